This is an optimization exercise on Yosys and OpenROAD, whose aim is small area, a short achievable clock period and few clock cycles, not a production implementation.
Where RTL was checked, it was by simulation tests only, not by an equivalence proof against the original.
The runs stand in the order in which they began. Some may have run side by side, so a run need not build on the results above it, and the first need not be the original design.
The series may have gaps, and a smaller design here may also do less where the tests do not look.
Only the layout flow was run in runs 4 to 6, 8 to 16, 21, 22 and 25; the RTL was not checked for function there.

`design/flow/config.mk`:
```
export PLATFORM = sky130hd
export DESIGN_NAME = rational_arithmetic_unit
export DESIGN_NICKNAME = rational_arithmetic_unit
export VERILOG_FILES = /design/flow/design.v
export SDC_FILE = /design/flow/constraint.sdc
export NUM_CORES = 4
export LEC_CHECK = 0
export CAP_MARGIN = 20
export CORE_MARGIN = 2
export CORE_UTILIZATION = 40
export SLEW_MARGIN = 20
```
`design/flow/constraint.sdc`:
```
create_clock -name core_clock -period 11.0 [get_ports {clk}]
set_input_delay 2.2000 -clock core_clock [delete_from_list [all_inputs] [get_ports {clk}]]
set_output_delay 2.2000 -clock core_clock [all_outputs]
set_load 0.01 [all_outputs]
```
`design/flow/design.v`:
```
`timescale 1ns / 1ps
package rau_pkg;
  localparam logic [1:0] ACT_REDUCE = 2'd0;
  localparam logic [1:0] ACT_ADD    = 2'd1;
  localparam logic [1:0] ACT_MUL    = 2'd2;
  localparam logic [1:0] ACT_EQUAL  = 2'd3;
  typedef enum logic [3:0] {
    CMD_NONE,
    CMD_LOAD,
    CMD_MUL1,
    CMD_MUL2,
    CMD_SETUP,
    CMD_DIV_START,
    CMD_DIV_STEP,
    CMD_REM_TAKE,
    CMD_Q_START,
    CMD_QP_TAKE,
    CMD_QQ_TAKE,
    CMD_FINISH
  } cmd_t;
  typedef struct packed {
    cmd_t cmd;
  } ctrl_t;
  typedef struct packed {
    logic [1:0] action;
    logic       zero_zero;
    logic       mb_zero;
    logic       div_done;
  } stat_t;
endpackage
`timescale 1ns / 1ps
module rau_ctrl (
  input  logic           clk,
  input  logic           rst,
  input  logic           in_valid,
  output logic           in_stall,
  output logic           out_valid,
  input  logic           out_stall,
  input  rau_pkg::stat_t stat,
  output rau_pkg::ctrl_t ctrl
);
  localparam logic [3:0] S_IDLE = 4'd0, S_MUL1 = 4'd1, S_MUL2 = 4'd2, S_CHK = 4'd3,
                         S_SETUP = 4'd4, S_LOOP = 4'd5, S_DIV = 4'd6, S_QP = 4'd7,
                         S_QQ = 4'd8, S_DONE = 4'd9;
  logic [3:0] state, state_next;
  assign in_stall = (state != S_IDLE) || out_valid;
  always_comb begin
    state_next = state;
    ctrl.cmd = rau_pkg::CMD_NONE;
    case (state)
      S_IDLE: if (in_valid && !out_valid) begin
        ctrl.cmd = rau_pkg::CMD_LOAD;
        state_next = S_MUL1;
      end
      S_MUL1: begin ctrl.cmd = rau_pkg::CMD_MUL1; state_next = S_MUL2; end
      S_MUL2: begin ctrl.cmd = rau_pkg::CMD_MUL2; state_next = S_CHK; end
      S_CHK: begin
        if (stat.action == rau_pkg::ACT_EQUAL || stat.zero_zero) begin
          ctrl.cmd = rau_pkg::CMD_FINISH;
          state_next = S_DONE;
        end else begin
          ctrl.cmd = rau_pkg::CMD_SETUP;
          state_next = S_SETUP;
        end
      end
      S_SETUP: begin
        if (stat.mb_zero) begin
          ctrl.cmd = rau_pkg::CMD_Q_START;
          state_next = S_QP;
        end else begin
          ctrl.cmd = rau_pkg::CMD_DIV_START;
          state_next = S_LOOP;
        end
      end
      S_LOOP: begin
        if (stat.div_done) begin
          ctrl.cmd = rau_pkg::CMD_REM_TAKE;
          state_next = S_SETUP;
        end else ctrl.cmd = rau_pkg::CMD_DIV_STEP;
      end
      S_QP: begin
        if (stat.div_done) begin
          ctrl.cmd = rau_pkg::CMD_QP_TAKE;
          state_next = S_QQ;
        end else ctrl.cmd = rau_pkg::CMD_DIV_STEP;
      end
      S_QQ: begin
        if (stat.div_done) begin
          ctrl.cmd = rau_pkg::CMD_QQ_TAKE;
          state_next = S_DONE;
        end else ctrl.cmd = rau_pkg::CMD_DIV_STEP;
      end
      S_DONE: state_next = S_IDLE;
      default: state_next = S_IDLE;
    endcase
  end
  always_ff @(posedge clk) begin
    if (rst) begin
      state <= S_IDLE;
      out_valid <= 1'b0;
    end else begin
      state <= state_next;
      if (state == S_DONE) out_valid <= 1'b1;
      else if (!out_stall) out_valid <= 1'b0;
    end
  end
endmodule
`timescale 1ns / 1ps
module rau_datapath #(
  parameter int OPERAND_WIDTH = 32
) (
  input  logic                clk,
  input  logic                rst,
  input  rau_pkg::ctrl_t      ctrl,
  output rau_pkg::stat_t      stat,
  input  logic [1:0]          action,
  input  logic signed [31:0]  first_num,
  input  logic signed [31:0]  first_den,
  input  logic signed [31:0]  second_num,
  input  logic signed [31:0]  second_den,
  output logic signed [63:0]  out_num,
  output logic signed [63:0]  out_den,
  output logic                is_equal,
  output logic                status
);
  logic [1:0]  act;
  logic [63:0] a, b, c, d;
  logic [63:0] p, q;
  logic [63:0] pr0, pr1;
  logic [63:0] ma, mb;
  logic        na, nb;
  logic [63:0] dividend, divisor, rem, quo;
  logic [6:0]  cnt;
  logic [63:0] qp;
  function automatic logic [63:0] sext(input logic [31:0] raw);
    logic [OPERAND_WIDTH-1:0] v;
    v = raw[OPERAND_WIDTH-1:0];
    sext = {{(64-OPERAND_WIDTH){v[OPERAND_WIDTH-1]}}, v};
  endfunction
  function automatic logic [63:0] mag(input logic [63:0] v);
    mag = v[63] ? (64'd0 - v) : v;
  endfunction
  logic [63:0] rem_sh, rem_sub;
  assign rem_sh  = {rem[62:0], dividend[63]};
  assign rem_sub = rem_sh - divisor;
  assign stat.action    = act;
  assign stat.zero_zero = (p == 64'd0) && (q == 64'd0);
  assign stat.mb_zero   = (mb == 64'd0);
  assign stat.div_done  = (cnt == 7'd0);
  always_ff @(posedge clk) begin
    if (rst) begin
      cnt <= 7'd0;
    end else begin
      case (ctrl.cmd)
        rau_pkg::CMD_LOAD: begin
          act <= action;
          a <= sext(first_num);
          b <= sext(first_den);
          c <= sext(second_num);
          d <= sext(second_den);
        end
        rau_pkg::CMD_MUL1: begin
          pr0 <= 64'($signed(a[31:0]) * $signed(act == rau_pkg::ACT_MUL ? c[31:0] : d[31:0]));
          pr1 <= 64'($signed(c[31:0]) * $signed(b[31:0]));
          q   <= 64'($signed(b[31:0]) * $signed(d[31:0]));
        end
        rau_pkg::CMD_MUL2: begin
          case (act)
            rau_pkg::ACT_ADD: p <= pr0 + pr1;
            rau_pkg::ACT_MUL: p <= pr0;
            default: begin
              p <= a;
              q <= b;
            end
          endcase
        end
        rau_pkg::CMD_SETUP: begin
          ma <= mag(p);
          mb <= mag(q);
          na <= p[63];
          nb <= q[63];
        end
        rau_pkg::CMD_DIV_START: begin
          dividend <= ma;
          divisor  <= mb;
          rem <= 64'd0;
          cnt <= 7'd64;
        end
        rau_pkg::CMD_DIV_STEP: begin
          dividend <= {dividend[62:0], 1'b0};
          if (!rem_sub[63] || rem_sh[63]) begin
            rem <= rem_sub;
            quo <= {quo[62:0], 1'b1};
          end else begin
            rem <= rem_sh;
            quo <= {quo[62:0], 1'b0};
          end
          cnt <= cnt - 7'd1;
        end
        rau_pkg::CMD_REM_TAKE: begin
          ma <= mb;
          na <= nb;
          mb <= rem;
          nb <= (rem != 64'd0) && na;
        end
        rau_pkg::CMD_Q_START: begin
          dividend <= mag(p);
          divisor  <= ma;
          rem <= 64'd0;
          cnt <= 7'd64;
        end
        rau_pkg::CMD_QP_TAKE: begin
          qp <= quo;
          dividend <= mag(q);
          rem <= 64'd0;
          cnt <= 7'd64;
        end
        rau_pkg::CMD_QQ_TAKE: begin
          out_num <= (p[63] != na) ? (64'd0 - qp) : qp;
          out_den <= (q[63] != na) ? (64'd0 - quo) : quo;
          is_equal <= 1'b0;
          status <= 1'b0;
        end
        rau_pkg::CMD_FINISH: begin
          if (act == rau_pkg::ACT_EQUAL) begin
            out_num <= 64'd0;
            out_den <= 64'd0;
            is_equal <= (a == c) && (b == d);
            status <= 1'b0;
          end else begin
            out_num <= p;
            out_den <= q;
            is_equal <= 1'b0;
            status <= 1'b1;
          end
        end
        default: ;
      endcase
    end
  end
endmodule
`timescale 1ns / 1ps
module rational_arithmetic_unit #(
  parameter int OPERAND_WIDTH = 32
) (
  input  logic               clk,
  input  logic               rst,
  input  logic               in_valid,
  output logic               in_stall,
  input  logic [1:0]         action,
  input  logic signed [31:0] first_num,
  input  logic signed [31:0] first_den,
  input  logic signed [31:0] second_num,
  input  logic signed [31:0] second_den,
  output logic               out_valid,
  input  logic               out_stall,
  output logic signed [63:0] out_num,
  output logic signed [63:0] out_den,
  output logic               is_equal,
  output logic               status
);
  rau_pkg::ctrl_t ctrl;
  rau_pkg::stat_t stat;
  rau_ctrl u_ctrl (.clk, .rst, .in_valid, .in_stall, .out_valid, .out_stall,
    .stat, .ctrl);
  rau_datapath #(.OPERAND_WIDTH(OPERAND_WIDTH)) u_dp (.clk, .rst, .ctrl, .stat,
    .action, .first_num, .first_den, .second_num, .second_den,
    .out_num, .out_den, .is_equal, .status);
endmodule
```
`design/flow/run.sh`:
```
#!/bin/bash
# synth_recipe.tcl (not shown) runs the flow's synth.tcl, then flattens the netlist and writes it again
# the make line also repeats each setting of config.mk as NAME=value (left out here)
make -C /OpenROAD-flow-scripts/flow DESIGN_CONFIG=/design/flow/config.mk WORK_HOME=/design/flow/orfs CLKGATE_MAP_FILE= SYNTH_SCRIPT=/design/flow/synth_recipe.tcl finish
```
==> results of run 1 <==
logic make-up after synthesis:
group                      after synthesis  synth area share
xor gates and xnor gates               599            0.0333
muxes                                   50           0.00337
adders and majority gates             3967             0.470
buffers and inverters                 4172            0.0997
and+or+nand+nor                       4676             0.137
AOI/OAI and AO/OA                     1794            0.0714
DFF                                    978             0.186
stage by stage:
| step | instance area [um^2] | cells | setup WS [ps] | hold WS, ps |
|---|---|---|---|---|
| 3_3_place_gp | 167000 | 21200 | 1180 | 456 |
| 6_report | 170000 | 21400 | 1030 | 436 |
| 2_1_floorplan | 158000 | 16200 | 1350 | 449 |
| 3_5_place_dp | 167000 | 21200 | 1130 | 468 |
| 4_1_cts | 170000 | 21400 | 1110 | 436 |
| 5_1_grt | 170000 | 21400 | 523 | 460 |
cell type report:
cell class	instances	area [um^2]	share of cell area
multi-input combinational	11100	113000	0.662
sequential	978	29200	0.172
inverter	3273	12300	0.0721
tap	5220	6530	0.0383
timing repair buffer	596	5580	0.0327
clock buffer	139	3110	0.0182
clock inverter	79	776	0.00455
antenna	13	32.5	0.000191
placed cells by master, fill, tap and decap left out, types with 160 or more instances in the layout:
cell type | netlist | final
inv_1 | 3261 | 3260
nor2_1 | 822 | 816
and2_1 | 773 | 772
fa_1 | 3248 | 3248
buf_4 | 2 | 296
nor2b_1 | 160 | 160
xor2_1 | 302 | 300
xnor2_1 | 297 | 295
edfxtp_1 | 966 | 966
a21o_1 | 249 | 249
nand2_1 | 2249 | 2247
ha_1 | 718 | 717
clkdlybuf4s50_1 | 0 | 265
a21oi_1 | 633 | 632
o21ai_0 | 348 | 340
worst max-delay path, delay by kind of cell, from the launching register on:
family                   cells  cell delay (ps)
AO/OA/AOI/OAI                7             1820
adder cells (fa/ha/maj)     10             4870
buffers and inverters        6              910
flip-flops                   1              430
multiplexers                 1              870
AND/OR/NAND/NOR              4              740
worst max path at each step:
stage                     cells after the start                endpoint                  start  slack [ps]
after global placement                       30  u_dp.pr0[63]$_DFFE_PP_  u_dp.act[0]$_DFFE_PP_        1180
after detailed placement                     28  u_dp.pr0[50]$_DFFE_PP_  u_dp.act[0]$_DFFE_PP_        1130
final                                        28  u_dp.pr0[50]$_DFFE_PP_  u_dp.act[0]$_DFFE_PP_        1030
after global routing                         30  u_dp.pr0[63]$_DFFE_PP_  u_dp.act[0]$_DFFE_PP_         520
after floorplan                              10     u_dp.a[0]$_DFFE_PP_    u_dp.p[0]$_DFFE_PP_        1350
after CTS                                    30  u_dp.pr0[63]$_DFFE_PP_  u_dp.act[0]$_DFFE_PP_        1110
layer usage:
layer,GRT usage,part of all wire,vias to the layer above
met5,0,0.00028,-
met3,0.0470,0.084,1072
met2,0.420,0.47,4799
met4,0.120,0.058,18
li1,-,-,49500
met1,0.332,0.39,59400
registers in the layout, indices dropped and copies added, names as in the netlist, 4 cells and up:
name	count
u_dp.p	64
u_dp.pr0	64
u_dp.c	32
u_dp.q	64
u_dp.out_num	64
u_dp.dividend	64
u_dp.ma	64
u_dp.b	32
u_dp.qp	64
u_ctrl.state	4
u_dp.rem	64
u_dp.pr1	64
u_dp.quo	64
u_dp.d	32
u_dp.divisor	64
u_dp.cnt	7
u_dp.out_den	64
u_dp.a	32
u_dp.mb	64
==> run notes, run 1 <==
- Synth Register Bits: 978
- CTS max path bufs: 4
- Worst path arrival time: 10550 ps
- Largest area contributor in the netlist: fa_1
- Initial antenna violation count: 35
- Layout fillers: 37700
- Netlist Area Pre-Place: 158000 um^2
- Crit Path Max Fanout: 32
- Std cell rows: 230
- Most used cell along the critical path: fa_1
- Most common cell in the netlist: inv_1
- # nets final: 20200
- CTS resizes: 0
- CP max stage cell: mux2_2
- CTS clk-pin slew, worst paths: 60 ps
- Io pins: 266
- Final wirelength: 507000 um
- Total GRT Usage: 0.257
- Initial Utilization: 0.402
- CP required: 11580 ps
- Setup violators final: 0
- Final ANT Viol Nets: 0
- Clock sink count: 978
- RSZ-0062 raised after global routing: false
- Remaining DRCs: 0
- Yosys cell types: slightly below 90
- Synthesis Warnings: 2
- EDFF count, synth: 966
- Area growth, synth to finish: 8.19%
- Die X: 632 um
- Max-slew violation count: 0
- Setup Buffers After CTS: 0
- Top_reg_cell synth: edfxtp_1
- Core Util, Final: 0.435
- Status: no timing/DRC/antenna violations
- Mapped Nets: 20300
- Crit path time final: 9970 ps
- Hold Path Origin: u_dp.dividend[43]$_DFFE_PP_
- Cells after Synth: 16200
- Grt total ovfl: 0
- CTS tree: done
- Vias: 115000
- Critical path launch point type: flip-flop
- Core area: 392000 um^2
- Pin count of the biggest net entering global routing: about 230
- DR iter-0 viols: 10000
- Die height: 632 um
- Reg-to-Reg End: u_dp.pr0[50]$_DFFE_PP_
- Total CTS buffers: 119
- Worst min-delay path class: reg -> reg
- Sequential fraction of the synthesis area: 0.186
- Final hold violation count: 0
- Max cap viols: 0
- Avg Cell Area, Syn: 9.71 um^2
- Synth cell count leaders: inv_1 (3261), fa_1 (3248), nand2_1 (2249), edfxtp_1 (966), clkbuf_1 (878)
- Worst-Margin Slew: 1360 ps
- Hold Path Depth: 2
- DRT Pass-1 Iters: 6
- FF-to-FF setup slack: 1030 ps
- Max Freq: between 100 and 150 MHz
- Cts hold-fix bufs: 0
- Final GP Congestion: 0.988
- H-tree level count: 3
- Vias/cell: about 5.4
- Top post-synthesis cells by area: fa_1 (41%), edfxtp_1 (18%), inv_1 (7.8%)
- First-pass GRT wire length: 769000 um
- Slew Limit Headroom: 0.0820
- Final TNS setup: 0 ps
- Wirelength per Cell: between 20 and 25 um
- Period Utilization, post-route: 0.907
- Die ar.: 399000 um^2
- Async set-reset flop share out of synthesis: 0
- Root Buffer: clkbuf_16
- Vias in the first global route: 121000
- Dpl hpwl: 399000 um
- Worst-Skew Late Latency: 910 ps
- R2R Path Start: u_dp.act[0]$_DFFE_PP_
- Kind of critical path: reg -> reg
- WHS Endpoint: u_dp.dividend[44]$_DFFE_PP_
- Share of layout cells above drive strength 1: 0.0388
- # port buffers: ~270
- Synth top area share: 0.413
- Clock Skews: 97.8 ps
- CP max stage delay: 870 ps
- R2r worst-path depth: 28
- Type of element capturing the critical path: flip-flop
Testbench counts, summed over its fixed seeds: cycles 382,324.
Power of run 1 is left out: the tool's default activity adds up to more than one toggle a clock period on the data nets, which glitch-free logic cannot reach.
==> run 2: changes to the inputs <==
==> design/flow/design.v (replaced) <==
`timescale 1ns / 1ps
package rau_pkg;
  localparam logic [1:0] ACT_REDUCE = 2'd0;
  localparam logic [1:0] ACT_ADD    = 2'd1;
  localparam logic [1:0] ACT_MUL    = 2'd2;
  localparam logic [1:0] ACT_EQUAL  = 2'd3;
endpackage
`timescale 1ns / 1ps
module rau_ctrl (
  input  logic               clk,
  input  logic               rst,
  input  logic               in_valid,
  output logic               in_stall,
  input  logic [1:0]         action,
  input  logic [31:0]        first_num,
  input  logic [31:0]        first_den,
  input  logic [31:0]        second_num,
  input  logic [31:0]        second_den,
  input  logic               take,       
  output logic               full,       
  output logic               pq_eq,      
  output logic               pq_eqv,     
  output logic [63:0]        p,
  output logic [63:0]        q
);
  logic        busy, acc_now;
  logic [4:0]  cnt;
  logic [1:0]  act;
  logic [34:0] p_hi;
  logic [31:0] p_lo;
  logic [33:0] q_hi;
  logic [31:0] q_lo;
  assign in_stall = !acc_now;
  assign p = {p_hi[31:0], p_lo};
  assign q = {q_hi[31:0], q_lo};
  wire free  = !full || take;
  wire start = !busy && !acc_now && in_valid && free;
  wire run   = start || busy;
  wire [1:0] a_now = busy ? act : action;
  wire is_add = (a_now == rau_pkg::ACT_ADD);
  wire last  = (cnt == 5'd31);
  wire y1 = is_add ? second_den[cnt] : second_num[cnt];
  wire y2 = is_add & first_den[cnt];
  wire yq = second_den[cnt];
  wire [34:0] ta = y1 ? {{3{first_num[31]}}, first_num} : 35'd0;
  wire [34:0] tc = y2 ? {{3{second_num[31]}}, second_num} : 35'd0;
  wire [33:0] tb = yq ? {{2{first_den[31]}}, first_den} : 34'd0;
  wire [34:0] pacc = busy ? p_hi : 35'd0;
  wire [33:0] qacc = busy ? q_hi : 34'd0;
  wire [34:0] psum = pacc + (ta ^ {35{last}}) + (tc ^ {35{last}}) + {33'd0, last, 1'b0};
  wire [33:0] qsum = qacc + (tb ^ {34{last}}) + {33'd0, last};
  always_ff @(posedge clk) begin
    if (rst) begin
      busy <= 1'b0;
      acc_now <= 1'b0;
      full <= 1'b0;
      cnt <= 5'd0;
    end else begin
      acc_now <= 1'b0;
      if (take) full <= 1'b0;
      if (acc_now && in_valid) full <= 1'b1;
      if (start) begin
        act <= action;
        pq_eq <= (action == rau_pkg::ACT_EQUAL);
        if (action == rau_pkg::ACT_ADD || action == rau_pkg::ACT_MUL) begin
          busy <= 1'b1;
          cnt <= 5'd1;
        end else begin
          acc_now <= 1'b1;
        end
      end else if (busy) begin
        if (!in_valid) begin
          busy <= 1'b0;
          cnt <= 5'd0;
        end else begin
          cnt <= cnt + 5'd1;
          if (cnt == 5'd30) acc_now <= 1'b1;
          if (last) busy <= 1'b0;
        end
      end
    end
  end
  always_ff @(posedge clk) begin
    if (start && (action == rau_pkg::ACT_EQUAL))
      pq_eqv <= (first_num == second_num) && (first_den == second_den);
    if (start && action == rau_pkg::ACT_REDUCE) begin
      p_hi <= {{3{first_num[31]}}, {32{first_num[31]}}};
      p_lo <= first_num;
      q_hi <= {{2{first_den[31]}}, {32{first_den[31]}}};
      q_lo <= first_den;
    end else if (run && (busy || a_now[1] != a_now[0])) begin
      p_hi <= {psum[34], psum[34:1]};
      p_lo <= {psum[0], p_lo[31:1]};
      q_hi <= {qsum[33], qsum[33:1]};
      q_lo <= {qsum[0], q_lo[31:1]};
    end
  end
endmodule
`timescale 1ns / 1ps
module rau_datapath (
  input  logic               clk,
  input  logic               rst,
  input  logic               full,
  input  logic               pq_eq,
  input  logic               pq_eqv,
  input  logic [63:0]        p,
  input  logic [63:0]        q,
  output logic               take,
  output logic               out_valid,
  input  logic               out_stall,
  output logic [63:0]        out_num,
  output logic [63:0]        out_den,
  output logic               is_equal,
  output logic               status
);
  logic        busy, up, mode;
  logic [5:0]  s;
  logic [63:0] ra, rb;
  logic [64:0] xa, xb, ya, yb;
  wire done = (rb == 64'd0);
  assign out_valid = busy && done;
  assign out_num = yb[63:0];
  assign out_den = xb[63:0];
  assign take = full && (!busy || (done && !out_stall));
  wire [63:0] pm = p[63] ? (64'd0 - p) : p;
  wire [63:0] qm = q[63] ? (64'd0 - q) : q;
  wire zz = (p == 64'd0) && (q == 64'd0);
  wire [64:0] d1 = {1'b0, ra} - {1'b0, rb};
  wire [65:0] d2 = {2'b0, ra} - {1'b0, rb, 1'b0};
  wire c1 = !d1[64];
  wire c2 = !d2[65];
  wire [64:0] xs = mode ? (xa - xb) : (xa + xb);
  wire [64:0] ys = mode ? (ya - yb) : (ya + yb);
  wire [63:0] ra_n = c1 ? d1[63:0] : ra;
  wire [64:0] xa_n = c1 ? xs : xa;
  wire [64:0] ya_n = c1 ? ys : ya;
  wire shift_up = up && c2;
  wire swap = !shift_up && (s == 6'd0);
  always_ff @(posedge clk) begin
    if (rst) begin
      busy <= 1'b0;
    end else if (take) begin
      busy <= 1'b1;
    end else if (busy && done && !out_stall) begin
      busy <= 1'b0;
    end
  end
  always_ff @(posedge clk) begin
    if (take) begin
      s <= 6'd0;
      up <= 1'b1;
      is_equal <= pq_eq && pq_eqv;
      status <= !pq_eq && zz;
      mode <= p[63] ^ q[63];
      ra <= pm;
      rb <= pq_eq ? 64'd0 : qm;
      xa <= 65'd1;
      xb <= 65'd0;
      ya <= 65'd0;
      yb <= (pq_eq || zz) ? 65'd0 : 65'd1;
    end else begin
      if (shift_up) begin
        ra <= ra;
        xa <= xa;
        ya <= ya;
      end else if (swap) begin
        ra <= rb;
        xa <= xb;
        ya <= yb;
      end else begin
        ra <= ra_n;
        xa <= xa_n;
        ya <= ya_n;
      end
      if (!done) begin
        if (shift_up) begin
          s <= s + 6'd1;
          rb <= {rb[62:0], 1'b0};
          xb <= {xb[63:0], 1'b0};
          yb <= {yb[63:0], 1'b0};
        end else if (swap) begin
          up <= 1'b1;
          rb <= ra_n;
          xb <= xa_n;
          yb <= ya_n;
        end else begin
          s <= s - 6'd1;
          up <= 1'b0;
          rb <= {1'b0, rb[63:1]};
          xb <= {xb[64], xb[64:1]};
          yb <= {yb[64], yb[64:1]};
        end
      end
    end
  end
endmodule
`timescale 1ns / 1ps
module rational_arithmetic_unit #(
  parameter int OPERAND_WIDTH = 32
) (
  input  logic               clk,
  input  logic               rst,
  input  logic               in_valid,
  output logic               in_stall,
  input  logic [1:0]         action,
  input  logic signed [31:0] first_num,
  input  logic signed [31:0] first_den,
  input  logic signed [31:0] second_num,
  input  logic signed [31:0] second_den,
  output logic               out_valid,
  input  logic               out_stall,
  output logic signed [63:0] out_num,
  output logic signed [63:0] out_den,
  output logic               is_equal,
  output logic               status
);
  logic        take, full, pq_eq, pq_eqv;
  logic [63:0] p, q;
  rau_ctrl u_ctrl (.clk, .rst, .in_valid, .in_stall, .action, .first_num,
    .first_den, .second_num, .second_den, .take, .full, .pq_eq, .pq_eqv, .p, .q);
  rau_datapath u_dp (.clk, .rst, .full, .pq_eq, .pq_eqv, .p, .q, .take,
    .out_valid, .out_stall, .out_num, .out_den, .is_equal, .status);
endmodule
==> run 2 against run 1 <==
Final cell count shrank 60%. Critical path type is now in -> reg. Register-to-register slack gained 2700 ps. Via count shrank 55%. Critical path depth shrank 5. Worst setup slack gained 2100 ps. Area after synthesis shrank 66%. Die area shrank 66%. Maximum frequency grew 26%. Wire length shrank 61%. Still clean on timing, DRC and antenna. Global-route usage grew 2.0 points. Largest cell class unchanged. Synthesized cell count shrank 57%. Highest routed layer is now met4. Critical endpoint is now u_ctrl.p_hi[33]$_DFFE_PP_.
==> run notes, run 2 <==
- Buffers & Inverters on Critical Path: 3
- Final TNS setup: 0 ps
- Root Buffer: clkbuf_16
- CP required: 11380 ps
- CTS max path bufs: 3
- Period Utilization, post-route: 0.720
- Mapped Nets: between 7000 and 8000
- Total GRT Usage: 0.277
- Io pins: 266
- Crit. path cell count: 23
- Worst-Margin Slew: 1140 ps
- CP startpoint: second_num[28]
- Status: no timing/DRC/antenna violations
- Grt total ovfl: 0
- H-tree level count: 3
- Top post-synthesis cells by area: edfxtp_1 (18%), dfxtp_1 (7.9%), ha_1 (7.8%)
- DR iter-0 viols: 5415
- Mux contribution to synthesized area: 0.0241
- Top_reg_cell synth: edfxtp_1
- Die X: between 300 and 400 um
- CP max stage delay: 570 ps
- # port buffers: 265
- Final GP Congestion: 0.928
- Netlist Area Pre-Place: 53800 um^2
- Crit Path Max Fanout: 32
- Yosys cell types: 96
- Type of element capturing the critical path: flip-flop
- R2R Path Start: u_dp.yb[21]$_SDFFCE_PP0P_
- Vias: 51500
- Largest family of logic cells by synthesized area: compound AO/OA/AOI/OAI gates
- Max cap viols: 0
- Simple-gate area share of the yosys netlist: 0.186
- Initial antenna violation count: 1
- Pin count of the biggest net entering global routing: roughly 210
- Storage cell area: 14200 um^2
- Kind of critical path: in -> reg
- Final ANT Viol Nets: 0
- Die height: 371 um
- Wirelength per Cell: 23.0 um
- Slew Limit Headroom: 0.240
- CTS resizes: 0
- Worst-path cell chain: clkdlybuf4s50_1, mux4_2, mux4_2, mux2i_1, o21ai_2, buf_4, nand2_1, xnor2_1, fa_1, inv_1, ha_1, nor2b_1, o21a_1, o21ai_0, a21oi_1, o211a_1, a211oi_1, o211ai_1, a31o_2, a21o_1, a21oi_1, mux2i_1, nand2_1
- Synth cell count leaders: nand2_1 (803), a21oi_1 (702), nor2_1 (660), o21ai_0 (513), xnor2_1 (415)
- Area growth, synth to finish: 9.38%
- First-pass GRT wire length: 299000 um
- FF-to-FF setup slack: roughly 3800 ps
- Compound-gate portion of the synthesized area: 0.260
- Sequential fraction of the synthesis area: 0.263
- Max-slew violation count: 0
- EDFF count, synth: about 330
- Avg Cell Area, Syn: about 7.8 um^2
- # nets final: 7219
- Setup Buffers After CTS: 0
- DRT Pass-1 Iters: 7
- Vias in the first global route: 48400
- Clock Skews: 45.1 ps
- Synth Register Bits: 542
- Total CTS buffers: 73
- Synth top area share: 0.185
- Remaining DRCs: 0
- Clock sink count: about 540
- Crit path time final: slightly below 8000 ps
- R2r worst-path depth: 20
- Layout fillers: between 10000 and 15000
- Most frequent cells in the layout: nand2_1 (799), a21oi_1 (700), nor2_1 (655), o21ai_0 (512), xnor2_1 (415)
- Max Freq: 126 MHz
- Share of layout cells above drive strength 1: 0.0434
- Crit path to: u_ctrl.p_hi[33]$_DFFE_PP_
- Async set-reset flop share out of synthesis: 0
- Cells after Synth: 6926
- RSZ-0062 raised after global routing: false
- Vias/cell: 6.03
- Die ar.: 137000 um^2
- Multi-input gate area: 36000 um^2
- Worst path arrival time: 8290 ps
- Setup violators final: 0
- Worst-Skew Late Latency: around 700 ps
- Dpl hpwl: 145000 um
- Commonest non-fill, non-tap cell in the layout: nand2_1
- Worst min-delay path class: reg -> reg
- Largest area contributor in the netlist: edfxtp_1
- Ant. Diodes: 0
- Hold Path Depth: 2
- CTS tree: done
- CP max stage cell: fa_1
- Synthesis Warnings: 2
- Reg-to-Reg End: u_dp.yb[60]$_SDFFCE_PP0P_
- CTS clk-pin slew, worst paths: roughly 60 ps
- Area share of fa/ha/maj cells after synthesis: 0.0926
- XOR/XNOR Fraction of Synth Area: 0.105
- Cts hold-fix bufs: 0
- Critical path launch point type: input pin
- Most common cell in the netlist: nand2_1
- Initial Utilization: 0.403
- Crit-path leading delay family: compound AO/OA/AOI/OAI gates
- Final hold violation count: 0
- Final wirelength: 196000 um
- Core area: 133000 um^2
- Std cell rows: 134
==> run 2: changes by cell type in the layout (fill, tap and decap cells not counted), sizes merged, moves of 274 or more <==
cell	delta
and2	-702
buf	-274
edfxtp	-635
fa	-3208
ha	-384
inv	-3032
nand2	-1446
==> run 2: stage by stage <==
step,util,cell area [um^2],std cells,setup slack (ps),hold WS (ps)
2_1_floorplan,-,53800,6926,3600,448
5_1_grt,0.441,58800,8535,2770,499
3_3_place_gp,0.423,56500,8404,2410,460
4_1_cts,0.441,58800,8535,3140,481
6_report,0.441,58800,8535,3080,477
3_5_place_dp,0.423,56500,8404,2430,467
==> run 2: area by class of cell <==
class / count / share of cell area
Multi-Input combinational cell: 5534 / 0.613
Sequential cell: 542 / 0.241
Timing Repair Buffer: 322 / 0.0536
Tap cell: 1768 / 0.0376
Clock buffer: 92 / 0.0339
Inverter: 238 / 0.0155
Clock inverter: 39 / 0.00579
==> run 2: worst min-delay path by stage <==
stage | from | endpoint | slack, ps
5_1_grt | u_dp.ya[51]$_SDFFE_PP0N_ | u_dp.ya[51]$_SDFFE_PP0N_ | 500
4_1_cts | u_dp.s[4]$_SDFFE_PP0P_ | u_dp.s[4]$_SDFFE_PP0P_ | 480
6_report | u_dp.s[4]$_SDFFE_PP0P_ | u_dp.s[4]$_SDFFE_PP0P_ | 480
3_5_place_dp | u_dp.ya[50]$_SDFFE_PP0N_ | u_dp.ya[50]$_SDFFE_PP0N_ | 470
2_1_floorplan | u_dp.ya[51]$_SDFFE_PP0N_ | u_dp.ya[51]$_SDFFE_PP0N_ | 450
3_3_place_gp | u_dp.s[4]$_SDFFE_PP0P_ | u_dp.s[4]$_SDFFE_PP0P_ | 460
==> run 2: worst min-delay path: cells and delay by family, from the launching register on <==
kind / cells / cell delay (ps)
flops: 1 / 320
simple gates: 1 / 60
compound gates: 1 / 50
==> run 2: routing by layer <==
metal / GRT usage / up-vias / routed length [um] / share of wire
met5: 0 / - / 0 / 0
met4: 0.106 / 0 / 7980 / 0.041
met3: 0.0365 / 307 / 13300 / 0.068
met2: 0.446 / 1984 / 88800 / 0.45
met1: 0.375 / 24600 / 86100 / 0.44
li1: - / 24500 / - / -
==> run 2: kinds of logic after synthesis <==
kind of cell | count (synthesis)
compound gates | 2232
xor+xnor | 642
fa+ha+maj | 374
buf+inv | 850
flops | 542
mux | 94
simple gates | 2192
Testbench counts for the RTL of run 2, summed over its fixed seeds: cycles 19,214.
Power of run 2 is not shown: the default activity estimate is doubtful for this run.
==> run 3: changes to the inputs <==
--- a/design/flow/config.mk
+++ b/design/flow/config.mk
@@ -10,2 +10,3 @@
 export CORE_UTILIZATION = 40
+export SETUP_SLACK_MARGIN = 4
 export SLEW_MARGIN = 20
==> run 3 against run 2 <==
Critical path depth is the same. Worst hold slack lost 1.4 ps. Register-to-register slack gained 610 ps. Via count grew 0.61%. Non-clock buffer count grew 19. Count of clock-buffer cells in the layout grew 10. Die area is the same. Wire length grew 0.30%. Maximum frequency grew 15%. Largest cell class unchanged.
==> run notes, run 3 <==
- Status: no timing/DRC/antenna violations
- Final ANT Viol Nets: 0
- CTS max path bufs: 3
- # nets final: 7236
- FF-to-FF setup slack: about 4400 ps
- Clock sink count: 542
- Remaining DRCs: 0
- DR iter-0 viols: 5383
- Die ar.: 137000 um^2
- Die X: 371 um
- Top_reg_cell synth: edfxtp_1
- Area post-placement: 56600 um^2
- Critical path launch point type: input pin
- Std cell rows: about 130
- Mapped Nets: 7434
- Max Freq: 145 MHz
- CTS tree: done
- Synth cell count leaders: nand2_1 (803), a21oi_1 (702), nor2_1 (660), o21ai_0 (513), xnor2_1 (415)
- Most common cell in the netlist: nand2_1
- Layout fillers: 13500
- CP required: 11410 ps
- Buffers & Inverters on Critical Path: 2
- Vias: between 50000 and 60000
- Crit-path leading delay family: compound AO/OA/AOI/OAI gates
- R2R Path Start: u_dp.yb[22]$_SDFFCE_PP0P_
- Synthesis Warnings: 2
- Vias in the first global route: just under 50000
- Most used cell along the critical path: a21o_1
- First-pass GRT wire length: approximately 300000 um
- Crit Path Max Fanout: 8
- Final wirelength: 197000 um
- CTS clk-pin slew, worst paths: around 60 ps
- Commonest non-fill, non-tap cell in the layout: nand2_1
- # port buffers: between 200 and 300
- Netlist Area Pre-Place: ~54000 um^2
- CP max stage delay: 530 ps
- Core area: 133000 um^2
- Period Utilization, post-route: 0.627
- Final TNS setup: 0 ps
- Cells after Synth: 6926
- Root Buffer: clkbuf_16
- Type of element capturing the critical path: flip-flop
- Setup violators final: 0
- Worst-Skew Late Latency: 690 ps
- Total CTS buffers: 71
- Initial antenna violation count: 0
- Max-slew violation count: 0
- Worst-Margin Slew: 1100 ps
- Vias/cell: 6.06
- Worst path arrival time: 7300 ps
- Dpl hpwl: 145000 um
- Most frequent cells in the layout: nand2_1 (794), a21oi_1 (693), nor2_1 (655), o21ai_0 (506), xnor2_1 (413)
- Crit path time final: 6890 ps
- Largest area contributor in the netlist: edfxtp_1
- Share of layout cells above drive strength 1: 0.0526
- Initial Utilization: 0.403
- Area growth, synth to finish: 10.5%
- Worst-path cell chain: dlygate4sd2_1, mux4_2, mux4_2, o32a_1, nand2_2, o21ai_4, clkbuf_16, nand2_1, xnor2_1, fa_1, ha_4, a21o_1, a21o_1, a21oi_2, o211ai_1, a31o_2, a221o_1, a221oi_2, o21ai_2, a21o_1, a21oi_2, xor2_1, o21ai_1
- EDFF count, synth: 331
- Io pins: 266
- Pin count of the biggest net entering global routing: 185
- Avg Cell Area, Syn: 7.76 um^2
- RSZ-0062 raised after global routing: true
- Post-route cell area: between 50000 and 60000 um^2
- CP max stage cell: fa_1
- Sequential fraction of the synthesis area: 0.263
- Grt total ovfl: 0
- Die height: ~370 um
- Synth top area share: 0.185
- Max cap viols: 0
- Final GP Congestion: 0.959
- Worst min-delay path class: reg -> reg
- Kind of critical path: in -> reg
- Total GRT Usage: 0.276
- Clock Skews: 47.4 ps
- Hold Path Origin: u_dp.s[4]$_SDFFE_PP0P_
- Async set-reset flop share out of synthesis: 0
- Wirelength per Cell: 23.0 um
- Slew Limit Headroom: 0.264
- DRT Pass-1 Iters: 6
- Final hold violation count: 0
- CP startpoint: second_den[10]
- Ant. Diodes: 0
- Top post-synthesis cells by area: edfxtp_1 (18%), dfxtp_1 (7.9%), ha_1 (7.8%)
- H-tree level count: 3
- Yosys cell types: 96
- Synth Register Bits: 542
==> run 3: cell types whose count changed in the layout (fill, tap and decap cells not counted), sizes merged <==
cell	previous run	this run
clkdlybuf4s15	0	1
clkbuf	92	110
buf	57	74
clkinv	30	17
dlygate4sd2	0	29
dlymetal6s2s	0	56
bufinv	5	7
clkdlybuf4s50	265	173
clkinvlp	3	1
==> run 3: per-stage QoR <==
stage	hold WS [ps]	setup slack, ps	util	instances
3_5_place_dp	470	2740	0.424	8411
2_1_floorplan	448	4000	-	6926
6_report	476	4110	0.445	8551
3_3_place_gp	463	2730	0.424	8411
5_1_grt	498	3870	0.445	8551
4_1_cts	481	3960	0.443	8546
==> run 3: final cells by class <==
| class | instances | area, um^2 | area share |
|---|---|---|---|
| flip-flops and latches | 542 | 14200 | 0.238 |
| multi-input cells | 5534 | 36300 | 0.611 |
| repair buffers | 341 | 3390 | 0.0571 |
| inverters | 238 | 912 | 0.0153 |
| clock buffers | 102 | 2040 | 0.0342 |
| clock inverters | 26 | 388 | 0.00653 |
| well taps | 1768 | 2210 | 0.0372 |
==> run 3: logic make-up after synthesis <==
group                    after synthesis  synth area share
multiplexers                          94            0.0241
AO/OA/AOI/OAI                       2232             0.260
flip-flops                           542             0.263
buffers and inverters                850            0.0693
AND/OR/NAND/NOR                     2192             0.186
XOR/XNOR                             642             0.105
adder cells (fa/ha/maj)              374            0.0926
==> run 3: layer usage <==
| layer | part of all wire | up-vias | track usage |
|---|---|---|---|
| met5 | 0 | - | 0 |
| met4 | 0.036 | 0 | 0.0983 |
| met3 | 0.068 | 303 | 0.0351 |
| met2 | 0.46 | 1987 | 0.448 |
| met1 | 0.44 | 24900 | 0.375 |
| li1 | - | 24600 | - |
==> run 3: final timing paths <==
check,end,cells past startpoint
setup / recovery,u_ctrl.p_hi[32]$_DFFE_PP_,23
hold / removal,u_dp.s[4]$_SDFFE_PP0P_,2
setup reg to reg,u_dp.yb[61]$_SDFFCE_PP0P_,19
hold reg to reg,u_dp.s[4]$_SDFFE_PP0P_,2
==> run 3: what timing repair did <==
| action | 4_1_cts | 5_1_grt |
|---|---|---|
| setup buffers | 7 | 3 |
| hold buffers | 0 | 0 |
| gates resized for setup | 54 | 91 |
| cloned | 0 | 2 |
| setup endpoints to repair | 9 | 80 |
| pin swaps | 9 | 28 |
==> run 3: worst register-to-register path, delay by kind of cell (launching register included) <==
kind / cells / cell delay [ps]
compound gates: 4 / 730
simple gates: 12 / 4350
fa+ha+maj: 1 / 440
xor+xnor: 1 / 160
flops: 1 / 520
mux: 1 / 300
Power of run 3 is not shown: the default activity estimate is doubtful for this run.
==> run 4: changes to the inputs <==
--- a/design/flow/design.v
+++ b/design/flow/design.v
@@ -25,5 +25,5 @@
 );
-  logic        busy, acc_now;
+  logic        busy, run, acc_now, last, is_add;
   logic [4:0]  cnt;
-  logic [1:0]  act;
+  logic        da, dc, dq;
   logic [34:0] p_hi;
@@ -35,16 +35,10 @@
   assign q = {q_hi[31:0], q_lo};
-  wire free  = !full || take;
-  wire start = !busy && !acc_now && in_valid && free;
-  wire run   = start || busy;
-  wire [1:0] a_now = busy ? act : action;
-  wire is_add = (a_now == rau_pkg::ACT_ADD);
-  wire last  = (cnt == 5'd31);
-  wire y1 = is_add ? second_den[cnt] : second_num[cnt];
-  wire y2 = is_add & first_den[cnt];
-  wire yq = second_den[cnt];
-  wire [34:0] ta = y1 ? {{3{first_num[31]}}, first_num} : 35'd0;
-  wire [34:0] tc = y2 ? {{3{second_num[31]}}, second_num} : 35'd0;
-  wire [33:0] tb = yq ? {{2{first_den[31]}}, first_den} : 34'd0;
-  wire [34:0] pacc = busy ? p_hi : 35'd0;
-  wire [33:0] qacc = busy ? q_hi : 34'd0;
+  wire start = !busy && !acc_now && in_valid && (!full || take);
+  wire [4:0] nxt = busy ? cnt + 5'd1 : 5'd0;
+  wire add_now = busy ? is_add : (action == rau_pkg::ACT_ADD);
+  wire [34:0] ta = da ? {{3{first_num[31]}}, first_num} : 35'd0;
+  wire [34:0] tc = dc ? {{3{second_num[31]}}, second_num} : 35'd0;
+  wire [33:0] tb = dq ? {{2{first_den[31]}}, first_den} : 34'd0;
+  wire [34:0] pacc = run ? p_hi : 35'd0;
+  wire [33:0] qacc = run ? q_hi : 34'd0;
   wire [34:0] psum = pacc + (ta ^ {35{last}}) + (tc ^ {35{last}}) + {33'd0, last, 1'b0};
@@ -56,3 +50,2 @@
       full <= 1'b0;
-      cnt <= 5'd0;
     end else begin
@@ -62,19 +55,7 @@
       if (start) begin
-        act <= action;
-        pq_eq <= (action == rau_pkg::ACT_EQUAL);
-        if (action == rau_pkg::ACT_ADD || action == rau_pkg::ACT_MUL) begin
-          busy <= 1'b1;
-          cnt <= 5'd1;
-        end else begin
-          acc_now <= 1'b1;
-        end
+        if (action == rau_pkg::ACT_ADD || action == rau_pkg::ACT_MUL) busy <= 1'b1;
+        else acc_now <= 1'b1;
       end else if (busy) begin
-        if (!in_valid) begin
-          busy <= 1'b0;
-          cnt <= 5'd0;
-        end else begin
-          cnt <= cnt + 5'd1;
-          if (cnt == 5'd30) acc_now <= 1'b1;
-          if (last) busy <= 1'b0;
-        end
+        if (!in_valid || last) busy <= 1'b0;
+        if (in_valid && cnt == 5'd30) acc_now <= 1'b1;
       end
@@ -83,5 +64,18 @@
   always_ff @(posedge clk) begin
-    if (start && (action == rau_pkg::ACT_EQUAL))
+    da <= add_now ? second_den[nxt] : second_num[nxt];
+    dc <= add_now & first_den[nxt];
+    dq <= second_den[nxt];
+    if (start) begin
+      cnt <= 5'd0;
+      run <= 1'b0;
+      last <= 1'b0;
+      is_add <= (action == rau_pkg::ACT_ADD);
+      pq_eq <= (action == rau_pkg::ACT_EQUAL);
       pq_eqv <= (first_num == second_num) && (first_den == second_den);
-    if (start && action == rau_pkg::ACT_REDUCE) begin
+    end else if (busy) begin
+      run <= 1'b1;
+      cnt <= cnt + 5'd1;
+      last <= (cnt == 5'd30);
+    end
+    if (start) begin
       p_hi <= {{3{first_num[31]}}, {32{first_num[31]}}};
@@ -90,3 +84,3 @@
       q_lo <= first_den;
-    end else if (run && (busy || a_now[1] != a_now[0])) begin
+    end else if (busy) begin
       p_hi <= {psum[34], psum[34:1]};
@@ -131,4 +125,8 @@
   wire c2 = !d2[65];
-  wire [64:0] xs = mode ? (xa - xb) : (xa + xb);
-  wire [64:0] ys = mode ? (ya - yb) : (ya + yb);
+  wire [66:0] d4 = {3'b0, ra} - {1'b0, rb, 2'b0};
+  wire c4 = !d4[66];
+  wire [65:0] xs1 = {xa, 1'b1} + {xb ^ {65{mode}}, mode};
+  wire [65:0] ys1 = {ya, 1'b1} + {yb ^ {65{mode}}, mode};
+  wire [64:0] xs = xs1[65:1];
+  wire [64:0] ys = ys1[65:1];
   wire [63:0] ra_n = c1 ? d1[63:0] : ra;
@@ -137,2 +135,3 @@
   wire shift_up = up && c2;
+  wire shift_two = up && c4;
   wire swap = !shift_up && (s == 6'd0);
@@ -175,3 +174,8 @@
       if (!done) begin
-        if (shift_up) begin
+        if (shift_two) begin
+          s <= s + 6'd2;
+          rb <= {rb[61:0], 2'b0};
+          xb <= {xb[62:0], 2'b0};
+          yb <= {yb[62:0], 2'b0};
+        end else if (shift_up) begin
           s <= s + 6'd1;
--- a/design/flow/config.mk
+++ b/design/flow/config.mk
@@ -10,3 +10,2 @@
 export CORE_UTILIZATION = 40
-export SETUP_SLACK_MARGIN = 4
 export SLEW_MARGIN = 20
==> run 4 against run 3 <==
Critical path type unchanged. Maximum frequency grew 1.4%. Global-route usage increased by 2.2 points. Critical endpoint is now u_ctrl.p_hi[33]$_DFFE_PP_. Synthesized cell count is 2.1% higher. Sequential share of layout area fell by 0.29 points. Register-to-register slack better by 190 ps. Worst hold slack worse by 9.5 ps. Flip-flop and latch count up 4. First-iteration DRC count is 9.6% higher. Via count rose by 5.9%. Core utilization decreased by 0.39 points. Wire length is 11% higher. Area after synthesis rose by 2.4%.
==> run notes, run 4 <==
- Kind of critical path: in -> reg
- Crit path time final: a little under 7000 ps
- H-tree level count: 3
- Worst-Margin Slew: approximately 1200 ps
- Most used cell along the critical path: a21oi_1
- Hold Path Depth: 2
- Io pins: 266
- Vias/cell: 6.27
- Wirelength per Cell: between 20 and 25 um
- Slew Limit Headroom: 0.230
- Max Freq: 147 MHz
- First-pass GRT wire length: 327000 um
- Worst-Skew Late Latency: roughly 700 ps
- Worst path arrival time: 7190 ps
- CP max stage delay: 580 ps
- Largest area contributor in the netlist: edfxtp_1
- Worst min-delay path class: reg -> reg
- Grt total ovfl: 0
- Period Utilization, post-route: 0.618
- Final GP Congestion: roughly 1
- Final TNS setup: 0 ps
- Mapped Nets: 7635
- Clock sink count: roughly 550
- Netlist Area Pre-Place: 55100 um^2
- Final ANT Viol Nets: 0
- Die X: 375 um
- Synth top area share: 0.180
- Cells after Synth: 7070
- Die height: about 380 um
- Max cap viols: 0
- CP max stage cell: fa_1
- Vias in the first global route: 51700
- Area growth, synth to finish: 9.84%
- Area post-placement: 58000 um^2
- Remaining DRCs: 0
- Setup Buffers After CTS: 0
- Cts hold-fix bufs: 0
- EDFF count, synth: 330
- DRT Pass-1 Iters: 9
- Vias: 54800
- Final wirelength: between 200000 and 250000 um
- R2r worst-path depth: 11
- Status: no timing/DRC/antenna violations
- Top post-synthesis cells by area: edfxtp_1 (18%), ha_1 (8.9%), dfxtp_1 (7.9%)
- CP required: 11390 ps
- Synth Register Bits: 546
- Die ar.: 141000 um^2
- CTS clk-pin slew, worst paths: 60 ps
- Final hold slack: 466 ps
- # nets final: 7452
- Share of layout cells above drive strength 1: 0.0416
- Clock Skews: between 30 and 40 ps
- Final hold violation count: 0
- Critical path launch point type: input pin
- Worst-path cell chain: clkdlybuf4s50_1, nand2_1, xnor2_1, fa_1, inv_1, ha_1, or2_2, fa_1, a21oi_1, o21ai_0, a21oi_1, o31ai_1, a311oi_1, a211oi_1, o211ai_1, nand2_1, a21oi_1, a31o_2, a211oi_1
- Most common cell in the netlist: nand2_1
- # port buffers: 265
- Avg Cell Area, Syn: 7.79 um^2
- CTS resizes: 0
- Std cell rows: 136
- RSZ-0062 raised after global routing: false
- Total CTS buffers: 74
- Max-slew violation count: 0
- Post-route cell area: 60500 um^2
- Commonest non-fill, non-tap cell in the layout: nand2_1
- Most frequent cells in the layout: nand2_1 (870), o21ai_0 (669), a21oi_1 (666), nor2_1 (532), ha_1 (393)
- Dpl hpwl: 157000 um
- Setup violators final: 0
- Layout fillers: 13700
- Initial antenna violation count: 2
- Initial Utilization: 0.402
- Root Buffer: clkbuf_16
- CTS tree: done
- Async set-reset flop share out of synthesis: 0
- Core area: 137000 um^2
- Total GRT Usage: 0.298
- Synth cell count leaders: nand2_1 (875), o21ai_0 (670), a21oi_1 (667), nor2_1 (545), clkbuf_1 (403)
- Type of element capturing the critical path: flip-flop
- Crit Path Max Fanout: 3
- Top_reg_cell synth: edfxtp_1
- Yosys cell types: between 80 and 90
- DR iter-0 viols: 5900
- Synthesis Warnings: 2
- CTS max path bufs: 3
- Pin count of the biggest net entering global routing: ~180
- Sequential fraction of the synthesis area: 0.259
run 4: logic make-up (layout without fill, tap and decap cells):
family,count (synthesis),after routing,synth area share
compound gates,2410,2410,0.273
simple gates,2141,2141,0.176
buf+inv,779,656,0.0619
xor+xnor,651,651,0.104
flops,546,546,0.259
fa+ha+maj,431,431,0.103
mux,112,112,0.0244
other cells,0,3,0
run 4: per-stage QoR:
stage | setup WS (ps) | utilization | cells
after global routing | 3830 | 0.441 | 8741
final | 4200 | 0.442 | 8744
after detailed placement | 3580 | 0.424 | 8605
after CTS | 4280 | 0.441 | 8741
after global placement | 3550 | 0.423 | 8605
after floorplan | 4610 | - | 7070
run 4: layer usage:
layer,global-route usage,wire length (um),up-vias,share of wire
met3,0.0435,17600,453,0.081
met2,0.475,96900,2600,0.45
met4,0.144,11400,2,0.053
met1,0.395,91600,26300,0.42
li1,-,-,25500,-
met5,0,13,-,0.000060
run 4: worst paths after layout:
path | start | to | slack (ps)
max | first_num[0] | u_ctrl.p_hi[33]$_DFFE_PP_ | 4200
min | u_dp.ya[46]$_SDFFE_PP0N_ | u_dp.ya[46]$_SDFFE_PP0N_ | 470
max reg2reg | u_dp.rb[33]$_DFFE_PP_ | u_ctrl.p_lo[5]$_DFFE_PP_ | 4560
min reg2reg | u_dp.ya[46]$_SDFFE_PP0N_ | u_dp.ya[46]$_SDFFE_PP0N_ | 470
run 4: worst max-delay path, delay by kind of cell:
family | cells | cell delay [ps]
compound gates | 10 | 2530
xor+xnor | 1 | 160
fa+ha+maj | 3 | 1170
buf+inv | 2 | 600
simple gates | 3 | 520
run 4: area by class of cell:
class	instances	area [um^2]	area share
tap	1794	2240	0.0371
clock buffer	103	2080	0.0344
timing repair buffer	336	3240	0.0535
multi-input combinational	5745	37600	0.622
inverter	184	707	0.0117
clock inverter	33	374	0.00619
antenna	3	7.51	0.000124
sequential	546	14200	0.235
Power of run 4 is not shown: the default activity estimate is doubtful for this run.
==> run 5: changes to the inputs <==
--- a/design/flow/config.mk
+++ b/design/flow/config.mk
@@ -10,2 +10,3 @@
 export CORE_UTILIZATION = 40
+export SETUP_SLACK_MARGIN = 5
 export SLEW_MARGIN = 20
==> run 5 against run 4 <==
Worst hold slack better by 8.8 ps. Wire length up 0.78%. Critical path type is now reg -> reg. Maximum frequency up 14%. Global-route usage up 0.16 points. Area after synthesis unchanged. Non-clock buffer count up 11. Synthesized cell count unchanged. Critical endpoint is now u_dp.rb[21]$_DFFE_PP_. Core utilization up 0.12 points. Register-to-register slack better by 460 ps. Highest routed layer unchanged.
==> run notes, run 5 <==
- Status: no timing/DRC/antenna violations
- Sequential fraction of the synthesis area: 0.259
- Grt total ovfl: 0
- Synthesis Warnings: 2
- Largest area contributor in the netlist: edfxtp_1
- RSZ-0062 raised after global routing: true
- Most common cell in the netlist: nand2_1
- Remaining DRCs: 0
- Slew Limit Headroom: 0.237
- Area growth, synth to finish: 10.1%
- Pin count of the biggest net entering global routing: 178
- Worst-Skew Late Latency: 690 ps
- Post-Place Cells: 8608
- Type of element capturing the critical path: flip-flop
- Final wirelength: between 200000 and 250000 um
- Yosys cell types: 86
- CTS clk-pin slew, worst paths: 60 ps
- Final TNS setup: 0 ps
- Final hold violation count: 0
- Netlist Area Pre-Place: 55100 um^2
- DR iter-0 viols: 5903
- Most frequent cells in the layout: nand2_1 (867), o21ai_0 (667), a21oi_1 (660), nor2_1 (533), ha_1 (392)
- Max Freq: about 170 MHz
- EDFF count, synth: 330
- Crit Path Max Fanout: between 100 and 150
- Setup violators final: 0
- Kind of critical path: reg -> reg
- Initial antenna violation count: 6
- CTS tree: done
- Worst-Margin Slew: 1140 ps
- Clock sink count: 546
- Clock Skews: 35.5 ps
- Final ANT Viol Nets: 0
- Cells after Synth: 7070
- CP required: 11410 ps
- Top_reg_cell synth: edfxtp_1
- Max cap viols: 0
- Worst path arrival time: 6390 ps
- Vias/cell: 6.27
- Core area: about 140000 um^2
- Avg Cell Area, Syn: 7.79 um^2
- Synth top area share: 0.180
- Die X: 375 um
- Layout fillers: 13800
- Total GRT Usage: 0.300
- Std cell rows: 136
- Top post-synthesis cells by area: edfxtp_1 (18%), ha_1 (8.9%), dfxtp_1 (7.9%)
- Synth cell count leaders: nand2_1 (875), o21ai_0 (670), a21oi_1 (667), nor2_1 (545), clkbuf_1 (403)
- Vias in the first global route: between 50000 and 60000
- Share of layout cells above drive strength 1: 0.0444
- Synth Register Bits: approximately 550
- DRT Pass-1 Iters: 9
- Initial Utilization: 0.402
- Dpl hpwl: 156000 um
- H-tree level count: 3
- Wirelength per Cell: 25.1 um
- Crit path time final: 5980 ps
- Worst min-delay path class: reg -> reg
- # nets final: 7462
- Die height: 375 um
- Total CTS buffers: 73
- # port buffers: about 270
- Final GP Congestion: 0.963
- Async set-reset flop share out of synthesis: 0
- Critical path launch point type: flip-flop
- Vias: 54900
- Die ar.: 141000 um^2
- Commonest non-fill, non-tap cell in the layout: nand2_1
- CTS max path bufs: 3
- Cell Count, Final, Fillers Out: 8748
- Period Utilization, post-route: 0.544
- Max-slew violation count: 0
- Mapped Nets: 7635
- First-pass GRT wire length: around 330000 um
- Root Buffer: clkbuf_16
- Io pins: around 270
run 5: cell counts after synthesis:
No cell type changed its count.
run 5: logic make-up after synthesis:
logic type	count (synthesis)	synth area share
compound gates	2410	0.273
xor+xnor	651	0.104
fa+ha+maj	431	0.103
buf+inv	779	0.0619
flops	546	0.259
mux	112	0.0244
simple gates	2141	0.176
run 5: path summary, 6_finish.rpt:
kind | start | to | slack [ps] | depth (start not counted)
min reg2reg | u_dp.xa[43]$_SDFFE_PP0N_ | u_dp.xa[43]$_SDFFE_PP0N_ | 470 | 2
min | u_dp.xa[43]$_SDFFE_PP0N_ | u_dp.xa[43]$_SDFFE_PP0N_ | 470 | 2
max | u_dp.rb[57]$_DFFE_PP_ | u_dp.rb[21]$_DFFE_PP_ | 5020 | 13
max reg2reg | u_dp.rb[57]$_DFFE_PP_ | u_dp.rb[21]$_DFFE_PP_ | 5020 | 13
run 5: stage by stage:
step | util | hold WS, ps | area [um^2] | setup slack [ps]
2_1_floorplan | - | 433 | 55100 | 5030
3_3_place_gp | 0.424 | 454 | 58000 | 3750
3_5_place_dp | 0.424 | 463 | 58100 | 3800
4_1_cts | 0.442 | 471 | 60500 | 5050
5_1_grt | 0.443 | 486 | 60600 | 4900
6_report | 0.443 | 475 | 60600 | 5020
run 5: worst max-delay path, cell delays in order (launching register included):
cell and delay, ps:
edfxtp_1 600, inv_1 230, ha_1 350, nand3_1 70, nor3_1 470, nand4b_1 310, a211oi_1 400, o21ai_0 270
a21boi_4 540, buf_12 400, nand2_4 830, o221ai_1 480, o31a_1 200, a31oi_1 40
run 5: routing by layer:
| metal | vias to the layer above | wire (um) | GRT usage | part of all wire |
|---|---|---|---|---|
| li1 | 25500 | - | - | - |
| met1 | 26300 | 91900 | 0.397 | 0.42 |
| met2 | 2596 | 96900 | 0.471 | 0.44 |
| met3 | 478 | 18500 | 0.0477 | 0.084 |
| met4 | 6 | 11800 | 0.152 | 0.054 |
| met5 | - | 40 | 0 | 0.00018 |
run 5: final cells by class:
class	instances	area, um^2	area share
Antenna cell	2	5.00	0.0000825
Clock buffer	100	2030	0.0335
Clock inverter	30	359	0.00592
Inverter	184	709	0.0117
Multi-Input combinational cell	5745	37700	0.621
Sequential cell	546	14200	0.235
Tap cell	1794	2240	0.0370
Timing Repair Buffer	347	3370	0.0555
run 5: repair_timing:
action,in CTS,in global routing
hold buffers,0,0
pin swaps,9,16
setup buffers,5,3
endpoints found under the setup margin,58,91
gates resized for setup,12,33
Power of run 5 is not shown: the default activity estimate is doubtful for this run.
==> run 6: changes to the inputs <==
==> design/flow/flow/run.sh (new file) <==
#!/bin/bash
# Standard layout, with the timing repair aimed below the clock period.
set -euo pipefail
bash standard.sh finish SETUP_SLACK_MARGIN=7 > flow_orfs.log 2>&1
==> design/flow/standard.sh (new file) <==
#!/bin/bash
# synth_recipe.tcl (not shown) runs the flow's synth.tcl, then flattens the netlist and writes it again
# the make line also repeats each setting of config.mk as NAME=value (left out here)
make -C /OpenROAD-flow-scripts/flow DESIGN_CONFIG=/design/flow/config.mk WORK_HOME=/design/flow/orfs CLKGATE_MAP_FILE= SYNTH_SCRIPT=/design/flow/synth_recipe.tcl "${@:-finish}"
--- a/design/flow/config.mk
+++ b/design/flow/config.mk
@@ -10,3 +10,2 @@
 export CORE_UTILIZATION = 40
-export SETUP_SLACK_MARGIN = 5
 export SLEW_MARGIN = 20
removed: design/flow/run.sh
==> run 6 against run 5 <==
Still clean. Final area rose by 31%. Die area did not move. Critical path depth rose by 6. Area after synthesis did not move. Wire length rose by 40%. Worst hold slack improved by 0.65 ps. Global-route usage rose by 6.9 points. Critical endpoint is now u_ctrl.p_hi[33]$_DFFE_PP_.
==> run notes, run 6 <==
- Worst path arrival time: 5850 ps
- Initial antenna violation count: 21
- Max-slew violation count: 0
- Synthesis Warnings: 2
- CP required: ~11000 ps
- Post-Place Cells: 8607
- Sequential fraction of the synthesis area: 0.259
- Die ar.: 141000 um^2
- Setup violators final: 0
- Status: no timing/DRC/antenna violations
- Cells after Synth: approximately 7000
- Clock Skews: between 40 and 50 ps
- Final hold violation count: 0
- Worst-Margin Slew: 1330 ps
- Core area: 137000 um^2
- DRT Pass-1 Iters: 9
- Synth top area share: 0.180
- Most common cell in the netlist: nand2_1
- Grt total ovfl: 0
- # nets final: between 8000 and 9000
- Yosys cell types: 86
- Commonest non-fill, non-tap cell in the layout: nand2_1
- Max Freq: 184 MHz
- Netlist Area Pre-Place: 55100 um^2
- Final wirelength: 307000 um
- Async set-reset flop share out of synthesis: 0
- Synth Register Bits: ~550
- Slew Limit Headroom: 0.108
- Vias in the first global route: roughly 58000
- Most frequent cells in the layout: nand2_1 (774), a21oi_1 (509), nor2_1 (460), buf_4 (432), xor2_1 (360)
- Final TNS setup: 0 ps
- Worst-path cell chain: buf_8, nand2_4, xnor2_4, fa_1, inv_1, ha_2, or2_4, fa_2, a21oi_2, o21ai_1, a21oi_2, o31ai_4, a311oi_4, a211oi_2, o211ai_1, nand2_1, a21oi_2, a31o_2, a211oi_2
- Max cap viols: 0
- CTS max path bufs: 3
- Layout fillers: 11600
- Initial Utilization: 0.402
- Type of element capturing the critical path: flip-flop
- Core Util, Final: 0.578
- Dpl hpwl: 161000 um
- Total CTS buffers: 73
- CTS tree: done
- CP max stage delay: 600 ps
- H-tree level count: 3
- Mapped Nets: between 7000 and 8000
- CTS clk-pin slew, worst paths: approximately 60 ps
- DR iter-0 viols: 9352
- Crit path time final: between 5000 and 6000 ps
- Clock sink count: 546
- Buffers & Inverters on Critical Path: 2
- Cell Count, Final, Fillers Out: 9579
- Crit-path leading delay family: compound AO/OA/AOI/OAI gates
- # port buffers: 265
- Io pins: 266
- Final ANT Viol Nets: 0
- Pin count of the biggest net entering global routing: 103
- Synth cell count leaders: nand2_1 (875), o21ai_0 (670), a21oi_1 (667), nor2_1 (545), clkbuf_1 (403)
- Share of layout cells above drive strength 1: 0.290
- Vias: 64600
- Largest area contributor in the netlist: edfxtp_1
- Die height: 375 um
- Root Buffer: clkbuf_16
- Kind of critical path: in -> reg
- Wirelength per Cell: between 30 and 40 um
- Top_reg_cell synth: edfxtp_1
- CP max stage cell: fa_1
- Critical path launch point type: input pin
- Area growth, synth to finish: 43.8%
- Worst min-delay path class: reg -> reg
- Remaining DRCs: 0
- Top post-synthesis cells by area: edfxtp_1 (18%), ha_1 (8.9%), dfxtp_1 (7.9%)
- Std cell rows: 136
- Die X: 375 um
- FF-to-FF setup slack: 5620 ps
- Vias/cell: 6.75
- RSZ-0062 raised after global routing: true
- Total GRT Usage: 0.368
- Most used cell along the critical path: a21oi_2
- Cts hold-fix bufs: 0
- Worst-Skew Late Latency: 710 ps
- Final GP Congestion: 0.974
- First-pass GRT wire length: 390000 um
- Avg Cell Area, Syn: 7.79 um^2
- Crit Path Max Fanout: 3
- Period Utilization, post-route: 0.495
- EDFF count, synth: 330
[run 6: cell type report]
class | count | area (um^2) | share of cell area
Inverter | 184 | 786 | 0.00992
Multi-Input combinational cell | 5763 | 44800 | 0.566
Sequential cell | 546 | 14300 | 0.181
Tap cell | 1794 | 2240 | 0.0284
Antenna cell | 8 | 20.0 | 0.000253
Clock inverter | 41 | 462 | 0.00583
Timing Repair Buffer | 1144 | 14400 | 0.182
Timing Repair inverter | 4 | 35.0 | 0.000442
Clock buffer | 95 | 2130 | 0.0269
[run 6: per-layer routing]
metal  up-vias  share of wire  wire length, um  track usage
met4        24           0.11            33900        0.272
met1     30700           0.34           104000        0.448
met2      4985           0.41           127000        0.574
met3      1666           0.13            40700       0.0798
met5         -         0.0013              386            0
li1      27300              -                -            -
[run 6: final timing paths]
kind,start,cells after the start,to
hold / removal,u_dp.xa[17]$_SDFFE_PP0N_,2,u_dp.xa[17]$_SDFFE_PP0N_
setup / recovery,first_num[0],19,u_ctrl.p_hi[33]$_DFFE_PP_
setup reg to reg,u_ctrl.last$_SDFFE_PP0P_,18,u_ctrl.p_hi[33]$_DFFE_PP_
hold reg to reg,u_dp.xa[17]$_SDFFE_PP0N_,2,u_dp.xa[17]$_SDFFE_PP0N_
[run 6: through the flow]
step           instance area (um^2)  worst slack [ps]  hold WS [ps]
2_1_floorplan                 55700              5300           436
3_3_place_gp                  58500              4120           449
3_5_place_dp                  58500              4110           458
4_1_cts                       70100              5560           468
5_1_grt                       79200              5420           495
6_report                      79200              5550           476
[run 6: worst min-delay path: stages, from the launching register on]
cell	delay, ps
dfxtp_1	320
nand2_1	60
a21oi_1	50
[run 6: kinds of logic (layout without fill, tap and decap cells)]
kind of cell | count (synthesis) | count (layout) | share of synthesized area
mux | 112 | 112 | 0.0244
other cells | 0 | 8 | 0
flops | 546 | 546 | 0.259
buf+inv | 779 | 1468 | 0.0619
simple gates | 2141 | 2159 | 0.176
fa+ha+maj | 431 | 431 | 0.103
xor+xnor | 651 | 651 | 0.104
compound gates | 2410 | 2410 | 0.273
[run 6: what timing repair did]
item | CTS | global route
hold endpoints to repair | 0 | 0
pin swaps | 286 | 575
setup buffers | 398 | 264
endpoints found under the setup margin | 918 | 607
resized for setup | 1106 | 1326
cloned | 86 | 80
Power of run 6 is not shown: the default activity estimate is doubtful for this run.
==> run 7: changes to the inputs <==
--- a/design/flow/design.v
+++ b/design/flow/design.v
@@ -109,3 +109,3 @@
 );
-  logic        busy, up, mode;
+  logic        busy, up, mode, done;
   logic [5:0]  s;
@@ -113,3 +113,2 @@
   logic [64:0] xa, xb, ya, yb;
-  wire done = (rb == 64'd0);
   assign out_valid = busy && done;
@@ -137,2 +136,3 @@
   wire swap = !shift_up && (s == 6'd0);
+  wire rem_zero = c1 ? (ra == rb) : (ra == 64'd0);
   always_ff @(posedge clk) begin
@@ -148,2 +148,3 @@
     if (take) begin
+      done <= pq_eq || (q == 64'd0);
       s <= 6'd0;
@@ -185,2 +186,3 @@
         end else if (swap) begin
+          done <= rem_zero;
           up <= 1'b1;
==> design/flow/run.sh (new file) <==
#!/bin/bash
# synth_recipe.tcl (not shown) runs the flow's synth.tcl, then flattens the netlist and writes it again
# the make line also repeats each setting of config.mk as NAME=value (left out here)
make -C /OpenROAD-flow-scripts/flow DESIGN_CONFIG=/design/flow/config.mk WORK_HOME=/design/flow/orfs CLKGATE_MAP_FILE= SYNTH_SCRIPT=/design/flow/synth_recipe.tcl finish
--- a/design/flow/config.mk
+++ b/design/flow/config.mk
@@ -10,2 +10,3 @@
 export CORE_UTILIZATION = 40
+export SETUP_SLACK_MARGIN = 5
 export SLEW_MARGIN = 20
removed: design/flow/flow/run.sh
removed: design/flow/standard.sh
==> run 7 against run 6 <==
Still clean on timing, DRC and antenna. Global-route usage shrank 7.2 points. Area after synthesis grew 0.34%. Die area grew 0.34%. Critical path depth shrank 5. Synthesized cell count is essentially flat. Non-clock buffer count shrank 787. Register-to-register slack lost 580 ps. Critical endpoint is now u_dp.rb[53]$_DFFE_PP_. Via count shrank 15%. Count of clock-buffer cells in the layout grew 3. Worst hold slack gained 1.9 ps. Wire length shrank 29%.
==> run notes, run 7 <==
- First-pass GRT wire length: 326000 um
- Area growth, synth to finish: 10.1%
- Mux contribution to synthesized area: 0.0193
- Vias: 54800
- Layout fillers: 13800
- CP required: 11460 ps
- Setup violators final: 0
- Initial Utilization: 0.402
- Worst-Skew Late Latency: a little under 700 ps
- Period Utilization, post-route: 0.542
- Wirelength per Cell: 25.0 um
- Compound-gate portion of the synthesized area: 0.284
- CP max stage delay: 870 ps
- Kind of critical path: reg -> reg
- Final TNS setup: 0 ps
- Post-route cell area: 60800 um^2
- DR iter-0 viols: 5940
- Most used cell along the critical path: buf_4
- Clock Skews: about 35 ps
- Top post-synthesis cells by area: edfxtp_1 (18%), ha_1 (8.9%), dfxtp_1 (7.9%)
- Worst min-delay path class: reg -> reg
- # nets final: 7443
- Synth Register Bits: around 550
- Grt total ovfl: 0
- Total CTS buffers: 73
- Final ANT Viol Nets: 0
- Mapped Nets: roughly 7600
- Simple-gate area share of the yosys netlist: 0.170
- Cts hold-fix bufs: 0
- Initial antenna violation count: 4
- DRT Pass-1 Iters: 10
- Most common cell in the netlist: nand2_1
- H-tree level count: 3
- Pin count of the biggest net entering global routing: approximately 180
- Slew Limit Headroom: 0.248
- Critical path launch point type: flip-flop
- Crit Path Max Fanout: 50
- Avg Cell Area, Syn: 7.81 um^2
- Remaining DRCs: 0
- EDFF count, synth: 330
- Largest family of logic cells by synthesized area: compound AO/OA/AOI/OAI gates
- Yosys cell types: 86
- Share of layout cells above drive strength 1: 0.0506
- Synth top area share: 0.179
- Type of element capturing the critical path: flip-flop
- Most frequent cells in the layout: nand2_1 (853), o21ai_0 (682), a21oi_1 (665), nor2_1 (500), ha_1 (389)
- Core area: between 100000 and 150000 um^2
- Io pins: 266
- CTS max path bufs: 3
- Status: no timing/DRC/antenna violations
- Final wirelength: 219000 um
- Vias in the first global route: 51600
- Area share of fa/ha/maj cells after synthesis: 0.103
- Commonest non-fill, non-tap cell in the layout: nand2_1
- Largest area contributor in the netlist: edfxtp_1
- Dpl hpwl: 157000 um
- Std cell rows: 136
- Crit path time final: 5960 ps
- Final GP Congestion: 0.981
- Total GRT Usage: 0.296
- CP max stage cell: a221oi_1
- Netlist Area Pre-Place: 55200 um^2
- XOR/XNOR Fraction of Synth Area: 0.103
- Synthesis Warnings: 2
- Buffers & Inverters on Critical Path: 4
- CTS clk-pin slew, worst paths: around 60 ps
- Max-slew violation count: 0
- Root Buffer: clkbuf_16
- Worst-Margin Slew: between 1000 and 1500 ps
- Clock sink count: 547
- Top_reg_cell synth: edfxtp_1
- Vias/cell: 6.28
- Async set-reset flop share out of synthesis: 0
- Max cap viols: 0
- Sequential fraction of the synthesis area: 0.258
- Synth cell count leaders: nand2_1 (860), o21ai_0 (683), a21oi_1 (672), nor2_1 (510), clkbuf_1 (447)
- Max Freq: 168 MHz
- Worst path arrival time: 6430 ps
- Area post-placement: 58100 um^2
- Crit-path leading delay family: simple AND/OR/NAND/NOR gates
- Die height: 376 um
- Cells after Synth: 7071
- Ant. Diodes: 0
- Die ar.: 141000 um^2
- CTS tree: done
- RSZ-0062 raised after global routing: true
- Die X: 376 um
- Worst-path cell chain: inv_1, ha_1, nand4_1, nor4_1, nand2_1, a221oi_1, o31ai_4, and2_4, buf_4, buf_4, nor2_2, buf_4, a22oi_1, o311ai_0
- # port buffers: about 270
- Final hold violation count: 0
[run 7: changes by cell type after synthesis, sizes merged, moves of 19 or more]
cell | before | now
a21o | 142 | 208
clkbuf | 403 | 448
nor3 | 125 | 82
a211oi | 124 | 162
a22oi | 74 | 36
nor2 | 545 | 510
a222oi | 7 | 38
a221oi | 30 | 55
mux2i | 89 | 64
xnor2 | 284 | 262
nand4 | 101 | 120
xor2 | 367 | 386
[run 7: cells by family after synthesis]
family                   Yosys count
AO/OA/AOI/OAI                   2494
buffers and inverters            796
XOR/XNOR                         648
adder cells (fa/ha/maj)          431
AND/OR/NAND/NOR                 2067
flip-flops                       547
multiplexers                      88
[run 7: area by class of cell]
cell class	instances	area, um^2	share of cell area
repair buffers	357	3450	0.0567
clock buffers	98	2130	0.0350
flip-flops and latches	547	14300	0.234
clock inverters	32	206	0.00339
well taps	1794	2240	0.0369
multi-input cells	5731	37900	0.623
inverters	168	651	0.0107
[run 7: timing repair]
item | CTS | global route
cloned | 1 | 2
setup endpoints to repair | 38 | 202
setup buffers | 1 | 9
resized for setup | 20 | 44
pin swaps | 12 | 19
[run 7: stage by stage]
step | instances | hold WS [ps] | worst slack (ps) | utilization
final | 8727 | 477 | 5040 | 0.443
after detailed placement | 8583 | 471 | 3680 | 0.423
after global placement | 8583 | 458 | 3680 | 0.423
after floorplan | 7071 | 433 | 4840 | -
after CTS | 8715 | 480 | 4920 | 0.441
after global routing | 8727 | 500 | 4950 | 0.443
[run 7: metal layers]
| metal | vias up | GRT usage | part of all wire |
|---|---|---|---|
| li1 | 25500 | - | - |
| met1 | 26400 | 0.396 | 0.43 |
| met2 | 2437 | 0.478 | 0.45 |
| met3 | 442 | 0.0367 | 0.074 |
| met4 | 4 | 0.134 | 0.048 |
| met5 | - | 0 | 0.00014 |
[run 7: worst paths after layout]
kind,startpoint,endpoint,slack (ps),cells after the start
setup / recovery,u_dp.rb[29]$_DFFE_PP_,u_dp.rb[53]$_DFFE_PP_,5040,14
hold / removal,u_dp.xa[31]$_SDFFE_PP0N_,u_dp.xa[31]$_SDFFE_PP0N_,480,2
setup reg to reg,u_dp.rb[29]$_DFFE_PP_,u_dp.rb[53]$_DFFE_PP_,5040,14
hold reg to reg,u_dp.xa[31]$_SDFFE_PP0N_,u_dp.xa[31]$_SDFFE_PP0N_,480,2
[run 7: worst register-to-register path, delay by kind of cell, from the launching register on]
kind,cells,cell delay [ps]
flip-flops,1,450
AO/OA/AOI/OAI,4,1500
adder cells (fa/ha/maj),1,350
AND/OR/NAND/NOR,5,2120
buffers and inverters,4,1330
Testbench counts for the RTL of run 7, summed over its fixed seeds: cycles 17,495.
Power of run 7 is not shown: the default activity estimate is doubtful for this run.
==> run 8: changes to the inputs <==
--- a/design/flow/design.v
+++ b/design/flow/design.v
@@ -25,3 +25,5 @@
 );
-  logic        busy, run, acc_now, last, is_add;
+  logic        ofull, busy, run, last, is_add;
+  logic [1:0]  oact;
+  logic [31:0] oa, ob, oc, od;
   logic [4:0]  cnt;
@@ -32,11 +34,13 @@
   logic [31:0] q_lo;
-  assign in_stall = !acc_now;
+  assign in_stall = ofull;
   assign p = {p_hi[31:0], p_lo};
   assign q = {q_hi[31:0], q_lo};
-  wire start = !busy && !acc_now && in_valid && (!full || take);
+  wire accept = in_valid && !ofull;
+  wire prod = (oact == rau_pkg::ACT_ADD) || (oact == rau_pkg::ACT_MUL);
+  wire start = ofull && !busy && (!full || take);
   wire [4:0] nxt = busy ? cnt + 5'd1 : 5'd0;
-  wire add_now = busy ? is_add : (action == rau_pkg::ACT_ADD);
-  wire [34:0] ta = da ? {{3{first_num[31]}}, first_num} : 35'd0;
-  wire [34:0] tc = dc ? {{3{second_num[31]}}, second_num} : 35'd0;
-  wire [33:0] tb = dq ? {{2{first_den[31]}}, first_den} : 34'd0;
+  wire add_now = (oact == rau_pkg::ACT_ADD);
+  wire [34:0] ta = da ? {{3{oa[31]}}, oa} : 35'd0;
+  wire [34:0] tc = dc ? {{3{oc[31]}}, oc} : 35'd0;
+  wire [33:0] tb = dq ? {{2{ob[31]}}, ob} : 34'd0;
   wire [34:0] pacc = run ? p_hi : 35'd0;
@@ -47,15 +51,19 @@
     if (rst) begin
+      ofull <= 1'b0;
       busy <= 1'b0;
-      acc_now <= 1'b0;
       full <= 1'b0;
     end else begin
-      acc_now <= 1'b0;
       if (take) full <= 1'b0;
-      if (acc_now && in_valid) full <= 1'b1;
+      if (accept) ofull <= 1'b1;
       if (start) begin
-        if (action == rau_pkg::ACT_ADD || action == rau_pkg::ACT_MUL) busy <= 1'b1;
-        else acc_now <= 1'b1;
-      end else if (busy) begin
-        if (!in_valid || last) busy <= 1'b0;
-        if (in_valid && cnt == 5'd30) acc_now <= 1'b1;
+        if (prod) begin
+          busy <= 1'b1;
+        end else begin
+          ofull <= 1'b0;
+          full <= 1'b1;
+        end
+      end else if (busy && last) begin
+        busy <= 1'b0;
+        ofull <= 1'b0;
+        full <= 1'b1;
       end
@@ -64,5 +72,12 @@
   always_ff @(posedge clk) begin
-    da <= add_now ? second_den[nxt] : second_num[nxt];
-    dc <= add_now & first_den[nxt];
-    dq <= second_den[nxt];
+    if (accept) begin
+      oact <= action;
+      oa <= first_num;
+      ob <= first_den;
+      oc <= second_num;
+      od <= second_den;
+    end
+    da <= add_now ? od[nxt] : oc[nxt];
+    dc <= add_now & ob[nxt];
+    dq <= od[nxt];
     if (start) begin
@@ -71,5 +86,4 @@
       last <= 1'b0;
-      is_add <= (action == rau_pkg::ACT_ADD);
-      pq_eq <= (action == rau_pkg::ACT_EQUAL);
-      pq_eqv <= (first_num == second_num) && (first_den == second_den);
+      pq_eq <= (oact == rau_pkg::ACT_EQUAL);
+      pq_eqv <= (oa == oc) && (ob == od);
     end else if (busy) begin
@@ -80,6 +94,6 @@
     if (start) begin
-      p_hi <= {{3{first_num[31]}}, {32{first_num[31]}}};
-      p_lo <= first_num;
-      q_hi <= {{2{first_den[31]}}, {32{first_den[31]}}};
-      q_lo <= first_den;
+      p_hi <= {{3{oa[31]}}, {32{oa[31]}}};
+      p_lo <= oa;
+      q_hi <= {{2{ob[31]}}, {32{ob[31]}}};
+      q_lo <= ob;
     end else if (busy) begin
==> design/flow/flow/run.sh (new file) <==
#!/bin/bash
# Standard layout, with the timing repair aimed below the clock period.
set -euo pipefail
bash standard.sh finish SETUP_SLACK_MARGIN=6.5 > flow_orfs.log 2>&1
==> design/flow/standard.sh (new file) <==
#!/bin/bash
# synth_recipe.tcl (not shown) runs the flow's synth.tcl, then flattens the netlist and writes it again
# the make line also repeats each setting of config.mk as NAME=value (left out here)
make -C /OpenROAD-flow-scripts/flow DESIGN_CONFIG=/design/flow/config.mk WORK_HOME=/design/flow/orfs CLKGATE_MAP_FILE= SYNTH_SCRIPT=/design/flow/synth_recipe.tcl "${@:-finish}"
--- a/design/flow/config.mk
+++ b/design/flow/config.mk
@@ -10,3 +10,2 @@
 export CORE_UTILIZATION = 40
-export SETUP_SLACK_MARGIN = 5
 export SLEW_MARGIN = 20
removed: design/flow/run.sh
==> run 8 against run 7 <==
Final cell count rose by 4.2%. Register-to-register slack improved by 1300 ps. Critical path depth rose by 3. Sequential share of layout area is 3.5 points higher. Largest cell class unchanged.
==> run notes, run 8 <==
- Final GP Congestion: between 1 and 1.5
- Max Freq: approximately 210 MHz
- RSZ-0062 raised after global routing: true
- Hold Path Depth: 2
- Netlist Area Pre-Place: just under 60000 um^2
- Status: no timing/DRC/antenna violations
- Final ANT Viol Nets: 0
- Core area: 146000 um^2
- GRT busiest layer: met2
- Vias in the first global route: 53100
- DRT Pass-1 Iters: 8
- Clock Skews: just under 40 ps
- Die X: 387 um
- Slew Limit Headroom: 0.231
- # port buffers: around 270
- Pin count of the biggest net entering global routing: around 130
- Clock sink count: slightly below 700
- CP required: ~12000 ps
- CTS clk-pin slew, worst paths: 60 ps
- Sequential fraction of the synthesis area: 0.309
- Avg Cell Area, Syn: 8.19 um^2
- Wirelength per Cell: between 20 and 30 um
- Std cell rows: 140
- Total GRT Usage: 0.294
- Final hold violation count: 0
- Top post-synthesis cells by area: edfxtp_1 (24%), ha_1 (8.4%), dfxtp_1 (7.4%)
- Max-slew violation count: 0
- Area post-placement: between 60000 and 70000 um^2
- DR iter-0 viols: between 6000 and 7000
- First-pass GRT wire length: 341000 um
- EDFF count, synth: between 400 and 500
- M3 GR Usage: 0.0515
- Async set-reset flop share out of synthesis: 0
- Synth Register Bits: 676
- H-tree level count: 3
- Synth top area share: 0.235
- R2r worst-path depth: 17
- Area growth, synth to finish: 14.9%
- Worst-Skew Late Latency: 720 ps
- Initial antenna violation count: 6
- Total CTS buffers: 83
- Max cap viols: 0
- Vias: about 57000
- GR Layer Usage met1: 0.396
- Worst path arrival time: 5270 ps
- Synth cell count leaders: nand2_1 (866), a21oi_1 (676), o21ai_0 (651), nor2_1 (585), edfxtp_1 (459)
- M2 GR Usage: 0.462
- Crit Path Max Fanout: 43
- Initial Utilization: 0.403
- Yosys cell types: 87
- Most common cell in the netlist: nand2_1
- Post-route cell area: about 67000 um^2
- Die ar.: between 100000 and 150000 um^2
- Kind of critical path: reg -> reg
- Largest area contributor in the netlist: edfxtp_1
- Vias/cell: about 6.3
- Top_reg_cell synth: edfxtp_1
- Synthesis Warnings: 2
- Setup violators final: 0
- Root Buffer: clkbuf_16
- Final wirelength: between 200000 and 250000 um
- CTS tree: done
- Share of layout cells above drive strength 1: 0.0771
- Critical path launch point type: flip-flop
- Period Utilization, post-route: 0.427
- Remaining DRCs: 0
- Commonest non-fill, non-tap cell in the layout: nand2_1
- Cts hold-fix bufs: 0
- CTS max path bufs: 3
- Die height: 387 um
- Cells after Synth: a little over 7000
- Io pins: 266
- Mapped Nets: approximately 7700
- Dpl hpwl: roughly 160000 um
- Worst-Margin Slew: 1150 ps
- # nets final: 7679
- Grt total ovfl: 0
- Most frequent cells in the layout: nand2_1 (850), a21oi_1 (659), o21ai_0 (622), nor2_1 (569), edfxtp_1 (459)
- Crit path time final: 4700 ps
- Final TNS setup: 0 ps
- Worst min-delay path class: reg -> reg
- Type of element capturing the critical path: flip-flop
run 8: cell types whose count changed after synthesis, sizes merged, moves of 20 or more:
cell and delta:
xor2 -48, nor2 +76, clkbuf -50, edfxtp +129, inv +20, o221ai -21, a221oi -28, nor3 +27
or3 -22, o21ai -23, xnor2 +52
run 8: metrics by stage:
stage | hold slack [ps] | util | cells | setup WS [ps]
after floorplan | 437 | - | 7164 | 5760
after global placement | 446 | 0.424 | 8823 | 4340
after detailed placement | 455 | 0.424 | 8823 | 4370
after CTS | 466 | 0.455 | 9034 | 6330
after global routing | 495 | 0.463 | 9094 | 6280
final | 472 | 0.463 | 9096 | 6300
run 8: path summary, 6_finish.rpt:
kind	endpoint	slack [ps]	from
hold / removal	u_dp.ya[28]$_SDFFE_PP0N_	470	u_dp.ya[28]$_SDFFE_PP0N_
setup / recovery	u_dp.s[5]$_SDFFE_PP0P_	6300	u_dp.ra[20]$_DFFE_PP_
hold reg to reg	u_dp.ya[28]$_SDFFE_PP0N_	470	u_dp.ya[28]$_SDFFE_PP0N_
setup reg to reg	u_dp.s[5]$_SDFFE_PP0P_	6300	u_dp.ra[20]$_DFFE_PP_
run 8: logic make-up (layout without fill, tap and decap cells):
kind of cell | Yosys count | after routing | synth area share
AO/OA/AOI/OAI | 2409 | 2411 | 0.257
AND/OR/NAND/NOR | 2131 | 2137 | 0.163
buffers and inverters | 778 | 783 | 0.0581
flip-flops | 676 | 676 | 0.309
XOR/XNOR | 652 | 652 | 0.0974
adder cells (fa/ha/maj) | 431 | 431 | 0.0968
multiplexers | 87 | 87 | 0.0179
other | 0 | 2 | 0
run 8: what timing repair did:
action | 4_1_cts | 5_1_grt
setup endpoints to repair | 767 | 557
pin swaps | 23 | 44
endpoints found under the hold margin | 0 | 0
gates cloned | 26 | 12
resized for setup | 198 | 127
setup buffers | 37 | 48
run 8: worst max-delay path, stage by stage (launching register included):
cell	delay, ps
edfxtp_1	520
ha_1	360
a21oi_1	160
nor2b_1	60
o21ai_0	330
a21oi_2	170
a2111oi_4	500
o211a_4	300
o211ai_1	140
bufbuf_16	380
buf_16	230
buf_16	200
nor2_1	160
buf_4	330
a21oi_1	140
a211oi_2	260
xnor2_1	140
nor2_1	50
run 8: per-layer routing:
layer,wire length [um],part of all wire
met4,11900,0.051
met2,102000,0.44
met3,21900,0.093
met5,26,0.00011
met1,97500,0.42
run 8: layout make-up:
type	instances	area, um^2
timing repair buffer	439	5030
multi-input combinational	5718	38300
inverter	189	778
clock inverter	38	399
fill	14300	78200
sequential	676	18100
tap	1917	2400
timing repair inverter	7	52.6
antenna	2	5.00
clock buffer	110	2270
Power of run 8 is not shown: the default activity estimate is doubtful for this run.
==> run 9: changes to the inputs <==
==> design/flow/run.sh (new file) <==
#!/bin/bash
# synth_recipe.tcl (not shown) runs the flow's synth.tcl, then flattens the netlist and writes it again
# the make line also repeats each setting of config.mk as NAME=value (left out here)
make -C /OpenROAD-flow-scripts/flow DESIGN_CONFIG=/design/flow/config.mk WORK_HOME=/design/flow/orfs CLKGATE_MAP_FILE= SYNTH_SCRIPT=/design/flow/synth_recipe.tcl finish
--- a/design/flow/config.mk
+++ b/design/flow/config.mk
@@ -10,2 +10,3 @@
 export CORE_UTILIZATION = 40
+export SETUP_SLACK_MARGIN = 5
 export SLEW_MARGIN = 20
removed: design/flow/flow/run.sh
removed: design/flow/standard.sh
==> run 9 against run 8 <==
Clock skew fell by 2.5 ps. Core utilization fell by 1.8 points. Critical path depth decreased by 7. Final cell count shrank 1.2%. Area after synthesis unchanged. Synthesized cell count did not move. Still clean on timing, DRC and antenna. Worst setup slack got worse by 1100 ps. Non-clock buffer count fell by 99. Flip-flop and latch count unchanged. Worst hold slack got worse by 5.0 ps. Maximum frequency down 19%. Wire length down 6.2%.
==> run notes, run 9 <==
- Status: no timing/DRC/antenna violations
- Slew Limit Headroom: 0.216
- Io pins: around 270
- Final TNS setup: 0 ps
- Final GP Congestion: 0.996
- DRT met1 WL: 93900 um
- Max cap viols: 0
- Clock sink count: 676
- Top_reg_cell synth: edfxtp_1
- Sequential fraction of the synthesis area: 0.309
- Total GRT Usage: 0.281
- Top post-synthesis cells by area: edfxtp_1 (24%), ha_1 (8.4%), dfxtp_1 (7.4%)
- Synth Register Bits: 676
- Synth top area share: 0.235
- Dpl hpwl: 157000 um
- Total CTS buffers: 86
- Core Util, Final: 0.445
- CTS clk-pin slew, worst paths: approximately 70 ps
- Synth cell count leaders: nand2_1 (866), a21oi_1 (676), o21ai_0 (651), nor2_1 (585), edfxtp_1 (459)
- Cts hold-fix bufs: 0
- Worst path arrival time: 6250 ps
- Mapped Nets: 7729
- Commonest non-fill, non-tap cell in the layout: nand2_1
- Crit Path Max Fanout: 73
- EDFF count, synth: approximately 460
- Cell Count, Final, Fillers Out: 8989
- Worst min-delay path class: reg -> reg
- Grt total ovfl: 0
- Kind of critical path: in -> reg
- Area post-placement: 61700 um^2
- Worst-Margin Slew: 1170 ps
- Setup violators final: 0
- CTS max path bufs: 3
- Post-Place Cells: 8829
- Cells after Synth: 7164
- Final wirelength: 219000 um
- Metal3 WL: around 18000 um
- # port buffers: between 200 and 300
- Clock Skews: 36.3 ps
- H-tree level count: 3
- Max Freq: roughly 170 MHz
- Pin count of the biggest net entering global routing: about 150
- Max-slew violation count: 0
- Critical path launch point type: input pin
- Vias: 55500
- Synthesis Warnings: 2
- Vias/cell: between 6 and 7
- Vias in the first global route: a little over 50000
- CP required: 11450 ps
- Root Buffer: clkbuf_16
- Std cell rows: 140
- Post-route cell area: 64800 um^2
- Die X: 387 um
- First-pass GRT wire length: 329000 um
- Crit path time final: between 5000 and 6000 ps
- Avg Cell Area, Syn: 8.19 um^2
- DRT Pass-1 Iters: 10
- Share of layout cells above drive strength 1: 0.0445
- Die ar.: 150000 um^2
- # nets final: 7568
- DR iter-0 viols: ~5600
- Worst-Skew Late Latency: 720 ps
- Type of element capturing the critical path: flip-flop
- Final hold violation count: 0
- Top sig layer: met5
- Die height: ~390 um
- Async set-reset flop share out of synthesis: 0
- Yosys cell types: 87
- Most common cell in the netlist: nand2_1
- Most frequent cells in the layout: nand2_1 (861), a21oi_1 (675), o21ai_0 (650), nor2_1 (573), edfxtp_1 (459)
- Area growth, synth to finish: 10.5%
- Largest area contributor in the netlist: edfxtp_1
- Initial antenna violation count: 6
- RSZ-0062 raised after global routing: true
- CTS tree: done
- Netlist Area Pre-Place: 58600 um^2
- Period Utilization, post-route: 0.527
- Met2 WL: 96700 um
- Core area: 146000 um^2
- Wirelength per Cell: 24.4 um
- Final ANT Viol Nets: 0
- Ant. Diodes: 0
- Remaining DRCs: 0
- Initial Utilization: 0.403
[run 9: changes by cell type in the layout (fill, tap and decap cells not counted), moves of 9 or more]
cell	change
a21oi_1	+16
ha_2	-9
buf_16	-13
o21ai_1	-15
bufbuf_16	-14
buf_4	-39
nand2_1	+11
buf_12	-13
nor3_1	+11
ha_1	+10
a31oi_1	+9
a21oi_2	-13
o21ai_0	+28
[run 9: path summary, 6_finish.rpt]
| path | from | slack (ps) | end | cells past startpoint |
|---|---|---|---|---|
| setup / recovery | out_stall | 5200 | u_dp.rb[46]$_DFFE_PP_ | 10 |
| hold / removal | u_dp.ya[28]$_SDFFE_PP0N_ | 470 | u_dp.ya[28]$_SDFFE_PP0N_ | 2 |
| setup reg to reg | u_dp.mode$_DFFE_PP_ | 5210 | u_dp.yb[61]$_SDFFCE_PP0P_ | 16 |
| hold reg to reg | u_dp.ya[28]$_SDFFE_PP0N_ | 470 | u_dp.ya[28]$_SDFFE_PP0N_ | 2 |
[run 9: per-layer routing]
layer  global-route usage  vias to the layer above
li1                     -                    25900
met2                0.438                     2596
met4                0.125                        2
met5                    0                        -
met3               0.0391                      419
met1                0.385                    26600
[run 9: repair_timing]
item	4_1_cts	5_1_grt
pin swaps	1	0
endpoints found under the setup margin	13	118
setup buffers	0	1
gates resized for setup	3	10
[run 9: per-stage QoR]
stage,setup WS (ps),hold WS [ps]
after CTS,5070,468
after detailed placement,4210,459
after global placement,4250,451
after floorplan,5110,433
final,5200,467
after global routing,4960,480
[run 9: cells by family after synthesis]
group	count (synthesis)	synth area share
compound gates	2409	0.257
xor+xnor	652	0.0974
fa+ha+maj	431	0.0968
buf+inv	778	0.0581
flops	676	0.309
mux	87	0.0179
simple gates	2131	0.163
[run 9: final cells by class]
type | count | area [um^2]
fill | 14500 | 80800
tap | 1917 | 2400
clock inverter | 45 | 542
clock buffer | 112 | 2390
timing repair buffer | 340 | 3310
inverter | 189 | 732
multi-input combinational | 5710 | 37300
sequential | 676 | 18100
[run 9: worst max-delay path: stages]
cell	delay (ps)
clkdlybuf4s50_1	460
o21ai_0	450
nand2_4	440
inv_8	600
buf_6	520
buf_6	560
nor3_2	100
buf_4	270
nand2_1	340
o211ai_1	150
Power of run 9 is not shown: the default activity estimate is doubtful for this run.
==> run 10: changes to the inputs <==
--- a/design/flow/design.v
+++ b/design/flow/design.v
@@ -25,10 +25,10 @@
 );
-  logic        ofull, busy, run, last, is_add;
+  logic        ofull, busy, run, last;
   logic [1:0]  oact;
   logic [31:0] oa, ob, oc, od;
-  logic [4:0]  cnt;
-  logic        da, dc, dq;
-  logic [34:0] p_hi;
+  logic [3:0]  cnt;
+  logic [2:0]  da, dc, dq;      
+  logic [35:0] p_hi;
   logic [31:0] p_lo;
-  logic [33:0] q_hi;
+  logic [34:0] q_hi;
   logic [31:0] q_lo;
@@ -40,11 +40,29 @@
   wire start = ofull && !busy && (!full || take);
-  wire [4:0] nxt = busy ? cnt + 5'd1 : 5'd0;
+  wire [3:0] nxt = busy ? cnt + 4'd1 : 4'd0;
   wire add_now = (oact == rau_pkg::ACT_ADD);
-  wire [34:0] ta = da ? {{3{oa[31]}}, oa} : 35'd0;
-  wire [34:0] tc = dc ? {{3{oc[31]}}, oc} : 35'd0;
-  wire [33:0] tb = dq ? {{2{ob[31]}}, ob} : 34'd0;
-  wire [34:0] pacc = run ? p_hi : 35'd0;
-  wire [33:0] qacc = run ? q_hi : 34'd0;
-  wire [34:0] psum = pacc + (ta ^ {35{last}}) + (tc ^ {35{last}}) + {33'd0, last, 1'b0};
-  wire [33:0] qsum = qacc + (tb ^ {34{last}}) + {33'd0, last};
+  function automatic logic [2:0] bdig(input logic [31:0] y, input logic [3:0] j);
+    logic [32:0] ye;
+    ye = {y, 1'b0};
+    bdig = {ye[{1'b0, j, 1'b0} + 6'd2], ye[{1'b0, j, 1'b0} + 6'd1], ye[{1'b0, j, 1'b0}]};
+  endfunction
+  function automatic logic [35:0] bpp(input logic [31:0] x, input logic [2:0] b);
+    logic [35:0] xe, m;
+    logic one, two, neg;
+    xe = {{4{x[31]}}, x};
+    one = b[1] ^ b[0];
+    two = (b == 3'b100) || (b == 3'b011);
+    neg = b[2] && !(b == 3'b111);
+    m = one ? xe : (two ? {xe[34:0], 1'b0} : 36'd0);
+    bpp = m ^ {36{neg}};
+  endfunction
+  wire na = da[2] && !(da == 3'b111);
+  wire nc = dc[2] && !(dc == 3'b111);
+  wire nq = dq[2] && !(dq == 3'b111);
+  wire [35:0] ta = bpp(oa, da);
+  wire [35:0] tc = bpp(oc, dc);
+  wire [35:0] tb = bpp(ob, dq);
+  wire [35:0] pacc = run ? p_hi : 36'd0;
+  wire [34:0] qacc = run ? q_hi : 35'd0;
+  wire [35:0] psum = pacc + ta + tc + {34'd0, na & nc, na ^ nc};
+  wire [34:0] qsum = qacc + tb[34:0] + {34'd0, nq};
   always_ff @(posedge clk) begin
@@ -79,7 +97,7 @@
     end
-    da <= add_now ? od[nxt] : oc[nxt];
-    dc <= add_now & ob[nxt];
-    dq <= od[nxt];
+    da <= bdig(add_now ? od : oc, nxt);
+    dc <= add_now ? bdig(ob, nxt) : 3'b000;
+    dq <= bdig(od, nxt);
     if (start) begin
-      cnt <= 5'd0;
+      cnt <= 4'd0;
       run <= 1'b0;
@@ -90,15 +108,15 @@
       run <= 1'b1;
-      cnt <= cnt + 5'd1;
-      last <= (cnt == 5'd30);
+      cnt <= cnt + 4'd1;
+      last <= (cnt == 4'd14);
     end
     if (start) begin
-      p_hi <= {{3{oa[31]}}, {32{oa[31]}}};
+      p_hi <= {{4{oa[31]}}, {32{oa[31]}}};
       p_lo <= oa;
-      q_hi <= {{2{ob[31]}}, {32{ob[31]}}};
+      q_hi <= {{3{ob[31]}}, {32{ob[31]}}};
       q_lo <= ob;
     end else if (busy) begin
-      p_hi <= {psum[34], psum[34:1]};
-      p_lo <= {psum[0], p_lo[31:1]};
-      q_hi <= {qsum[33], qsum[33:1]};
-      q_lo <= {qsum[0], q_lo[31:1]};
+      p_hi <= {{2{psum[35]}}, psum[35:2]};
+      p_lo <= {psum[1:0], p_lo[31:2]};
+      q_hi <= {{2{qsum[34]}}, qsum[34:2]};
+      q_lo <= {qsum[1:0], q_lo[31:2]};
     end
==> design/flow/flow/run.sh (new file) <==
#!/bin/bash
# Standard layout, with the timing repair aimed below the clock period.
set -euo pipefail
bash standard.sh finish SETUP_SLACK_MARGIN=7.5 > flow_orfs.log 2>&1
==> design/flow/standard.sh (new file) <==
#!/bin/bash
# synth_recipe.tcl (not shown) runs the flow's synth.tcl, then flattens the netlist and writes it again
# the make line also repeats each setting of config.mk as NAME=value (left out here)
make -C /OpenROAD-flow-scripts/flow DESIGN_CONFIG=/design/flow/config.mk WORK_HOME=/design/flow/orfs CLKGATE_MAP_FILE= SYNTH_SCRIPT=/design/flow/synth_recipe.tcl "${@:-finish}"
--- a/design/flow/config.mk
+++ b/design/flow/config.mk
@@ -10,3 +10,2 @@
 export CORE_UTILIZATION = 40
-export SETUP_SLACK_MARGIN = 5
 export SLEW_MARGIN = 20
removed: design/flow/run.sh
==> run 10 against run 9 <==
Count of clock-buffer cells in the layout is 11 lower. Sequential share of layout area is 7.4 points lower. Global-route usage rose by 8.1 points. Die area rose by 2.4%. Synthesized cell count is 0.29% higher. Flip-flop and latch count increased by 5. First-iteration DRC count grew 78%.
==> run notes, run 10 <==
- Final TNS setup: 0 ps
- Max cap viols: 0
- Metal3 WL: 38800 um
- # nets final: 8861
- Largest area contributor in the netlist: edfxtp_1
- CP startpoint: u_ctrl.dc[0]$_SDFF_PN0_
- Netlist Area Pre-Place: about 60000 um^2
- Area share of fa/ha/maj cells after synthesis: 0.103
- Most frequent cells in the layout: buf_4 (732), nand2_1 (620), nor2_1 (475), edfxtp_1 (459), a21oi_1 (432)
- Met2 WL: between 100000 and 150000 um
- H-tree level count: 3
- Most common cell in the netlist: nand2_1
- Top sig layer: met5
- Synthesis Warnings: 2
- CTS tree: done
- Crit path time final: 5100 ps
- Compound-gate portion of the synthesized area: 0.260
- Root Buffer: clkbuf_16
- Largest family of logic cells by synthesized area: compound AO/OA/AOI/OAI gates
- Sequential fraction of the synthesis area: 0.304
- Worst-Margin Slew: roughly 1300 ps
- Cells after Synth: just over 7000
- Max Freq: between 150 and 200 MHz
- Slew Limit Headroom: 0.124
- Die X: 391 um
- Remaining DRCs: 0
- Crit Path Max Fanout: 5
- Clock sink count: about 680
- Reg-to-Reg End: u_ctrl.p_hi[34]$_DFFE_PP_
- Critical path launch point type: flip-flop
- Cts hold-fix bufs: 0
- Async set-reset flop share out of synthesis: 0
- Worst path arrival time: 5560 ps
- Area growth, synth to finish: 49.7%
- First-pass GRT wire length: 416000 um
- Io pins: 266
- Total GRT Usage: 0.361
- Initial Utilization: 0.402
- Avg Cell Area, Syn: roughly 8.4 um^2
- Crit path to: u_ctrl.p_hi[34]$_DFFE_PP_
- Initial antenna violation count: 11
- Share of layout cells above drive strength 1: 0.365
- Core area: 149000 um^2
- Wirelength per Cell: between 20 and 30 um
- Final ANT Viol Nets: 0
- Pre-CTS setup slack: 4500 ps
- Setup violators final: 0
- Dpl hpwl: 161000 um
- Type of element capturing the critical path: flip-flop
- R2R Path Start: u_ctrl.dc[0]$_SDFF_PN0_
- Mux contribution to synthesized area: 0.0299
- Status: no timing/DRC/antenna violations
- Die ar.: approximately 150000 um^2
- # port buffers: approximately 270
- Fin worst setup slack: 5900 ps
- RSZ-0062 raised after global routing: true
- Std cell rows: 142
- Vias in the first global route: 62200
- Vias: 68000
- Storage cell area: 18500 um^2
- Period Utilization, post-route: 0.464
- Clock Skews: 35.0 ps
- Synth Register Bits: 681
- Grt total ovfl: 0
- Synth top area share: 0.230
- CTS clk-pin slew, worst paths: ~60 ps
- Top post-synthesis cells by area: edfxtp_1 (23%), ha_1 (9.0%), dfxtp_1 (7.4%)
- EDFF count, synth: 459
- Top_reg_cell synth: edfxtp_1
- Layout fillers: around 12000
- Yosys cell types: 88
- Worst-Skew Late Latency: 730 ps
- Max-slew violation count: 0
- Simple-gate area share of the yosys netlist: 0.150
- Worst min-delay path class: reg -> reg
- DR iter-0 viols: 9986
- Kind of critical path: reg -> reg
- Commonest non-fill, non-tap cell in the layout: buf_4
- DRT met1 WL: approximately 110000 um
- Final wirelength: between 300000 and 400000 um
- Final hold violation count: 0
- Die height: 391 um
- Final GP Congestion: just under 1
- Synth cell count leaders: nand2_1 (743), o21ai_0 (632), a21oi_1 (630), nor2_1 (564), edfxtp_1 (459)
- Multi-input gate area: 47500 um^2
- Mapped Nets: 7792
- Total CTS buffers: 84
- R2r worst-path depth: 24
- XOR/XNOR Fraction of Synth Area: 0.0961
- CTS max path bufs: 3
- DRT Pass-1 Iters: 11
- Vias/cell: 6.57
- Pin count of the biggest net entering global routing: 196
- FF-to-FF setup slack: 5900 ps
- CP required: 11460 ps
[run 10: timing repair]
| action | 4_1_cts | 5_1_grt |
|---|---|---|
| pin swaps | 664 | 537 |
| setup buffers | 780 | 288 |
| endpoints found under the setup margin | 1065 | 885 |
| gates resized for setup | 2507 | 750 |
| cloned | 134 | 30 |
[run 10: cell type report]
type	count	area share
sequential	681	0.206
inverter	196	0.00881
clock buffer	101	0.0256
multi-input combinational	5737	0.528
timing repair buffer	1549	0.198
antenna	5	0.000139
timing repair inverter	5	0.000431
clock inverter	52	0.00559
tap	2016	0.0281
[run 10: worst min path at each step]
| stage | cells past startpoint | slack, ps | endpoint | start |
|---|---|---|---|---|
| floorplan | 2 | 440 | u_dp.xa[46]$_SDFFE_PP0N_ | u_dp.xa[46]$_SDFFE_PP0N_ |
| global placement | 2 | 450 | u_dp.xa[46]$_SDFFE_PP0N_ | u_dp.xa[46]$_SDFFE_PP0N_ |
| detailed placement | 2 | 460 | u_dp.xa[46]$_SDFFE_PP0N_ | u_dp.xa[46]$_SDFFE_PP0N_ |
| CTS | 2 | 470 | u_dp.xa[46]$_SDFFE_PP0N_ | u_dp.xa[46]$_SDFFE_PP0N_ |
| global route | 2 | 500 | u_dp.xa[39]$_SDFFE_PP0N_ | u_dp.xa[39]$_SDFFE_PP0N_ |
| finish | 2 | 480 | u_dp.xa[39]$_SDFFE_PP0N_ | u_dp.xa[39]$_SDFFE_PP0N_ |
[run 10: through the flow]
| step | utilization | cells | hold WS, ps | instance area (um^2) |
|---|---|---|---|---|
| final | 0.602 | 10300 | 477 | 89900 |
| after global routing | 0.602 | 10300 | 500 | 89900 |
| after CTS | 0.560 | 10000 | 467 | 83600 |
| after detailed placement | 0.429 | 8952 | 457 | 64100 |
| after global placement | 0.429 | 8952 | 453 | 64100 |
| after floorplan | - | 7185 | 437 | 61500 |
[run 10: critical path, cell delays in order, from the launching register on]
cell and delay, ps:
dfxtp_2 350, inv_2 50, ha_4 280, nor2_4 180, a22oi_2 90, xor2_1 170
fa_1 500, inv_2 40, fa_2 530, inv_2 40, ha_4 150, inv_2 50
fa_2 200, nor2b_2 50, o21ai_2 170, a21oi_2 100, o211ai_1 250, or4b_4 530
a21oi_4 190, nor3_4 70, o41ai_4 270, o2111ai_1 170, a21oi_1 210, xnor2_1 140
a21oi_1 80
[run 10: cells by family (layout without fill, tap and decap cells)]
family / Yosys count / in the layout
other: 0 / 5
DFF: 681 / 681
adders and majority gates: 473 / 473
xor gates and xnor gates: 659 / 659
buffers and inverters: 783 / 1903
muxes: 153 / 153
AOI/OAI and AO/OA: 2457 / 2464
and+or+nand+nor: 1979 / 1988
[run 10: metal layers]
| metal | track usage | vias to the layer above |
|---|---|---|
| met4 | 0.263 | 12 |
| met2 | 0.539 | 5188 |
| met5 | 0 | - |
| met1 | 0.451 | 32300 |
| met3 | 0.0928 | 1719 |
| li1 | - | 28700 |
Power of run 10 is not shown: the default activity estimate is doubtful for this run.
==> run 11: changes to the inputs <==
==> design/flow/flow/run.sh (replaced) <==
#!/bin/bash
# Standard layout, with the timing repair aimed below the clock period.
set -euo pipefail
bash standard.sh finish SETUP_SLACK_MARGIN=6.5 > flow_orfs.log 2>&1
==> run 11 against run 10 <==
Global-route usage shrank 6.7 points. Critical endpoint is now u_ctrl.p_hi[31]$_DFFE_PP_. Die area is the same. Core utilization fell by 14 points. Highest routed layer is now met4. Still clean on timing, DRC and antenna. Register-to-register slack lost 100 ps. Largest cell class unchanged.
==> run notes, run 11 <==
- Status: no timing/DRC/antenna violations
- # nets final: 7783
- CP max stage delay: 540 ps
- CP required: 11440 ps
- Std cell rows: 142
- Die height: 391 um
- Cells after Synth: 7185
- Worst min-delay path class: reg -> reg
- Vias in the first global route: 53400
- Crit-path leading delay family: adder cells
- Synth top area share: 0.230
- Period Utilization, post-route: 0.473
- Top_reg_cell synth: edfxtp_1
- Yosys cell types: 88
- Top post-synthesis cells by area: edfxtp_1 (23%), ha_1 (9.0%), dfxtp_1 (7.4%)
- EDFF count, synth: between 400 and 500
- Crit path time final: ~5200 ps
- Critical path launch point type: flip-flop
- Most frequent cells in the layout: nand2_1 (730), a21oi_1 (601), o21ai_0 (598), nor2_1 (539), edfxtp_1 (459)
- Setup violators final: 0
- Hold Path Depth: 2
- Pin count of the biggest net entering global routing: between 150 and 200
- R2r worst-path depth: 26
- Multi-input gate area: roughly 40000 um^2
- DRT Pass-1 Iters: 9
- Die X: 391 um
- Initial antenna violation count: 4
- Total GRT Usage: 0.295
- Storage cell area: between 15000 and 20000 um^2
- Crit Path Max Fanout: 5
- Root Buffer: clkbuf_16
- Commonest non-fill, non-tap cell in the layout: nand2_1
- Layout fillers: 14500
- First-pass GRT wire length: ~350000 um
- Final ANT Viol Nets: 0
- Clock sink count: 681
- Wirelength per Cell: 25.7 um
- Total CTS buffers: 87
- Ant. Diodes: 0
- Max Freq: 192 MHz
- Core area: 149000 um^2
- Core Util, Final: 0.466
- Final wirelength: 238000 um
- Buffers & Inverters on Critical Path: 6
- CTS tree: done
- Dpl hpwl: 162000 um
- DR iter-0 viols: 6208
- Final hold violation count: 0
- Vias/cell: 6.20
- CP max stage cell: or4b_4
- Crit. path cell count: 26
- Most common cell in the netlist: nand2_1
- CTS max path bufs: 3
- Remaining DRCs: 0
- # port buffers: between 200 and 300
- Async set-reset flop share out of synthesis: 0
- Synthesis Warnings: 2
- Sequential fraction of the synthesis area: 0.304
- Worst-Skew Late Latency: 730 ps
- Vias: 57400
- Largest area contributor in the netlist: edfxtp_1
- Initial Utilization: 0.402
- Cts hold-fix bufs: 0
- Worst-Margin Slew: between 1000 and 1500 ps
- Worst path arrival time: 5650 ps
- Max cap viols: 0
- Grt total ovfl: 0
- Die ar.: roughly 150000 um^2
- Avg Cell Area, Syn: 8.36 um^2
- Slew Limit Headroom: 0.130
- H-tree level count: 3
- CTS clk-pin slew, worst paths: 60 ps
- Final GP Congestion: 0.992
- Mapped Nets: 7792
- Max-slew violation count: 0
- Final TNS setup: 0 ps
- Type of element capturing the critical path: flip-flop
- Io pins: 266
- Netlist Area Pre-Place: between 60000 and 70000 um^2
- Kind of critical path: reg -> reg
- Synth cell count leaders: nand2_1 (743), o21ai_0 (632), a21oi_1 (630), nor2_1 (564), edfxtp_1 (459)
- Synth Register Bits: 681
- Share of layout cells above drive strength 1: 0.0939
- RSZ-0062 raised after global routing: true
- Area growth, synth to finish: 16.0%
- Clock Skews: 41.0 ps
[run 11: path summary, 6_finish.rpt]
path / to / start / slack (ps)
worst min-delay path: u_dp.xa[46]$_SDFFE_PP0N_ / u_dp.xa[46]$_SDFFE_PP0N_ / 470
worst max-delay path: u_ctrl.p_hi[31]$_DFFE_PP_ / u_ctrl.dc[0]$_SDFF_PN0_ / 5790
worst max register to register: u_ctrl.p_hi[31]$_DFFE_PP_ / u_ctrl.dc[0]$_SDFF_PN0_ / 5790
worst min register to register: u_dp.xa[46]$_SDFFE_PP0N_ / u_dp.xa[46]$_SDFFE_PP0N_ / 470
[run 11: area by class of cell]
| type | count | share of cell area |
|---|---|---|
| Sequential cell | 681 | 0.262 |
| Multi-Input combinational cell | 5729 | 0.577 |
| Tap cell | 2016 | 0.0362 |
| Inverter | 196 | 0.0110 |
| Clock buffer | 109 | 0.0329 |
| Timing Repair inverter | 1 | 0.000126 |
| Timing Repair Buffer | 480 | 0.0756 |
| Clock inverter | 45 | 0.00593 |
[run 11: kinds of logic (layout without fill, tap and decap cells)]
kind of cell	count (synthesis)	count (layout)	share of synthesized area
AO/OA/AOI/OAI	2457	2462	0.260
XOR/XNOR	659	659	0.0961
adder cells (fa/ha/maj)	473	473	0.103
buffers and inverters	783	831	0.0572
flip-flops	681	681	0.304
multiplexers	153	153	0.0299
AND/OR/NAND/NOR	1979	1982	0.150
[run 11: worst reg2reg max path: stages, from the launching register on]
cell	delay, ps
dfxtp_2	350
inv_2	50
ha_4	240
buf_12	140
nor2_4	180
a22oi_2	100
xor2_1	170
fa_1	480
inv_1	50
fa_1	490
inv_1	40
ha_2	170
inv_2	50
fa_2	200
nor2b_2	50
o21ai_2	150
a21oi_2	90
o211ai_1	260
or4b_4	540
a21oi_4	200
nor3_4	60
o41ai_2	260
buf_4	170
o21bai_1	50
a21oi_1	170
xor2_1	150
o21ai_1	70
[run 11: stage by stage]
step | std cells | area, um^2 | setup WS [ps] | hold slack (ps)
2_1_floorplan | 7185 | 60300 | 5900 | 432
3_3_place_gp | 8961 | 63500 | 4850 | 451
3_5_place_dp | 8961 | 63500 | 4790 | 461
4_1_cts | 9183 | 68000 | 5780 | 469
5_1_grt | 9257 | 69700 | 5650 | 490
6_report | 9257 | 69700 | 5790 | 474
[run 11: repair_timing]
action,4_1_cts,5_1_grt
setup buffers,46,63
endpoints found under the setup margin,776,560
gates resized for setup,204,217
pin swaps,45,72
cloned,22,11
endpoints found under the hold margin,0,0
[run 11: metal layers]
metal / share of wire / vias to the layer above / GRT usage
met5: 0 / - / 0
met1: 0.42 / 27700 / 0.399
met3: 0.085 / 490 / 0.0514
met4: 0.055 / 0 / 0.139
met2: 0.44 / 2681 / 0.455
li1: - / 26500 / -
Power of run 11 is not shown: the default activity estimate is doubtful for this run.
==> run 12: changes to the inputs <==
--- a/design/flow/design.v
+++ b/design/flow/design.v
@@ -7,2 +7,33 @@
 endpackage
+module rau_add #(
+  parameter int W = 64
+) (
+  input  logic [W-1:0] a,
+  input  logic [W-1:0] b,
+  input  logic         cin,
+  output logic [W-1:0] s,
+  output logic         cout
+);
+  localparam int L = $clog2(W);
+  logic [W-1:0] g [0:L];
+  logic [W-1:0] p [0:L];
+  logic [W-1:0] p0;
+  assign p0 = a ^ b;
+  assign g[0] = {a[W-1:1] & b[W-1:1], (a[0] & b[0]) | (p0[0] & cin)};
+  assign p[0] = p0;
+  for (genvar l = 0; l < L; l++) begin : g_lv
+    for (genvar i = 0; i < W; i++) begin : g_bit
+      if (((i >> l) & 1) != 0) begin : g_node
+        localparam int J = ((i >> l) << l) - 1;
+        assign g[l+1][i] = g[l][i] | (p[l][i] & g[l][J]);
+        assign p[l+1][i] = p[l][i] & p[l][J];
+      end else begin : g_pass
+        assign g[l+1][i] = g[l][i];
+        assign p[l+1][i] = p[l][i];
+      end
+    end
+  end
+  assign s = p0 ^ {g[L][W-2:0], cin};
+  assign cout = g[L][W-1];
+endmodule
 `timescale 1ns / 1ps
@@ -25,7 +56,6 @@
 );
-  logic        ofull, busy, run, last;
-  logic [1:0]  oact;
-  logic [31:0] oa, ob, oc, od;
+  logic        ready, busy, last, is_add;
+  logic [31:0] oa, ob, oc;      
   logic [3:0]  cnt;
-  logic [2:0]  da, dc, dq;      
+  logic        pbit, qbit;      
   logic [35:0] p_hi;
@@ -34,15 +64,7 @@
   logic [31:0] q_lo;
-  assign in_stall = ofull;
+  assign in_stall = !ready;
   assign p = {p_hi[31:0], p_lo};
   assign q = {q_hi[31:0], q_lo};
-  wire accept = in_valid && !ofull;
-  wire prod = (oact == rau_pkg::ACT_ADD) || (oact == rau_pkg::ACT_MUL);
-  wire start = ofull && !busy && (!full || take);
-  wire [3:0] nxt = busy ? cnt + 4'd1 : 4'd0;
-  wire add_now = (oact == rau_pkg::ACT_ADD);
-  function automatic logic [2:0] bdig(input logic [31:0] y, input logic [3:0] j);
-    logic [32:0] ye;
-    ye = {y, 1'b0};
-    bdig = {ye[{1'b0, j, 1'b0} + 6'd2], ye[{1'b0, j, 1'b0} + 6'd1], ye[{1'b0, j, 1'b0}]};
-  endfunction
+  wire accept = in_valid && ready;
+  wire prod_in = (action == rau_pkg::ACT_ADD) || (action == rau_pkg::ACT_MUL);
   function automatic logic [35:0] bpp(input logic [31:0] x, input logic [2:0] b);
@@ -57,15 +79,23 @@
   endfunction
+  wire [2:0] pd = {p_lo[1:0], pbit};
+  wire [2:0] qd = {q_lo[1:0], qbit};
+  wire [2:0] da = is_add ? qd : pd;
+  wire [2:0] dc = is_add ? pd : 3'b000;
   wire na = da[2] && !(da == 3'b111);
   wire nc = dc[2] && !(dc == 3'b111);
-  wire nq = dq[2] && !(dq == 3'b111);
+  wire nq = qd[2] && !(qd == 3'b111);
   wire [35:0] ta = bpp(oa, da);
   wire [35:0] tc = bpp(oc, dc);
-  wire [35:0] tb = bpp(ob, dq);
-  wire [35:0] pacc = run ? p_hi : 36'd0;
-  wire [34:0] qacc = run ? q_hi : 35'd0;
-  wire [35:0] psum = pacc + ta + tc + {34'd0, na & nc, na ^ nc};
-  wire [34:0] qsum = qacc + tb[34:0] + {34'd0, nq};
+  wire [35:0] tb = bpp(ob, qd);
+  wire [35:0] cs_s = p_hi ^ ta ^ tc;
+  wire [35:0] cs_c = {(p_hi[34:0] & ta[34:0]) | (p_hi[34:0] & tc[34:0]) | (ta[34:0] & tc[34:0]), na};
+  wire [35:0] psum;
+  wire [34:0] qsum;
+  rau_add #(.W(36)) u_p (.a(cs_s), .b(cs_c), .cin(nc), .s(psum), .cout());
+  rau_add #(.W(35)) u_q (.a(q_hi), .b(tb[34:0]), .cin(nq), .s(qsum), .cout());
+  wire full_n = (full && !take) || (accept && !prod_in) || (busy && last);
+  wire busy_n = (busy && !last) || (accept && prod_in);
   always_ff @(posedge clk) begin
     if (rst) begin
-      ofull <= 1'b0;
+      ready <= 1'b1;
       busy <= 1'b0;
@@ -73,16 +103,5 @@
     end else begin
-      if (take) full <= 1'b0;
-      if (accept) ofull <= 1'b1;
-      if (start) begin
-        if (prod) begin
-          busy <= 1'b1;
-        end else begin
-          ofull <= 1'b0;
-          full <= 1'b1;
-        end
-      end else if (busy && last) begin
-        busy <= 1'b0;
-        ofull <= 1'b0;
-        full <= 1'b1;
-      end
+      ready <= !busy_n && !full_n;
+      busy <= busy_n;
+      full <= full_n;
     end
@@ -91,3 +110,5 @@
     if (accept) begin
-      oact <= action;
+      is_add <= (action == rau_pkg::ACT_ADD);
+      pq_eq <= (action == rau_pkg::ACT_EQUAL);
+      pq_eqv <= (first_num == second_num) && (first_den == second_den);
       oa <= first_num;
@@ -95,24 +116,22 @@
       oc <= second_num;
-      od <= second_den;
-    end
-    da <= bdig(add_now ? od : oc, nxt);
-    dc <= add_now ? bdig(ob, nxt) : 3'b000;
-    dq <= bdig(od, nxt);
-    if (start) begin
       cnt <= 4'd0;
-      run <= 1'b0;
       last <= 1'b0;
-      pq_eq <= (oact == rau_pkg::ACT_EQUAL);
-      pq_eqv <= (oa == oc) && (ob == od);
+      pbit <= 1'b0;
+      qbit <= 1'b0;
+      if (prod_in) begin
+        p_hi <= 36'd0;
+        p_lo <= (action == rau_pkg::ACT_ADD) ? first_den : second_num;
+        q_hi <= 35'd0;
+        q_lo <= second_den;
+      end else begin
+        p_hi <= {{4{first_num[31]}}, {32{first_num[31]}}};
+        p_lo <= first_num;
+        q_hi <= {{3{first_den[31]}}, {32{first_den[31]}}};
+        q_lo <= first_den;
+      end
     end else if (busy) begin
-      run <= 1'b1;
       cnt <= cnt + 4'd1;
       last <= (cnt == 4'd14);
-    end
-    if (start) begin
-      p_hi <= {{4{oa[31]}}, {32{oa[31]}}};
-      p_lo <= oa;
-      q_hi <= {{3{ob[31]}}, {32{ob[31]}}};
-      q_lo <= ob;
-    end else if (busy) begin
+      pbit <= p_lo[1];
+      qbit <= q_lo[1];
       p_hi <= {{2{psum[35]}}, psum[35:2]};
@@ -152,13 +171,11 @@
   wire zz = (p == 64'd0) && (q == 64'd0);
-  wire [64:0] d1 = {1'b0, ra} - {1'b0, rb};
-  wire [65:0] d2 = {2'b0, ra} - {1'b0, rb, 1'b0};
-  wire c1 = !d1[64];
-  wire c2 = !d2[65];
-  wire [66:0] d4 = {3'b0, ra} - {1'b0, rb, 2'b0};
-  wire c4 = !d4[66];
-  wire [65:0] xs1 = {xa, 1'b1} + {xb ^ {65{mode}}, mode};
-  wire [65:0] ys1 = {ya, 1'b1} + {yb ^ {65{mode}}, mode};
-  wire [64:0] xs = xs1[65:1];
-  wire [64:0] ys = ys1[65:1];
-  wire [63:0] ra_n = c1 ? d1[63:0] : ra;
+  wire [63:0] d1;
+  wire c1, c2, c4;
+  wire [64:0] xs, ys;
+  rau_add #(.W(64)) u_d1 (.a(ra), .b(~rb), .cin(1'b1), .s(d1), .cout(c1));
+  rau_add #(.W(65)) u_c2 (.a({1'b0, ra}), .b(~{rb, 1'b0}), .cin(1'b1), .s(), .cout(c2));
+  rau_add #(.W(66)) u_c4 (.a({2'b0, ra}), .b(~{rb, 2'b0}), .cin(1'b1), .s(), .cout(c4));
+  rau_add #(.W(65)) u_xs (.a(xa), .b(xb ^ {65{mode}}), .cin(mode), .s(xs), .cout());
+  rau_add #(.W(65)) u_ys (.a(ya), .b(yb ^ {65{mode}}), .cin(mode), .s(ys), .cout());
+  wire [63:0] ra_n = c1 ? d1 : ra;
   wire [64:0] xa_n = c1 ? xs : xa;
==> design/flow/run.sh (new file) <==
#!/bin/bash
# synth_recipe.tcl (not shown) runs the flow's synth.tcl, then flattens the netlist and writes it again
# the make line also repeats each setting of config.mk as NAME=value (left out here)
make -C /OpenROAD-flow-scripts/flow DESIGN_CONFIG=/design/flow/config.mk WORK_HOME=/design/flow/orfs CLKGATE_MAP_FILE= SYNTH_SCRIPT=/design/flow/synth_recipe.tcl finish
--- a/design/flow/config.mk
+++ b/design/flow/config.mk
@@ -10,2 +10,3 @@
 export CORE_UTILIZATION = 40
+export SETUP_SLACK_MARGIN = 5
 export SLEW_MARGIN = 20
removed: design/flow/flow/run.sh
removed: design/flow/standard.sh
==> run 12 against run 11 <==
Via count shrank 15%. Final area is 14% lower. Final cell count shrank 14%. Global-route usage is 1.3 points lower. Count of clock-buffer cells in the layout down 1. Non-clock buffer count fell by 146. Critical path depth decreased by 11. Worst setup slack lost 650 ps.
==> run notes, run 12 <==
- Sequential fraction of the synthesis area: 0.317
- Async set-reset flop share out of synthesis: 0
- Area growth, synth to finish: 11.2%
- Max cap viols: 0
- Die X: 370 um
- Final ANT Viol Nets: 0
- Commonest non-fill, non-tap cell in the layout: o21ai_0
- Total GRT Usage: 0.282
- Kind of critical path: reg -> reg
- Largest area contributor in the netlist: edfxtp_1
- Max-slew violation count: 0
- Multi-input gate area: 33800 um^2
- Initial Utilization: 0.403
- Wirelength per Cell: 24.9 um
- First-pass GRT wire length: 297000 um
- R2R Path Start: u_dp.rb[0]$_DFFE_PP_
- Yosys cell types: 90
- RSZ-0062 raised after global routing: true
- CP max stage delay: 700 ps
- EDFF count, synth: 425
- Synth top area share: 0.238
- CP required: 11440 ps
- Synthesis Warnings: 17
- Vias/cell: 6.14
- Hold Path Depth: 2
- Total CTS buffers: 82
- Most frequent cells in the layout: o21ai_0 (591), a21oi_1 (526), nand2_1 (521), nor2_1 (489), edfxtp_1 (425)
- Most used cell along the critical path: o21a_1
- Worst-path cell chain: inv_1, ha_1, o21a_1, o21a_1, o21a_1, o21ai_0, a41oi_1, o31a_1, o21ai_0, a21o_4, buf_4, buf_6, nand2_1, o221ai_1, a21oi_1
- GRT busiest layer: met2
- M2 GR Usage: 0.446
- Initial antenna violation count: 0
- Vias in the first global route: 45600
- Vias: 49000
- Top post-synthesis cells by area: edfxtp_1 (24%), ha_1 (9.1%), dfxtp_1 (8.0%)
- Status: no timing/DRC/antenna violations
- CP max stage cell: o21ai_0
- DR iter-0 viols: about 5800
- Hold Path Origin: u_dp.ya[30]$_SDFFE_PP0N_
- Slew Limit Headroom: 0.232
- Dpl hpwl: between 100000 and 150000 um
- CTS max path bufs: 3
- Setup violators final: 0
- Crit path time final: 5860 ps
- WHS Endpoint: u_dp.ya[30]$_SDFFE_PP0N_
- Critical path launch point type: flip-flop
- Final wirelength: 199000 um
- Io pins: 266
- Remaining DRCs: 0
- Synth cell count leaders: o21ai_0 (591), a21oi_1 (530), nand2_1 (525), nor2_1 (502), edfxtp_1 (425)
- Synth Register Bits: approximately 640
- M3 GR Usage: 0.0374
- CTS clk-pin slew, worst paths: 60 ps
- H-tree level count: 3
- Grt total ovfl: 0
- Layout fillers: 13200
- Pin count of the biggest net entering global routing: 117
- Top_reg_cell synth: edfxtp_1
- Avg Cell Area, Syn: ~8.6 um^2
- Share of layout cells above drive strength 1: 0.0496
- Final GP Congestion: 0.992
- # port buffers: 265
- Crit Path Max Fanout: 79
- Die ar.: 137000 um^2
- CP startpoint: u_dp.rb[0]$_DFFE_PP_
- Mapped Nets: 6831
- Storage cell area: 17000 um^2
- DRT Pass-1 Iters: 5
- Root Buffer: clkbuf_16
- Netlist Area Pre-Place: 53700 um^2
- CTS tree: done
- Core area: between 100000 and 150000 um^2
- GR Layer Usage met1: 0.388
- Worst min-delay path class: reg -> reg
- # nets final: 6737
- Most common cell in the netlist: o21ai_0
- Ant. Diodes: 0
- Final hold violation count: 0
- Worst path arrival time: 6290 ps
- Cells after Synth: roughly 6200
- Worst-Margin Slew: 1150 ps
- Clock sink count: approximately 640
- FF-to-FF setup slack: 5140 ps
- Type of element capturing the critical path: flip-flop
- Die height: 370 um
- Worst-Skew Late Latency: 710 ps
- Std cell rows: 134
- Reg-to-Reg End: u_dp.yb[50]$_SDFFCE_PP0P_
- Period Utilization, post-route: 0.532
- Clock Skews: 33.0 ps
- Final TNS setup: 0 ps
- R2r worst-path depth: 15
- Max Freq: 171 MHz
-- run 12: changes by cell type after synthesis, moves of 42 or more --
cell      previous run  this run
and2_1              91        17
nor2_1             564       502
a211oi_1           222       143
ha_1               434       392
clkbuf_1           384       321
xor2_1             444       367
a21oi_1            630       530
xnor2_1            215       259
nand2_1            743       525
-- run 12: per-layer routing --
| layer | share of wire | vias to the layer above |
|---|---|---|
| li1 | - | 22800 |
| met1 | 0.43 | 23700 |
| met2 | 0.45 | 2220 |
| met3 | 0.075 | 331 |
| met4 | 0.044 | 0 |
| met5 | 0 | - |
-- run 12: worst max-delay path: cells and delay by family (launching register included) --
| kind | cells | cell delay, ps |
|---|---|---|
| AO/OA/AOI/OAI | 10 | 3170 |
| buffers and inverters | 3 | 1220 |
| AND/OR/NAND/NOR | 1 | 380 |
| flip-flops | 1 | 450 |
| adder cells (fa/ha/maj) | 1 | 300 |
-- run 12: kinds of logic (layout without fill, tap and decap cells) --
kind of cell	count (synthesis)	count (layout)	share of synthesized area
compound gates	2111	2112	0.249
xor+xnor	626	626	0.102
fa+ha+maj	459	459	0.116
buf+inv	721	694	0.0600
flops	639	639	0.317
mux	122	122	0.0230
simple gates	1560	1561	0.133
-- run 12: worst max-delay path by stage --
stage,endpoint,slack (ps)
2_1_floorplan,u_dp.rb[0]$_DFFE_PP_,5110
3_5_place_dp,u_dp.rb[61]$_DFFE_PP_,4440
5_1_grt,u_ctrl.p_hi[34]$_DFFE_PP_,4990
3_3_place_gp,u_dp.rb[28]$_DFFE_PP_,4480
4_1_cts,u_ctrl.p_hi[31]$_DFFE_PP_,5050
6_report,u_dp.yb[50]$_SDFFCE_PP0P_,5140
-- run 12: timing repair --
| item | in CTS | in global routing |
|---|---|---|
| resized for setup | 11 | 21 |
| hold buffers | 0 | 0 |
| pin swaps | 1 | 1 |
| hold endpoints to repair | 0 | 0 |
| cloned | 2 | 0 |
| endpoints found under the setup margin | 111 | 181 |
| setup buffers | 0 | 2 |
-- run 12: area by class of cell --
class,count,area share
Inverter,207,0.0136
Timing Repair Buffer,334,0.0543
Multi-Input combinational cell,4880,0.565
Sequential cell,639,0.285
Clock inverter,45,0.00766
Tap cell,1768,0.0370
Clock buffer,108,0.0373
-- run 12: metrics by stage --
stage	hold slack, ps	instance area (um^2)	cells	util	worst slack (ps)
6_report	471	59800	7981	0.448	5140
4_1_cts	473	59600	7978	0.447	5050
5_1_grt	492	59800	7981	0.448	4990
3_5_place_dp	465	56900	7823	0.426	4440
3_3_place_gp	459	56900	7823	0.426	4480
2_1_floorplan	433	53700	6238	-	5110
Power of run 12 is not shown: the default activity estimate is doubtful for this run.
==> run 13: changes to the inputs <==
==> design/flow/flow/run.sh (new file) <==
#!/bin/bash
# Standard layout, with the timing repair aimed below the clock period.
set -euo pipefail
bash standard.sh finish SETUP_SLACK_MARGIN=6.5 > flow_orfs.log 2>&1
==> design/flow/standard.sh (new file) <==
#!/bin/bash
# synth_recipe.tcl (not shown) runs the flow's synth.tcl, then flattens the netlist and writes it again
# the make line also repeats each setting of config.mk as NAME=value (left out here)
make -C /OpenROAD-flow-scripts/flow DESIGN_CONFIG=/design/flow/config.mk WORK_HOME=/design/flow/orfs CLKGATE_MAP_FILE= SYNTH_SCRIPT=/design/flow/synth_recipe.tcl "${@:-finish}"
--- a/design/flow/config.mk
+++ b/design/flow/config.mk
@@ -10,3 +10,2 @@
 export CORE_UTILIZATION = 40
-export SETUP_SLACK_MARGIN = 5
 export SLEW_MARGIN = 20
removed: design/flow/run.sh
==> run 13 against run 12 <==
Count of clock-buffer cells in the layout up 2. Worst setup slack better by 720 ps. Maximum frequency up 14%. Area after synthesis unchanged. Sequential share of layout area down 2.4 points. Wire length up 8.6%. Synthesized cell count unchanged. Critical endpoint is now u_ctrl.p_hi[25]$_DFFE_PP_. Largest cell class unchanged.
==> run notes, run 13 <==
- Status: no timing/DRC/antenna violations
- Setup violators final: 0
- RSZ-0062 raised after global routing: true
- Buffers & Inverters on Critical Path: 5
- R2R Path Start: u_ctrl.is_add$_DFFE_PP_
- Synth cell count leaders: o21ai_0 (591), a21oi_1 (530), nand2_1 (525), nor2_1 (502), edfxtp_1 (425)
- Netlist Area Pre-Place: 53700 um^2
- Worst-path cell chain: buf_6, o21a_4, ha_4, buf_12, nor2_4, a22oi_2, xor2_1, fa_1, inv_1, fa_2, a21o_1, a21o_1, a211oi_2, or3_4, and3_4, o211ai_1, buf_4, buf_4, and2_4, a31o_4, a21oi_2, xor2_1, o21ai_1
- Crit-path leading delay family: compound AO/OA/AOI/OAI gates
- # port buffers: 265
- Avg Cell Area, Syn: 8.61 um^2
- Final GP Congestion: 1.02
- Synth top area share: 0.238
- Initial antenna violation count: 4
- DR iter-0 viols: 5708
- CTS max path bufs: 3
- Final TNS setup: 0 ps
- Pin count of the biggest net entering global routing: 100
- Worst-Margin Slew: 1150 ps
- Max cap viols: 0
- WHS Endpoint: u_dp.xa[25]$_SDFFE_PP0N_
- Async set-reset flop share out of synthesis: 0
- R2r worst-path depth: 23
- Worst-Skew Late Latency: 730 ps
- Initial Utilization: 0.403
- Clock sink count: 639
- Most common cell in the netlist: o21ai_0
- Post-route cell area: 65200 um^2
- Top post-synthesis cells by area: edfxtp_1 (24%), ha_1 (9.1%), dfxtp_1 (8.0%)
- Worst min-delay path class: reg -> reg
- Final wirelength: 216000 um
- Area growth, synth to finish: 21.5%
- CTS tree: done
- Total GRT Usage: 0.298
- Grt total ovfl: 0
- Core area: 133000 um^2
- Die X: 370 um
- CTS clk-pin slew, worst paths: approximately 60 ps
- Crit Path Max Fanout: 5
- Area post-placement: around 57000 um^2
- Die ar.: 137000 um^2
- Hold Path Origin: u_dp.xa[25]$_SDFFE_PP0N_
- Max Freq: approximately 190 MHz
- Vias/cell: 6.21
- Total CTS buffers: around 80
- CP max stage delay: 530 ps
- Yosys cell types: 90
- Most frequent cells in the layout: o21ai_0 (541), nand2_1 (512), a21oi_1 (494), nor2_1 (484), edfxtp_1 (425)
- # nets final: 7042
- Mapped Nets: between 6000 and 7000
- FF-to-FF setup slack: 5870 ps
- Remaining DRCs: 0
- Clock Skews: roughly 28 ps
- Dpl hpwl: 139000 um
- Wirelength per Cell: ~26 um
- Cells after Synth: 6238
- Share of layout cells above drive strength 1: 0.135
- Type of element capturing the critical path: flip-flop
- Synth Register Bits: 639
- EDFF count, synth: 425
- First-pass GRT wire length: 312000 um
- Critical path launch point type: flip-flop
- H-tree level count: 3
- Reg-to-Reg End: u_ctrl.p_hi[25]$_DFFE_PP_
- Largest area contributor in the netlist: edfxtp_1
- Final ANT Viol Nets: 0
- Commonest non-fill, non-tap cell in the layout: o21ai_0
- Synthesis Warnings: 17
- Slew Limit Headroom: 0.232
- Sequential fraction of the synthesis area: 0.317
- Root Buffer: clkbuf_16
- Worst path arrival time: 5570 ps
- Vias in the first global route: 47900
- Final hold violation count: 0
- Final hold slack: 481 ps
- DRT Pass-1 Iters: 9
- Max-slew violation count: 0
- Crit path time final: 5130 ps
- CP max stage cell: fa_1
- CP required: roughly 11000 ps
- Kind of critical path: reg -> reg
- Die height: 370 um
- Vias: 51400
- Period Utilization, post-route: 0.467
- Top_reg_cell synth: edfxtp_1
- Hold Path Depth: 2
- Io pins: 266
- Std cell rows: 134
[run 13: cell types whose count changed in the layout (fill, tap and decap cells not counted), sizes merged]
cell,delta
a211o,+1
buf,+268
bufbuf,+8
bufinv,+1
clkbuf,+18
clkinv,-7
clkinvlp,+6
diode,+1
inv,+1
nand2,+5
nor2,+2
[run 13: what timing repair did]
action | CTS | global route
setup endpoints to repair | 649 | 416
pin swaps | 130 | 152
setup buffers | 146 | 116
hold endpoints to repair | 0 | 0
gates resized for setup | 281 | 237
hold buffers | 0 | 0
cloned | 30 | 17
[run 13: worst max path at each step]
stage / slack [ps] / depth (start not counted) / from / endpoint
2_1_floorplan: 5760 / 7 / out_stall / u_dp.rb[0]$_DFFE_PP_
3_3_place_gp: 4210 / 10 / out_stall / u_dp.rb[30]$_DFFE_PP_
3_5_place_dp: 4100 / 10 / out_stall / u_dp.rb[37]$_DFFE_PP_
4_1_cts: 6020 / 22 / u_ctrl.is_add$_DFFE_PP_ / u_ctrl.p_hi[30]$_DFFE_PP_
5_1_grt: 5650 / 23 / u_ctrl.is_add$_DFFE_PP_ / u_ctrl.p_hi[25]$_DFFE_PP_
6_report: 5870 / 23 / u_ctrl.is_add$_DFFE_PP_ / u_ctrl.p_hi[25]$_DFFE_PP_
[run 13: layout make-up]
class                   count  area, um^2
fillers                 12500       68200
multi-input cells        4888       35500
flip-flops and latches    639       17000
repair buffers            626        6760
clock buffers             110        2240
well taps                1768        2210
inverters                 207         888
clock inverters            40         517
repair inverters            6        51.3
diodes                      1        2.50
[run 13: cells by family after synthesis]
| kind of cell | synth area share |
|---|---|
| compound gates | 0.249 |
| simple gates | 0.133 |
| buf+inv | 0.0600 |
| flops | 0.317 |
| xor+xnor | 0.102 |
| fa+ha+maj | 0.116 |
| mux | 0.0230 |
[run 13: worst register-to-register path: stages (launching register included)]
cell and delay (ps):
edfxtp_1 460, buf_6 170, o21a_4 210, ha_4 250
buf_12 130, nor2_4 190, a22oi_2 90, xor2_1 190
fa_1 530, inv_1 60, fa_2 400, a21o_1 170
a21o_1 210, a211oi_2 270, or3_4 180, and3_4 200
o211ai_1 130, buf_4 160, buf_4 120, and2_4 170
a31o_4 230, a21oi_2 120, xor2_1 140, o21ai_1 70
[run 13: per-stage QoR]
| stage | utilization | worst slack, ps | cells |
|---|---|---|---|
| 6_report | 0.489 | 5870 | 8285 |
| 5_1_grt | 0.489 | 5650 | 8284 |
| 4_1_cts | 0.471 | 6020 | 8150 |
| 3_5_place_dp | 0.427 | 4100 | 7824 |
| 3_3_place_gp | 0.427 | 4210 | 7824 |
| 2_1_floorplan | - | 5760 | 6238 |
[run 13: metal layers]
metal | up-vias | track usage | part of all wire
met4 | 2 | 0.165 | 0.063
met1 | 24800 | 0.387 | 0.40
met2 | 2664 | 0.466 | 0.45
li1 | 23400 | - | -
met3 | 528 | 0.0551 | 0.089
met5 | - | 0 | 0.000065
Power of run 13 is not shown: the default activity estimate is doubtful for this run.
==> run 14: changes to the inputs <==
--- a/design/flow/design.v
+++ b/design/flow/design.v
@@ -53,7 +53,9 @@
   output logic               pq_eqv,     
-  output logic [63:0]        p,
-  output logic [63:0]        q
-);
-  logic        ready, busy, last, is_add;
-  logic [31:0] oa, ob, oc;      
+  output logic [63:0]        p,          
+  output logic [63:0]        q,          
+  output logic               sp,         
+  output logic               sq,         
+  output logic               pfix        
+);
+  logic        ready, busy, acc_now, last, is_add, is_red, flip_p, flip_q;
   logic [3:0]  cnt;
@@ -64,8 +66,12 @@
   logic [31:0] q_lo;
-  assign in_stall = !ready;
+  assign in_stall = !acc_now;
   assign p = {p_hi[31:0], p_lo};
   assign q = {q_hi[31:0], q_lo};
-  wire accept = in_valid && ready;
-  wire prod_in = (action == rau_pkg::ACT_ADD) || (action == rau_pkg::ACT_MUL);
-  function automatic logic [35:0] bpp(input logic [31:0] x, input logic [2:0] b);
+  wire start = in_valid && ready;
+  wire prod_in = (action != rau_pkg::ACT_EQUAL);
+  assign sp = is_add ? p_hi[31] : flip_p;
+  assign sq = flip_q;
+  assign pfix = is_add && p_hi[31];
+  function automatic logic [36:0] bpp(input logic [31:0] x, input logic [2:0] b,
+                                      input logic f);
     logic [35:0] xe, m;
@@ -75,5 +81,5 @@
     two = (b == 3'b100) || (b == 3'b011);
-    neg = b[2] && !(b == 3'b111);
+    neg = (b[2] ^ f) && (one || two);
     m = one ? xe : (two ? {xe[34:0], 1'b0} : 36'd0);
-    bpp = m ^ {36{neg}};
+    bpp = {neg, m ^ {36{neg}}};
   endfunction
@@ -83,8 +89,7 @@
   wire [2:0] dc = is_add ? pd : 3'b000;
-  wire na = da[2] && !(da == 3'b111);
-  wire nc = dc[2] && !(dc == 3'b111);
-  wire nq = qd[2] && !(qd == 3'b111);
-  wire [35:0] ta = bpp(oa, da);
-  wire [35:0] tc = bpp(oc, dc);
-  wire [35:0] tb = bpp(ob, qd);
+  wire [35:0] ta, tc, tb;
+  wire na, nc, nq;
+  assign {na, ta} = bpp(first_num, da, flip_p);
+  assign {nc, tc} = bpp(second_num, dc, flip_p);
+  assign {nq, tb} = bpp(first_den, qd, flip_q);
   wire [35:0] cs_s = p_hi ^ ta ^ tc;
@@ -95,4 +100,7 @@
   rau_add #(.W(35)) u_q (.a(q_hi), .b(tb[34:0]), .cin(nq), .s(qsum), .cout());
-  wire full_n = (full && !take) || (accept && !prod_in) || (busy && last);
-  wire busy_n = (busy && !last) || (accept && prod_in);
+  wire abort = (busy || acc_now) && !in_valid;
+  wire full_n = (full && !take) || (acc_now && in_valid);
+  wire busy_n = !abort && ((busy && !last) || (start && prod_in));
+  wire acc_n = !abort && ((start && (!prod_in || action == rau_pkg::ACT_REDUCE)) ||
+                          (busy && cnt == 4'd14 && !is_red));
   always_ff @(posedge clk) begin
@@ -101,6 +109,8 @@
       busy <= 1'b0;
+      acc_now <= 1'b0;
       full <= 1'b0;
     end else begin
-      ready <= !busy_n && !full_n;
+      ready <= !busy_n && !acc_n && !full_n;
       busy <= busy_n;
+      acc_now <= acc_n;
       full <= full_n;
@@ -109,24 +119,23 @@
   always_ff @(posedge clk) begin
-    if (accept) begin
+    if (start) begin
       is_add <= (action == rau_pkg::ACT_ADD);
+      is_red <= (action == rau_pkg::ACT_REDUCE);
+      flip_p <= (action == rau_pkg::ACT_REDUCE) ? first_num[31] :
+                (action == rau_pkg::ACT_MUL) && (first_num[31] ^ second_num[31]);
+      flip_q <= (action == rau_pkg::ACT_REDUCE) ? first_den[31] :
+                (first_den[31] ^ second_den[31]);
       pq_eq <= (action == rau_pkg::ACT_EQUAL);
       pq_eqv <= (first_num == second_num) && (first_den == second_den);
-      oa <= first_num;
-      ob <= first_den;
-      oc <= second_num;
       cnt <= 4'd0;
-      last <= 1'b0;
+      last <= (action == rau_pkg::ACT_REDUCE);
       pbit <= 1'b0;
       qbit <= 1'b0;
-      if (prod_in) begin
-        p_hi <= 36'd0;
-        p_lo <= (action == rau_pkg::ACT_ADD) ? first_den : second_num;
-        q_hi <= 35'd0;
-        q_lo <= second_den;
-      end else begin
-        p_hi <= {{4{first_num[31]}}, {32{first_num[31]}}};
-        p_lo <= first_num;
-        q_hi <= {{3{first_den[31]}}, {32{first_den[31]}}};
-        q_lo <= first_den;
-      end
+      p_hi <= 36'd0;
+      q_hi <= 35'd0;
+      p_lo <= (action == rau_pkg::ACT_ADD) ? first_den :
+              (action == rau_pkg::ACT_MUL) ? second_num : 32'd1;
+      q_lo <= (action == rau_pkg::ACT_REDUCE) ? 32'd1 : second_den;
+    end else if (busy && is_red) begin
+      p_lo <= psum[31:0];
+      q_lo <= qsum[31:0];
     end else if (busy) begin
@@ -152,3 +161,6 @@
   input  logic [63:0]        q,
-  output logic               take,
+  input  logic               sp,
+  input  logic               sq,
+  input  logic               pfix,
+  output logic               take,       
   output logic               out_valid,
@@ -160,3 +172,3 @@
 );
-  logic        busy, up, mode, done;
+  logic        busy, up, mode, done, fix;
   logic [5:0]  s;
@@ -167,5 +179,4 @@
   assign out_den = xb[63:0];
-  assign take = full && (!busy || (done && !out_stall));
-  wire [63:0] pm = p[63] ? (64'd0 - p) : p;
-  wire [63:0] qm = q[63] ? (64'd0 - q) : q;
+  wire load = full && !fix && (!busy || (done && !out_stall));
+  assign take = (load && !pfix) || fix;
   wire zz = (p == 64'd0) && (q == 64'd0);
@@ -189,3 +200,3 @@
       busy <= 1'b0;
-    end else if (take) begin
+    end else if (load) begin
       busy <= 1'b1;
@@ -196,4 +207,5 @@
   always_ff @(posedge clk) begin
-    if (take) begin
-      done <= pq_eq || (q == 64'd0);
+    fix <= load && pfix && !rst;
+    if (load) begin
+      done <= pq_eq || (!pfix && q == 64'd0);
       s <= 6'd0;
@@ -202,5 +214,5 @@
       status <= !pq_eq && zz;
-      mode <= p[63] ^ q[63];
-      ra <= pm;
-      rb <= pq_eq ? 64'd0 : qm;
+      mode <= sp ^ sq;
+      ra <= pfix ? 64'd0 : p;
+      rb <= pq_eq ? 64'd0 : (pfix ? p : q);
       xa <= 65'd1;
@@ -209,2 +221,6 @@
       yb <= (pq_eq || zz) ? 65'd0 : 65'd1;
+    end else if (fix) begin
+      done <= (q == 64'd0);
+      ra <= d1;
+      rb <= q;
     end else begin
@@ -271,7 +287,7 @@
 );
-  logic        take, full, pq_eq, pq_eqv;
+  logic        take, full, pq_eq, pq_eqv, sp, sq, pfix;
   logic [63:0] p, q;
   rau_ctrl u_ctrl (.clk, .rst, .in_valid, .in_stall, .action, .first_num,
-    .first_den, .second_num, .second_den, .take, .full, .pq_eq, .pq_eqv, .p, .q);
-  rau_datapath u_dp (.clk, .rst, .full, .pq_eq, .pq_eqv, .p, .q, .take,
+    .first_den, .second_num, .second_den, .take, .full, .pq_eq, .pq_eqv, .p, .q, .sp, .sq, .pfix);
+  rau_datapath u_dp (.clk, .rst, .full, .pq_eq, .pq_eqv, .p, .q, .sp, .sq, .pfix, .take,
     .out_valid, .out_stall, .out_num, .out_den, .is_equal, .status);
==> run 14 against run 13 <==
Still clean on timing, DRC and antenna. Final cell count down 2.2%. First-iteration DRC count rose by 26%. Core utilization fell by 0.89 points. Maximum frequency is 4.3% lower. Die area is 5.7% lower. Flip-flop and latch count decreased by 91. Worst hold slack got worse by 15 ps.
==> run notes, run 14 <==
- Mux contribution to synthesized area: 0.0351
- Die X: 360 um
- Top_reg_cell synth: dfxtp_1
- DR iter-0 viols: 7178
- # port buffers: 265
- Total GRT Usage: 0.325
- Worst min-delay path class: reg -> reg
- Area growth, synth to finish: 19.1%
- Die ar.: 129000 um^2
- Crit Path Max Fanout: 4
- Area post-placement: 53700 um^2
- CP required: 11630 ps
- CTS clk-pin slew, worst paths: 60 ps
- Yosys cell types: 94
- Synthesis Warnings: 17
- CTS tree: done
- Post-route cell area: around 60000 um^2
- Worst-Margin Slew: 1430 ps
- Commonest non-fill, non-tap cell in the layout: nand2_1
- Most frequent cells in the layout: nand2_1 (650), a21oi_1 (573), nor2_1 (537), o21ai_0 (470), ha_1 (365)
- Compound-gate portion of the synthesized area: 0.267
- Status: no timing/DRC/antenna violations
- Total CTS buffers: 72
- Final ANT Viol Nets: 0
- Max cap viols: 0
- Critical path launch point type: input pin
- Core Util, Final: 0.480
- Type of element capturing the critical path: flip-flop
- Fin worst setup slack: 5630 ps
- Std cell rows: 130
- Die height: 360 um
- Cells after Synth: 6284
- Share of layout cells above drive strength 1: 0.126
- Async set-reset flop share out of synthesis: 0
- EDFF count, synth: 267
- Final TNS setup: 0 ps
- Pre-CTS setup slack: 4410 ps
- Crit path time final: 5370 ps
- DRT Pass-1 Iters: 9
- Sequential fraction of the synthesis area: 0.270
- Top post-synthesis cells by area: edfxtp_1 (16%), dfxtp_1 (11%), ha_1 (9.7%)
- Vias: between 50000 and 60000
- Vias/cell: 6.50
- Wirelength per Cell: around 28 um
- Remaining DRCs: 0
- Netlist Area Pre-Place: 50600 um^2
- Dpl hpwl: 145000 um
- Largest family of logic cells by synthesized area: compound AO/OA/AOI/OAI gates
- Initial Utilization: 0.403
- Worst path arrival time: between 5000 and 6000 ps
- Io pins: 266
- H-tree level count: 3
- Most common cell in the netlist: nand2_1
- Final GP Congestion: 0.961
- Pin count of the biggest net entering global routing: a little over 200
- Worst-Skew Late Latency: just over 700 ps
- # nets final: about 7000
- CTS max path bufs: 3
- Grt total ovfl: 0
- Core area: 126000 um^2
- Final wirelength: 223000 um
- Simple-gate area share of the yosys netlist: 0.159
- Mapped Nets: 6877
- Max-slew violation count: 0
- Initial antenna violation count: 4
- Final hold violation count: 0
- Synth Register Bits: 548
- Clock sink count: 548
- Largest area contributor in the netlist: edfxtp_1
- Clock Skews: 58.3 ps
- First-pass GRT wire length: 325000 um
- Synth top area share: 0.158
- Area share of fa/ha/maj cells after synthesis: 0.123
- Root Buffer: clkbuf_16
- Vias in the first global route: 49700
- Synth cell count leaders: nand2_1 (673), a21oi_1 (621), nor2_1 (568), o21ai_0 (497), ha_1 (392)
- Kind of critical path: in -> reg
- RSZ-0062 raised after global routing: true
- XOR/XNOR Fraction of Synth Area: 0.0810
- Slew Limit Headroom: 0.0441
- Cts hold-fix bufs: 0
- Setup violators final: 0
- Period Utilization, post-route: 0.488
- Max Freq: 186 MHz
- Avg Cell Area, Syn: 8.05 um^2
run 14: worst max-delay path, cell delays in order:
cell and delay [ps]:
clkdlybuf4s15_1 240, mux2i_1 200, xnor2_1 140, nor2_1 70
fa_1 500, ha_2 310, o21ai_0 190, nand2b_1 90
a21oi_2 330, o31ai_4 130, o21ai_2 190, a21o_1 220
a31oi_4 130, a41oi_2 190, nand2b_1 110, fa_2 540
nand2_1 50, a21oi_1 160
run 14: path summary, 6_finish.rpt:
| kind | startpoint | to | slack (ps) | cells after the start |
|---|---|---|---|---|
| min reg2reg | u_dp.xa[61]$_SDFFE_PP0P_ | u_dp.xa[61]$_SDFFE_PP0P_ | 470 | 2 |
| max | second_num[5] | u_ctrl.p_hi[30]$_SDFFE_PP0P_ | 5630 | 18 |
| max reg2reg | u_ctrl.is_add$_DFFE_PP_ | u_ctrl.p_hi[30]$_SDFFE_PP0P_ | 5660 | 27 |
| min | u_dp.xa[61]$_SDFFE_PP0P_ | u_dp.xa[61]$_SDFFE_PP0P_ | 470 | 2 |
run 14: stage by stage:
| stage | std cells | hold WS [ps] |
|---|---|---|
| finish | 8101 | 466 |
| global route | 8099 | 479 |
| CTS | 7997 | 466 |
| detailed placement | 7744 | 457 |
| global placement | 7743 | 454 |
| floorplan | 6284 | 426 |
run 14: repair_timing:
| action | CTS | global route |
|---|---|---|
| endpoints found under the setup margin | 704 | 377 |
| resized for setup | 454 | 200 |
| cloned | 18 | 9 |
| pin swaps | 140 | 129 |
| hold endpoints to repair | 0 | 0 |
| setup buffers | 104 | 93 |
run 14: area by class of cell:
| type | count | area, um^2 |
|---|---|---|
| flip-flops and latches | 548 | 13600 |
| multi-input cells | 5034 | 35700 |
| inverters | 176 | 712 |
| well taps | 1650 | 2060 |
| diodes | 2 | 5.00 |
| fillers | 12100 | 65300 |
| clock inverters | 34 | 364 |
| repair inverters | 4 | 37.5 |
| repair buffers | 556 | 5680 |
| clock buffers | 97 | 2040 |
run 14: cells by family (layout without fill, tap and decap cells):
logic type	count (synthesis)	count (layout)
compound gates	2111	2111
xor+xnor	468	468
fa+ha+maj	459	459
buf+inv	708	867
flops	548	548
mux	176	176
other cells	0	2
simple gates	1814	1820
run 14: routing by layer:
| metal | routed length (um) | track usage | vias to the layer above |
|---|---|---|---|
| met5 | 26 | 0 | - |
| met3 | 22200 | 0.0589 | 735 |
| li1 | - | - | 23400 |
| met2 | 98200 | 0.508 | 3214 |
| met1 | 85700 | 0.412 | 25400 |
| met4 | 16800 | 0.215 | 4 |
Power of run 14 is not shown: the default activity estimate is doubtful for this run.
==> run 15: changes to the inputs <==
--- a/design/flow/design.v
+++ b/design/flow/design.v
@@ -59,5 +59,5 @@
 );
-  logic        ready, busy, acc_now, last, is_add, is_red, flip_p, flip_q;
+  logic        ready, busy, last, is_add, is_red, flip_p, flip_q;
+  logic [31:0] oa, ob, oc;      
   logic [3:0]  cnt;
-  logic        pbit, qbit;      
   logic [35:0] p_hi;
@@ -66,6 +66,6 @@
   logic [31:0] q_lo;
-  assign in_stall = !acc_now;
+  assign in_stall = !ready;
   assign p = {p_hi[31:0], p_lo};
   assign q = {q_hi[31:0], q_lo};
-  wire start = in_valid && ready;
+  wire accept = in_valid && ready;
   wire prod_in = (action != rau_pkg::ACT_EQUAL);
@@ -74,22 +74,39 @@
   assign pfix = is_add && p_hi[31];
-  function automatic logic [36:0] bpp(input logic [31:0] x, input logic [2:0] b,
-                                      input logic f);
-    logic [35:0] xe, m;
-    logic one, two, neg;
-    xe = {{4{x[31]}}, x};
+  function automatic logic [2:0] bdec(input logic [2:0] b, input logic f);
+    logic one, two;
     one = b[1] ^ b[0];
     two = (b == 3'b100) || (b == 3'b011);
-    neg = (b[2] ^ f) && (one || two);
-    m = one ? xe : (two ? {xe[34:0], 1'b0} : 36'd0);
-    bpp = {neg, m ^ {36{neg}}};
+    bdec = {one, two, (b[2] ^ f) && (one || two)};
   endfunction
-  wire [2:0] pd = {p_lo[1:0], pbit};
-  wire [2:0] qd = {q_lo[1:0], qbit};
-  wire [2:0] da = is_add ? qd : pd;
-  wire [2:0] dc = is_add ? pd : 3'b000;
-  wire [35:0] ta, tc, tb;
-  wire na, nc, nq;
-  assign {na, ta} = bpp(first_num, da, flip_p);
-  assign {nc, tc} = bpp(second_num, dc, flip_p);
-  assign {nq, tb} = bpp(first_den, qd, flip_q);
+  function automatic logic [35:0] bpp(input logic [31:0] x, input logic [2:0] d);
+    logic [35:0] xe, m;
+    xe = {{4{x[31]}}, x};
+    m = d[2] ? xe : (d[1] ? {xe[34:0], 1'b0} : 36'd0);
+    bpp = m ^ {36{d[0]}};
+  endfunction
+  logic [2:0] ka, kc, kq;       
+  wire        add_in = (action == rau_pkg::ACT_ADD);
+  wire        red_in = (action == rau_pkg::ACT_REDUCE);
+  wire [31:0] pl_in = add_in ? first_den :
+                      (action == rau_pkg::ACT_MUL) ? second_num : 32'd1;
+  wire [31:0] ql_in = red_in ? 32'd1 : second_den;
+  wire        fp_in = red_in ? first_num[31] :
+                      (action == rau_pkg::ACT_MUL) && (first_num[31] ^ second_num[31]);
+  wire        fq_in = red_in ? first_den[31] : (first_den[31] ^ second_den[31]);
+  wire [2:0]  pd_n = accept ? {pl_in[1:0], 1'b0} : {p_lo[3:2], p_lo[1]};
+  wire [2:0]  qd_n = accept ? {ql_in[1:0], 1'b0} : {q_lo[3:2], q_lo[1]};
+  wire        add_n = accept ? add_in : is_add;
+  wire        fp_n = accept ? fp_in : flip_p;
+  wire        fq_n = accept ? fq_in : flip_q;
+  always_ff @(posedge clk) begin
+    ka <= bdec(add_n ? qd_n : pd_n, fp_n);
+    kc <= add_n ? bdec(pd_n, fp_n) : 3'b000;
+    kq <= bdec(qd_n, fq_n);
+  end
+  wire [35:0] ta = bpp(oa, ka);
+  wire [35:0] tc = bpp(oc, kc);
+  wire [35:0] tb = bpp(ob, kq);
+  wire na = ka[0];
+  wire nc = kc[0];
+  wire nq = kq[0];
   wire [35:0] cs_s = p_hi ^ ta ^ tc;
@@ -100,7 +117,4 @@
   rau_add #(.W(35)) u_q (.a(q_hi), .b(tb[34:0]), .cin(nq), .s(qsum), .cout());
-  wire abort = (busy || acc_now) && !in_valid;
-  wire full_n = (full && !take) || (acc_now && in_valid);
-  wire busy_n = !abort && ((busy && !last) || (start && prod_in));
-  wire acc_n = !abort && ((start && (!prod_in || action == rau_pkg::ACT_REDUCE)) ||
-                          (busy && cnt == 4'd14 && !is_red));
+  wire full_n = (full && !take) || (accept && !prod_in) || (busy && last);
+  wire busy_n = (busy && !last) || (accept && prod_in);
   always_ff @(posedge clk) begin
@@ -109,8 +123,6 @@
       busy <= 1'b0;
-      acc_now <= 1'b0;
       full <= 1'b0;
     end else begin
-      ready <= !busy_n && !acc_n && !full_n;
+      ready <= !busy_n && !full_n;
       busy <= busy_n;
-      acc_now <= acc_n;
       full <= full_n;
@@ -119,20 +131,18 @@
   always_ff @(posedge clk) begin
-    if (start) begin
-      is_add <= (action == rau_pkg::ACT_ADD);
-      is_red <= (action == rau_pkg::ACT_REDUCE);
-      flip_p <= (action == rau_pkg::ACT_REDUCE) ? first_num[31] :
-                (action == rau_pkg::ACT_MUL) && (first_num[31] ^ second_num[31]);
-      flip_q <= (action == rau_pkg::ACT_REDUCE) ? first_den[31] :
-                (first_den[31] ^ second_den[31]);
+    if (accept) begin
+      is_add <= add_in;
+      is_red <= red_in;
+      flip_p <= fp_in;
+      flip_q <= fq_in;
       pq_eq <= (action == rau_pkg::ACT_EQUAL);
       pq_eqv <= (first_num == second_num) && (first_den == second_den);
+      oa <= first_num;
+      ob <= first_den;
+      oc <= second_num;
       cnt <= 4'd0;
       last <= (action == rau_pkg::ACT_REDUCE);
-      pbit <= 1'b0;
-      qbit <= 1'b0;
       p_hi <= 36'd0;
       q_hi <= 35'd0;
-      p_lo <= (action == rau_pkg::ACT_ADD) ? first_den :
-              (action == rau_pkg::ACT_MUL) ? second_num : 32'd1;
-      q_lo <= (action == rau_pkg::ACT_REDUCE) ? 32'd1 : second_den;
+      p_lo <= pl_in;
+      q_lo <= ql_in;
     end else if (busy && is_red) begin
@@ -143,4 +153,2 @@
       last <= (cnt == 4'd14);
-      pbit <= p_lo[1];
-      qbit <= q_lo[1];
       p_hi <= {{2{psum[35]}}, psum[35:2]};
==> run 15 against run 14 <==
Non-clock buffer count down 70. Synthesized cell count decreased by 3.3%. Still clean on timing, DRC and antenna. Core utilization down 1.1 points. Worst hold slack improved by 6.6 ps.
==> run notes, run 15 <==
- Vias in the first global route: 47400
- Synth top area share: 0.206
- Worst-Skew Late Latency: ~710 ps
- Remaining DRCs: 0
- Wirelength per Cell: 27.1 um
- Core Util, Final: 0.469
- Share of layout cells above drive strength 1: 0.0965
- Grt total ovfl: 0
- Crit Path Max Fanout: 27
- Most frequent cells in the layout: nand2_1 (589), a21oi_1 (526), nor2_1 (466), o21ai_0 (398), ha_1 (383)
- R2r worst-path depth: 18
- Final hold slack: between 400 and 500 ps
- RSZ-0062 raised after global routing: true
- Hold Path Origin: u_dp.xa[40]$_SDFFE_PP0P_
- Post-route cell area: 60900 um^2
- Final ANT Viol Nets: 0
- Max-slew violation count: 0
- Crit path time final: roughly 4500 ps
- CP startpoint: u_ctrl.ka[2]$_DFF_P_
- # port buffers: 265
- First-pass GRT wire length: ~320000 um
- Root Buffer: clkbuf_16
- Mapped Nets: 6667
- H-tree level count: 3
- Reg-to-Reg End: u_ctrl.p_hi[30]$_SDFFE_PP0P_
- Initial Utilization: 0.404
- Max Freq: between 200 and 250 MHz
- Top_reg_cell synth: edfxtp_1
- Total CTS buffers: 81
- Ant. Diodes: 0
- R2R Path Start: u_ctrl.ka[2]$_DFF_P_
- Area growth, synth to finish: 16.2%
- FF-to-FF setup slack: 6500 ps
- Netlist Area Pre-Place: 52400 um^2
- Commonest non-fill, non-tap cell in the layout: nand2_1
- Area post-placement: between 50000 and 60000 um^2
- Hold Path Depth: 2
- Die height: 366 um
- Critical path launch point type: flip-flop
- Final hold violation count: 0
- Top post-synthesis cells by area: edfxtp_1 (21%), dfxtp_1 (11%), ha_1 (9.3%)
- Type of element capturing the critical path: flip-flop
- Setup violators final: 0
- Sequential fraction of the synthesis area: 0.317
- Synthesis Warnings: 17
- Worst min-delay path class: reg -> reg
- Status: no timing/DRC/antenna violations
- CTS tree: done
- Synth cell count leaders: nand2_1 (601), a21oi_1 (546), nor2_1 (487), o21ai_0 (415), ha_1 (388)
- Vias: 50900
- Cells after Synth: 6078
- Max cap viols: 0
- Pin count of the biggest net entering global routing: about 150
- CP required: 11620 ps
- Slew Limit Headroom: 0.308
- Final TNS setup: 0 ps
- Clock sink count: 650
- Clock Skews: 35.1 ps
- Kind of critical path: reg -> reg
- Die X: 366 um
- CTS clk-pin slew, worst paths: around 60 ps
- Std cell rows: about 130
- Io pins: 266
- Largest area contributor in the netlist: edfxtp_1
- Layout fillers: 12500
- # nets final: 6720
- Worst-Margin Slew: about 1000 ps
- Initial antenna violation count: 2
- Final wirelength: 215000 um
- Async set-reset flop share out of synthesis: 0
- Worst path arrival time: 5130 ps
- Vias/cell: around 6.4
- Core area: roughly 130000 um^2
- DRT Pass-1 Iters: 11
- Most common cell in the netlist: nand2_1
- Synth Register Bits: 650
- DR iter-0 viols: 7584
- EDFF count, synth: 360
- Total GRT Usage: 0.305
- WHS Endpoint: u_dp.xa[40]$_SDFFE_PP0P_
- Cts hold-fix bufs: 0
- Avg Cell Area, Syn: 8.62 um^2
- Period Utilization, post-route: 0.409
- Die ar.: 134000 um^2
- CTS max path bufs: 3
- Dpl hpwl: 143000 um
- Yosys cell types: 102
- Final GP Congestion: 0.984
-- run 15: cell count changes after synthesis, sizes merged, moves of 30 or more --
cell and delta:
nand2 -70, a21o +47, a21oi -73, mux2i -68, o21ai -68, edfxtp +93
a22oi +63, clkbuf -58, buf +48, a31oi -30, nor2 -76, a211oi -33
-- run 15: per-layer routing --
metal	GRT usage	wire [um]
met1	0.406	85300
met2	0.487	96900
met4	0.137	11600
met5	0	0
met3	0.0487	21600
-- run 15: layout make-up --
| class | count | area, um^2 | area share |
|---|---|---|---|
| repair buffers | 486 | 5250 | 0.0862 |
| clock inverters | 41 | 409 | 0.00671 |
| well taps | 1742 | 2180 | 0.0358 |
| repair inverters | 2 | 17.5 | 0.000287 |
| flip-flops and latches | 650 | 16600 | 0.273 |
| inverters | 173 | 704 | 0.0116 |
| multi-input cells | 4737 | 33400 | 0.548 |
| clock buffers | 110 | 2350 | 0.0386 |
-- run 15: kinds of logic after synthesis --
family          Yosys count  share of synthesized area
compound gates         2019                      0.255
simple gates           1649                      0.141
buf+inv                 695                     0.0633
flops                   650                      0.317
xor+xnor                494                     0.0825
fa+ha+maj               455                      0.118
mux                     116                     0.0226
-- run 15: worst max path at each step --
| stage | endpoint | slack (ps) |
|---|---|---|
| 2_1_floorplan | u_dp.rb[0]$_DFFE_PP_ | 6140 |
| 3_3_place_gp | u_dp.rb[31]$_DFFE_PP_ | 4890 |
| 3_5_place_dp | u_dp.rb[31]$_DFFE_PP_ | 4820 |
| 4_1_cts | u_ctrl.p_hi[30]$_SDFFE_PP0P_ | 6470 |
| 5_1_grt | u_ctrl.p_hi[30]$_SDFFE_PP0P_ | 6380 |
| 6_report | u_ctrl.p_hi[30]$_SDFFE_PP0P_ | 6500 |
-- run 15: critical path, cell delays in order (launching register included) --
cell	delay, ps
dfxtp_4	350
buf_12	140
nor2b_4	170
buf_12	200
a22oi_1	100
xnor2_1	300
fa_1	480
ha_1	330
a21o_1	230
a2111oi_4	390
o2bb2ai_4	150
and3_4	240
o21ai_2	110
and2_4	160
o211a_4	210
a21oi_4	80
fa_2	540
nand2_1	50
a21oi_1	160
-- run 15: through the flow --
step | setup WS [ps] | cells
floorplan | 6140 | 6078
global placement | 4890 | 7643
detailed placement | 4820 | 7643
CTS | 6470 | 7849
global route | 6380 | 7941
finish | 6500 | 7941
-- run 15: repair_timing --
action	CTS	global route
setup endpoints to repair	576	405
cloned	19	6
pin swaps	28	41
setup buffers	36	86
resized for setup	158	111
endpoints found under the hold margin	0	0
Power of run 15 is not shown: the default activity estimate is doubtful for this run.
==> run 16: changes to the inputs <==
--- a/design/flow/design.v
+++ b/design/flow/design.v
@@ -59,4 +59,3 @@
 );
-  logic        ready, busy, last, is_add, is_red, flip_p, flip_q;
-  logic [31:0] oa, ob, oc;      
+  logic        ready, busy, acc_now, last, is_add, is_red, flip_p, flip_q;
   logic [3:0]  cnt;
@@ -66,6 +65,6 @@
   logic [31:0] q_lo;
-  assign in_stall = !ready;
+  assign in_stall = !acc_now;
   assign p = {p_hi[31:0], p_lo};
   assign q = {q_hi[31:0], q_lo};
-  wire accept = in_valid && ready;
+  wire start = in_valid && ready;
   wire prod_in = (action != rau_pkg::ACT_EQUAL);
@@ -95,7 +94,7 @@
   wire        fq_in = red_in ? first_den[31] : (first_den[31] ^ second_den[31]);
-  wire [2:0]  pd_n = accept ? {pl_in[1:0], 1'b0} : {p_lo[3:2], p_lo[1]};
-  wire [2:0]  qd_n = accept ? {ql_in[1:0], 1'b0} : {q_lo[3:2], q_lo[1]};
-  wire        add_n = accept ? add_in : is_add;
-  wire        fp_n = accept ? fp_in : flip_p;
-  wire        fq_n = accept ? fq_in : flip_q;
+  wire [2:0]  pd_n = start ? {pl_in[1:0], 1'b0} : {p_lo[3:2], p_lo[1]};
+  wire [2:0]  qd_n = start ? {ql_in[1:0], 1'b0} : {q_lo[3:2], q_lo[1]};
+  wire        add_n = start ? add_in : is_add;
+  wire        fp_n = start ? fp_in : flip_p;
+  wire        fq_n = start ? fq_in : flip_q;
   always_ff @(posedge clk) begin
@@ -105,5 +104,5 @@
   end
-  wire [35:0] ta = bpp(oa, ka);
-  wire [35:0] tc = bpp(oc, kc);
-  wire [35:0] tb = bpp(ob, kq);
+  wire [35:0] ta = bpp(first_num, ka);
+  wire [35:0] tc = bpp(second_num, kc);
+  wire [35:0] tb = bpp(first_den, kq);
   wire na = ka[0];
@@ -117,4 +116,7 @@
   rau_add #(.W(35)) u_q (.a(q_hi), .b(tb[34:0]), .cin(nq), .s(qsum), .cout());
-  wire full_n = (full && !take) || (accept && !prod_in) || (busy && last);
-  wire busy_n = (busy && !last) || (accept && prod_in);
+  wire abort = (busy || acc_now) && !in_valid;
+  wire full_n = (full && !take) || (acc_now && in_valid);
+  wire busy_n = !abort && ((busy && !last) || (start && prod_in));
+  wire acc_n = !abort && ((start && (!prod_in || action == rau_pkg::ACT_REDUCE)) ||
+                          (busy && cnt == 4'd14 && !is_red));
   always_ff @(posedge clk) begin
@@ -123,6 +125,8 @@
       busy <= 1'b0;
+      acc_now <= 1'b0;
       full <= 1'b0;
     end else begin
-      ready <= !busy_n && !full_n;
+      ready <= !busy_n && !acc_n && !full_n;
       busy <= busy_n;
+      acc_now <= acc_n;
       full <= full_n;
@@ -131,3 +135,3 @@
   always_ff @(posedge clk) begin
-    if (accept) begin
+    if (start) begin
       is_add <= add_in;
@@ -138,5 +142,2 @@
       pq_eqv <= (first_num == second_num) && (first_den == second_den);
-      oa <= first_num;
-      ob <= first_den;
-      oc <= second_num;
       cnt <= 4'd0;
==> run 16 against run 15 <==
Largest cell class unchanged. Global-route usage up 1.3 points. First-iteration DRC count down 12%. Worst hold slack worse by 1.8 ps. Non-clock buffer count up 6. Worst setup slack worse by 1300 ps. Wire length down 0.36%. Critical path depth down 1. Critical endpoint unchanged. Sequential share of layout area down 3.7 points. Final cell count down 1.4%. Register-to-register slack worse by 520 ps.
==> run notes, run 16 <==
- Max-slew violation count: 0
- Yosys cell types: 96
- Mapped Nets: 6663
- Final TNS setup: 0 ps
- Vias in the first global route: 47500
- Post-Place Cells: ~7500
- Max Freq: 172 MHz
- Largest area contributor in the netlist: edfxtp_1
- Synth Register Bits: 555
- CTS max path bufs: 3
- Area growth, synth to finish: 17.3%
- Kind of critical path: in -> reg
- Cts hold-fix bufs: 0
- Max cap viols: 0
- CTS clk-pin slew, worst paths: around 60 ps
- Setup violators final: 0
- Layout fillers: 12000
- Worst path arrival time: 6400 ps
- Most common cell in the netlist: nand2_1
- Crit Path Max Fanout: 3
- Clock sink count: 555
- CP required: roughly 12000 ps
- Async set-reset flop share out of synthesis: 0
- Critical path launch point type: input pin
- H-tree level count: 3
- Final hold violation count: 0
- Worst-Margin Slew: 1360 ps
- Final ANT Viol Nets: 0
- Die X: 357 um
- Period Utilization, post-route: 0.529
- Root Buffer: clkbuf_16
- Crit path time final: 5820 ps
- Io pins: ~270
- Synthesis Warnings: 17
- Final GP Congestion: ~0.98
- DRT Pass-1 Iters: 8
- Worst-Skew Late Latency: 690 ps
- Type of element capturing the critical path: flip-flop
- Total GRT Usage: 0.318
- CTS tree: done
- Vias: 50800
- Cells after Synth: 6070
- Pin count of the biggest net entering global routing: 203
- Remaining DRCs: 0
- Wirelength per Cell: 27.4 um
- EDFF count, synth: 264
- Top_reg_cell synth: dfxtp_1
- Synth top area share: 0.159
- Final wirelength: roughly 210000 um
- Slew Limit Headroom: 0.0935
- Cell Count, Final, Fillers Out: between 7000 and 8000
- Initial antenna violation count: 8
- RSZ-0062 raised after global routing: true
- # port buffers: 265
- Die height: 357 um
- Most frequent cells in the layout: nand2_1 (567), a21oi_1 (539), nor2_1 (478), o21ai_0 (409), ha_1 (384)
- Synth cell count leaders: nand2_1 (592), a21oi_1 (569), nor2_1 (503), o21ai_0 (440), ha_1 (392)
- Status: no timing/DRC/antenna violations
- DR iter-0 viols: 6638
- Grt total ovfl: 0
- Std cell rows: 129
- Share of layout cells above drive strength 1: 0.109
- Clock Skews: 42.8 ps
- Initial Utilization: 0.403
- Die ar.: 127000 um^2
- # nets final: 6722
- Vias/cell: 6.48
- Netlist Area Pre-Place: ~50000 um^2
- First-pass GRT wire length: 310000 um
- Worst min-delay path class: reg -> reg
- Dpl hpwl: 139000 um
- Avg Cell Area, Syn: 8.20 um^2
- Top post-synthesis cells by area: edfxtp_1 (16%), dfxtp_1 (12%), ha_1 (9.9%)
- Commonest non-fill, non-tap cell in the layout: nand2_1
- Core area: 124000 um^2
- Total CTS buffers: just over 70
- Sequential fraction of the synthesis area: 0.276
-- run 16: cell types whose count changed after synthesis, sizes merged, moves of 16 or more --
cell | previous run | this run
edfxtp | 360 | 264
buf | 273 | 223
clkbuf | 249 | 291
a311oi | 56 | 15
nand3 | 127 | 159
a211oi | 98 | 119
a21oi | 550 | 570
o211ai | 103 | 85
a221oi | 31 | 15
-- run 16: per-layer routing --
metal  global-route usage  vias up  part of all wire
met3               0.0654      671              0.10
met2                0.504     3024              0.45
met5                    0        -           0.00012
met1                0.403    24400              0.39
li1                     -    22700                 -
met4                0.178        4             0.063
-- run 16: logic make-up (layout without fill, tap and decap cells) --
family,count (synthesis),after routing,share of synthesized area
AOI/OAI and AO/OA,2059,2060,0.272
xor gates and xnor gates,487,487,0.0857
adders and majority gates,459,459,0.125
buffers and inverters,689,802,0.0639
DFF,555,555,0.276
muxes,106,106,0.0215
other,0,6,0
and+or+nand+nor,1715,1720,0.156
-- run 16: cell type report --
class                      instances  area [um^2]  share of cell area
timing repair inverter             1         11.3            0.000193
clock buffer                     104         2040              0.0350
multi-input combinational       4832        34500               0.591
sequential                       555        13800               0.236
tap                             1637         2050              0.0351
timing repair buffer             492         5030              0.0862
inverter                         175          701              0.0120
antenna                            6         15.0            0.000257
clock inverter                    30          293             0.00501
-- run 16: what timing repair did --
action | 4_1_cts | 5_1_grt
setup buffers | 70 | 65
pin swaps | 101 | 98
setup endpoints to repair | 671 | 419
endpoints found under the hold margin | 0 | 0
resized for setup | 330 | 175
gates cloned | 14 | 10
-- run 16: final timing paths --
path	to	depth (start not counted)	from	slack, ps
max	u_ctrl.p_hi[30]$_SDFFE_PP0P_	17	first_num[3]	5180
min	u_dp.ya[17]$_SDFFE_PP0P_	2	u_dp.ya[17]$_SDFFE_PP0P_	470
max reg2reg	u_ctrl.p_hi[30]$_SDFFE_PP0P_	20	u_ctrl.kc[2]$_SDFF_PN0_	5980
min reg2reg	u_dp.ya[17]$_SDFFE_PP0P_	2	u_dp.ya[17]$_SDFFE_PP0P_	470
-- run 16: critical path, cell delays in order --
cell             delay [ps]
clkdlybuf4s50_1         500
a22oi_2                 280
xnor2_2                 150
fa_1                    440
ha_1                    340
a21o_1                  230
a2111oi_4               290
buf_4                   190
o21ai_4                  70
o21a_1                  230
o2111ai_2               240
a211o_1                 210
nand2_2                  70
or2_4                   240
fa_2                    510
nand2_1                  50
a21oi_1                 140
-- run 16: metrics by stage --
stage                     hold slack, ps   util  setup WS [ps]  area [um^2]
final                                471  0.472           5180        58400
after global routing                 494  0.472           5070        58400
after CTS                            474  0.461           5200        57000
after detailed placement             465  0.429           3940        53000
after global placement               456  0.429           3950        53000
after floorplan                      426      -           5000        50000
Power of run 16 is not shown: the default activity estimate is doubtful for this run.
==> run 17: changes to the inputs <==
--- a/design/flow/design.v
+++ b/design/flow/design.v
@@ -16,3 +16,7 @@
 );
-  localparam int L = $clog2(W);
+  function automatic int levels(input int w);
+    levels = 0;
+    for (int i = 0; i < 31; i++) if ((1 << i) < w) levels = i + 1;
+  endfunction
+  localparam int L = levels(W);
   logic [W-1:0] g [0:L];
@@ -59,3 +63,4 @@
 );
-  logic        ready, busy, acc_now, last, is_add, is_red, flip_p, flip_q;
+  logic        ready, busy, last, is_add, is_red, flip_p, flip_q;
+  logic [31:0] oa, ob, oc;      
   logic [3:0]  cnt;
@@ -65,6 +70,6 @@
   logic [31:0] q_lo;
-  assign in_stall = !acc_now;
+  assign in_stall = !ready;
   assign p = {p_hi[31:0], p_lo};
   assign q = {q_hi[31:0], q_lo};
-  wire start = in_valid && ready;
+  wire accept = in_valid && ready;
   wire prod_in = (action != rau_pkg::ACT_EQUAL);
@@ -94,7 +99,7 @@
   wire        fq_in = red_in ? first_den[31] : (first_den[31] ^ second_den[31]);
-  wire [2:0]  pd_n = start ? {pl_in[1:0], 1'b0} : {p_lo[3:2], p_lo[1]};
-  wire [2:0]  qd_n = start ? {ql_in[1:0], 1'b0} : {q_lo[3:2], q_lo[1]};
-  wire        add_n = start ? add_in : is_add;
-  wire        fp_n = start ? fp_in : flip_p;
-  wire        fq_n = start ? fq_in : flip_q;
+  wire [2:0]  pd_n = accept ? {pl_in[1:0], 1'b0} : {p_lo[3:2], p_lo[1]};
+  wire [2:0]  qd_n = accept ? {ql_in[1:0], 1'b0} : {q_lo[3:2], q_lo[1]};
+  wire        add_n = accept ? add_in : is_add;
+  wire        fp_n = accept ? fp_in : flip_p;
+  wire        fq_n = accept ? fq_in : flip_q;
   always_ff @(posedge clk) begin
@@ -104,5 +109,5 @@
   end
-  wire [35:0] ta = bpp(first_num, ka);
-  wire [35:0] tc = bpp(second_num, kc);
-  wire [35:0] tb = bpp(first_den, kq);
+  wire [35:0] ta = bpp(oa, ka);
+  wire [35:0] tc = bpp(oc, kc);
+  wire [35:0] tb = bpp(ob, kq);
   wire na = ka[0];
@@ -116,7 +121,4 @@
   rau_add #(.W(35)) u_q (.a(q_hi), .b(tb[34:0]), .cin(nq), .s(qsum), .cout());
-  wire abort = (busy || acc_now) && !in_valid;
-  wire full_n = (full && !take) || (acc_now && in_valid);
-  wire busy_n = !abort && ((busy && !last) || (start && prod_in));
-  wire acc_n = !abort && ((start && (!prod_in || action == rau_pkg::ACT_REDUCE)) ||
-                          (busy && cnt == 4'd14 && !is_red));
+  wire full_n = (full && !take) || (accept && !prod_in) || (busy && last);
+  wire busy_n = (busy && !last) || (accept && prod_in);
   always_ff @(posedge clk) begin
@@ -125,8 +127,6 @@
       busy <= 1'b0;
-      acc_now <= 1'b0;
       full <= 1'b0;
     end else begin
-      ready <= !busy_n && !acc_n && !full_n;
+      ready <= !busy_n && !full_n;
       busy <= busy_n;
-      acc_now <= acc_n;
       full <= full_n;
@@ -135,3 +135,3 @@
   always_ff @(posedge clk) begin
-    if (start) begin
+    if (accept) begin
       is_add <= add_in;
@@ -142,2 +142,5 @@
       pq_eqv <= (first_num == second_num) && (first_den == second_den);
+      oa <= first_num;
+      ob <= first_den;
+      oc <= second_num;
       cnt <= 4'd0;
==> run 17 against run 16 <==
Final cell count grew 1.4%. Wire length up 0.36%. Via count rose by 0.21%. Worst hold slack gained 1.8 ps. Clock skew fell by 7.7 ps. Count of clock-buffer cells in the layout increased by 6. Maximum frequency is 29% higher.
==> run notes, run 17 <==
- Top_reg_cell synth: edfxtp_1
- Std cell rows: 132
- Max-slew violation count: 0
- Buffers & Inverters on Critical Path: 2
- Root Buffer: clkbuf_16
- Cts hold-fix bufs: 0
- Vias/cell: 6.41
- Final hold violation count: 0
- Synthesis Warnings: 17
- Final TNS setup: 0 ps
- Total GRT Usage: 0.305
- First-pass GRT wire length: 315000 um
- Dpl hpwl: 143000 um
- CTS tree: done
- R2R Path Start: u_ctrl.ka[2]$_DFF_P_
- Worst min-delay path class: reg -> reg
- Grt total ovfl: 0
- Final wirelength: about 220000 um
- CTS max path bufs: 3
- Final GP Congestion: just under 1
- Clock Skews: 35.1 ps
- CP max stage cell: fa_2
- Cells after Synth: between 6000 and 7000
- Avg Cell Area, Syn: 8.62 um^2
- CP required: 11620 ps
- RSZ-0062 raised after global routing: true
- Most common cell in the netlist: nand2_1
- Crit path time final: 4500 ps
- Total CTS buffers: 81
- Remaining DRCs: 0
- Period Utilization, post-route: 0.409
- Synth top area share: 0.206
- Final hold slack: 473 ps
- Clock sink count: 650
- Core area: 130000 um^2
- Pin count of the biggest net entering global routing: 152
- Worst-Margin Slew: 1040 ps
- Area growth, synth to finish: 16.2%
- Top post-synthesis cells by area: edfxtp_1 (21%), dfxtp_1 (11%), ha_1 (9.3%)
- Wirelength per Cell: 27.1 um
- H-tree level count: 3
- Async set-reset flop share out of synthesis: 0
- EDFF count, synth: 360
- Max Freq: about 220 MHz
- Hold Path Origin: u_dp.xa[40]$_SDFFE_PP0P_
- CTS clk-pin slew, worst paths: 60 ps
- Die height: 366 um
- Synth Register Bits: 650
- Ant. Diodes: 0
- # port buffers: 265
- Vias in the first global route: 47400
- Slew Limit Headroom: 0.308
- Max cap viols: 0
- Critical path launch point type: flip-flop
- Mapped Nets: 6667
- Kind of critical path: reg -> reg
- Crit Path Max Fanout: 27
- Type of element capturing the critical path: flip-flop
- Sequential fraction of the synthesis area: 0.317
- Vias: between 50000 and 60000
- Initial Utilization: 0.404
- Share of layout cells above drive strength 1: 0.0965
- Largest area contributor in the netlist: edfxtp_1
- Worst path arrival time: 5130 ps
- Synth cell count leaders: nand2_1 (601), a21oi_1 (546), nor2_1 (487), o21ai_0 (415), ha_1 (388)
- DRT Pass-1 Iters: 11
- Io pins: 266
- Setup violators final: 0
- # nets final: 6720
- Die X: 366 um
- CP max stage delay: 540 ps
- Commonest non-fill, non-tap cell in the layout: nand2_1
- CP startpoint: u_ctrl.ka[2]$_DFF_P_
- Initial antenna violation count: 2
- Status: no timing/DRC/antenna violations
- Most used cell along the critical path: buf_12
- Worst-Skew Late Latency: roughly 710 ps
- Layout fillers: 12500
- Worst-path cell chain: buf_12, nor2b_4, buf_12, a22oi_1, xnor2_1, fa_1, ha_1, a21o_1, a2111oi_4, o2bb2ai_4, and3_4, o21ai_2, and2_4, o211a_4, a21oi_4, fa_2, nand2_1, a21oi_1
- Yosys cell types: between 100 and 150
- Most frequent cells in the layout: nand2_1 (589), a21oi_1 (526), nor2_1 (466), o21ai_0 (398), ha_1 (383)
- DR iter-0 viols: 7584
- Netlist Area Pre-Place: around 52000 um^2
- Crit-path leading delay family: compound AO/OA/AOI/OAI gates
- Die ar.: 134000 um^2
- Final ANT Viol Nets: 0
[run 17: changes by cell type in the layout (fill, tap and decap cells not counted), moves of 17 or more]
cell / before / now
a311oi_1: 15 / 53
o211ai_1: 85 / 102
buf_4: 169 / 151
edfxtp_1: 264 / 360
nand3_1: 153 / 126
clkdlybuf4s50_1: 220 / 265
a21o_1: 124 / 141
a22oi_2: 29 / 2
a221oi_1: 12 / 29
a22oi_1: 103 / 130
xnor2_1: 175 / 205
a211oi_1: 108 / 89
nand2_1: 567 / 589
[run 17: worst reg2reg max path, cell delays in order, from the launching register on]
cell and delay, ps:
dfxtp_4 350, buf_12 140, nor2b_4 180, buf_12 200
a22oi_1 110, xnor2_1 300, fa_1 480, ha_1 330
a21o_1 230, a2111oi_4 390, o2bb2ai_4 150, and3_4 240
o21ai_2 110, and2_4 160, o211a_4 210, a21oi_4 80
fa_2 540, nand2_1 50, a21oi_1 160
[run 17: logic make-up after synthesis]
group,count (synthesis),synth area share
adders and majority gates,455,0.118
xor gates and xnor gates,494,0.0825
DFF,650,0.317
and+or+nand+nor,1649,0.141
AOI/OAI and AO/OA,2019,0.255
buffers and inverters,695,0.0633
muxes,116,0.0226
[run 17: per-layer routing]
metal  part of all wire  routed length, um  global-route usage
met3               0.10              21600              0.0487
met2               0.45              96900               0.487
met1               0.40              85300               0.406
met4              0.054              11600               0.137
met5                  0                  0                   0
[run 17: metrics by stage]
step	cell area (um^2)	cells	setup WS, ps	utilization
6_report	60900	7941	6500	0.469
2_1_floorplan	52500	6078	6140	-
4_1_cts	59600	7849	6470	0.459
3_5_place_dp	55400	7643	4820	0.427
5_1_grt	60900	7941	6380	0.469
3_3_place_gp	55400	7643	4890	0.427
[run 17: layout make-up]
type                    count  area [um^2]  area share
clock inverters            41          409     0.00671
repair buffers            486         5250      0.0862
flip-flops and latches    650        16600       0.273
clock buffers             110         2350      0.0386
well taps                1742         2180      0.0358
inverters                 173          704      0.0116
multi-input cells        4737        33400       0.548
repair inverters            2         17.5    0.000287
[run 17: worst paths after layout]
kind         cells after the start  slack [ps]                      endpoint
max                             18        6500  u_ctrl.p_hi[30]$_SDFFE_PP0P_
min                              2         470      u_dp.xa[40]$_SDFFE_PP0P_
max reg2reg                     18        6500  u_ctrl.p_hi[30]$_SDFFE_PP0P_
min reg2reg                      2         470      u_dp.xa[40]$_SDFFE_PP0P_
[run 17: what timing repair did]
item | CTS | global route
pin swaps | 28 | 41
setup buffers | 36 | 86
gates resized for setup | 158 | 111
gates cloned | 19 | 6
endpoints found under the setup margin | 576 | 405
Testbench counts for the RTL of run 17, summed over its fixed seeds: cycles 16,243.
Power of run 17 is not shown: the default activity estimate is doubtful for this run.
==> run 18: changes to the inputs <==
==> design/flow/flow/run.sh (replaced) <==
#!/bin/bash
# Standard layout, with the timing repair aimed below the clock period.
set -euo pipefail
bash standard.sh finish SETUP_SLACK_MARGIN=7.0 > flow_orfs.log 2>&1
==> run 18 against run 17 <==
Global-route usage increased by 3.9 points. Register-to-register slack got worse by 50 ps. Wire length up 24%. Via count up 13%. Synthesized cell count unchanged. Die area unchanged. Core utilization grew 9.1 points. Clock skew rose by 7.8 ps. Area after synthesis unchanged. First-iteration DRC count increased by 25%. Largest cell class unchanged. Highest routed layer is now met5.
==> run notes, run 18 <==
- Status: no timing/DRC/antenna violations
- Area growth, synth to finish: 38.9%
- CP startpoint: u_dp.rb[46]$_DFFE_PP_
- Synthesis Warnings: 17
- Crit Path Max Fanout: 7
- Slew Limit Headroom: 0.0932
- DRT Pass-1 Iters: 13
- Root Buffer: clkbuf_16
- Yosys cell types: 102
- Storage cell area: 16700 um^2
- Cell Count, Final, Fillers Out: 8532
- Final hold violation count: 0
- Type of element capturing the critical path: flip-flop
- CTS tree: done
- Grt total ovfl: 0
- R2R Path Start: u_dp.rb[46]$_DFFE_PP_
- Synth Register Bits: between 600 and 700
- H-tree level count: 3
- Vias in the first global route: between 50000 and 60000
- Async set-reset flop share out of synthesis: 0
- Dpl hpwl: around 140000 um
- Crit-path leading delay family: compound AO/OA/AOI/OAI gates
- Layout fillers: 11000
- Remaining DRCs: 0
- Vias/cell: 6.74
- Buffers & Inverters on Critical Path: 4
- Die X: 366 um
- Most used cell along the critical path: ha_1
- Synth top area share: 0.206
- Top_reg_cell synth: edfxtp_1
- Netlist Area Pre-Place: 52400 um^2
- Initial antenna violation count: 15
- Worst min-delay path class: reg -> reg
- Std cell rows: 132
- Total GRT Usage: 0.344
- Final TNS setup: 0 ps
- Wirelength per Cell: about 31 um
- Post-route cell area: 72800 um^2
- Cts hold-fix bufs: 0
- Crit path time final: about 4500 ps
- Crit. path cell count: 19
- Post-Place Cells: 7640
- Total CTS buffers: 83
- # port buffers: 265
- R2r worst-path depth: 19
- Core area: 130000 um^2
- Multi-input gate area: about 38000 um^2
- Pin count of the biggest net entering global routing: 145
- Die ar.: 134000 um^2
- Final ANT Viol Nets: 0
- Reg-to-Reg End: u_dp.s[5]$_SDFFE_PP0P_
- Commonest non-fill, non-tap cell in the layout: nand2_1
- Sequential fraction of the synthesis area: 0.317
- Kind of critical path: reg -> reg
- FF-to-FF setup slack: approximately 6500 ps
- Worst-Skew Late Latency: 740 ps
- Top post-synthesis cells by area: edfxtp_1 (21%), dfxtp_1 (11%), ha_1 (9.3%)
- Max-slew violation count: 0
- CP max stage delay: between 400 and 500 ps
- Worst-path cell chain: inv_2, ha_1, nand4_1, or3_4, o32ai_2, a211o_1, a221o_1, a41oi_4, nor2_4, clkinv_8, buf_4, ha_1, inv_1, o21bai_1, a21oi_2, xnor2_1, o21ai_1, a21oi_1, a31o_2
- Io pins: ~270
- Most common cell in the netlist: nand2_1
- Crit path to: u_dp.s[5]$_SDFFE_PP0P_
- Worst-Margin Slew: 1350 ps
- Setup violators final: 0
- Most frequent cells in the layout: nand2_1 (547), buf_4 (476), a21oi_1 (422), nor2_1 (416), edfxtp_1 (360)
- # nets final: 7303
- Share of layout cells above drive strength 1: 0.268
- First-pass GRT wire length: 349000 um
- Max cap viols: 0
- EDFF count, synth: 360
- CP required: 11600 ps
- Mapped Nets: around 6700
- Clock Skews: ~43 ps
- Initial Utilization: 0.404
- Largest area contributor in the netlist: edfxtp_1
- Die height: between 300 and 400 um
- Critical path launch point type: flip-flop
- Vias: 57500
- Final GP Congestion: just under 1
- CTS max path bufs: 3
- Period Utilization, post-route: 0.414
- CTS clk-pin slew, worst paths: roughly 60 ps
- Synth cell count leaders: nand2_1 (601), a21oi_1 (546), nor2_1 (487), o21ai_0 (415), ha_1 (388)
- Max Freq: 220 MHz
- CP max stage cell: edfxtp_1
- Final wirelength: 267000 um
- Clock sink count: 650
- Area post-placement: 55600 um^2
- Avg Cell Area, Syn: about 8.6 um^2
- DR iter-0 viols: 9450
- RSZ-0062 raised after global routing: true
- Cells after Synth: approximately 6100
- Worst path arrival time: 5150 ps
==> run 18: final cells by class <==
| cell class | instances | area share |
|---|---|---|
| well taps | 1742 | 0.0299 |
| diodes | 7 | 0.000241 |
| inverters | 173 | 0.00988 |
| repair buffers | 1057 | 0.174 |
| clock buffers | 124 | 0.0334 |
| multi-input cells | 4745 | 0.517 |
| repair inverters | 4 | 0.000687 |
| clock inverters | 30 | 0.00461 |
| flip-flops and latches | 650 | 0.230 |
==> run 18: worst min-delay path by stage <==
stage                              from                        to  slack [ps]  cells after the start
2_1_floorplan    u_ctrl.full$_SDFF_PP0_    u_dp.busy$_SDFFE_PP0P_         430                      2
3_3_place_gp   u_dp.xa[40]$_SDFFE_PP0P_  u_dp.xa[40]$_SDFFE_PP0P_         460                      2
3_5_place_dp     u_ctrl.full$_SDFF_PP0_    u_dp.busy$_SDFFE_PP0P_         460                      2
4_1_cts        u_dp.ya[31]$_SDFFE_PP0P_  u_dp.ya[31]$_SDFFE_PP0P_         470                      2
5_1_grt        u_dp.xa[40]$_SDFFE_PP0P_  u_dp.xa[40]$_SDFFE_PP0P_         490                      2
6_report       u_dp.xa[12]$_SDFFE_PP0P_  u_dp.xa[12]$_SDFFE_PP0P_         470                      2
==> run 18: logic make-up (layout without fill, tap and decap cells) <==
logic type,count (synthesis),count (layout),synth area share
adders and majority gates,455,455,0.118
other,0,7,0
DFF,650,650,0.317
and+or+nand+nor,1649,1657,0.141
AOI/OAI and AO/OA,2019,2023,0.255
muxes,116,116,0.0226
xor gates and xnor gates,494,494,0.0825
buffers and inverters,695,1388,0.0633
==> run 18: timing repair <==
action	in CTS	in global routing
gates resized for setup	553	973
setup buffers	318	284
endpoints found under the setup margin	851	496
gates cloned	81	48
pin swaps	178	491
==> run 18: through the flow <==
stage           util  hold WS [ps]  worst slack, ps
2_1_floorplan      -           426             6750
5_1_grt        0.561           486             6500
4_1_cts        0.502           473             6470
6_report       0.561           474             6450
3_3_place_gp   0.429           456             4650
3_5_place_dp   0.429           458             4570
==> run 18: layer usage <==
| metal | vias to the layer above | track usage | wire length (um) |
|---|---|---|---|
| met5 | - | 0 | 100 |
| met4 | 16 | 0.245 | 27200 |
| met3 | 1485 | 0.0820 | 36500 |
| met2 | 4770 | 0.533 | 112000 |
| met1 | 27400 | 0.419 | 90800 |
| li1 | 23900 | - | - |
==> run 18: worst reg2reg max path, cell delays in order, from the launching register on <==
cell	delay, ps
edfxtp_1	450
inv_2	120
ha_1	320
nand4_1	160
or3_4	400
o32ai_2	150
a211o_1	370
a221o_1	340
a41oi_4	90
nor2_4	290
clkinv_8	120
buf_4	170
ha_1	380
inv_1	80
o21bai_1	200
a21oi_2	90
xnor2_1	130
o21ai_1	230
a21oi_1	120
a31o_2	240
Power of run 18 is not shown: the default activity estimate is doubtful for this run.
==> run 19: changes to the inputs <==
--- a/design/flow/design.v
+++ b/design/flow/design.v
@@ -64,3 +64,3 @@
   logic        ready, busy, last, is_add, is_red, flip_p, flip_q;
-  logic [31:0] oa, ob, oc;      
+  logic [31:0] oa, ob;          
   logic [3:0]  cnt;
@@ -93,4 +93,3 @@
   wire        red_in = (action == rau_pkg::ACT_REDUCE);
-  wire [31:0] pl_in = add_in ? first_den :
-                      (action == rau_pkg::ACT_MUL) ? second_num : 32'd1;
+  wire [31:0] pl_in = red_in ? 32'd1 : second_num;
   wire [31:0] ql_in = red_in ? 32'd1 : second_den;
@@ -110,3 +109,3 @@
   wire [35:0] ta = bpp(oa, ka);
-  wire [35:0] tc = bpp(oc, kc);
+  wire [35:0] tc = bpp(ob, kc);
   wire [35:0] tb = bpp(ob, kq);
@@ -144,3 +143,2 @@
       ob <= first_den;
-      oc <= second_num;
       cnt <= 4'd0;
==> design/flow/flow/run.sh (replaced) <==
#!/bin/bash
# Standard layout, with the timing repair aimed below the clock period.
set -euo pipefail
bash standard.sh finish SETUP_SLACK_MARGIN=6.5 > flow_orfs.log 2>&1
==> run 19 against run 18 <==
Maximum frequency grew 1.3%. First-iteration DRC count shrank 30%. Register-to-register slack gained 60 ps. Clock skew shrank 7.5 ps. Final area shrank 18%. Critical endpoint is now u_dp.yb[59]$_SDFFCE_PP0P_. Final cell count shrank 8.6%. Still clean on timing, DRC and antenna. Wire length shrank 20%. Non-clock buffer count shrank 609. Core utilization shrank 9.1 points. Global-route usage shrank 3.7 points.
==> run notes, run 19 <==
- Max Freq: 223 MHz
- Final hold violation count: 0
- Initial antenna violation count: 5
- RSZ-0062 raised after global routing: true
- Synth cell count leaders: nand2_1 (618), a21oi_1 (567), o21ai_0 (515), nor2_1 (436), ha_1 (388)
- Top_reg_cell synth: edfxtp_1
- Final hold slack: 470 ps
- Async set-reset flop share out of synthesis: 0
- Share of layout cells above drive strength 1: 0.0901
- CTS max path bufs: 3
- Worst min-delay path class: reg -> reg
- Period Utilization, post-route: 0.408
- Final ANT Viol Nets: 0
- Status: no timing/DRC/antenna violations
- Core area: 127000 um^2
- Synth Register Bits: 618
- R2R Path Start: u_dp.rb[2]$_DFFE_PP_
- Die X: around 360 um
- Most frequent cells in the layout: nand2_1 (604), a21oi_1 (551), o21ai_0 (501), nor2_1 (423), ha_1 (378)
- Max-slew violation count: 0
- Die ar.: 131000 um^2
- Crit path time final: 4490 ps
- Std cell rows: between 100 and 150
- Layout fillers: around 12000
- Worst-Skew Late Latency: 710 ps
- Commonest non-fill, non-tap cell in the layout: nand2_1
- Final TNS setup: 0 ps
- Final GP Congestion: 0.944
- # nets final: 6666
- Grt total ovfl: 0
- Critical path launch point type: flip-flop
- Kind of critical path: reg -> reg
- DR iter-0 viols: 6659
- CP max stage cell: o41ai_4
- Most common cell in the netlist: nand2_1
- First-pass GRT wire length: 308000 um
- Type of element capturing the critical path: flip-flop
- EDFF count, synth: between 300 and 400
- Slew Limit Headroom: 0.164
- Pin count of the biggest net entering global routing: 87
- CTS tree: done
- Cts hold-fix bufs: 0
- Mapped Nets: about 6600
- Largest area contributor in the netlist: edfxtp_1
- H-tree level count: 3
- Total GRT Usage: 0.307
- Yosys cell types: 99
- Wirelength per Cell: 27.3 um
- Cells after Synth: 6038
- Worst-path cell chain: inv_2, ha_1, nand2_1, o21ai_2, a31oi_2, o41ai_4, o211ai_1, buf_4, and3_4, nor2_4, buf_8, buf_12, a21oi_4, nand2_1, buf_8, nor2_1, a2111oi_2
- Max cap viols: 0
- # port buffers: approximately 270
- Clock sink count: 618
- Io pins: 266
- Vias: 50300
- Worst path arrival time: 4990 ps
- Vias in the first global route: 47300
- Die height: about 360 um
- Final wirelength: approximately 210000 um
- Sequential fraction of the synthesis area: 0.305
- Synthesis Warnings: 17
- Setup violators final: 0
- CP required: 11500 ps
- Area growth, synth to finish: 16.7%
- Initial Utilization: 0.403
- DRT Pass-1 Iters: 11
- Netlist Area Pre-Place: just over 50000 um^2
- Clock Skews: between 30 and 40 ps
- Remaining DRCs: 0
- Total CTS buffers: 77
- Hold Path Origin: u_dp.ya[58]$_SDFFE_PP0P_
- Dpl hpwl: 141000 um
- CP max stage delay: 500 ps
- Top post-synthesis cells by area: edfxtp_1 (19%), dfxtp_1 (11%), ha_1 (9.5%)
- CTS clk-pin slew, worst paths: 60 ps
- Synth top area share: 0.192
- Vias/cell: approximately 6.4
- CP startpoint: u_dp.rb[2]$_DFFE_PP_
- Worst-Margin Slew: between 1000 and 1500 ps
- Avg Cell Area, Syn: 8.49 um^2
- Crit Path Max Fanout: 43
- Root Buffer: clkbuf_16
## run 19: cell types whose count changed in the layout (fill, tap and decap cells not counted), sizes merged, moves of 39 or more
cell    delta
clkbuf    -54
a311oi    -41
buf      -559
o21ai     +85
xnor2     -43
a211oi    -39
mux2i     +43
nor2      -59
## run 19: per-stage QoR
stage	cell area [um^2]	utilization	std cells	setup WS (ps)
2_1_floorplan	51300	-	6038	5960
3_3_place_gp	54400	0.427	7546	4500
3_5_place_dp	54400	0.427	7547	4420
4_1_cts	58300	0.458	7731	6470
5_1_grt	59800	0.470	7801	6430
6_report	59800	0.470	7802	6510
## run 19: cells by family after synthesis
kind of cell | count (synthesis) | share of synthesized area
AOI/OAI and AO/OA | 2042 | 0.258
xor gates and xnor gates | 486 | 0.0832
adders and majority gates | 455 | 0.121
buffers and inverters | 669 | 0.0603
DFF | 618 | 0.305
muxes | 152 | 0.0300
and+or+nand+nor | 1616 | 0.142
## run 19: cell type report
type	instances	area [um^2]	area share
clock buffer	102	2140	0.0358
inverter	171	689	0.0115
tap	1662	2080	0.0348
clock inverter	39	468	0.00782
timing repair buffer	448	4940	0.0826
sequential	618	15700	0.262
antenna	1	2.50	0.0000418
multi-input combinational	4759	33800	0.565
timing repair inverter	2	17.5	0.000293
## run 19: routing by layer
metal	up-vias	global-route usage	part of all wire	routed length (um)
met4	2	0.159	0.060	12800
met2	2862	0.490	0.45	96500
met3	623	0.0592	0.097	20600
met5	-	0	0.000061	13
li1	22400	-	-	-
met1	24300	0.393	0.39	83100
## run 19: repair_timing
| action | in CTS | in global routing |
|---|---|---|
| resized for setup | 162 | 143 |
| setup buffers | 26 | 59 |
| endpoints found under the setup margin | 659 | 284 |
| cloned | 17 | 11 |
| pin swaps | 24 | 74 |
## run 19: critical path: cells and delay by family, from the launching register on
family / cells / cell delay (ps)
fa+ha+maj: 1 / 310
simple gates: 5 / 840
compound gates: 6 / 1390
buf+inv: 5 / 1270
flops: 1 / 450
## run 19: worst paths after layout
kind                               end  slack, ps  cells past startpoint
min reg2reg   u_dp.ya[58]$_SDFFE_PP0P_        470                      2
max          u_dp.yb[59]$_SDFFCE_PP0P_       6510                     17
max reg2reg  u_dp.yb[59]$_SDFFCE_PP0P_       6510                     17
min           u_dp.ya[58]$_SDFFE_PP0P_        470                      2
Testbench counts for the RTL of run 19, summed over its fixed seeds: cycles 16,243.
Power of run 19 is not shown: the default activity estimate is doubtful for this run.
==> run 20: changes to the inputs <==
==> design/flow/flow/run.sh (replaced) <==
#!/bin/bash
# Standard layout, with the timing repair aimed below the clock period and
# plain buffers on the ports.
set -euo pipefail
bash standard.sh finish SETUP_SLACK_MARGIN=6.5 "BUFFER_PORTS_ARGS=-buffer_cell sky130_fd_sc_hd__buf_1" > flow_orfs.log 2>&1
--- a/design/flow/config.mk
+++ b/design/flow/config.mk
@@ -10,2 +10,4 @@
 export CORE_UTILIZATION = 40
+export CTS_CLUSTER_DIAMETER = 100
+export CTS_CLUSTER_SIZE = 30
 export SLEW_MARGIN = 20
==> run 20 against run 19 <==
Via count fell by 0.45%. Critical path depth is 1 higher. Area after synthesis stayed put. Core utilization shrank 2.7 points. Synthesized cell count unchanged. Final area is 5.8% lower. Non-clock buffer count down 21. Maximum frequency increased by 0.76%. First-iteration DRC count down 7.2%. Wire length fell by 1.1%.
==> run notes, run 20 <==
- Status: no timing/DRC/antenna violations
- Crit Path Max Fanout: 33
- Core area: 127000 um^2
- EDFF count, synth: 328
- Layout fillers: 12500
- Type of element capturing the critical path: flip-flop
- Final ANT Viol Nets: 0
- Wirelength per Cell: about 27 um
- First-pass GRT wire length: around 300000 um
- Buffers & Inverters on Critical Path: 6
- Remaining DRCs: 0
- Total GRT Usage: 0.303
- Synth cell count leaders: nand2_1 (618), a21oi_1 (567), o21ai_0 (515), nor2_1 (436), ha_1 (388)
- Root Buffer: clkbuf_16
- Share of layout cells above drive strength 1: 0.0732
- Final GP Congestion: between 1 and 1.5
- DR iter-0 viols: 6182
- Met2 WL: 94300 um
- Metal3 WL: 20200 um
- Commonest non-fill, non-tap cell in the layout: nand2_1
- Max-slew violation count: 0
- Dpl hpwl: 138000 um
- Worst-Skew Late Latency: 670 ps
- Final TNS setup: 0 ps
- Most used cell along the critical path: buf_4
- Worst min-delay path class: reg -> reg
- DRT Pass-1 Iters: 9
- Setup violators final: 0
- CTS clk-pin slew, worst paths: 110 ps
- Cells after Synth: 6038
- Critical path launch point type: flip-flop
- Sequential fraction of the synthesis area: 0.305
- Async set-reset flop share out of synthesis: 0
- Worst-Margin Slew: 1110 ps
- Crit-path leading delay family: compound AO/OA/AOI/OAI gates
- DRT met1 WL: 83200 um
- RSZ-0062 raised after global routing: true
- Area growth, synth to finish: 9.84%
- Kind of critical path: reg -> reg
- CP max stage cell: o41ai_2
- Post-route cell area: 56300 um^2
- Area post-placement: 52800 um^2
- Std cell rows: 131
- # nets final: 6602
- Fin worst setup slack: around 6500 ps
- Synth top area share: 0.192
- Vias/cell: 6.49
- Top_reg_cell synth: edfxtp_1
- Vias in the first global route: 47000
- Final wirelength: 211000 um
- Vias: 50000
- Clock sink count: 618
- Synthesis Warnings: 17
- Initial Utilization: 0.403
- Slew Limit Headroom: 0.259
- Max Freq: 224 MHz
- Synth Register Bits: 618
- Most frequent cells in the layout: nand2_1 (606), a21oi_1 (550), o21ai_0 (500), nor2_1 (421), ha_1 (385)
- Worst path arrival time: 4920 ps
- CTS tree: done
- Largest area contributor in the netlist: edfxtp_1
- Avg Cell Area, Syn: about 8.5 um^2
- CP max stage delay: 510 ps
- Grt total ovfl: 0
- Die height: 362 um
- Most common cell in the netlist: nand2_1
- CP required: around 11000 ps
- Io pins: about 270
- Cts hold-fix bufs: 0
- Mapped Nets: 6627
- Max cap viols: 0
- Period Utilization, post-route: 0.405
- Die ar.: between 100000 and 150000 um^2
- Total CTS buffers: 39
- Worst-path cell chain: inv_2, ha_1, nand2_1, o21ai_1, a31oi_1, o41ai_2, o211ai_1, buf_4, and3_4, nor2_4, buf_4, buf_12, a21oi_1, buf_4, nand2_4, buf_6, nor2_1, a2111oi_2
- Die X: 362 um
- Initial antenna violation count: 5
- # port buffers: between 200 and 300
- Clock Skews: 36.7 ps
- Top sig layer: met5
- Top post-synthesis cells by area: edfxtp_1 (19%), dfxtp_1 (11%), ha_1 (9.5%)
- Pre-CTS setup slack: 5240 ps
- CTS max path bufs: 3
- Crit path time final: 4460 ps
- H-tree level count: 2
- Final hold violation count: 0
- Netlist Area Pre-Place: 51300 um^2
- Yosys cell types: 99
- Pin count of the biggest net entering global routing: 116
## run 20: cell counts after synthesis
Identical to the previous run, type by type.
## run 20: final timing paths
kind / depth (start not counted) / slack [ps] / end / start
max: 18 / 6540 / u_dp.yb[59]$_SDFFCE_PP0P_ / u_dp.rb[2]$_DFFE_PP_
min: 2 / 480 / u_dp.ya[58]$_SDFFE_PP0P_ / u_dp.ya[58]$_SDFFE_PP0P_
max reg2reg: 18 / 6540 / u_dp.yb[59]$_SDFFCE_PP0P_ / u_dp.rb[2]$_DFFE_PP_
min reg2reg: 2 / 480 / u_dp.ya[58]$_SDFFE_PP0P_ / u_dp.ya[58]$_SDFFE_PP0P_
## run 20: kinds of logic after synthesis
| family | after synthesis | share of synthesized area |
|---|---|---|
| xor gates and xnor gates | 486 | 0.0832 |
| and+or+nand+nor | 1616 | 0.142 |
| buffers and inverters | 669 | 0.0603 |
| DFF | 618 | 0.305 |
| AOI/OAI and AO/OA | 2042 | 0.258 |
| muxes | 152 | 0.0300 |
| adders and majority gates | 455 | 0.121 |
## run 20: worst min-delay path, stage by stage, from the launching register on
cell,delay [ps]
dfxtp_1,340
nand2_1,60
nand2_1,40
## run 20: layout make-up
| cell class | instances | area [um^2] | share of cell area |
|---|---|---|---|
| Inverter | 171 | 681 | 0.0121 |
| Clock buffer | 45 | 1050 | 0.0187 |
| Tap cell | 1662 | 2080 | 0.0369 |
| Sequential cell | 618 | 15700 | 0.278 |
| Antenna cell | 3 | 7.51 | 0.000133 |
| Timing Repair inverter | 2 | 17.5 | 0.000311 |
| Timing Repair Buffer | 427 | 3000 | 0.0532 |
| Clock inverter | 25 | 359 | 0.00638 |
| Multi-Input combinational cell | 4754 | 33500 | 0.594 |
## run 20: per-stage QoR
stage          cells  utilization  hold slack [ps]
2_1_floorplan   6038            -              426
3_3_place_gp    7542        0.414              456
3_5_place_dp    7542        0.414              462
4_1_cts         7648        0.434              476
5_1_grt         7704        0.442              494
6_report        7707        0.442              476
## run 20: layer usage
metal,global-route usage,up-vias
met5,0.00777,-
met4,0.163,6
met3,0.0495,616
met2,0.483,2840
met1,0.390,24300
li1,-,22300
## run 20: what timing repair did
item,in CTS,in global routing
pin swaps,22,43
endpoints found under the setup margin,508,354
gates resized for setup,121,112
setup buffers,24,44
gates cloned,12,12
Power of run 20 is not shown: the default activity estimate is doubtful for this run.
==> run 21: changes to the inputs <==
--- a/design/flow/design.v
+++ b/design/flow/design.v
@@ -185,6 +185,6 @@
   logic [63:0] ra, rb;
-  logic [64:0] xa, xb, ya, yb;
+  logic [63:0] xa, xb, ya, yb;
   assign out_valid = busy && done;
-  assign out_num = yb[63:0];
-  assign out_den = xb[63:0];
+  assign out_num = yb;
+  assign out_den = xb;
   wire load = full && !fix && (!busy || (done && !out_stall));
@@ -194,3 +194,3 @@
   wire c1, c2, c4;
-  wire [64:0] xs, ys;
+  wire [63:0] xs, ys;
   rau_add #(.W(64)) u_d1 (.a(ra), .b(~rb), .cin(1'b1), .s(d1), .cout(c1));
@@ -198,7 +198,7 @@
   rau_add #(.W(66)) u_c4 (.a({2'b0, ra}), .b(~{rb, 2'b0}), .cin(1'b1), .s(), .cout(c4));
-  rau_add #(.W(65)) u_xs (.a(xa), .b(xb ^ {65{mode}}), .cin(mode), .s(xs), .cout());
-  rau_add #(.W(65)) u_ys (.a(ya), .b(yb ^ {65{mode}}), .cin(mode), .s(ys), .cout());
+  rau_add #(.W(64)) u_xs (.a(xa), .b(xb ^ {64{mode}}), .cin(mode), .s(xs), .cout());
+  rau_add #(.W(64)) u_ys (.a(ya), .b(yb ^ {64{mode}}), .cin(mode), .s(ys), .cout());
   wire [63:0] ra_n = c1 ? d1 : ra;
-  wire [64:0] xa_n = c1 ? xs : xa;
-  wire [64:0] ya_n = c1 ? ys : ya;
+  wire [63:0] xa_n = c1 ? xs : xa;
+  wire [63:0] ya_n = c1 ? ys : ya;
   wire shift_up = up && c2;
@@ -227,6 +227,6 @@
       rb <= pq_eq ? 64'd0 : (pfix ? p : q);
-      xa <= 65'd1;
-      xb <= 65'd0;
-      ya <= 65'd0;
-      yb <= (pq_eq || zz) ? 65'd0 : 65'd1;
+      xa <= 64'd1;
+      xb <= 64'd0;
+      ya <= 64'd0;
+      yb <= (pq_eq || zz) ? 64'd0 : 64'd1;
     end else if (fix) begin
@@ -253,4 +253,4 @@
           rb <= {rb[61:0], 2'b0};
-          xb <= {xb[62:0], 2'b0};
-          yb <= {yb[62:0], 2'b0};
+          xb <= {xb[61:0], 2'b0};
+          yb <= {yb[61:0], 2'b0};
         end else if (shift_up) begin
@@ -258,4 +258,4 @@
           rb <= {rb[62:0], 1'b0};
-          xb <= {xb[63:0], 1'b0};
-          yb <= {yb[63:0], 1'b0};
+          xb <= {xb[62:0], 1'b0};
+          yb <= {yb[62:0], 1'b0};
         end else if (swap) begin
@@ -270,4 +270,4 @@
           rb <= {1'b0, rb[63:1]};
-          xb <= {xb[64], xb[64:1]};
-          yb <= {yb[64], yb[64:1]};
+          xb <= {xb[63], xb[63:1]};
+          yb <= {yb[63], yb[63:1]};
         end
--- a/design/flow/config.mk
+++ b/design/flow/config.mk
@@ -10,4 +10,2 @@
 export CORE_UTILIZATION = 40
-export CTS_CLUSTER_DIAMETER = 100
-export CTS_CLUSTER_SIZE = 30
 export SLEW_MARGIN = 20
==> run 21 against run 20 <==
Clock skew is 11 ps higher. Maximum frequency fell by 1.4%. Worst hold slack worse by 3.5 ps. Worst setup slack worse by 63 ps. First-iteration DRC count rose by 5.5%. Die area is 1.1% lower. Largest cell class unchanged. Still clean. Area after synthesis is 1.1% lower. Via count rose by 2.0%. Register-to-register slack worse by 60 ps. Non-clock buffer count increased by 30. Final cell count rose by 2.5%.
==> run notes, run 21 <==
- Status: no timing/DRC/antenna violations
- Worst-path cell chain: buf_12, nor2b_4, buf_12, buf_12, buf_4, a22oi_1, xnor2_1, fa_1, ha_1, a21o_1, a21o_1, a21oi_2, o21a_1, o22ai_1, nor2_2, a311oi_2, a31o_2, fa_2, nand2_1, a21oi_1
- Crit-path leading delay family: compound AO/OA/AOI/OAI gates
- Async set-reset flop share out of synthesis: 0
- Synth Register Bits: 614
- Grt total ovfl: 0
- Area growth, synth to finish: 14.9%
- Post-Place Cells: 7629
- Netlist Area Pre-Place: 50700 um^2
- Mapped Nets: between 6000 and 7000
- FF-to-FF setup slack: between 6000 and 7000 ps
- Clock sink count: 614
- WHS Endpoint: u_dp.ya[3]$_SDFFE_PP0P_
- Cell Count, Final, Fillers Out: 7903
- Wirelength per Cell: between 20 and 30 um
- Crit path time final: 4520 ps
- Max Freq: 221 MHz
- Simple-gate area share of the yosys netlist: 0.150
- Critical path launch point type: flip-flop
- Period Utilization, post-route: 0.411
- Total CTS buffers: 80
- Worst-Skew Late Latency: 710 ps
- Root Buffer: clkbuf_16
- Ant. Diodes: 0
- Largest area contributor in the netlist: edfxtp_1
- Compound-gate portion of the synthesized area: 0.265
- Final ANT Viol Nets: 0
- # nets final: 6775
- Io pins: approximately 270
- Clock Skews: 47.6 ps
- Kind of critical path: reg -> reg
- Remaining DRCs: 0
- Buffers & Inverters on Critical Path: 4
- CTS tree: done
- Slew Limit Headroom: 0.162
- Final TNS setup: 0 ps
- Vias in the first global route: 47900
- CP max stage delay: roughly 550 ps
- Final hold violation count: 0
- DR iter-0 viols: 6520
- Type of element capturing the critical path: flip-flop
- Sequential fraction of the synthesis area: 0.307
- Pin count of the biggest net entering global routing: 159
- CP max stage cell: fa_2
- Die height: 360 um
- Mux contribution to synthesized area: 0.0258
- Max-slew violation count: 0
- Top post-synthesis cells by area: edfxtp_1 (19%), dfxtp_1 (11%), ha_1 (9.5%)
- Std cell rows: 130
- Area share of fa/ha/maj cells after synthesis: 0.122
- Synth cell count leaders: nand2_1 (632), a21oi_1 (580), o21ai_0 (543), nor2_1 (456), ha_1 (386)
- Final wirelength: 215000 um
- Final GP Congestion: 0.957
- Core area: 126000 um^2
- Most used cell along the critical path: buf_12
- RSZ-0062 raised after global routing: true
- Synth top area share: 0.194
- Most common cell in the netlist: nand2_1
- Die ar.: 130000 um^2
- Avg Cell Area, Syn: around 8.4 um^2
- Worst-Margin Slew: 1250 ps
- Largest family of logic cells by synthesized area: compound AO/OA/AOI/OAI gates
- Layout fillers: 12300
- Hold Path Depth: 2
- Initial antenna violation count: 2
- EDFF count, synth: 327
- Vias: 51000
- DRT Pass-1 Iters: 12
- CTS clk-pin slew, worst paths: 60 ps
- Commonest non-fill, non-tap cell in the layout: nand2_1
- CTS max path bufs: 3
- Reg-to-Reg End: u_ctrl.p_hi[30]$_SDFFE_PP0P_
- Crit Path Max Fanout: 7
- Most frequent cells in the layout: nand2_1 (618), a21oi_1 (564), o21ai_0 (529), nor2_1 (434), ha_1 (380)
- CP required: around 12000 ps
- Total GRT Usage: 0.315
- Vias/cell: around 6.5
- Yosys cell types: 102
- Die X: 360 um
- Hold Path Origin: u_dp.ya[3]$_SDFFE_PP0P_
- Final hold slack: ~470 ps
- Max cap viols: 0
- XOR/XNOR Fraction of Synth Area: 0.0841
- Worst min-delay path class: reg -> reg
- Share of layout cells above drive strength 1: 0.0872
- Cts hold-fix bufs: 0
- R2r worst-path depth: 20
- Initial Utilization: 0.403
- Dpl hpwl: 141000 um
- Setup violators final: 0
- H-tree level count: 3
- First-pass GRT wire length: 313000 um
- Worst path arrival time: 5130 ps
- Cells after Synth: 6044
- # port buffers: 265
- Synthesis Warnings: 17
- Top_reg_cell synth: edfxtp_1
- R2R Path Start: u_ctrl.ka[2]$_DFF_P_
[run 21: changes by cell type after synthesis, moves of 23 or more]
| cell | previous run | this run |
|---|---|---|
| a31oi_1 | 37 | 62 |
| a211oi_1 | 57 | 128 |
| a222oi_1 | 79 | 49 |
| mux2i_1 | 139 | 106 |
| a22oi_1 | 135 | 112 |
| o21ai_0 | 515 | 543 |
| nand3_1 | 112 | 140 |
| a21o_1 | 138 | 97 |
| buf_4 | 135 | 10 |
| o211ai_1 | 106 | 73 |
[run 21: layout make-up]
type                            instances  area (um^2)  area share
Clock buffer                          116         2430      0.0417
Tap cell                             1650         2060      0.0355
Timing Repair Buffer                  457         3370      0.0578
Multi-Input combinational cell       4854        33800       0.580
Sequential cell                       614        15600       0.268
Timing Repair inverter                  1         11.3    0.000193
Inverter                              180          744      0.0128
Clock inverter                         31          273     0.00468
[run 21: cells by family (layout without fill, tap and decap cells)]
group           Yosys count  in the layout
compound gates         2086           2086
xor+xnor                487            487
fa+ha+maj               453            453
buf+inv                 582            785
flops                   614            614
mux                     128            128
simple gates           1694           1700
[run 21: timing repair]
item | 4_1_cts | 5_1_grt
endpoints found under the hold margin | 0 | 0
gates resized for setup | 150 | 119
pin swaps | 26 | 70
setup buffers | 46 | 55
endpoints found under the setup margin | 644 | 371
gates cloned | 18 | 8
[run 21: metal layers]
metal	wire length, um	share of wire	track usage	vias to the layer above
li1	-	-	-	22800
met1	84600	0.39	0.404	24700
met2	96700	0.45	0.498	2922
met3	20700	0.096	0.0584	585
met4	13100	0.061	0.176	4
met5	27	0.00013	0	-
[run 21: how the worst max path moves through the flow]
stage                          from                           end  slack, ps  cells past startpoint
6_report       u_ctrl.ka[2]$_DFF_P_  u_ctrl.p_hi[30]$_SDFFE_PP0P_       6480                     20
5_1_grt        u_ctrl.ka[2]$_DFF_P_  u_ctrl.p_hi[30]$_SDFFE_PP0P_       6270                     20
4_1_cts        u_ctrl.ka[2]$_DFF_P_  u_ctrl.p_hi[30]$_SDFFE_PP0P_       6400                     18
3_5_place_dp   u_dp.rb[2]$_DFFE_PP_      u_dp.xa[54]$_SDFFE_PP0P_       4940                     15
3_3_place_gp              out_stall         u_dp.rb[31]$_DFFE_PP_       5050                     11
2_1_floorplan             out_stall          u_dp.ra[0]$_DFFE_PP_       5990                      7
[run 21: tightest hold or removal path: stages (launching register included)]
cell     delay (ps)
dfxtp_1         320
nand2_1          60
a21oi_1          50
[run 21: per-stage QoR]
stage / instance area [um^2] / setup slack [ps] / util
floorplan: 50700 / 5990 / -
global placement: 52900 / 5050 / 0.421
detailed placement: 53000 / 4940 / 0.421
CTS: 57100 / 6400 / 0.454
global route: 58200 / 6270 / 0.463
finish: 58200 / 6480 / 0.463
Power of run 21 is not shown: the default activity estimate is doubtful for this run.
==> run 22: changes to the inputs <==
--- a/design/flow/config.mk
+++ b/design/flow/config.mk
@@ -10,2 +10,4 @@
 export CORE_UTILIZATION = 40
+export CTS_CLUSTER_DIAMETER = 60
+export CTS_CLUSTER_SIZE = 20
 export SLEW_MARGIN = 20
==> run 22 against run 21 <==
Non-clock buffer count shrank 20. Core utilization shrank 0.17 points. Area after synthesis is the same. Critical path depth shrank 3. Highest routed layer unchanged. Final area shrank 0.37%. Count of clock-buffer cells in the layout shrank 25. Sequential share of layout area grew 0.098 points. First-iteration DRC count shrank 2.7%. Clock skew shrank 1.0 ps. Via count shrank 0.37%. Final cell count shrank 0.19%. Critical path type unchanged.
==> run notes, run 22 <==
- Status: no timing/DRC/antenna violations
- Setup violators final: 0
- Top sig layer: met5
- Most common cell in the netlist: nand2_1
- # port buffers: 265
- DR iter-0 viols: 6344
- Initial antenna violation count: 2
- Total GRT Usage: 0.315
- Clock Skews: between 40 and 50 ps
- First-pass GRT wire length: 313000 um
- Crit path time final: 4560 ps
- Vias/cell: 6.45
- Core Util, Final: 0.461
- Vias in the first global route: 47900
- Most frequent cells in the layout: nand2_1 (620), a21oi_1 (569), o21ai_0 (530), nor2_1 (434), ha_1 (383)
- Period Utilization, post-route: 0.415
- Grt total ovfl: 0
- Sequential fraction of the synthesis area: 0.307
- Fin worst setup slack: 6440 ps
- Final hold slack: 473 ps
- Initial Utilization: 0.403
- Std cell rows: 130
- DRT met1 WL: roughly 83000 um
- Final TNS setup: 0 ps
- Pin count of the biggest net entering global routing: 159
- DRT Pass-1 Iters: 12
- Avg Cell Area, Syn: 8.39 um^2
- Critical path launch point type: flip-flop
- Vias: 50900
- Clock sink count: 614
- Wirelength per Cell: about 27 um
- Mapped Nets: 6631
- Final ANT Viol Nets: 0
- Cts hold-fix bufs: 0
- H-tree level count: 3
- CTS max path bufs: 3
- Synth Register Bits: about 610
- Top post-synthesis cells by area: edfxtp_1 (19%), dfxtp_1 (11%), ha_1 (9.5%)
- RSZ-0062 raised after global routing: true
- Netlist Area Pre-Place: 50700 um^2
- Share of layout cells above drive strength 1: 0.0848
- Worst path arrival time: ~5000 ps
- Area growth, synth to finish: 14.4%
- CTS clk-pin slew, worst paths: around 60 ps
- Hold Path Origin: u_dp.ya[30]$_SDFFE_PP0P_
- Max Freq: 219 MHz
- Final GP Congestion: about 0.96
- CTS tree: done
- CP required: 11440 ps
- Max cap viols: 0
- Synth top area share: 0.194
- Core area: 126000 um^2
- Top_reg_cell synth: edfxtp_1
- EDFF count, synth: 327
- Commonest non-fill, non-tap cell in the layout: nand2_1
- Io pins: 266
- Cells after Synth: 6044
- Pre-CTS setup slack: around 5000 ps
- Final hold violation count: 0
- Async set-reset flop share out of synthesis: 0
- Synth cell count leaders: nand2_1 (632), a21oi_1 (580), o21ai_0 (543), nor2_1 (456), ha_1 (386)
- Largest area contributor in the netlist: edfxtp_1
- Crit Path Max Fanout: 59
- Die height: 360 um
- Root Buffer: clkbuf_16
- Met2 WL: 96500 um
- CP startpoint: u_dp.rb[28]$_DFFE_PP_
- R2R Path Start: u_dp.rb[28]$_DFFE_PP_
- Total CTS buffers: 81
- Metal3 WL: 20800 um
- Kind of critical path: reg -> reg
- Dpl hpwl: ~140000 um
- Final wirelength: 215000 um
- Slew Limit Headroom: 0.224
- Type of element capturing the critical path: flip-flop
- Worst min-delay path class: reg -> reg
- Die ar.: 130000 um^2
- Yosys cell types: 102
- Worst-Skew Late Latency: 730 ps
- # nets final: 6755
- Worst-Margin Slew: 1150 ps
- Die X: 360 um
- Max-slew violation count: 0
- Remaining DRCs: 0
- Synthesis Warnings: 17
## run 22: cell counts after synthesis
No cell type changed its count.
## run 22: through the flow
stage          std cells  area [um^2]
5_1_grt             7887        58000
2_1_floorplan       6044        50700
3_3_place_gp        7628        52900
4_1_cts             7850        57200
3_5_place_dp        7629        53000
6_report            7888        58000
## run 22: kinds of logic after synthesis
| family | after synthesis | share of synthesized area |
|---|---|---|
| buffers and inverters | 582 | 0.0456 |
| multiplexers | 128 | 0.0258 |
| AND/OR/NAND/NOR | 1694 | 0.150 |
| adder cells (fa/ha/maj) | 453 | 0.122 |
| XOR/XNOR | 487 | 0.0841 |
| AO/OA/AOI/OAI | 2086 | 0.265 |
| flip-flops | 614 | 0.307 |
## run 22: routing by layer
metal | global-route usage | vias up
met2 | 0.502 | 2933
met1 | 0.404 | 24500
met4 | 0.175 | 2
li1 | - | 22800
met5 | 0 | -
met3 | 0.0548 | 623
## run 22: timing repair
action                     4_1_cts  5_1_grt
setup buffers                   51       30
resized for setup              146       95
setup endpoints to repair      644      404
pin swaps                       27       47
cloned                          19        6
## run 22: path summary, 6_finish.rpt
check	to	slack, ps	depth (start not counted)
max	u_dp.ra[46]$_DFFE_PP_	6440	17
min	u_dp.ya[30]$_SDFFE_PP0P_	470	2
max reg2reg	u_dp.ra[46]$_DFFE_PP_	6440	17
min reg2reg	u_dp.ya[30]$_SDFFE_PP0P_	470	2
## run 22: cell type report
type | count | area, um^2
Clock buffer | 91 | 2150
Fill cell | 12300 | 67700
Antenna cell | 2 | 5.00
Tap cell | 1650 | 2060
Timing Repair Buffer | 437 | 3200
Clock inverter | 60 | 626
Multi-Input combinational cell | 4854 | 33700
Inverter | 180 | 717
Sequential cell | 614 | 15600
## run 22: critical path: stages (launching register included)
cell	delay, ps
edfxtp_1	460
inv_1	150
ha_1	260
nand4_1	210
buf_4	160
nor2_1	40
a211oi_2	270
nand4_1	200
a41oi_4	330
o32ai_4	150
buf_12	180
inv_12	160
buf_16	290
nand2_8	260
buf_12	310
o211ai_1	350
nand2_1	90
a221o_1	320
Power of run 22 is not shown: the default activity estimate is doubtful for this run.
==> run 23: changes to the inputs <==
--- a/design/flow/design.v
+++ b/design/flow/design.v
@@ -185,6 +185,6 @@
   logic [63:0] ra, rb;
-  logic [63:0] xa, xb, ya, yb;
+  logic [64:0] xa, xb, ya, yb;
   assign out_valid = busy && done;
-  assign out_num = yb;
-  assign out_den = xb;
+  assign out_num = yb[63:0];
+  assign out_den = xb[63:0];
   wire load = full && !fix && (!busy || (done && !out_stall));
@@ -194,3 +194,3 @@
   wire c1, c2, c4;
-  wire [63:0] xs, ys;
+  wire [64:0] xs, ys;
   rau_add #(.W(64)) u_d1 (.a(ra), .b(~rb), .cin(1'b1), .s(d1), .cout(c1));
@@ -198,7 +198,7 @@
   rau_add #(.W(66)) u_c4 (.a({2'b0, ra}), .b(~{rb, 2'b0}), .cin(1'b1), .s(), .cout(c4));
-  rau_add #(.W(64)) u_xs (.a(xa), .b(xb ^ {64{mode}}), .cin(mode), .s(xs), .cout());
-  rau_add #(.W(64)) u_ys (.a(ya), .b(yb ^ {64{mode}}), .cin(mode), .s(ys), .cout());
+  rau_add #(.W(65)) u_xs (.a(xa), .b(xb ^ {65{mode}}), .cin(mode), .s(xs), .cout());
+  rau_add #(.W(65)) u_ys (.a(ya), .b(yb ^ {65{mode}}), .cin(mode), .s(ys), .cout());
   wire [63:0] ra_n = c1 ? d1 : ra;
-  wire [63:0] xa_n = c1 ? xs : xa;
-  wire [63:0] ya_n = c1 ? ys : ya;
+  wire [64:0] xa_n = c1 ? xs : xa;
+  wire [64:0] ya_n = c1 ? ys : ya;
   wire shift_up = up && c2;
@@ -227,6 +227,6 @@
       rb <= pq_eq ? 64'd0 : (pfix ? p : q);
-      xa <= 64'd1;
-      xb <= 64'd0;
-      ya <= 64'd0;
-      yb <= (pq_eq || zz) ? 64'd0 : 64'd1;
+      xa <= 65'd1;
+      xb <= 65'd0;
+      ya <= 65'd0;
+      yb <= (pq_eq || zz) ? 65'd0 : 65'd1;
     end else if (fix) begin
@@ -253,4 +253,4 @@
           rb <= {rb[61:0], 2'b0};
-          xb <= {xb[61:0], 2'b0};
-          yb <= {yb[61:0], 2'b0};
+          xb <= {xb[62:0], 2'b0};
+          yb <= {yb[62:0], 2'b0};
         end else if (shift_up) begin
@@ -258,4 +258,4 @@
           rb <= {rb[62:0], 1'b0};
-          xb <= {xb[62:0], 1'b0};
-          yb <= {yb[62:0], 1'b0};
+          xb <= {xb[63:0], 1'b0};
+          yb <= {yb[63:0], 1'b0};
         end else if (swap) begin
@@ -270,4 +270,4 @@
           rb <= {1'b0, rb[63:1]};
-          xb <= {xb[63], xb[63:1]};
-          yb <= {yb[63], yb[63:1]};
+          xb <= {xb[64], xb[64:1]};
+          yb <= {yb[64], yb[64:1]};
         end
--- a/design/flow/config.mk
+++ b/design/flow/config.mk
@@ -10,4 +10,2 @@
 export CORE_UTILIZATION = 40
-export CTS_CLUSTER_DIAMETER = 60
-export CTS_CLUSTER_SIZE = 20
 export SLEW_MARGIN = 20
==> run 23 against run 22 <==
Still clean. First-iteration DRC count fell by 2.6%. Critical path depth rose by 4. Global-route usage fell by 1.0 points. Critical endpoint is now u_ctrl.p_hi[31]$_SDFFE_PP0P_. Largest cell class unchanged. Highest routed layer unchanged.
==> run notes, run 23 <==
- Total GRT Usage: 0.305
- Sequential fraction of the synthesis area: 0.305
- Crit-path leading delay family: compound AO/OA/AOI/OAI gates
- Kind of critical path: reg -> reg
- Wirelength per Cell: 27.2 um
- Worst min-delay path class: reg -> reg
- Initial Utilization: 0.403
- Vias/cell: 6.45
- Std cell rows: 131
- Crit path time final: 4510 ps
- Met2 WL: around 94000 um
- Synth cell count leaders: nand2_1 (618), a21oi_1 (567), o21ai_0 (515), nor2_1 (436), ha_1 (388)
- Yosys cell types: 99
- Max-slew violation count: 0
- Synth Register Bits: roughly 620
- Largest area contributor in the netlist: edfxtp_1
- Setup violators final: 0
- Vias in the first global route: 47400
- Die height: 362 um
- Buffers & Inverters on Critical Path: 4
- DR iter-0 viols: approximately 6200
- Max cap viols: 0
- Critical path launch point type: flip-flop
- Grt total ovfl: 0
- Cts hold-fix bufs: 0
- H-tree level count: 3
- Metal3 WL: 20400 um
- RSZ-0062 raised after global routing: true
- Core Util, Final: 0.451
- Commonest non-fill, non-tap cell in the layout: nand2_1
- Final TNS setup: 0 ps
- Initial antenna violation count: 4
- Most frequent cells in the layout: nand2_1 (606), a21oi_1 (553), o21ai_0 (503), nor2_1 (422), ha_1 (385)
- Most common cell in the netlist: nand2_1
- Die ar.: 131000 um^2
- CP max stage delay: 450 ps
- Final wirelength: 212000 um
- Remaining DRCs: 0
- Slew Limit Headroom: 0.251
- Total CTS buffers: 81
- Clock Skews: 35.2 ps
- CTS max path bufs: 3
- Area post-placement: 52800 um^2
- Top_reg_cell synth: edfxtp_1
- Worst-Margin Slew: 1120 ps
- DRT Pass-1 Iters: 9
- Async set-reset flop share out of synthesis: 0
- DRT met1 WL: 83500 um
- Io pins: between 200 and 300
- CTS tree: done
- Core area: 127000 um^2
- Final GP Congestion: 1.01
- CP max stage cell: fa_1
- Final hold slack: between 400 and 500 ps
- Cells after Synth: 6038
- Pin count of the biggest net entering global routing: 116
- Status: no timing/DRC/antenna violations
- Final ANT Viol Nets: 0
- Top post-synthesis cells by area: edfxtp_1 (19%), dfxtp_1 (11%), ha_1 (9.5%)
- # nets final: 6635
- Crit Path Max Fanout: 18
- First-pass GRT wire length: 306000 um
- EDFF count, synth: 328
- Worst path arrival time: 5120 ps
- Netlist Area Pre-Place: 51300 um^2
- Worst-Skew Late Latency: 720 ps
- Avg Cell Area, Syn: 8.49 um^2
- Post-route cell area: 57400 um^2
- Share of layout cells above drive strength 1: 0.0795
- Max Freq: 222 MHz
- CP required: 11610 ps
- Root Buffer: clkbuf_16
- # port buffers: 265
- Worst-path cell chain: buf_12, nor2b_4, buf_12, clkbuf_16, a22oi_1, xnor2_1, fa_1, ha_1, a21oi_2, o21ai_2, a221oi_2, buf_4, a21oi_4, o21ai_2, a31oi_4, a21oi_2, o21bai_2, fa_2, xor2_2, nor2_1, a211oi_1
- Top sig layer: met5
- Die X: 362 um
- Final hold violation count: 0
- Synth top area share: 0.192
- Area growth, synth to finish: 12.0%
- Clock sink count: 618
- Synthesis Warnings: 17
- Mapped Nets: between 6000 and 7000
- CTS clk-pin slew, worst paths: ~60 ps
- Period Utilization, post-route: 0.410
- Type of element capturing the critical path: flip-flop
- Vias: 50200
- Dpl hpwl: 138000 um
[run 23: cell count changes in the layout (fill, tap and decap cells not counted), moves of 23 or more]
cell	delta
a211oi_1	-70
a21o_1	+39
o211ai_1	+33
mux2i_1	+32
nand3_1	-31
a222oi_1	+30
o21ai_0	-27
a31oi_1	-26
a22oi_1	+23
[run 23: logic make-up after synthesis]
logic type      after synthesis  synth area share
compound gates             2042             0.258
simple gates               1616             0.142
buf+inv                     669            0.0603
flops                       618             0.305
xor+xnor                    486            0.0832
fa+ha+maj                   455             0.121
mux                         152            0.0300
[run 23: worst min-delay path, stage by stage (launching register included)]
cell	delay (ps)
dfxtp_1	320
nand2_1	60
a21oi_1	50
[run 23: cell type report]
cell class                      instances  area, um^2
Antenna cell                            3        7.51
Clock buffer                          120        2380
Clock inverter                         32         287
Fill cell                           12500       69900
Inverter                              171         678
Multi-Input combinational cell       4754       33400
Sequential cell                       618       15700
Tap cell                             1662        2080
Timing Repair Buffer                  418        2900
Timing Repair inverter                  2        17.5
[run 23: worst paths after layout]
check,startpoint,to,slack (ps),cells past startpoint
worst max-delay path,u_ctrl.ka[2]$_DFF_P_,u_ctrl.p_hi[31]$_SDFFE_PP0P_,6490,21
worst min-delay path,u_dp.xa[33]$_SDFFE_PP0P_,u_dp.xa[33]$_SDFFE_PP0P_,470,2
worst min register to register,u_dp.xa[33]$_SDFFE_PP0P_,u_dp.xa[33]$_SDFFE_PP0P_,470,2
worst max register to register,u_ctrl.ka[2]$_DFF_P_,u_ctrl.p_hi[31]$_SDFFE_PP0P_,6490,21
[run 23: stage by stage]
stage,std cells,worst slack (ps)
6_report,7780,6490
5_1_grt,7777,6380
4_1_cts,7730,6470
3_5_place_dp,7542,5240
3_3_place_gp,7542,5250
2_1_floorplan,6038,5960
[run 23: routing by layer]
layer  global-route usage  vias to the layer above
li1                     -                    22400
met1                0.390                    24300
met2                0.483                     2858
met3               0.0572                      655
met4                0.172                        2
met5                    0                        -
[run 23: timing repair]
item,4_1_cts,5_1_grt
pin swaps,23,41
endpoints found under the setup margin,507,302
setup buffers,25,36
gates resized for setup,111,102
cloned,11,11
Testbench counts for the RTL of run 23, summed over its fixed seeds: cycles 16,243.
Power of run 23 is not shown: the default activity estimate is doubtful for this run.
==> run 24: changes to the inputs <==
--- a/design/flow/config.mk
+++ b/design/flow/config.mk
@@ -10,2 +10,4 @@
 export CORE_UTILIZATION = 40
+export CTS_CLUSTER_DIAMETER = 60
+export CTS_CLUSTER_SIZE = 30
 export SLEW_MARGIN = 20
==> run 24 against run 23 <==
Highest routed layer unchanged. Via count increased by 0.63%. Synthesized cell count did not move. Sequential share of layout area fell by 0.20 points. Worst hold slack got worse by 2.3 ps. Final cell count up 0.27%. Critical path type unchanged. Clock skew grew 5.2 ps. Die area is the same. Count of clock-buffer cells in the layout decreased by 4. Area after synthesis did not move. Flip-flop and latch count did not move.
==> run notes, run 24 <==
- Layout fillers: 12400
- Most common cell in the netlist: nand2_1
- Crit path time final: 4500 ps
- Kind of critical path: reg -> reg
- First-pass GRT wire length: roughly 310000 um
- Wirelength per Cell: 27.2 um
- Remaining DRCs: 0
- Type of element capturing the critical path: flip-flop
- Clock sink count: 618
- R2R Path Start: u_dp.ra[43]$_DFFE_PP_
- Die height: 362 um
- Io pins: 266
- Clock Skews: 40.4 ps
- FF-to-FF setup slack: 6500 ps
- Dpl hpwl: 138000 um
- Worst-Skew Late Latency: 740 ps
- Mux contribution to synthesized area: 0.0300
- Setup violators final: 0
- Reg-to-Reg End: u_dp.xa[54]$_SDFFE_PP0P_
- Cells after Synth: 6038
- Worst path arrival time: between 5000 and 6000 ps
- Sequential fraction of the synthesis area: 0.305
- Final GP Congestion: 1.01
- # nets final: 6647
- Final TNS setup: 0 ps
- Simple-gate area share of the yosys netlist: 0.142
- Area share of fa/ha/maj cells after synthesis: 0.121
- Final wirelength: 212000 um
- Die X: 362 um
- Largest family of logic cells by synthesized area: compound AO/OA/AOI/OAI gates
- RSZ-0062 raised after global routing: true
- Mapped Nets: 6627
- Grt total ovfl: 0
- R2r worst-path depth: 11
- Die ar.: 131000 um^2
- CTS tree: done
- Cell Count, Final, Fillers Out: 7801
- Top post-synthesis cells by area: edfxtp_1 (19%), dfxtp_1 (11%), ha_1 (9.5%)
- Total GRT Usage: 0.306
- Compound-gate portion of the synthesized area: 0.258
- Period Utilization, post-route: 0.409
- Root Buffer: clkbuf_16
- # port buffers: roughly 270
- Slew Limit Headroom: 0.238
- Std cell rows: 131
- WHS Endpoint: u_dp.ya[58]$_SDFFE_PP0P_
- Hold Path Depth: 2
- Synthesis Warnings: 17
- H-tree level count: 3
- CTS max path bufs: 3
- Critical path launch point type: flip-flop
- EDFF count, synth: 328
- DR iter-0 viols: 6232
- Status: no timing/DRC/antenna violations
- Synth top area share: 0.192
- CP startpoint: u_dp.ra[43]$_DFFE_PP_
- Share of layout cells above drive strength 1: 0.0854
- Initial Utilization: 0.403
- CTS clk-pin slew, worst paths: ~60 ps
- Async set-reset flop share out of synthesis: 0
- Synth Register Bits: slightly above 600
- Cts hold-fix bufs: 0
- Vias/cell: 6.48
- Area growth, synth to finish: 12.8%
- Hold Path Origin: u_dp.ya[58]$_SDFFE_PP0P_
- Synth cell count leaders: nand2_1 (618), a21oi_1 (567), o21ai_0 (515), nor2_1 (436), ha_1 (388)
- Final ANT Viol Nets: 0
- Core area: 127000 um^2
- CP required: 11580 ps
- XOR/XNOR Fraction of Synth Area: 0.0832
- Yosys cell types: 99
- DRT Pass-1 Iters: 9
- Vias in the first global route: 47600
- Max Freq: between 200 and 250 MHz
- Final hold violation count: 0
- Vias: 50500
- Top_reg_cell synth: edfxtp_1
- Avg Cell Area, Syn: 8.49 um^2
- Largest area contributor in the netlist: edfxtp_1
- Worst min-delay path class: reg -> reg
- Most frequent cells in the layout: nand2_1 (605), a21oi_1 (551), o21ai_0 (506), nor2_1 (422), ha_1 (382)
- Netlist Area Pre-Place: roughly 51000 um^2
- Total CTS buffers: 89
- Commonest non-fill, non-tap cell in the layout: nand2_1
- Max-slew violation count: 0
- Crit Path Max Fanout: 13
- Post-Place Cells: 7542
- Final hold slack: about 470 ps
- Pin count of the biggest net entering global routing: 116
- Worst-Margin Slew: 1140 ps
- Initial antenna violation count: 9
- Max cap viols: 0
## run 24: worst max path at each step
stage	end	slack, ps	cells past startpoint
CTS	u_dp.rb[31]$_DFFE_PP_	6450	15
finish	u_dp.xa[54]$_SDFFE_PP0P_	6500	11
detailed placement	u_dp.ra[43]$_DFFE_PP_	5240	16
global route	u_ctrl.q_hi[30]$_SDFFE_PP0P_	6390	19
global placement	u_ctrl.ka[0]$_DFF_P_	5250	13
floorplan	u_dp.rb[0]$_DFFE_PP_	5960	6
## run 24: logic make-up after synthesis
kind of cell               count (synthesis)
AOI/OAI and AO/OA                       2042
xor gates and xnor gates                 486
adders and majority gates                455
buffers and inverters                    669
DFF                                      618
muxes                                    152
and+or+nand+nor                         1616
## run 24: per-stage QoR
stage | worst slack (ps) | area (um^2) | util
floorplan | 5960 | 51300 | -
global placement | 5250 | 52800 | 0.414
global route | 6390 | 57800 | 0.454
detailed placement | 5240 | 52800 | 0.414
CTS | 6450 | 56800 | 0.446
finish | 6500 | 57800 | 0.454
## run 24: layer usage
metal,wire length [um],track usage,up-vias
li1,-,-,22400
met1,83600,0.393,24500
met2,94900,0.489,2974
met3,20800,0.0550,666
met4,13000,0.162,10
met5,76,0,-
## run 24: final cells by class
cell class,count,area [um^2],share of cell area
timing repair buffer,422,2900,0.0502
antenna,4,10.0,0.000173
clock buffer,116,2450,0.0423
clock inverter,52,598,0.0103
timing repair inverter,2,17.5,0.000303
inverter,171,678,0.0117
multi-input combinational,4754,33400,0.578
sequential,618,15700,0.271
tap,1662,2080,0.0359
## run 24: worst max-delay path: stages, from the launching register on
cell,delay (ps)
edfxtp_1,500
ha_1,360
a21oi_1,140
o21ai_0,130
a221oi_2,380
nand4bb_1,270
a221oi_4,330
nand3_2,310
a21oi_4,630
nand2_2,480
nor2_1,600
a2111oi_0,200
## run 24: repair_timing
item | 4_1_cts | 5_1_grt
gates resized for setup | 109 | 115
gates cloned | 11 | 11
setup buffers | 25 | 40
pin swaps | 22 | 46
setup endpoints to repair | 505 | 346
Power of run 24 is not shown: the default activity estimate is doubtful for this run.
==> run 25: changes to the inputs <==
--- a/design/flow/design.v
+++ b/design/flow/design.v
@@ -182,9 +182,12 @@
 );
-  logic        busy, up, mode, done, fix;
+  logic        busy, up, mode, done, rdone, fix;
   logic [5:0]  s;
   logic [63:0] ra, rb;
-  logic [64:0] xa, xb, ya, yb;
+  logic [63:0] xa, xb, ya, yb;
+  localparam logic [1:0] MV_NONE = 2'd0, MV_SWAP = 2'd1, MV_UP2 = 2'd2, MV_DOWN = 2'd3;
+  logic        l_sub, l_two;    
+  logic [1:0]  l_mv;
   assign out_valid = busy && done;
-  assign out_num = yb[63:0];
-  assign out_den = xb[63:0];
+  assign out_num = yb;
+  assign out_den = xb;
   wire load = full && !fix && (!busy || (done && !out_stall));
@@ -193,16 +196,21 @@
   wire [63:0] d1;
+  wire [64:0] d2;
   wire c1, c2, c4;
-  wire [64:0] xs, ys;
   rau_add #(.W(64)) u_d1 (.a(ra), .b(~rb), .cin(1'b1), .s(d1), .cout(c1));
-  rau_add #(.W(65)) u_c2 (.a({1'b0, ra}), .b(~{rb, 1'b0}), .cin(1'b1), .s(), .cout(c2));
+  rau_add #(.W(65)) u_d2 (.a({1'b0, ra}), .b(~{rb, 1'b0}), .cin(1'b1), .s(d2), .cout(c2));
   rau_add #(.W(66)) u_c4 (.a({2'b0, ra}), .b(~{rb, 2'b0}), .cin(1'b1), .s(), .cout(c4));
-  rau_add #(.W(65)) u_xs (.a(xa), .b(xb ^ {65{mode}}), .cin(mode), .s(xs), .cout());
-  rau_add #(.W(65)) u_ys (.a(ya), .b(yb ^ {65{mode}}), .cin(mode), .s(ys), .cout());
-  wire [63:0] ra_n = c1 ? d1 : ra;
-  wire [64:0] xa_n = c1 ? xs : xa;
-  wire [64:0] ya_n = c1 ? ys : ya;
-  wire shift_up = up && c2;
-  wire shift_two = up && c4;
-  wire swap = !shift_up && (s == 6'd0);
-  wire rem_zero = c1 ? (ra == rb) : (ra == 64'd0);
+  wire up_two = up && c4;               
+  wire sub_two = up && c2 && !c4;       
+  wire digit = !up_two && !sub_two;     
+  wire sub_one = digit && c1;
+  wire swap = digit && (s == 6'd0);
+  wire [63:0] ra_n = sub_one ? d1 : ra;
+  wire rem_zero = (ra_n == 64'd0);
+  wire [63:0] xo = l_two ? {xb[62:0], 1'b0} : xb;
+  wire [63:0] yo = l_two ? {yb[62:0], 1'b0} : yb;
+  wire [63:0] xs, ys;
+  rau_add #(.W(64)) u_xs (.a(xa), .b(xo ^ {64{mode}}), .cin(mode), .s(xs), .cout());
+  rau_add #(.W(64)) u_ys (.a(ya), .b(yo ^ {64{mode}}), .cin(mode), .s(ys), .cout());
+  wire [63:0] xa_n = l_sub ? xs : xa;
+  wire [63:0] ya_n = l_sub ? ys : ya;
   always_ff @(posedge clk) begin
@@ -218,3 +226,7 @@
     fix <= load && pfix && !rst;
+    l_sub <= 1'b0;
+    l_two <= 1'b0;
+    l_mv <= MV_NONE;
     if (load) begin
+      rdone <= pq_eq || (!pfix && q == 64'd0);
       done <= pq_eq || (!pfix && q == 64'd0);
@@ -227,7 +239,4 @@
       rb <= pq_eq ? 64'd0 : (pfix ? p : q);
-      xa <= 65'd1;
-      xb <= 65'd0;
-      ya <= 65'd0;
-      yb <= (pq_eq || zz) ? 65'd0 : 65'd1;
     end else if (fix) begin
+      rdone <= (q == 64'd0);
       done <= (q == 64'd0);
@@ -235,33 +244,22 @@
       rb <= q;
+    end else if (rdone) begin
+      done <= 1'b1;
     end else begin
-      if (shift_up) begin
-        ra <= ra;
-        xa <= xa;
-        ya <= ya;
-      end else if (swap) begin
-        ra <= rb;
-        xa <= xb;
-        ya <= yb;
+      if (up_two) begin
+        s <= s + 6'd2;
+        rb <= {rb[61:0], 2'b0};
+        l_mv <= MV_UP2;
+      end else if (sub_two) begin
+        up <= 1'b0;
+        ra <= d2[63:0];
+        l_sub <= 1'b1;
+        l_two <= 1'b1;
       end else begin
-        ra <= ra_n;
-        xa <= xa_n;
-        ya <= ya_n;
-      end
-      if (!done) begin
-        if (shift_two) begin
-          s <= s + 6'd2;
-          rb <= {rb[61:0], 2'b0};
-          xb <= {xb[62:0], 2'b0};
-          yb <= {yb[62:0], 2'b0};
-        end else if (shift_up) begin
-          s <= s + 6'd1;
-          rb <= {rb[62:0], 1'b0};
-          xb <= {xb[63:0], 1'b0};
-          yb <= {yb[63:0], 1'b0};
-        end else if (swap) begin
-          done <= rem_zero;
+        l_sub <= c1;
+        if (swap) begin
           up <= 1'b1;
+          rdone <= rem_zero;
+          ra <= rb;
           rb <= ra_n;
-          xb <= xa_n;
-          yb <= ya_n;
+          l_mv <= MV_SWAP;
         end else begin
@@ -269,5 +267,5 @@
           up <= 1'b0;
+          ra <= ra_n;
           rb <= {1'b0, rb[63:1]};
-          xb <= {xb[64], xb[64:1]};
-          yb <= {yb[64], yb[64:1]};
+          l_mv <= MV_DOWN;
         end
@@ -275,2 +273,33 @@
     end
+  end
+  always_ff @(posedge clk) begin
+    if (load) begin
+      xa <= 64'd1;
+      xb <= 64'd0;
+      ya <= 64'd0;
+      yb <= (pq_eq || zz) ? 64'd0 : 64'd1;
+    end else begin
+      case (l_mv)
+        MV_SWAP: begin
+          xa <= xb;
+          ya <= yb;
+          xb <= xa_n;
+          yb <= ya_n;
+        end
+        MV_UP2: begin
+          xb <= {xb[61:0], 2'b0};
+          yb <= {yb[61:0], 2'b0};
+        end
+        MV_DOWN: begin
+          xa <= xa_n;
+          ya <= ya_n;
+          xb <= {xb[63], xb[63:1]};
+          yb <= {yb[63], yb[63:1]};
+        end
+        default: begin
+          xa <= xa_n;
+          ya <= ya_n;
+        end
+      endcase
+    end
   end
--- a/design/flow/config.mk
+++ b/design/flow/config.mk
@@ -10,4 +10,2 @@
 export CORE_UTILIZATION = 40
-export CTS_CLUSTER_DIAMETER = 60
-export CTS_CLUSTER_SIZE = 30
 export SLEW_MARGIN = 20
==> run 25 against run 24 <==
Core utilization rose by 1.5 points. Area after synthesis rose by 5.1%. Sequential share of layout area fell by 2.0 points. Critical endpoint is now u_dp.rdone$_DFF_P_. Largest cell class unchanged. Highest routed layer unchanged.
==> run notes, run 25 <==
- Type of element capturing the critical path: flip-flop
- Core area: 134000 um^2
- Dpl hpwl: between 100000 and 150000 um
- Worst-Skew Late Latency: 690 ps
- Total CTS buffers: 76
- Worst-Margin Slew: 1120 ps
- Root Buffer: clkbuf_16
- Synth Register Bits: 619
- Final GP Congestion: 0.981
- Die X: 371 um
- Top post-synthesis cells by area: edfxtp_1 (18%), dfxtp_1 (11%), ha_1 (9.0%)
- Synth top area share: 0.183
- Hold Path Depth: 2
- Remaining DRCs: 0
- Final ANT Viol Nets: 0
- Clock sink count: 619
- Max Freq: between 200 and 250 MHz
- FF-to-FF setup slack: 6010 ps
- Initial Utilization: 0.403
- Sequential fraction of the synthesis area: 0.291
- Hold Path Origin: u_dp.xa[21]$_SDFFE_PP0N_
- Slew Limit Headroom: 0.253
- Worst min-delay path class: reg -> reg
- WHS Endpoint: u_dp.xa[21]$_SDFFE_PP0N_
- Share of layout cells above drive strength 1: 0.118
- Synth cell count leaders: a21oi_1 (523), nand2_1 (517), o21ai_0 (463), nor2_1 (433), ha_1 (389)
- Wirelength per Cell: roughly 27 um
- Max cap viols: 0
- CP max stage cell: edfxtp_1
- R2R Path Start: u_dp.rb[0]$_DFFE_PP_
- Top_reg_cell synth: edfxtp_1
- Grt total ovfl: 0
- Mapped Nets: 6849
- RSZ-0062 raised after global routing: true
- CP required: about 12000 ps
- Final TNS setup: 0 ps
- CTS clk-pin slew, worst paths: ~60 ps
- Vias in the first global route: 49900
- Die ar.: about 140000 um^2
- CTS max path bufs: 3
- Setup violators final: 0
- Vias/cell: between 6 and 7
- Period Utilization, post-route: 0.454
- R2r worst-path depth: 22
- Initial antenna violation count: 7
- DR iter-0 viols: slightly below 6000
- CP max stage delay: 480 ps
- Final hold violation count: 0
- H-tree level count: 3
- Reg-to-Reg End: u_dp.rdone$_DFF_P_
- Critical path launch point type: flip-flop
- Max-slew violation count: 0
- Worst path arrival time: 5600 ps
- Status: no timing/DRC/antenna violations
- Io pins: 266
- Largest area contributor in the netlist: edfxtp_1
- Most common cell in the netlist: a21oi_1
- # nets final: a little over 7000
- Commonest non-fill, non-tap cell in the layout: nand2_1
- Cells after Synth: 6255
- Synthesis Warnings: 17
- First-pass GRT wire length: between 300000 and 400000 um
- Pin count of the biggest net entering global routing: 95
- Vias: 53600
- Die height: 371 um
- Layout fillers: 12800
- Clock Skews: 31.5 ps
- Total GRT Usage: 0.307
- CTS tree: done
- Crit Path Max Fanout: 5
- Area growth, synth to finish: 16.2%
- Most frequent cells in the layout: nand2_1 (508), a21oi_1 (493), o21ai_0 (428), nor2_1 (417), ha_1 (358)
- Crit path time final: ~5000 ps
- Netlist Area Pre-Place: 53900 um^2
- Worst-path cell chain: ha_1, inv_1, fa_2, a211oi_4, o21ai_2, buf_6, a211o_1, a21o_4, inv_1, fa_2, nand2_1, nor2_2, nand4_1, a21oi_2, o2111ai_2, a2111oi_4, nand4bb_1, nor4_2, nand4_1, o41ai_2, and4bb_1, a22o_1
- # port buffers: 265
- Yosys cell types: 98
- Avg Cell Area, Syn: ~8.6 um^2
- EDFF count, synth: 328
- Final wirelength: 224000 um
- Kind of critical path: reg -> reg
- DRT Pass-1 Iters: 6
- Std cell rows: 134
- Async set-reset flop share out of synthesis: 0
[run 25: changes by cell type in the layout (fill, tap and decap cells not counted), sizes merged, moves of 30 or more]
cell / delta
mux2i: +183
a221oi: +158
xnor2: +134
buf: +109
xor2: -102
nand2: -101
a222oi: -77
o211ai: -51
a21oi: -47
o221ai: -37
mux2: +36
inv: +35
nand2b: +31
a22oi: -30
[run 25: how the worst max path moves through the flow]
stage	startpoint	end	slack, ps	cells after the start
floorplan	u_ctrl.ka[2]$_DFF_P_	u_ctrl.p_hi[31]$_SDFFE_PP0P_	6510	20
global placement	u_dp.ra[0]$_DFFE_PP_	u_dp.rdone$_DFF_P_	5110	24
detailed placement	u_dp.ra[0]$_DFFE_PP_	u_dp.rdone$_DFF_P_	5150	24
CTS	u_dp.ra[0]$_DFFE_PP_	u_dp.rdone$_DFF_P_	6040	23
global route	u_dp.ra[0]$_DFFE_PP_	u_dp.rdone$_DFF_P_	5810	24
finish	u_dp.rb[0]$_DFFE_PP_	u_dp.rdone$_DFF_P_	6010	22
[run 25: timing repair]
action / in CTS / in global routing
setup buffers: 85 / 91
gates resized for setup: 186 / 214
pin swaps: 58 / 107
hold buffers: 0 / 0
endpoints found under the setup margin: 528 / 423
cloned: 14 / 10
[run 25: critical path, delay by kind of cell, from the launching register on]
kind	cells	cell delay, ps
AOI/OAI and AO/OA	9	2010
and+or+nand+nor	7	1310
adders and majority gates	3	860
DFF	1	480
buffers and inverters	3	260
[run 25: layout make-up]
class	instances	area [um^2]	share of cell area
Clock buffer	106	2190	0.0349
Inverter	223	857	0.0137
Clock inverter	30	265	0.00423
Multi-Input combinational cell	5003	37500	0.598
Tap cell	1768	2210	0.0353
Timing Repair Buffer	536	3960	0.0631
Antenna cell	2	5.00	0.0000799
Sequential cell	619	15700	0.251
[run 25: cell families after synthesis]
family | count (synthesis) | synth area share
AO/OA/AOI/OAI | 2087 | 0.257
AND/OR/NAND/NOR | 1563 | 0.136
buffers and inverters | 637 | 0.0452
flip-flops | 619 | 0.291
XOR/XNOR | 518 | 0.0842
adder cells (fa/ha/maj) | 460 | 0.117
multiplexers | 371 | 0.0700
[run 25: stage by stage]
step	hold WS [ps]	utilization	std cells	setup slack (ps)	cell area, um^2
floorplan	447	-	6255	6510	54100
global placement	461	0.422	7949	5110	56300
detailed placement	474	0.422	7949	5150	56300
CTS	483	0.455	8184	6040	60800
global route	504	0.469	8285	5810	62700
finish	484	0.469	8287	6010	62700
[run 25: per-layer routing]
layer  global-route usage  wire length, um  vias up
met2                0.467            97100     3065
li1                     -                -    23900
met4                0.177            14400       10
met3               0.0752            23300      619
met1                0.394            88900    26000
met5                    0               73        -
Power of run 25 is not shown: the default activity estimate is doubtful for this run.
==> run 26: changes to the inputs <==
--- a/design/flow/design.v
+++ b/design/flow/design.v
@@ -207,3 +207,3 @@
   wire [63:0] ra_n = sub_one ? d1 : ra;
-  wire rem_zero = (ra_n == 64'd0);
+  wire rem_zero = sub_one ? (ra == rb) : (ra == 64'd0);
   wire [63:0] xo = l_two ? {xb[62:0], 1'b0} : xb;
==> run 26 against run 25 <==
Still clean on timing, DRC and antenna. Area after synthesis fell by 2.0%. Via count shrank 3.2%. Wire length down 3.4%. Global-route usage fell by 0.50 points. Critical path type unchanged. Largest cell class unchanged. Highest routed layer unchanged.
==> run notes, run 26 <==
- Status: no timing/DRC/antenna violations
- Initial antenna violation count: 9
- Final TNS setup: 0 ps
- Final hold violation count: 0
- Max-slew violation count: 0
- Synthesis Warnings: 17
- Worst path arrival time: around 5400 ps
- Hold Path Origin: u_dp.xa[40]$_SDFFE_PP0N_
- Synth cell count leaders: a21oi_1 (586), nand2_1 (572), nor2_1 (493), o21ai_0 (449), ha_1 (390)
- Worst min-delay path class: reg -> reg
- EDFF count, synth: 328
- Layout fillers: 12600
- Total CTS buffers: just under 80
- Critical path launch point type: flip-flop
- CP max stage cell: fa_2
- CP required: 11630 ps
- Ant. Diodes: 0
- R2R Path Start: u_ctrl.ka[2]$_DFF_P_
- Multi-input gate area: between 30000 and 40000 um^2
- Crit Path Max Fanout: 4
- Largest area contributor in the netlist: edfxtp_1
- DR iter-0 viols: approximately 6100
- Dpl hpwl: 140000 um
- Vias/cell: 6.34
- Slew Limit Headroom: 0.159
- Die X: 367 um
- Max cap viols: 0
- Die ar.: 135000 um^2
- Grt total ovfl: 0
- WHS Endpoint: u_dp.xa[40]$_SDFFE_PP0N_
- Remaining DRCs: 0
- CP max stage delay: 520 ps
- CTS tree: done
- Synth top area share: 0.186
- Reg-to-Reg End: u_ctrl.p_hi[30]$_SDFFE_PP0P_
- Top_reg_cell synth: edfxtp_1
- Type of element capturing the critical path: flip-flop
- Setup violators final: 0
- Final wirelength: 216000 um
- Worst-Margin Slew: 1250 ps
- Sequential fraction of the synthesis area: 0.297
- Clock sink count: 619
- First-pass GRT wire length: about 310000 um
- DRT Pass-1 Iters: 6
- Avg Cell Area, Syn: ~8.6 um^2
- Most common cell in the netlist: a21oi_1
- Die height: 367 um
- CTS clk-pin slew, worst paths: 60 ps
- Hold Path Depth: 2
- Share of layout cells above drive strength 1: 0.111
- Crit path time final: 4720 ps
- Async set-reset flop share out of synthesis: 0
- Std cell rows: 133
- Worst-Skew Late Latency: around 720 ps
- Netlist Area Pre-Place: ~53000 um^2
- Commonest non-fill, non-tap cell in the layout: nand2_1
- FF-to-FF setup slack: 6280 ps
- Final ANT Viol Nets: 0
- Final GP Congestion: 0.973
- Top post-synthesis cells by area: edfxtp_1 (19%), dfxtp_1 (11%), ha_1 (9.2%)
- Storage cell area: roughly 16000 um^2
- Mapped Nets: 6751
- Root Buffer: clkbuf_16
- Wirelength per Cell: 26.4 um
- Clock Skews: ~34 ps
- Kind of critical path: reg -> reg
- Period Utilization, post-route: 0.430
- R2r worst-path depth: 21
- Cts hold-fix bufs: 0
- CTS max path bufs: 3
- Core area: 131000 um^2
- Pin count of the biggest net entering global routing: 171
- Initial Utilization: 0.402
- Synth Register Bits: 619
- # nets final: between 6000 and 7000
- RSZ-0062 raised after global routing: true
- H-tree level count: 3
- Io pins: 266
- Worst-path cell chain: buf_12, nor2b_4, buf_12, buf_12, a22oi_1, xnor2_1, fa_1, ha_1, a21o_1, a21o_1, a221o_1, a211o_1, a21oi_4, o311ai_4, a311oi_2, buf_4, o21bai_4, a21o_1, fa_2, nand2_1, a21oi_1
- Most frequent cells in the layout: nand2_1 (560), a21oi_1 (559), nor2_1 (477), o21ai_0 (428), ha_1 (378)
- Yosys cell types: 104
- Cells after Synth: 6156
- Total GRT Usage: 0.302
- Vias: 51900
- Vias in the first global route: 48500
- Max Freq: 212 MHz
- # port buffers: 265
- Area growth, synth to finish: 16.6%
## run 26: worst max-delay path, delay by kind of cell, from the launching register on
family / cells / cell delay [ps]
AND/OR/NAND/NOR: 2 / 180
flip-flops: 1 / 350
adder cells (fa/ha/maj): 3 / 1230
XOR/XNOR: 1 / 270
AO/OA/AOI/OAI: 11 / 2070
buffers and inverters: 4 / 540
## run 26: what timing repair did
| action | 4_1_cts | 5_1_grt |
|---|---|---|
| setup buffers | 83 | 79 |
| pin swaps | 57 | 110 |
| resized for setup | 149 | 186 |
| endpoints found under the setup margin | 543 | 444 |
| hold endpoints to repair | 0 | 0 |
| gates cloned | 25 | 9 |
## run 26: kinds of logic (layout without fill, tap and decap cells)
family          Yosys count  count (layout)  synth area share
simple gates           1545            1550             0.130
compound gates         2054            2054             0.255
fa+ha+maj               461             461             0.119
mux                     334             334            0.0641
xor+xnor                542             542            0.0899
buf+inv                 601             871            0.0444
flops                   619             619             0.297
## run 26: worst max-delay path by stage
stage | depth (start not counted) | slack (ps) | start | to
after floorplan | 19 | 6470 | u_dp.l_two$_SDFF_PP0_ | u_dp.yb[62]$_SDFFCE_PP0P_
after global placement | 16 | 5480 | u_dp.rb[54]$_DFFE_PP_ | u_dp.rb[18]$_DFFE_PP_
after detailed placement | 15 | 5430 | u_dp.ra[57]$_DFFE_PP_ | u_dp.rb[18]$_DFFE_PP_
after CTS | 18 | 6150 | u_ctrl.ob[0]$_DFFE_PP_ | u_ctrl.p_hi[30]$_SDFFE_PP0P_
after global routing | 19 | 6160 | u_ctrl.ka[2]$_DFF_P_ | u_ctrl.p_hi[30]$_SDFFE_PP0P_
final | 21 | 6280 | u_ctrl.ka[2]$_DFF_P_ | u_ctrl.p_hi[30]$_SDFFE_PP0P_
## run 26: area by class of cell
class                      count  share of cell area
multi-input combinational   4941               0.587
sequential                   619               0.255
timing repair buffer         528              0.0673
clock buffer                 105              0.0358
tap                         1755              0.0356
inverter                     203              0.0126
clock inverter                35             0.00705
## run 26: routing by layer
layer	vias up	GRT usage	share of wire
met5	-	0	0.00043
met4	16	0.157	0.064
met3	665	0.0664	0.10
met2	2797	0.472	0.44
met1	25200	0.388	0.39
li1	23200	-	-
## run 26: through the flow
stage | cells | area (um^2) | hold slack, ps | utilization | setup slack (ps)
3_3_place_gp | 7849 | 55300 | 460 | 0.421 | 5480
3_5_place_dp | 7849 | 55300 | 472 | 0.421 | 5430
2_1_floorplan | 6156 | 53000 | 443 | - | 6470
5_1_grt | 8186 | 61600 | 503 | 0.469 | 6160
6_report | 8186 | 61600 | 481 | 0.469 | 6280
4_1_cts | 8097 | 59900 | 481 | 0.456 | 6150
Testbench counts for the RTL of run 26, summed over its fixed seeds: cycles 14,665.
Power of run 26 is not shown: the default activity estimate is doubtful for this run.
==> run 27: changes to the inputs <==
==> design/flow/flow/run.sh (replaced) <==
#!/bin/bash
# Standard layout, with the timing repair aimed below the clock period and
# plain buffers on the ports.
set -euo pipefail
bash standard.sh finish SETUP_SLACK_MARGIN=6 "BUFFER_PORTS_ARGS=-buffer_cell sky130_fd_sc_hd__buf_1" > flow_orfs.log 2>&1
==> run 27 against run 26 <==
Critical path type unchanged. Count of clock-buffer cells in the layout is 4 lower. Maximum frequency fell by 5.0%. Still clean. Worst hold slack improved by 1.5 ps. Critical endpoint is now u_ctrl.q_hi[30]$_SDFFE_PP0P_. Non-clock buffer count fell by 146. First-iteration DRC count shrank 11%.
==> run notes, run 27 <==
- Status: no timing/DRC/antenna violations
- Die height: approximately 370 um
- Area growth, synth to finish: 11.4%
- Initial antenna violation count: 0
- CP max stage cell: a221o_1
- Slew Limit Headroom: 0.189
- Storage cell area: 15700 um^2
- Dpl hpwl: 140000 um
- Synth Register Bits: 619
- Synth cell count leaders: a21oi_1 (586), nand2_1 (572), nor2_1 (493), o21ai_0 (449), ha_1 (390)
- Layout fillers: around 13000
- Critical path launch point type: flip-flop
- Crit path time final: 4970 ps
- First-pass GRT wire length: 304000 um
- Initial Utilization: 0.402
- Worst-Margin Slew: ~1200 ps
- Final ANT Viol Nets: 0
- Async set-reset flop share out of synthesis: 0
- Std cell rows: 133
- # nets final: slightly below 7000
- CTS max path bufs: 3
- Root Buffer: clkbuf_16
- Grt total ovfl: 0
- Avg Cell Area, Syn: around 8.6 um^2
- Synth top area share: 0.186
- Worst path arrival time: 5590 ps
- DRT Pass-1 Iters: 7
- Io pins: 266
- Multi-input gate area: between 30000 and 40000 um^2
- Remaining DRCs: 0
- Cts hold-fix bufs: 0
- Cells after Synth: 6156
- Vias: 50400
- Wirelength per Cell: 25.6 um
- Share of layout cells above drive strength 1: 0.0689
- Sequential fraction of the synthesis area: 0.297
- Most common cell in the netlist: a21oi_1
- Largest area contributor in the netlist: edfxtp_1
- Netlist Area Pre-Place: 52800 um^2
- Final hold violation count: 0
- Kind of critical path: reg -> reg
- Period Utilization, post-route: 0.452
- Core area: 131000 um^2
- Top post-synthesis cells by area: edfxtp_1 (19%), dfxtp_1 (11%), ha_1 (9.2%)
- Mapped Nets: 6751
- CP max stage delay: around 490 ps
- Vias/cell: 6.27
- Vias in the first global route: 47100
- DR iter-0 viols: 5357
- Clock Skews: 39.4 ps
- Max cap viols: 0
- Worst-path cell chain: nor2b_4, a22oi_1, xnor2_1, ha_1, nor2b_1, o21a_1, o21ai_2, a32oi_2, a221o_1, a21oi_4, a211oi_1, o31ai_2, nor2_1, a2111oi_4, nor2b_1, o21a_1, nor2_2, fa_1, a211oi_1
- CTS clk-pin slew, worst paths: around 60 ps
- Max-slew violation count: 0
- Top_reg_cell synth: edfxtp_1
- EDFF count, synth: between 300 and 400
- Final GP Congestion: just under 1
- Die X: 367 um
- Clock sink count: 619
- Crit Path Max Fanout: 5
- Most frequent cells in the layout: a21oi_1 (582), nand2_1 (568), nor2_1 (485), o21ai_0 (447), ha_1 (386)
- Total GRT Usage: 0.291
- Total CTS buffers: 78
- Die ar.: between 100000 and 150000 um^2
- RSZ-0062 raised after global routing: true
- Yosys cell types: 104
- CP required: 11620 ps
- Setup violators final: 0
- Commonest non-fill, non-tap cell in the layout: a21oi_1
- Synthesis Warnings: 17
- # port buffers: approximately 270
- Type of element capturing the critical path: flip-flop
- Final TNS setup: 0 ps
- Pin count of the biggest net entering global routing: 217
- Max Freq: 201 MHz
- CTS tree: done
- Worst-Skew Late Latency: approximately 720 ps
- Final wirelength: slightly above 200000 um
- H-tree level count: 3
- Worst min-delay path class: reg -> reg
==> run 27: cell count changes in the layout (fill, tap and decap cells not counted), moves of 10 or more <==
cell and change:
xnor2_2 -13, buf_4 -96, o21ai_1 -15, bufbuf_16 -13
buf_6 -10, a21oi_1 +23, o21ai_0 +19, buf_12 -15
xnor2_1 +14, a21oi_2 -20
==> run 27: critical path: cells and delay by family, from the launching register on <==
kind            cells  cell delay, ps
flops               1             480
simple gates        5             860
compound gates     11            2610
xor+xnor            1             230
fa+ha+maj           2             690
==> run 27: path summary, 6_finish.rpt <==
path,start,to,slack [ps],cells after the start
worst max-delay path,u_ctrl.kq[1]$_DFF_P_,u_ctrl.q_hi[30]$_SDFFE_PP0P_,6030,19
worst max register to register,u_ctrl.kq[1]$_DFF_P_,u_ctrl.q_hi[30]$_SDFFE_PP0P_,6030,19
worst min register to register,u_dp.ya[50]$_SDFFE_PP0N_,u_dp.ya[50]$_SDFFE_PP0N_,480,2
worst min-delay path,u_dp.ya[50]$_SDFFE_PP0N_,u_dp.ya[50]$_SDFFE_PP0N_,480,2
==> run 27: cell type report <==
class	instances	share of cell area
inverter	203	0.0132
timing repair buffer	382	0.0386
clock inverter	43	0.00921
sequential	619	0.267
multi-input combinational	4938	0.598
tap	1755	0.0373
antenna	2	0.0000851
clock buffer	101	0.0365
==> run 27: timing repair <==
item / in CTS / in global routing
pin swaps: 6 / 17
gates cloned: 4 / 3
setup buffers: 17 / 25
endpoints found under the setup margin: 385 / 234
gates resized for setup: 46 / 50
==> run 27: cell families (layout without fill, tap and decap cells) <==
group / after synthesis / in the layout / share of synthesized area
AOI/OAI and AO/OA: 2054 / 2054 / 0.255
DFF: 619 / 619 / 0.297
xor gates and xnor gates: 542 / 542 / 0.0899
other: 0 / 2 / 0
and+or+nand+nor: 1545 / 1547 / 0.130
muxes: 334 / 334 / 0.0641
buffers and inverters: 601 / 729 / 0.0444
adders and majority gates: 461 / 461 / 0.119
==> run 27: per-layer routing <==
| metal | GRT usage | part of all wire | vias to the layer above |
|---|---|---|---|
| li1 | - | - | 22900 |
| met1 | 0.382 | 0.41 | 24500 |
| met3 | 0.0517 | 0.084 | 512 |
| met5 | 0 | 0 | - |
| met4 | 0.160 | 0.061 | 0 |
| met2 | 0.454 | 0.45 | 2488 |
==> run 27: per-stage QoR <==
stage               utilization  hold WS [ps]  setup slack, ps  std cells  cell area (um^2)
global placement          0.420           453             4800       7847             55200
floorplan                     -           443             6000       6156             52800
finish                    0.448           482             6030       8043             58800
CTS                       0.444           481             5950       8012             58300
detailed placement        0.420           472             4690       7847             55200
global route              0.448           500             5850       8041             58800
Power of run 27 is not shown: the default activity estimate is doubtful for this run.
==> run 28: changes to the inputs <==
==> design/flow/flow/run.sh (replaced) <==
#!/bin/bash
# Standard layout, with the timing repair aimed below the clock period and
# plain buffers on the ports.
set -euo pipefail
bash standard.sh finish SETUP_SLACK_MARGIN=6.5 "BUFFER_PORTS_ARGS=-buffer_cell sky130_fd_sc_hd__buf_1" > flow_orfs.log 2>&1
--- a/design/flow/config.mk
+++ b/design/flow/config.mk
@@ -9,3 +9,3 @@
 export CORE_MARGIN = 2
-export CORE_UTILIZATION = 40
+export CORE_UTILIZATION = 55
 export SLEW_MARGIN = 20
==> run 28 against run 27 <==
Synthesized cell count is the same. Register-to-register slack gained 180 ps. Sequential share of layout area shrank 0.75 points. Maximum frequency grew 3.8%. Clock skew shrank 8.0 ps. Final area grew 2.9%. Core utilization grew 19 points. First-iteration DRC count grew 4.7%. Flip-flop and latch count is the same. Global-route usage grew 11 points. Critical path type unchanged. Critical endpoint is now u_ctrl.p_hi[30]$_SDFFE_PP0P_.
==> run notes, run 28 <==
- Synth cell count leaders: a21oi_1 (586), nand2_1 (572), nor2_1 (493), o21ai_0 (449), ha_1 (390)
- Mapped Nets: slightly below 7000
- Die height: 314 um
- RSZ-0062 raised after global routing: true
- Vias/cell: 6.69
- Area post-placement: roughly 55000 um^2
- Worst-path cell chain: buf_12, nor2b_4, buf_4, buf_16, a22oi_1, xnor2_1, fa_1, ha_4, and4_1, a221o_1, a211o_1, a21oi_4, o311ai_4, a311oi_2, o21bai_1, a21o_1, fa_2, nand2_1, a21oi_2
- Final wirelength: 208000 um
- Netlist Area Pre-Place: 52800 um^2
- Kind of critical path: reg -> reg
- Post-route cell area: 60600 um^2
- Most frequent cells in the layout: nand2_1 (565), a21oi_1 (554), nor2_1 (480), o21ai_0 (428), ha_1 (376)
- Synth top area share: 0.186
- R2R Path Start: u_ctrl.ka[2]$_DFF_P_
- Root Buffer: clkbuf_16
- Total GRT Usage: 0.400
- Wirelength per Cell: around 27 um
- CP max stage cell: fa_2
- Die ar.: 98500 um^2
- Share of layout cells above drive strength 1: 0.107
- Async set-reset flop share out of synthesis: 0
- EDFF count, synth: approximately 330
- Largest area contributor in the netlist: edfxtp_1
- Die X: 314 um
- Area growth, synth to finish: 14.6%
- Crit path time final: 4790 ps
- Clock sink count: 619
- Core Util, Final: 0.636
- H-tree level count: 3
- CTS tree: done
- Hold Path Origin: u_dp.ya[50]$_SDFFE_PP0N_
- Top post-synthesis cells by area: edfxtp_1 (19%), dfxtp_1 (11%), ha_1 (9.2%)
- Worst-Skew Late Latency: 690 ps
- Yosys cell types: about 100
- # nets final: roughly 7000
- Vias in the first global route: 47900
- DRT Pass-1 Iters: 6
- Worst-Margin Slew: ~1100 ps
- Top_reg_cell synth: edfxtp_1
- Layout fillers: 8319
- Setup violators final: 0
- Clock Skews: 31.4 ps
- Buffers & Inverters on Critical Path: 3
- Total CTS buffers: 79
- Cells after Synth: 6156
- CP startpoint: u_ctrl.ka[2]$_DFF_P_
- Worst path arrival time: approximately 5400 ps
- Max-slew violation count: 0
- Cts hold-fix bufs: 0
- Pre-CTS setup slack: 5010 ps
- Ant. Diodes: 0
- Final ANT Viol Nets: 0
- Final TNS setup: 0 ps
- Slew Limit Headroom: 0.231
- Pin count of the biggest net entering global routing: about 110
- DR iter-0 viols: 5609
- Synthesis Warnings: 17
- Core area: around 95000 um^2
- CP required: 11600 ps
- Crit Path Max Fanout: 5
- Remaining DRCs: 0
- Period Utilization, post-route: 0.435
- CP max stage delay: 520 ps
- Critical path launch point type: flip-flop
- Worst min-delay path class: reg -> reg
- Commonest non-fill, non-tap cell in the layout: nand2_1
- Max Freq: 209 MHz
- Initial Utilization: 0.555
- Crit-path leading delay family: compound AO/OA/AOI/OAI gates
- Dpl hpwl: 135000 um
- Final hold violation count: 0
- CTS max path bufs: 3
- First-pass GRT wire length: between 300000 and 400000 um
- Max cap viols: 0
- Grt total ovfl: 0
- # port buffers: 265
- Most common cell in the netlist: a21oi_1
- CTS clk-pin slew, worst paths: 60 ps
- Type of element capturing the critical path: flip-flop
- Fin worst setup slack: between 6000 and 7000 ps
- Status: no timing/DRC/antenna violations
- Sequential fraction of the synthesis area: 0.297
- Vias: 51400
- Final GP Congestion: 0.992
- Io pins: around 270
- Avg Cell Area, Syn: 8.58 um^2
- Std cell rows: 113
- Initial antenna violation count: 2
- Synth Register Bits: 619
## run 28: cell counts after synthesis
No cell type changed its count.
## run 28: final timing paths
path	to	slack [ps]	cells after the start
hold / removal	u_dp.ya[50]$_SDFFE_PP0N_	470	2
hold reg to reg	u_dp.ya[50]$_SDFFE_PP0N_	470	2
setup / recovery	u_ctrl.p_hi[30]$_SDFFE_PP0P_	6210	19
setup reg to reg	u_ctrl.p_hi[30]$_SDFFE_PP0P_	6210	19
## run 28: worst reg2reg max path, stage by stage (launching register included)
cell and delay, ps:
dfxtp_4 350, buf_12 130, nor2b_4 170, buf_4 170
buf_16 120, a22oi_1 100, xnor2_1 230, fa_1 500
ha_4 250, and4_1 200, a221o_1 370, a211o_1 290
a21oi_4 200, o311ai_4 120, a311oi_2 400, o21bai_1 170
a21o_1 210, fa_2 520, nand2_1 60, a21oi_2 160
## run 28: repair_timing
| action | 4_1_cts | 5_1_grt |
|---|---|---|
| setup buffers | 59 | 94 |
| gates resized for setup | 147 | 172 |
| endpoints found under the setup margin | 484 | 273 |
| gates cloned | 16 | 9 |
| pin swaps | 48 | 119 |
## run 28: logic make-up (layout without fill, tap and decap cells)
kind of cell | Yosys count | after routing | synth area share
adder cells (fa/ha/maj) | 461 | 461 | 0.119
XOR/XNOR | 542 | 542 | 0.0899
AND/OR/NAND/NOR | 1545 | 1546 | 0.130
AO/OA/AOI/OAI | 2054 | 2055 | 0.255
multiplexers | 334 | 334 | 0.0641
flip-flops | 619 | 619 | 0.297
buffers and inverters | 601 | 866 | 0.0444
## run 28: stage by stage
| stage | hold slack, ps | cells |
|---|---|---|
| floorplan | 443 | 6156 |
| global placement | 458 | 7363 |
| detailed placement | 459 | 7364 |
| CTS | 468 | 7585 |
| global route | 487 | 7688 |
| finish | 469 | 7688 |
## run 28: final cells by class
| type | instances | area [um^2] | area share |
|---|---|---|---|
| Timing Repair Buffer | 517 | 3920 | 0.0648 |
| Clock inverter | 31 | 310 | 0.00512 |
| Multi-Input combinational cell | 4938 | 36000 | 0.595 |
| Clock buffer | 115 | 2230 | 0.0369 |
| Tap cell | 1265 | 1580 | 0.0261 |
| Sequential cell | 619 | 15700 | 0.259 |
| Inverter | 203 | 774 | 0.0128 |
## run 28: per-layer routing
metal / wire [um] / share of wire / GRT usage
met1: 81100 / 0.39 / 0.519
met2: 92800 / 0.45 / 0.624
met3: 18900 / 0.091 / 0.0626
met4: 14900 / 0.072 / 0.248
met5: 124 / 0.00060 / 0.00725
Power of run 28 is not shown: the default activity estimate is doubtful for this run.
==> run 29: changes to the inputs <==
==> design/flow/design.v: back to that of run 19 <==
==> run 29 against run 28 <==
Final area shrank 6.1%. Area after synthesis down 2.9%. Sequential share of layout area up 1.6 points. Synthesized cell count fell by 1.9%. Global-route usage grew 1.6 points. Non-clock buffer count decreased by 88. Via count down 2.4%.
==> run notes, run 29 <==
- Status: no timing/DRC/antenna violations
- CTS tree: done
- Largest area contributor in the netlist: edfxtp_1
- R2r worst-path depth: 20
- Fin worst setup slack: around 6500 ps
- Synth cell count leaders: nand2_1 (618), a21oi_1 (567), o21ai_0 (515), nor2_1 (436), ha_1 (388)
- Die height: 309 um
- R2R Path Start: u_ctrl.ka[2]$_DFF_P_
- Hold Path Depth: 2
- Wirelength per Cell: between 20 and 30 um
- Max-slew violation count: 0
- Commonest non-fill, non-tap cell in the layout: nand2_1
- M3 GR Usage: 0.0734
- Initial antenna violation count: 7
- Worst path arrival time: 4790 ps
- Worst-Skew Late Latency: 670 ps
- Buffers & Inverters on Critical Path: 5
- Mapped Nets: ~6600
- CP max stage delay: 410 ps
- Total CTS buffers: 76
- Synth top area share: 0.192
- Hold Path Origin: u_ctrl.full$_SDFF_PP0_
- Max Freq: 223 MHz
- Avg Cell Area, Syn: 8.49 um^2
- Synthesis Warnings: 17
- Io pins: 266
- Vias: 50200
- RSZ-0062 raised after global routing: true
- Final hold violation count: 0
- Final TNS setup: 0 ps
- Grt total ovfl: 0
- CTS clk-pin slew, worst paths: 60 ps
- Die ar.: between 90000 and 100000 um^2
- Clock Skews: about 21 ps
- Initial Utilization: 0.557
- # nets final: 6644
- Remaining DRCs: 0
- Type of element capturing the critical path: flip-flop
- Sequential fraction of the synthesis area: 0.305
- Synth Register Bits: 618
- Slew Limit Headroom: 0.127
- Critical path launch point type: input pin
- DRT Pass-1 Iters: 10
- Setup violators final: 0
- # port buffers: 265
- Layout fillers: 8325
- Top post-synthesis cells by area: edfxtp_1 (19%), dfxtp_1 (11%), ha_1 (9.5%)
- Root Buffer: clkbuf_16
- FF-to-FF setup slack: 6520 ps
- Std cell rows: 111
- Yosys cell types: 99
- Share of layout cells above drive strength 1: 0.0773
- Top_reg_cell synth: edfxtp_1
- Vias/cell: a little under 7
- Core area: 92100 um^2
- Cts hold-fix bufs: 0
- H-tree level count: 3
- Async set-reset flop share out of synthesis: 0
- Crit-path leading delay family: buffers and inverters
- CP max stage cell: buf_8
- Pre-CTS setup slack: 5010 ps
- Area growth, synth to finish: 10.9%
- GR Layer Usage met1: 0.532
- GRT busiest layer: met2
- Worst-path cell chain: buf_1, o21ai_4, nand2_4, inv_12, buf_8, nor2_2, buf_4, nand2_2, buf_12
- Final wirelength: 208000 um
- Clock sink count: 618
- Max cap viols: 0
- Crit Path Max Fanout: 64
- CP required: 11300 ps
- EDFF count, synth: 328
- Reg-to-Reg End: u_ctrl.p_hi[31]$_SDFFE_PP0P_
- Worst min-delay path class: reg -> reg
- DR iter-0 viols: 7012
- Die X: between 300 and 400 um
- Cells after Synth: 6038
- Crit path time final: 4480 ps
- Final ANT Viol Nets: 0
- Final GP Congestion: 0.984
- Pin count of the biggest net entering global routing: 117
- Kind of critical path: in -> reg
- Netlist Area Pre-Place: 51300 um^2
- WHS Endpoint: u_dp.busy$_SDFFE_PP0P_
- Vias in the first global route: 46100
- First-pass GRT wire length: 300000 um
- Dpl hpwl: 138000 um
- M2 GR Usage: 0.651
- Period Utilization, post-route: 0.408
- Total GRT Usage: 0.416
- Worst-Margin Slew: ~1300 ps
- Most frequent cells in the layout: nand2_1 (609), a21oi_1 (551), o21ai_0 (496), nor2_1 (418), ha_1 (382)
- CTS max path bufs: 3
- Most common cell in the netlist: nand2_1
[run 29: cell count changes in the layout (fill, tap and decap cells not counted), moves of 43 or more]
cell,before,now
a221oi_1,157,20
nand2_1,565,609
mux2i_1,301,136
or3_1,13,56
nor2_1,480,418
o21ai_0,428,496
buf_4,177,104
xor2_1,204,315
o211ai_1,35,106
a222oi_1,3,79
xnor2_1,327,161
a22oi_1,89,135
[run 29: worst max-delay path by stage]
stage / to / slack [ps] / depth (start not counted) / start
final: u_dp.rb[13]$_DFFE_PP_ / 6520 / 9 / out_stall
after detailed placement: u_dp.ra[15]$_DFFE_PP_ / 5010 / 9 / out_stall
after global placement: u_dp.ra[13]$_DFFE_PP_ / 5010 / 9 / out_stall
after global routing: u_ctrl.q_hi[30]$_SDFFE_PP0P_ / 6350 / 18 / u_ctrl.kq[2]$_DFF_P_
after CTS: u_dp.yb[27]$_SDFFCE_PP0P_ / 6480 / 18 / u_dp.ra[0]$_DFFE_PP_
after floorplan: u_dp.rb[0]$_DFFE_PP_ / 5960 / 6 / out_stall
[run 29: worst min-delay path, stage by stage (launching register included)]
cell	delay, ps
dfxtp_1	300
nand2_1	50
a21oi_1	50
[run 29: what timing repair did]
action,in CTS,in global routing
setup buffers,19,44
endpoints found under the setup margin,600,404
gates cloned,16,9
resized for setup,161,89
pin swaps,23,54
[run 29: metal layers]
layer	share of wire	wire, um
met2	0.44	92500
met5	0.00038	79
met4	0.074	15400
met3	0.097	20200
met1	0.38	80100
[run 29: cell type report]
type / count / area, um^2 / area share
repair buffers: 429 / 3100 / 0.0544
well taps: 1243 / 1560 / 0.0273
clock inverters: 24 / 189 / 0.00332
clock buffers: 115 / 2210 / 0.0389
flip-flops and latches: 618 / 15700 / 0.276
diodes: 4 / 10.0 / 0.000176
repair inverters: 3 / 22.5 / 0.000396
multi-input cells: 4756 / 33400 / 0.588
inverters: 171 / 694 / 0.0122
[run 29: kinds of logic after synthesis]
family,synth area share
AO/OA/AOI/OAI,0.258
AND/OR/NAND/NOR,0.142
buffers and inverters,0.0603
flip-flops,0.305
XOR/XNOR,0.0832
adder cells (fa/ha/maj),0.121
multiplexers,0.0300
[run 29: stage by stage]
step	instance area, um^2	utilization	hold WS, ps	std cells
6_report	56900	0.618	459	7363
5_1_grt	56900	0.618	473	7359
3_3_place_gp	52300	0.568	443	7132
3_5_place_dp	52300	0.568	449	7132
4_1_cts	55900	0.607	457	7306
2_1_floorplan	51300	-	426	6038
Testbench counts for the RTL of run 29, summed over its fixed seeds: cycles 16,243.
Power of run 29 is not shown: the default activity estimate is doubtful for this run.

-- what the ideal ports hide --
Ports are ideal in the flow. The routed layouts listed here were re-timed in OpenROAD.
Step 1, drivers: a clkbuf_16 drives clk and a buf_2 each remaining input, both assumed.
Step 2 times the ports against the registers' clock, not the clock port: input delays grow and output delays shrink by t, the midpoint of the rising clock arrivals with the driver on.
Three values: no drivers, after step 1, after step 2; two values: the first two.
run	shift t [ns]	setup slack, ns	hold slack, ns	worst setup path after step 2	pins driven straight from the clock port
run 1	0.970	1.027 / 1.027 / 1.027	0.436 / 0.436 / 0.436	register to register	1
run 2	0.749	3.082 / 3.132 / 2.383	0.477 / 0.477 / 0.477	input to register	1
run 3	0.745	4.106 / 4.165 / 3.420	0.476 / 0.476 / 0.476	input to register	1
run 4	0.759	4.201 / 4.261 / 3.502	0.466 / 0.466 / 0.466	input to register	1
run 5	0.756	5.021 / 5.008 / 4.531	0.475 / 0.475 / 0.475	input to register	1
run 6	0.772	5.553 / 5.586 / 4.815	0.476 / 0.476 / 0.476	input to register	1
run 7	0.746	5.038 / 5.038 / 4.407	0.477 / 0.477 / 0.477	input to register	1
run 8	0.780	6.299 / 6.299 / 5.821	0.472 / 0.472 / 0.472	input to register	1
run 9	0.781	5.203 / 5.209 / 4.471	0.467 / 0.467 / 0.467	input to register	1
run 10	0.795	5.895 / 5.895 / 5.895	0.477 / 0.477 / 0.477	register to register	1
run 11	0.798	5.793 / 5.793 / 5.793	0.474 / 0.474 / 0.474	register to register	1
run 12	0.770	5.145 / 5.145 / 4.550	0.471 / 0.471 / 0.471	input to register	1
run 13	0.791	5.866 / 5.866 / 5.752	0.481 / 0.481 / 0.481	input to register	1
run 14	0.768	5.635 / 5.656 / 4.894	0.466 / 0.466 / 0.466	input to register	1
run 15	0.766	6.496 / 6.496 / 5.796	0.473 / 0.473 / 0.473	input to register	1
run 16	0.740	5.177 / 5.216 / 4.477	0.471 / 0.471 / 0.471	input to register	1
run 17	0.766	6.496 / 6.496 / 5.796	0.473 / 0.473 / 0.473	input to register	1
run 18	0.792	6.450 / 6.450 / 6.199	0.474 / 0.474 / 0.474	input to register	1
run 19	0.768	6.508 / 6.508 / 5.813	0.470 / 0.470 / 0.470	input to register	1
run 20	0.740	6.542 / 6.542 / 5.842	0.476 / 0.476 / 0.476	input to register	1
run 21	0.761	6.479 / 6.479 / 5.805	0.473 / 0.473 / 0.473	input to register	1
run 22	0.776	6.437 / 6.437 / 5.803	0.473 / 0.473 / 0.473	input to register	1
run 23	0.782	6.491 / 6.491 / 5.825	0.472 / 0.472 / 0.472	input to register	1
run 24	0.799	6.496 / 6.496 / 5.786	0.470 / 0.470 / 0.470	input to register	1
run 25	0.750	6.010 / 6.010 / 5.632	0.484 / 0.484 / 0.484	input to register	1
run 26	0.784	6.275 / 6.275 / 5.819	0.481 / 0.481 / 0.481	input to register	1
run 27	0.781	6.026 / 6.026 / 5.531	0.482 / 0.482 / 0.482	input to register	1
run 28	0.755	6.210 / 6.210 / 5.891	0.469 / 0.469 / 0.469	input to register	1
run 29	0.738	6.515 / 6.517 / 5.830	0.459 / 0.459 / 0.459	input to register	1
After both steps setup and hold are still met in every run listed. The setup slack of run 14, which loses most, moves by +0.021 ns with the drivers and by -0.741 ns with both steps.
